From an optimization exercise on the open Yosys and OpenROAD flow, aimed at small area; shortcuts taken in it are not production practice. RTL that was checked went through simulation tests only; none was proved equivalent to the original. The runs stand in the order in which they began. Some may have run side by side, so a run need not build on the results above it, and the first need not be the original design. Some runs may be left out. An edit can pass the tests and still lose a function that they never use. The RTL of run 15 was laid out without a check of its function. Power figures rest on the tool's default switching activity, not on a simulated workload.

[flow/design.v]
`default_nettype none
package fetch_pkg;
    localparam int unsigned LANE_W = $clog2(4);
    localparam int unsigned OFS_W  = LANE_W + 2;     
    typedef logic [32-1:0]   addr_t;
    typedef logic [4-1:0]    lane_mask_t;
    typedef logic [LANE_W-1:0]          lane_idx_t;
    typedef logic [4*32-1:0] block_t;
    typedef enum logic [1:0] {
        IDLE,
        REQ,         
        WAIT_DATA
    } fetch_state_e;
endpackage
`default_nettype wire
`default_nettype none
package bpred_pkg;
    localparam int unsigned BTB_IDX_W = $clog2(16);
    localparam int unsigned BTB_TAG_W = 32 - BTB_IDX_W - ($clog2(4) + 2);
    typedef enum logic [1:0] {
        STRONG_NT = 2'b00,
        WEAK_NT   = 2'b01,
        WEAK_T    = 2'b10,
        STRONG_T  = 2'b11
    } ctr_e;
    typedef struct packed {
        logic                   valid;
        logic [BTB_TAG_W-1:0]   tag;
        logic [$clog2(4)-1:0] lane;     
        logic [32-1:0] target;
    } btb_entry_t;
    function automatic logic [1:0] ctr_next(input logic [1:0] cur, input logic taken);
        logic [1:0] nxt;
        nxt = cur;
        case (cur)
            2'b00:   nxt = taken ? 2'b01 : 2'b00;    
            2'b01:   nxt = taken ? 2'b10 : 2'b00;    
            2'b10:   nxt = taken ? 2'b11 : 2'b01;    
            2'b11:   nxt = taken ? 2'b11 : 2'b10;    
            default: nxt = 2'b01;
        endcase
        ctr_next = nxt;
    endfunction
endpackage
`default_nettype wire
`timescale 1ns/1ps
`default_nettype none
module pc_register (
    input  wire                         clk_i,
    input  wire                         arst_n_i,
    input  wire                         req_accept_i,
    input  wire                         exc_valid_i,
    input  wire fetch_pkg::addr_t       exc_pc_i,
    input  wire                         br_mispredict_i,
    input  wire fetch_pkg::addr_t       br_target_i,
    input  wire                         btb_hit_i,
    input  wire fetch_pkg::lane_idx_t   btb_lane_i,
    input  wire fetch_pkg::addr_t       btb_target_i,
    input  wire fetch_pkg::lane_mask_t  pht_taken_i,
    output fetch_pkg::addr_t            fetch_pc_o,
    output fetch_pkg::lane_mask_t       fetch_lane_en_o,
    output logic                        pred_taken_o,
    output fetch_pkg::addr_t            pred_target_o,
    output logic                        flush_o
);
    localparam int unsigned LANE_W = fetch_pkg::LANE_W;
    localparam int unsigned OFS_W  = fetch_pkg::OFS_W;
    fetch_pkg::addr_t       pc_q;
    fetch_pkg::addr_t       seq_pc;
    fetch_pkg::addr_t       redirect_pc;
    fetch_pkg::lane_mask_t  from_ofs;
    fetch_pkg::lane_mask_t  upto_br;
    assign from_ofs = {4{1'b1}} << pc_q[2 +: LANE_W];
    assign upto_br  = {4{1'b1}} >> (4 - 1 - btb_lane_i);
    assign pred_taken_o = btb_hit_i && from_ofs[btb_lane_i] && pht_taken_i[btb_lane_i];
    assign fetch_lane_en_o = pred_taken_o ? (from_ofs & upto_br) : from_ofs;
    assign seq_pc        = {pc_q[32-1:OFS_W] + 1'b1, {OFS_W{1'b0}}};
    assign pred_target_o = pred_taken_o ? btb_target_i : seq_pc;
    assign flush_o     = exc_valid_i | br_mispredict_i;
    assign redirect_pc = exc_valid_i ? exc_pc_i : br_target_i;   
    always_ff @(posedge clk_i or negedge arst_n_i) begin
        if (!arst_n_i) begin
            pc_q <= 32'h0000_1000;
        end else if (flush_o) begin
            pc_q <= redirect_pc;
        end else if (req_accept_i) begin
            pc_q <= pred_target_o;
        end
    end
    assign fetch_pc_o = pc_q;
endmodule
`default_nettype wire
`timescale 1ns/1ps
`default_nettype none
module branch_target_buffer (
    input  wire                         clk_i,
    input  wire                         arst_n_i,
    input  wire fetch_pkg::addr_t       fetch_pc_i,
    input  wire                         upd_valid_i,
    input  wire fetch_pkg::addr_t       upd_pc_i,
    input  wire                         upd_taken_i,
    input  wire fetch_pkg::addr_t       upd_target_i,
    output logic                        hit_o,
    output fetch_pkg::lane_idx_t        lane_o,
    output fetch_pkg::addr_t            target_o
);
    localparam int unsigned OFS_W = fetch_pkg::OFS_W;
    localparam int unsigned IDX_W = bpred_pkg::BTB_IDX_W;
    localparam int unsigned TAG_W = bpred_pkg::BTB_TAG_W;
    logic [16-1:0]                            valid_q;
    logic [16-1:0][TAG_W-1:0]                 tag_q;
    logic [16-1:0][fetch_pkg::LANE_W-1:0]     lane_q;
    logic [16-1:0][32-1:0]         target_q;
    bpred_pkg::btb_entry_t  rd_entry;
    bpred_pkg::btb_entry_t  upd_entry;
    bpred_pkg::btb_entry_t  upd_old;
    logic [IDX_W-1:0]       rd_idx;
    logic [TAG_W-1:0]       rd_tag;
    logic [IDX_W-1:0]       upd_idx;
    logic [TAG_W-1:0]       upd_tag;
    fetch_pkg::lane_idx_t   upd_lane;
    logic                   upd_match;
    assign rd_idx   = fetch_pc_i[OFS_W +: IDX_W];
    assign rd_tag   = fetch_pc_i[32-1 -: TAG_W];
    always_comb begin
        rd_entry        = '0;
        rd_entry.valid  = valid_q[rd_idx];
        rd_entry.tag    = tag_q[rd_idx];
        rd_entry.lane   = lane_q[rd_idx];
        rd_entry.target = target_q[rd_idx];
    end
    assign hit_o    = rd_entry.valid && (rd_entry.tag == rd_tag);
    assign lane_o   = rd_entry.lane;
    assign target_o = rd_entry.target;
    assign upd_idx  = upd_pc_i[OFS_W +: IDX_W];
    assign upd_tag  = upd_pc_i[32-1 -: TAG_W];
    assign upd_lane = upd_pc_i[2 +: fetch_pkg::LANE_W];
    always_comb begin
        upd_old        = '0;
        upd_old.valid  = valid_q[upd_idx];
        upd_old.tag    = tag_q[upd_idx];
        upd_old.lane   = lane_q[upd_idx];
        upd_old.target = target_q[upd_idx];
    end
    assign upd_match = upd_old.valid && (upd_old.tag == upd_tag) && (upd_old.lane == upd_lane);
    always_comb begin
        upd_entry        = '0;
        upd_entry.valid  = 1'b1;
        upd_entry.tag    = upd_tag;
        upd_entry.lane   = upd_lane;
        upd_entry.target = upd_target_i;
    end
    for (genvar i = 0; i < 16; i++) begin : g_entry
        always_ff @(posedge clk_i or negedge arst_n_i) begin
            if (!arst_n_i) begin
                valid_q[i]  <= 1'b0;
                tag_q[i]    <= '0;
                lane_q[i]   <= '0;
                target_q[i] <= '0;
            end else if (upd_valid_i && (upd_idx == IDX_W'(i))) begin
                if (upd_taken_i) begin
                    valid_q[i]  <= upd_entry.valid;
                    tag_q[i]    <= upd_entry.tag;
                    lane_q[i]   <= upd_entry.lane;
                    target_q[i] <= upd_entry.target;
                end else if (upd_match) begin
                    valid_q[i]  <= 1'b0;         
                end
            end
        end
    end
endmodule
`default_nettype wire
`timescale 1ns/1ps
`default_nettype none
module pattern_history_table (
    input  wire                         clk_i,
    input  wire                         arst_n_i,
    input  wire fetch_pkg::addr_t       fetch_pc_i,
    input  wire                         upd_valid_i,
    input  wire fetch_pkg::addr_t       upd_pc_i,
    input  wire                         upd_taken_i,
    output fetch_pkg::lane_mask_t       taken_o
);
    localparam int unsigned LANE_W = fetch_pkg::LANE_W;
    localparam int unsigned OFS_W  = fetch_pkg::OFS_W;
    localparam int unsigned IDX_W  = $clog2(64);
    logic [64-1:0][1:0] ctr_q;
    logic [IDX_W-1:0]   upd_idx;
    for (genvar l = 0; l < 4; l++) begin : g_lane
        logic [IDX_W-1:0] rd_idx;
        assign rd_idx = {fetch_pc_i[OFS_W +: IDX_W-LANE_W], LANE_W'(l)};
        assign taken_o[l] = (ctr_q[rd_idx] == bpred_pkg::WEAK_T) ||
                            (ctr_q[rd_idx] == bpred_pkg::STRONG_T);
    end
    assign upd_idx = upd_pc_i[2 +: IDX_W];      
    for (genvar i = 0; i < 64; i++) begin : g_ctr
        always_ff @(posedge clk_i or negedge arst_n_i) begin
            if (!arst_n_i) begin
                ctr_q[i] <= bpred_pkg::WEAK_NT;
            end else if (upd_valid_i && (upd_idx == IDX_W'(i))) begin
                ctr_q[i] <= bpred_pkg::ctr_next(ctr_q[i], upd_taken_i);
            end
        end
    end
endmodule
`default_nettype wire
`timescale 1ns/1ps
`default_nettype none
module fetch_ctrl (
    input  wire                         clk_i,
    input  wire                         arst_n_i,
    input  wire fetch_pkg::addr_t       fetch_pc_i,
    input  wire fetch_pkg::lane_mask_t  fetch_lane_en_i,
    input  wire                         pred_taken_i,
    input  wire fetch_pkg::addr_t       pred_target_i,
    input  wire                         flush_i,
    input  wire                         inst_index_ok_i,
    input  wire                         inst_data_ok_i,
    input  wire fetch_pkg::block_t      inst_rdata_i,
    input  wire                         iq_ready_i,
    output logic                        req_accept_o,
    output logic                        inst_req_o,
    output fetch_pkg::addr_t            inst_index_o,
    output logic                        iq_valid_o,
    output fetch_pkg::addr_t            iq_pc_o,
    output fetch_pkg::block_t           iq_inst_o,
    output fetch_pkg::lane_mask_t       iq_lane_en_o,
    output logic                        iq_pred_taken_o,
    output fetch_pkg::addr_t            iq_pred_target_o
);
    localparam int unsigned OFS_W = fetch_pkg::OFS_W;
    fetch_pkg::fetch_state_e    state_q;
    fetch_pkg::fetch_state_e    state_d;
    logic                       drop_q;      
    logic                       data_fire;
    logic                       iq_fire;
    logic                       can_issue;
    fetch_pkg::addr_t           meta_pc_q;
    fetch_pkg::lane_mask_t      meta_lane_en_q;
    logic                       meta_pred_taken_q;
    fetch_pkg::addr_t           meta_pred_target_q;
    logic                       buf_valid_q;
    fetch_pkg::addr_t           buf_pc_q;
    fetch_pkg::block_t          buf_inst_q;
    fetch_pkg::lane_mask_t      buf_lane_en_q;
    logic                       buf_pred_taken_q;
    fetch_pkg::addr_t           buf_pred_target_q;
    assign inst_req_o   = (state_q == fetch_pkg::REQ) && !flush_i;   
    assign inst_index_o = {fetch_pc_i[32-1:OFS_W], {OFS_W{1'b0}}};
    assign req_accept_o = inst_req_o && inst_index_ok_i;
    assign iq_fire   = buf_valid_q && iq_ready_i;
    assign can_issue = !buf_valid_q || iq_ready_i;
    assign data_fire = (state_q == fetch_pkg::WAIT_DATA) && inst_data_ok_i && !drop_q && !flush_i;
    always_comb begin
        state_d = state_q;
        case (state_q)
            fetch_pkg::IDLE: begin
                if (can_issue) begin
                    state_d = fetch_pkg::REQ;
                end
            end
            fetch_pkg::REQ: begin
                if (req_accept_o) begin
                    state_d = fetch_pkg::WAIT_DATA;
                end
            end
            fetch_pkg::WAIT_DATA: begin
                if (inst_data_ok_i) begin
                    state_d = fetch_pkg::IDLE;
                end
            end
            default: state_d = fetch_pkg::IDLE;
        endcase
    end
    always_ff @(posedge clk_i or negedge arst_n_i) begin
        if (!arst_n_i) begin
            state_q <= fetch_pkg::IDLE;
            drop_q  <= 1'b0;
        end else begin
            state_q <= state_d;
            if (state_q == fetch_pkg::WAIT_DATA) begin
                if (inst_data_ok_i) begin
                    drop_q <= 1'b0;
                end else if (flush_i) begin
                    drop_q <= 1'b1;
                end
            end
        end
    end
    always_ff @(posedge clk_i) begin
        if (req_accept_o) begin
            meta_pc_q          <= fetch_pc_i;
            meta_lane_en_q     <= fetch_lane_en_i;
            meta_pred_taken_q  <= pred_taken_i;
            meta_pred_target_q <= pred_target_i;
        end
    end
    always_ff @(posedge clk_i or negedge arst_n_i) begin
        if (!arst_n_i) begin
            buf_valid_q <= 1'b0;
        end else if (flush_i) begin
            buf_valid_q <= 1'b0;
        end else if (data_fire) begin
            buf_valid_q <= 1'b1;
        end else if (iq_fire) begin
            buf_valid_q <= 1'b0;
        end
    end
    always_ff @(posedge clk_i) begin
        if (data_fire) begin
            buf_pc_q          <= meta_pc_q;
            buf_inst_q        <= inst_rdata_i;
            buf_lane_en_q     <= meta_lane_en_q;
            buf_pred_taken_q  <= meta_pred_taken_q;
            buf_pred_target_q <= meta_pred_target_q;
        end
    end
    assign iq_valid_o       = buf_valid_q;
    assign iq_pc_o          = buf_pc_q;
    assign iq_inst_o        = buf_inst_q;
    assign iq_lane_en_o     = buf_lane_en_q;
    assign iq_pred_taken_o  = buf_pred_taken_q;
    assign iq_pred_target_o = buf_pred_target_q;
endmodule
`default_nettype wire
`timescale 1ns/1ps
`default_nettype none
module fetch_stage (
    input  wire                         clk_i,
    input  wire                         arst_n_i,
    output logic                        inst_req_o,
    output fetch_pkg::addr_t            inst_index_o,
    input  wire                         inst_index_ok_i,
    input  wire                         inst_data_ok_i,
    input  wire fetch_pkg::block_t      inst_rdata_i,
    output logic                        iq_valid_o,
    input  wire                         iq_ready_i,
    output fetch_pkg::addr_t            iq_pc_o,
    output fetch_pkg::block_t           iq_inst_o,
    output fetch_pkg::lane_mask_t       iq_lane_en_o,
    output logic                        iq_pred_taken_o,
    output fetch_pkg::addr_t            iq_pred_target_o,
    input  wire                         br_update_valid_i,
    input  wire fetch_pkg::addr_t       br_pc_i,
    input  wire                         br_taken_i,
    input  wire fetch_pkg::addr_t       br_target_i,
    input  wire                         br_mispredict_i,
    input  wire                         exc_valid_i,
    input  wire fetch_pkg::addr_t       exc_pc_i
);
    fetch_pkg::addr_t       fetch_pc;
    fetch_pkg::lane_mask_t  fetch_lane_en;
    logic                   pred_taken;
    fetch_pkg::addr_t       pred_target;
    logic                   flush;
    logic                   req_accept;
    logic                   btb_hit;
    fetch_pkg::lane_idx_t   btb_lane;
    fetch_pkg::addr_t       btb_target;
    fetch_pkg::lane_mask_t  pht_taken;
    pc_register u_pc_register (
        .clk_i           (clk_i),
        .arst_n_i        (arst_n_i),
        .req_accept_i    (req_accept),
        .exc_valid_i     (exc_valid_i),
        .exc_pc_i        (exc_pc_i),
        .br_mispredict_i (br_mispredict_i),
        .br_target_i     (br_target_i),
        .btb_hit_i       (btb_hit),
        .btb_lane_i      (btb_lane),
        .btb_target_i    (btb_target),
        .pht_taken_i     (pht_taken),
        .fetch_pc_o      (fetch_pc),
        .fetch_lane_en_o (fetch_lane_en),
        .pred_taken_o    (pred_taken),
        .pred_target_o   (pred_target),
        .flush_o         (flush)
    );
    branch_target_buffer u_branch_target_buffer (
        .clk_i        (clk_i),
        .arst_n_i     (arst_n_i),
        .fetch_pc_i   (fetch_pc),
        .upd_valid_i  (br_update_valid_i),
        .upd_pc_i     (br_pc_i),
        .upd_taken_i  (br_taken_i),
        .upd_target_i (br_target_i),
        .hit_o        (btb_hit),
        .lane_o       (btb_lane),
        .target_o     (btb_target)
    );
    pattern_history_table u_pattern_history_table (
        .clk_i       (clk_i),
        .arst_n_i    (arst_n_i),
        .fetch_pc_i  (fetch_pc),
        .upd_valid_i (br_update_valid_i),
        .upd_pc_i    (br_pc_i),
        .upd_taken_i (br_taken_i),
        .taken_o     (pht_taken)
    );
    fetch_ctrl u_fetch_ctrl (
        .clk_i            (clk_i),
        .arst_n_i         (arst_n_i),
        .fetch_pc_i       (fetch_pc),
        .fetch_lane_en_i  (fetch_lane_en),
        .pred_taken_i     (pred_taken),
        .pred_target_i    (pred_target),
        .flush_i          (flush),
        .inst_index_ok_i  (inst_index_ok_i),
        .inst_data_ok_i   (inst_data_ok_i),
        .inst_rdata_i     (inst_rdata_i),
        .iq_ready_i       (iq_ready_i),
        .req_accept_o     (req_accept),
        .inst_req_o       (inst_req_o),
        .inst_index_o     (inst_index_o),
        .iq_valid_o       (iq_valid_o),
        .iq_pc_o          (iq_pc_o),
        .iq_inst_o        (iq_inst_o),
        .iq_lane_en_o     (iq_lane_en_o),
        .iq_pred_taken_o  (iq_pred_taken_o),
        .iq_pred_target_o (iq_pred_target_o)
    );
endmodule
`default_nettype wire
[flow/run.sh]
#!/bin/bash
# synth_recipe.tcl (not shown) runs the flow's synth.tcl, then flattens the netlist and writes it again
# the make line also repeats each setting of config.mk as NAME=value (left out here)
make -C /OpenROAD-flow-scripts/flow DESIGN_CONFIG=/design/flow/config.mk WORK_HOME=/design/flow/orfs CLKGATE_MAP_FILE= SYNTH_SCRIPT=/design/flow/synth_recipe.tcl finish
[flow/constraint.sdc]
create_clock -name core_clock -period 6.0 [get_ports {clk_i}]
set_input_delay 1.2000 -clock core_clock [delete_from_list [all_inputs] [get_ports {clk_i}]]
set_output_delay 1.2000 -clock core_clock [all_outputs]
set_load 0.01 [all_outputs]
[flow/config.mk]
export PLATFORM = sky130hd
export DESIGN_NAME = fetch_stage
export DESIGN_NICKNAME = fetch_stage
export VERILOG_FILES = /design/flow/design.v
export SDC_FILE = /design/flow/constraint.sdc
export NUM_CORES = 4
export LEC_CHECK = 0
export CAP_MARGIN = 20
export CORE_MARGIN = 2
export CORE_UTILIZATION = 40
export SLEW_MARGIN = 20
==> results of run 1 <==
==> cell usage after synthesis (65+ instances only) <==
master,count,area share [%]
mux2_2,960,17
mux2i_1,84,1.3
dfstp_2,65,2.6
buf_1,75,0.43
mux4_2,400,14
nor2_1,193,1.1
edfxtp_1,266,12
xnor2_1,68,0.92
clkbuf_1,254,1.5
a21oi_1,167,1.3
dfrtp_1,1043,40
o21ai_0,239,1.8
nand2_1,200,1.2
==> layout by cell type, fill, tap and decap left out, drive strengths merged, types with 9 or more instances in the layout <==
master / netlist / final
nand2: 200 / 200
nand4: 18 / 18
nor3: 14 / 14
nand3: 19 / 19
xor2: 18 / 18
edfxtp: 266 / 266
mux2: 975 / 975
dfrtp: 1043 / 1043
nor2b: 12 / 12
dfstp: 65 / 65
xnor2: 68 / 68
nand2b: 19 / 19
a31oi: 47 / 47
clkdlybuf4s50: 0 / 449
nor2: 193 / 193
inv: 9 / 15
clkbuf: 256 / 239
o21a: 9 / 9
mux2i: 84 / 84
a22o: 19 / 19
buf: 159 / 135
mux4: 400 / 400
a22oi: 16 / 16
a21oi: 167 / 167
nor3b: 46 / 46
clkinv: 1 / 26
o21ai: 240 / 240
and3: 27 / 27
==> state kept, by name, indices dropped and copies added (netlist names), 2 cells and up <==
signal                           flops
u_branch_target_buffer.lane_q       32
u_branch_target_buffer.tag_q       384
u_fetch_ctrl.meta_lane_en_q          4
u_fetch_ctrl.buf_lane_en_q           4
u_pattern_history_table.ctr_q      128
u_fetch_ctrl.state_q                 2
u_fetch_ctrl.buf_inst_q            128
u_fetch_ctrl.meta_pc_q              32
u_branch_target_buffer.target_q    512
u_fetch_ctrl.buf_pred_target_q      32
u_fetch_ctrl.buf_pc_q               32
u_pc_register.pc_q                  32
u_branch_target_buffer.valid_q      16
u_fetch_ctrl.meta_pred_target_q     32
==> metal layers <==
| layer | GRT usage, % | vias to the layer above | wire length (um) |
|---|---|---|---|
| li1 | - | 17400 | - |
| met1 | 32.6 | 22000 | 86000 |
| met2 | 37.0 | 1313 | 91200 |
| met3 | 4.58 | 262 | 11700 |
| met4 | 6.26 | 14 | 4760 |
| met5 | 0 | - | 88 |
==> area by class of cell <==
| type | instances | area (sq um) |
|---|---|---|
| diodes | 5 | 12.5 |
| clock buffers | 238 | 4590 |
| clock inverters | 40 | 427 |
| fillers | 13900 | 84000 |
| inverters | 10 | 40.0 |
| multi-input cells | 2676 | 27600 |
| flip-flops and latches | 1374 | 35800 |
| well taps | 2160 | 2700 |
| repair buffers | 585 | 5810 |
==> power groups by stage <==
stage | clock, W | combinational, W | sequential, W
6_report | 0.00942 | 0.00448 | 0.0118
5_1_grt | 0.0100 | 0.00481 | 0.0119
4_1_cts | 0.00961 | 0.00452 | 0.0118
3_5_place_dp | 0 | 0.00450 | 0.0119
3_3_place_gp | 0 | 0.00441 | 0.0119
2_1_floorplan | 0 | 0.00336 | 0.0115
==> stage by stage <==
| step | util [%] | instances | instance area [sq um] | worst slack [ns] |
|---|---|---|---|---|
| after floorplan | - | 4475 | 65100 | -0.718 |
| after global placement | 44.7 | 6804 | 71900 | 1.28 |
| after detailed placement | 44.7 | 6805 | 71900 | 1.24 |
| after CTS | 47.8 | 7083 | 76900 | 1.34 |
| after global routing | 47.8 | 7086 | 76900 | 1.06 |
| final | 47.8 | 7088 | 76900 | 1.25 |
==> cell families after synthesis <==
kind of cell	after synthesis	synth area share [%]
AOI/OAI and AO/OA	545	4.70
xor gates and xnor gates	86	1.16
adders and majority gates	1	0.0192
buffers and inverters	425	2.83
DFF	1374	55.1
muxes	1459	32.1
other	1	0.00577
and+or+nand+nor	581	4.14
==> final timing paths <==
check / to / slack, ns / cells past startpoint
setup reg to reg: u_fetch_ctrl.meta_lane_en_q[1]$_DFFE_PP_ / 1.25 / 10
min in group asynchronous: u_pattern_history_table.ctr_q[61]$_DFFE_PN0P_ / 0.50 / 1
setup / recovery: u_fetch_ctrl.meta_lane_en_q[1]$_DFFE_PP_ / 1.25 / 10
hold / removal: u_fetch_ctrl.buf_pred_target_q[15]$_DFFE_PP_ / 0.41 / 0
max in group asynchronous: u_branch_target_buffer.tag_q[128]$_DFFE_PN0P_ / 3.95 / 2
hold reg to reg: u_fetch_ctrl.buf_pred_target_q[15]$_DFFE_PP_ / 0.41 / 0
==> reports/results.ini, run 1 <==
[run_status]
status = complete, no violations

[die]
rows = 147
die_y_um = 407
coreArea_sq_mm = 0.161
dieArea_sq_mm = 0.166
ioPinCount = 464
die_w_um = 407
start_util_pct = 40.4

[global_route]
antenna_found_initial = 20
grt_overflow = 0
grt_max_degree = 167
grt_pass1_wl_mm = 288
grt_pass1_vias = 41700
track_usage_pct = 23.2

[synthesis]
synth-edff-count = 266
syn_area_per_cell_sq_um = 14.5
synth-main-ff-cell = dfrtp_1
yosysUniqueCellTypes = 65
yosysSeqAreaShare_pct = 55.1
yosysWarnings = 4
syn_inst = 4472
async_reset_ff_share_pct = 80.6
syn_area_sq_mm = 0.0650
ys_ff_latch = 1374

[power]
power_density_mw_per_mm2 = 334
seq_power_share_pct = 45.9
pwr-share-clk_pct = 36.7
finalPower_w = 0.0257
ir_drop_v = 0.000314
p_sw_w = 0.00666
swShare_pct = 25.9
p_int_w = 0.0190
pwr-share-comb_pct = 17.5
power.leakage_nw = 31.3

[timing]
drv_slew = 0
fin_tns_setup_ns = 0
timing.fmax_mhz = 211
setup_viol = 0
fin_skew_ns = 0.0239
tightestPinTransition_ns = 1.05
holdWs_ns = 0.412
hold_viol_final = 0
finalCritPeriodShare_pct = 79.2
slew_headroom_pct = 29.7
rsz0062_at_grt = no
fin_crit_ns = 4.75

[worst_setup_path]
worstPathRequired_ns = 6.48
critPathArrivalTime_ns = 5.23
start_kind = flip-flop
path_buf_inv = 2
path_cells = buf_4 -> nor2b_1 -> a22oi_1 -> o31a_1 -> a22oi_1 -> o21ai_0 -> nand3b_1 -> or4_1 -> inv_1 -> a31oi_1
cp_top_family = simple AND/OR/NAND/NOR gates
criticalPathCategory = flip-flop to flip-flop
cpMaxStageDelayCell = dfrtp_4
rr_startpoint = u_pc_register.pc_q[7]$_DFFE_PN0P_
path_max_fanout = 45
timing.critical_path.mode_cell = a22oi_1
slowest_delay_ns = 0.89
critPathLaunch = u_pc_register.pc_q[7]$_DFFE_PN0P_
end_kind = flip-flop

[clocking]
cts_root_buf = clkbuf_16
cts_num_sinks = 1374
cts_buffer_depth = 3
ctsHoldBuffers = 0
clk_pin_slew_worst_paths_ns = 0.06
ctsHtreeMaxLevel = 4
clk_latency_ns = 0.78
post-cts-setup-buffers = 0
numCtsBuffers = 152
cts_tree = built
cts-resized-gates = 0

[routing]
vias = 41000
drt_iter0_markers = 3189
ant_nets = 0
drtPass1Iterations = 6
viasPerCell = 5.79
drt_wl_total_mm = 194
wl_per_cell_um = 27.3
drc = 0

[layout]
fin_nets = 5033
syn_to_final_growth_pct = 18.3
drive_gt1_share_pct = 37.2

[hold_path]
worstHoldStart = u_fetch_ctrl.meta_pred_target_q[15]$_DFFE_PP_
hp-class = flip-flop to flip-flop

[placement]
dp_hpwl_mm = 120
portBuffers = 457
place.gp.congestion = 0.824

[job]
drv_cap = 0

==> run 2, diff against run 1 <==
==> flow/design.v (replaced) <==
`default_nettype none
package fetch_pkg;
    localparam int unsigned LANE_W = $clog2(4);
    localparam int unsigned OFS_W  = LANE_W + 2;     
    typedef logic [32-1:0]   addr_t;
    typedef logic [4-1:0]    lane_mask_t;
    typedef logic [LANE_W-1:0]          lane_idx_t;
    typedef logic [4*32-1:0] block_t;
    typedef enum logic [1:0] {
        IDLE      = 2'b00,
        REQ       = 2'b01,   
        WAIT_DATA = 2'b10,
        WAIT_DROP = 2'b11    
    } fetch_state_e;
endpackage
`default_nettype wire
`default_nettype none
package bpred_pkg;
    localparam int unsigned BTB_IDX_W = $clog2(16);
    localparam int unsigned BTB_TAG_W = 32 - BTB_IDX_W - ($clog2(4) + 2);
    typedef enum logic [1:0] {
        STRONG_NT = 2'b00,
        WEAK_NT   = 2'b01,
        WEAK_T    = 2'b10,
        STRONG_T  = 2'b11
    } ctr_e;
    typedef struct packed {
        logic                   valid;
        logic [BTB_TAG_W-1:0]   tag;
        logic [$clog2(4)-1:0] lane;     
        logic [32-1:0] target;
    } btb_entry_t;
    function automatic logic [1:0] ctr_next(input logic [1:0] cur, input logic taken);
        logic [1:0] nxt;
        nxt = cur;
        case (cur)
            2'b00:   nxt = taken ? 2'b01 : 2'b00;    
            2'b01:   nxt = taken ? 2'b10 : 2'b00;    
            2'b10:   nxt = taken ? 2'b11 : 2'b01;    
            2'b11:   nxt = taken ? 2'b11 : 2'b10;    
            default: nxt = 2'b01;
        endcase
        ctr_next = nxt;
    endfunction
endpackage
`default_nettype wire
`timescale 1ns/1ps
`default_nettype none
module pc_register (
    input  wire                         clk_i,
    input  wire                         arst_n_i,
    input  wire                         req_accept_i,
    input  wire                         exc_valid_i,
    input  wire fetch_pkg::addr_t       exc_pc_i,
    input  wire                         br_mispredict_i,
    input  wire fetch_pkg::addr_t       br_target_i,
    input  wire                         btb_hit_i,
    input  wire fetch_pkg::lane_idx_t   btb_lane_i,
    input  wire fetch_pkg::addr_t       btb_target_i,
    input  wire                         pht_taken_i,     
    output fetch_pkg::addr_t            fetch_pc_o,
    output fetch_pkg::lane_idx_t        last_lane_o,     
    output logic                        pred_taken_o,
    output logic                        flush_o
);
    localparam int unsigned LANE_W = fetch_pkg::LANE_W;
    localparam int unsigned OFS_W  = fetch_pkg::OFS_W;
    fetch_pkg::addr_t       pc_q;
    fetch_pkg::addr_t       seq_pc;
    fetch_pkg::addr_t       pred_target;
    fetch_pkg::addr_t       redirect_pc;
    assign pred_taken_o = btb_hit_i && (btb_lane_i >= pc_q[2 +: LANE_W]) && pht_taken_i;
    assign last_lane_o  = pred_taken_o ? btb_lane_i : {LANE_W{1'b1}};
    assign seq_pc      = {pc_q[32-1:OFS_W] + 1'b1, {OFS_W{1'b0}}};
    assign pred_target = pred_taken_o ? btb_target_i : seq_pc;
    assign flush_o     = exc_valid_i | br_mispredict_i;
    assign redirect_pc = exc_valid_i ? exc_pc_i : br_target_i;   
    always_ff @(posedge clk_i or negedge arst_n_i) begin
        if (!arst_n_i) begin
            pc_q <= 32'h0000_1000;
        end else if (flush_o) begin
            pc_q <= redirect_pc;
        end else if (req_accept_i) begin
            pc_q <= pred_target;
        end
    end
    assign fetch_pc_o = pc_q;
endmodule
`default_nettype wire
`timescale 1ns/1ps
`default_nettype none
module branch_target_buffer (
    input  wire                         clk_i,
    input  wire                         arst_n_i,
    input  wire fetch_pkg::addr_t       fetch_pc_i,
    input  wire                         upd_valid_i,
    input  wire fetch_pkg::addr_t       upd_pc_i,
    input  wire                         upd_taken_i,
    input  wire fetch_pkg::addr_t       upd_target_i,
    output logic                        hit_o,
    output fetch_pkg::lane_idx_t        lane_o,
    output fetch_pkg::addr_t            target_o
);
    localparam int unsigned OFS_W = fetch_pkg::OFS_W;
    localparam int unsigned IDX_W = bpred_pkg::BTB_IDX_W;
    localparam int unsigned TAG_W = bpred_pkg::BTB_TAG_W;
    localparam int unsigned LANE_W = fetch_pkg::LANE_W;
    logic [16-1:0]                    valid_q;
    logic [16-1:0][TAG_W-1:0]         tag_q;
    logic [16-1:0][LANE_W-1:0]        lane_q;
    logic [16-1:0][32-1:0] target_q;
    logic [IDX_W-1:0]       rd_idx;
    logic [TAG_W-1:0]       rd_tag;
    logic [IDX_W-1:0]       upd_idx;
    logic [TAG_W-1:0]       upd_tag;
    fetch_pkg::lane_idx_t   upd_lane;
    logic                   upd_match;
    assign rd_idx   = fetch_pc_i[OFS_W +: IDX_W];
    assign rd_tag   = fetch_pc_i[32-1 -: TAG_W];
    logic                       rd_valid;
    logic [TAG_W-1:0]           rd_tag_q;
    always_comb begin
        rd_valid = 1'b0;
        rd_tag_q = '0;
        lane_o   = '0;
        target_o = '0;
        for (int i = 0; i < 16; i++) begin
            if (rd_idx == IDX_W'(i)) begin
                rd_valid = rd_valid | valid_q[i];
                rd_tag_q = rd_tag_q | tag_q[i];
                lane_o   = lane_o   | lane_q[i];
                target_o = target_o | target_q[i];
            end
        end
    end
    assign hit_o    = rd_valid && (rd_tag_q == rd_tag);
    assign upd_idx  = upd_pc_i[OFS_W +: IDX_W];
    assign upd_tag  = upd_pc_i[32-1 -: TAG_W];
    assign upd_lane = upd_pc_i[2 +: LANE_W];
    logic                       old_valid;
    logic [TAG_W-1:0]           old_tag;
    fetch_pkg::lane_idx_t       old_lane;
    always_comb begin
        old_valid = 1'b0;
        old_tag   = '0;
        old_lane  = '0;
        for (int i = 0; i < 16; i++) begin
            if (upd_idx == IDX_W'(i)) begin
                old_valid = old_valid | valid_q[i];
                old_tag   = old_tag   | tag_q[i];
                old_lane  = old_lane  | lane_q[i];
            end
        end
    end
    assign upd_match = old_valid && (old_tag == upd_tag) && (old_lane == upd_lane);
    for (genvar i = 0; i < 16; i++) begin : g_entry
        logic sel;
        assign sel = upd_valid_i && (upd_idx == IDX_W'(i));
        always_ff @(posedge clk_i or negedge arst_n_i) begin
            if (!arst_n_i) begin
                valid_q[i] <= 1'b0;
            end else if (sel) begin
                if (upd_taken_i) begin
                    valid_q[i] <= 1'b1;
                end else if (upd_match) begin
                    valid_q[i] <= 1'b0;          
                end
            end
        end
        always_ff @(posedge clk_i) begin
            if (sel && upd_taken_i) begin
                tag_q[i]    <= upd_tag;
                lane_q[i]   <= upd_lane;
                target_q[i] <= upd_target_i;
            end
        end
    end
endmodule
`default_nettype wire
`timescale 1ns/1ps
`default_nettype none
module pattern_history_table (
    input  wire                         clk_i,
    input  wire                         arst_n_i,
    input  wire fetch_pkg::addr_t       fetch_pc_i,
    input  wire fetch_pkg::lane_idx_t   lane_i,
    input  wire                         upd_valid_i,
    input  wire fetch_pkg::addr_t       upd_pc_i,
    input  wire                         upd_taken_i,
    output logic                        taken_o
);
    localparam int unsigned LANE_W = fetch_pkg::LANE_W;
    localparam int unsigned OFS_W  = fetch_pkg::OFS_W;
    localparam int unsigned IDX_W  = $clog2(64);
    logic [64-1:0]    dir_q;
    logic [64-1:0]    strong_q;
    logic [IDX_W-1:0]           rd_idx;
    logic [IDX_W-1:0]           upd_idx;
    assign rd_idx  = {fetch_pc_i[OFS_W +: IDX_W-LANE_W], lane_i};
    assign taken_o = dir_q[rd_idx];
    assign upd_idx = upd_pc_i[2 +: IDX_W];      
    for (genvar i = 0; i < 64; i++) begin : g_ctr
        logic sel;
        assign sel = upd_valid_i && (upd_idx == IDX_W'(i));
        always_ff @(posedge clk_i or negedge arst_n_i) begin
            if (!arst_n_i) begin
                dir_q[i]    <= 1'b0;
                strong_q[i] <= 1'b0;
            end else if (sel) begin
                strong_q[i] <= (dir_q[i] == upd_taken_i);
                if (!strong_q[i]) begin
                    dir_q[i] <= upd_taken_i;
                end
            end
        end
    end
endmodule
`default_nettype wire
`timescale 1ns/1ps
`default_nettype none
module fetch_ctrl (
    input  wire                         clk_i,
    input  wire                         arst_n_i,
    input  wire fetch_pkg::addr_t       fetch_pc_i,
    input  wire fetch_pkg::lane_idx_t   last_lane_i,
    input  wire                         pred_taken_i,
    input  wire                         flush_i,
    input  wire                         inst_index_ok_i,
    input  wire                         inst_data_ok_i,
    input  wire fetch_pkg::block_t      inst_rdata_i,
    input  wire                         iq_ready_i,
    output logic                        req_accept_o,
    output logic                        inst_req_o,
    output fetch_pkg::addr_t            inst_index_o,
    output logic                        iq_valid_o,
    output fetch_pkg::addr_t            iq_pc_o,
    output fetch_pkg::block_t           iq_inst_o,
    output fetch_pkg::lane_mask_t       iq_lane_en_o,
    output logic                        iq_pred_taken_o,
    output fetch_pkg::addr_t            iq_pred_target_o
);
    localparam int unsigned LANE_W = fetch_pkg::LANE_W;
    localparam int unsigned OFS_W  = fetch_pkg::OFS_W;
    fetch_pkg::fetch_state_e    state_q;
    fetch_pkg::fetch_state_e    state_d;
    logic                       buf_valid_q;
    logic                       data_fire;
    fetch_pkg::addr_t           blk_pc_q;
    fetch_pkg::lane_idx_t       blk_last_q;      
    logic                       blk_pred_taken_q;
    fetch_pkg::block_t          blk_inst_q;
    assign inst_req_o   = (state_q == fetch_pkg::REQ) && !flush_i;   
    assign inst_index_o = {fetch_pc_i[32-1:OFS_W], {OFS_W{1'b0}}};
    assign req_accept_o = inst_req_o && inst_index_ok_i;
    assign data_fire = (state_q == fetch_pkg::WAIT_DATA) && inst_data_ok_i && !flush_i;
    always_comb begin
        state_d = state_q;
        case (state_q)
            fetch_pkg::IDLE: begin
                if (!buf_valid_q || iq_ready_i) begin
                    state_d = fetch_pkg::REQ;
                end
            end
            fetch_pkg::REQ: begin
                if (req_accept_o) begin
                    state_d = fetch_pkg::WAIT_DATA;
                end
            end
            fetch_pkg::WAIT_DATA: begin
                if (inst_data_ok_i) begin
                    state_d = fetch_pkg::IDLE;
                end else if (flush_i) begin
                    state_d = fetch_pkg::WAIT_DROP;
                end
            end
            default: begin
                if (inst_data_ok_i) begin
                    state_d = fetch_pkg::IDLE;
                end
            end
        endcase
    end
    always_ff @(posedge clk_i or negedge arst_n_i) begin
        if (!arst_n_i) begin
            state_q     <= fetch_pkg::IDLE;
            buf_valid_q <= 1'b0;
        end else begin
            state_q     <= state_d;
            buf_valid_q <= !flush_i && (buf_valid_q ? !iq_ready_i : data_fire);
        end
    end
    always_ff @(posedge clk_i) begin
        if (state_q == fetch_pkg::REQ) begin
            blk_pc_q         <= fetch_pc_i;
            blk_last_q       <= last_lane_i;
            blk_pred_taken_q <= pred_taken_i;
        end
    end
    always_ff @(posedge clk_i) begin
        if (!buf_valid_q) begin
            blk_inst_q <= inst_rdata_i;
        end
    end
    for (genvar l = 0; l < 4; l++) begin : g_lane
        assign iq_lane_en_o[l] = (blk_pc_q[2 +: LANE_W] <= LANE_W'(l)) &&
                                 (blk_last_q >= LANE_W'(l));
    end
    assign iq_valid_o       = buf_valid_q;
    assign iq_pc_o          = blk_pc_q;
    assign iq_inst_o        = blk_inst_q;
    assign iq_pred_taken_o  = blk_pred_taken_q;
    assign iq_pred_target_o = fetch_pc_i;
endmodule
`default_nettype wire
`timescale 1ns/1ps
`default_nettype none
module fetch_stage (
    input  wire                         clk_i,
    input  wire                         arst_n_i,
    output logic                        inst_req_o,
    output fetch_pkg::addr_t            inst_index_o,
    input  wire                         inst_index_ok_i,
    input  wire                         inst_data_ok_i,
    input  wire fetch_pkg::block_t      inst_rdata_i,
    output logic                        iq_valid_o,
    input  wire                         iq_ready_i,
    output fetch_pkg::addr_t            iq_pc_o,
    output fetch_pkg::block_t           iq_inst_o,
    output fetch_pkg::lane_mask_t       iq_lane_en_o,
    output logic                        iq_pred_taken_o,
    output fetch_pkg::addr_t            iq_pred_target_o,
    input  wire                         br_update_valid_i,
    input  wire fetch_pkg::addr_t       br_pc_i,
    input  wire                         br_taken_i,
    input  wire fetch_pkg::addr_t       br_target_i,
    input  wire                         br_mispredict_i,
    input  wire                         exc_valid_i,
    input  wire fetch_pkg::addr_t       exc_pc_i
);
    fetch_pkg::addr_t       fetch_pc;
    fetch_pkg::lane_idx_t   last_lane;
    logic                   pred_taken;
    logic                   flush;
    logic                   req_accept;
    logic                   btb_hit;
    fetch_pkg::lane_idx_t   btb_lane;
    fetch_pkg::addr_t       btb_target;
    logic                   pht_taken;
    pc_register u_pc_register (
        .clk_i           (clk_i),
        .arst_n_i        (arst_n_i),
        .req_accept_i    (req_accept),
        .exc_valid_i     (exc_valid_i),
        .exc_pc_i        (exc_pc_i),
        .br_mispredict_i (br_mispredict_i),
        .br_target_i     (br_target_i),
        .btb_hit_i       (btb_hit),
        .btb_lane_i      (btb_lane),
        .btb_target_i    (btb_target),
        .pht_taken_i     (pht_taken),
        .fetch_pc_o      (fetch_pc),
        .last_lane_o     (last_lane),
        .pred_taken_o    (pred_taken),
        .flush_o         (flush)
    );
    branch_target_buffer u_branch_target_buffer (
        .clk_i        (clk_i),
        .arst_n_i     (arst_n_i),
        .fetch_pc_i   (fetch_pc),
        .upd_valid_i  (br_update_valid_i),
        .upd_pc_i     (br_pc_i),
        .upd_taken_i  (br_taken_i),
        .upd_target_i (br_target_i),
        .hit_o        (btb_hit),
        .lane_o       (btb_lane),
        .target_o     (btb_target)
    );
    pattern_history_table u_pattern_history_table (
        .clk_i       (clk_i),
        .arst_n_i    (arst_n_i),
        .fetch_pc_i  (fetch_pc),
        .lane_i      (btb_lane),
        .upd_valid_i (br_update_valid_i),
        .upd_pc_i    (br_pc_i),
        .upd_taken_i (br_taken_i),
        .taken_o     (pht_taken)
    );
    fetch_ctrl u_fetch_ctrl (
        .clk_i            (clk_i),
        .arst_n_i         (arst_n_i),
        .fetch_pc_i       (fetch_pc),
        .last_lane_i      (last_lane),
        .pred_taken_i     (pred_taken),
        .flush_i          (flush),
        .inst_index_ok_i  (inst_index_ok_i),
        .inst_data_ok_i   (inst_data_ok_i),
        .inst_rdata_i     (inst_rdata_i),
        .iq_ready_i       (iq_ready_i),
        .req_accept_o     (req_accept),
        .inst_req_o       (inst_req_o),
        .inst_index_o     (inst_index_o),
        .iq_valid_o       (iq_valid_o),
        .iq_pc_o          (iq_pc_o),
        .iq_inst_o        (iq_inst_o),
        .iq_lane_en_o     (iq_lane_en_o),
        .iq_pred_taken_o  (iq_pred_taken_o),
        .iq_pred_target_o (iq_pred_target_o)
    );
endmodule
`default_nettype wire
==> run 2 against run 1 <==
Compared with the run above:
- still clean
- die area is 20% lower
- synthesized cell count shrank 24%
- critical path depth grew 8
- global-route usage rose by 4.9 points
- non-clock buffer count rose by 51
- routed wire length decreased by 0.94%
- fmax shrank 12%
==> reports/results.ini, run 2 <==
[synthesis]
ys_ff_latch = 1270  ; was 1,374
synth_common_cells = 1,091 x edfxtp_1, 202 x a221oi_1, 185 x a22oi_1  ; was 1,043 x dfrtp_1, 960 x mux2_2, 400 x mux4_2
yosysSeqAreaShare_pct = 71.4  ; was 55.1%
synth-main-ff-cell = edfxtp_1  ; was dfrtp_1
synth_top_area_cell = edfxtp_1  ; was dfrtp_1
yosysUniqueCellTypes = 80  ; was 65
synth-simple-area-share_pct = 5.41  ; was 4.14%
syn_area_sq_mm = 0.0522  ; was 0.0650 sq mm
async_reset_ff_share_pct = 14.1  ; was 80.6%
yosysWarnings = 4  ; unchanged
synth-compound-area-share_pct = 14.8  ; was 4.70%
synthTopCellsByArea = edfxtp_1 63%, dfrtp_1 8.5%, a221oi_1 3.4%  ; was dfrtp_1 40%, mux2_2 17%, mux4_2 14%
synth_top_area_share_pct = 62.8  ; was 40.1%
synth-edff-count = 1091  ; was 266
synthAdderAreaFrac_pct = 0.240  ; was 0.0192%
synth_most_common_cell = edfxtp_1  ; was dfrtp_1
synth_xor_area_share_pct = 2.23  ; was 1.16%
syn_inst = 3416  ; was 4,472
syn_area_per_cell_sq_um = 15.3  ; was 14.5 sq um
synth_comb_area_leader = compound AO/OA/AOI/OAI gates  ; was multiplexers
synth_mux_area_share_pct = 3.32  ; was 32.1%

[placement]
portBuffers = 457  ; unchanged
dpl_worst_slack_ns = 0.587  ; was 1.24 ns
dp_hpwl_mm = 118  ; was 120 mm
place.gp.congestion = 0.976  ; was 0.824

[worst_setup_path]
end_kind = flip-flop  ; unchanged
critPathArrivalTime_ns = 6.13  ; was 5.23 ns
path_max_fanout = 46  ; was 45
rr_startpoint = u_pc_register.pc_q[5]$_DFFE_PN0P_  ; was u_pc_register.pc_q[7]$_DFFE_PN0P_
rr_worst_depth = 18  ; was 10
r2r-end = u_pc_register.pc_q[24]$_DFFE_PN0P_  ; was u_fetch_ctrl.meta_lane_en_q[1]$_DFFE_PP_
worstPathRequired_ns = 6.73  ; was 6.48 ns
reg2reg_slack_ns = 0.59  ; was 1.25 ns
criticalPathCategory = flip-flop to flip-flop  ; unchanged
crit_end = u_pc_register.pc_q[24]$_DFFE_PN0P_  ; was u_fetch_ctrl.meta_lane_en_q[1]$_DFFE_PP_
critPathLaunch = u_pc_register.pc_q[5]$_DFFE_PN0P_  ; was u_pc_register.pc_q[7]$_DFFE_PN0P_
start_kind = flip-flop  ; unchanged

[timing]
finalCritPeriodShare_pct = 90.1  ; was 79.2%
tightestPinTransition_ns = 1.16  ; was 1.05 ns
hold_viol_final = 0  ; unchanged
drv_slew = 0  ; unchanged
fin_skew_ns = 0.0320  ; was 0.0239 ns
setup_viol = 0  ; unchanged
timing.fmax_mhz = 185  ; was 211 MHz
final.setup.worst_slack_ns = 0.594  ; was 1.25 ns
rsz0062_at_grt = no  ; unchanged
fin_tns_setup_ns = 0  ; unchanged
fin_crit_ns = 5.41  ; was 4.75 ns
slew_headroom_pct = 22.3  ; was 29.7%

[job]
drv_cap = 0  ; unchanged

[power]
ir_drop_v = 0.000297  ; was 0.000314 V
finalPower_w = 0.0229  ; was 0.0257 W
seq_power_share_pct = 45.4  ; was 45.9%
p_sw_w = 0.00618  ; was 0.00666 W
pwr-share-clk_pct = 39.0  ; was 36.7%
power.leakage_nw = 21.6  ; was 31.3 nW
p_int_w = 0.0167  ; was 0.0190 W
swShare_pct = 27.0  ; was 25.9%
pwr-share-comb_pct = 15.6  ; was 17.5%
power_density_mw_per_mm2 = 355  ; was 334 mW/mm^2

[layout]
fillers = 10900  ; was 13,900
fin_nets = 4160  ; was 5,033
final_cell_mix = 1,091 x edfxtp_1, 454 x clkdlybuf4s50_1, 202 x a221oi_1, 185 x a22oi_1, 176 x dfrtp_1  ; was 1,039 x dfrtp_1, 960 x mux2_2, 449 x clkdlybuf4s50_1, 400 x mux4_2, 266 x edfxtp_1
largest-register = u_branch_target_buffer.target_q  ; unchanged
layout_top_registers = u_branch_target_buffer.target_q: 512 flops, u_branch_target_buffer.tag_q: 384 flops, u_fetch_ctrl.blk_inst_q: 128 flops  ; was u_branch_target_buffer.target_q: 512 flops, u_branch_target_buffer.tag_q: 384 flops
largest_reg_flops = 512  ; unchanged
final_common_cell = edfxtp_1  ; was dfrtp_1
drive_gt1_share_pct = 14.0  ; was 37.2%
syn_to_final_growth_pct = 23.6  ; was 18.3%

[routing]
vias = 37300  ; was 41,000
viasPerCell = 6.44  ; was 5.79
drtPass1Iterations = 11  ; was 6
drt_iter0_markers = 6190  ; was 3,189
drt_wl_total_mm = 192  ; was 194 mm
wl_per_cell_um = 33.2  ; was 27.3 um
ant_nets = 0  ; unchanged
drc = 0  ; unchanged

[global_route]
antenna_found_initial = 20  ; unchanged
grt_overflow = 0  ; unchanged
track_usage_pct = 28.1  ; was 23.2%
grt_pass1_vias = 35100  ; was 41,700
grt_pass1_wl_mm = 265  ; was 288 mm
grt_max_degree = 114  ; was 167

[die]
rows = 132  ; was 147
coreArea_sq_mm = 0.129  ; was 0.161 sq mm
dieArea_sq_mm = 0.133  ; was 0.166 sq mm
die_w_um = 365  ; was 407 um
die_y_um = 365  ; was 407 um
start_util_pct = 40.3  ; was 40.4%
ioPinCount = 464  ; unchanged

[run_status]
status = complete, no violations  ; unchanged

[clocking]
cts_num_sinks = 1270  ; was 1,374
ctsHoldBuffers = 0  ; unchanged
post-cts-setup-buffers = 0  ; unchanged
ctsHtreeMaxLevel = 4  ; unchanged
cts_buffer_depth = 3  ; unchanged
clk_latency_ns = 0.79  ; was 0.78 ns
cts_root_buf = clkbuf_16  ; unchanged
cts_tree = built  ; unchanged
numCtsBuffers = 139  ; was 152
clk_pin_slew_worst_paths_ns = 0.06  ; about the same
cts-resized-gates = 0  ; unchanged

[hold_path]
hp-class = flip-flop to flip-flop  ; unchanged
whs_path_depth = 0  ; unchanged

==> run 2: layout make-up <==
| class | instances | area (sq um) | share of cell area (%) |
|---|---|---|---|
| Tap cell | 1742 | 2180 | 3.38 |
| Timing Repair Buffer | 636 | 6310 | 9.79 |
| Clock inverter | 78 | 1030 | 1.60 |
| Multi-Input combinational cell | 1850 | 13900 | 21.5 |
| Inverter | 20 | 77.6 | 0.120 |
| Antenna cell | 7 | 17.5 | 0.0272 |
| Clock buffer | 180 | 3740 | 5.79 |
| Sequential cell | 1270 | 37200 | 57.7 |
==> run 2: power by group through the flow <==
stage | Sequential (W) | Clock [W] | Combinational [W]
floorplan | 0.0105 | 0 | 0.00171
global placement | 0.0106 | 0 | 0.00345
detailed placement | 0.0106 | 0 | 0.00347
CTS | 0.0104 | 0.00905 | 0.00348
global route | 0.0104 | 0.00940 | 0.00372
finish | 0.0104 | 0.00894 | 0.00356
==> run 2: kinds of logic (layout without fill, tap and decap cells) <==
kind of cell	count (synthesis)	count (layout)
other cells	1	11
mux	147	147
buf+inv	299	914
flops	1270	1270
compound gates	997	997
simple gates	559	559
fa+ha+maj	10	10
xor+xnor	133	133
==> run 2: worst max-delay path, cell delays in order, from the launching register on <==
cell	delay, ns
dfrtp_1	0.34
buf_4	0.36
ha_2	0.37
and2_1	0.52
a222oi_1	0.18
a22o_1	0.29
nand2_1	0.13
inv_2	0.15
ha_1	0.30
nand2b_1	0.09
a21oi_1	0.11
a211o_1	0.29
or4b_1	0.54
a2111oi_2	0.29
o2111ai_2	0.28
nor3b_4	0.29
buf_12	0.29
nor4b_1	0.31
a211o_1	0.15
==> run 2: worst min-delay path by stage <==
stage	from	to	slack, ns
2_1_floorplan	u_pattern_history_table.strong_q[0]$_DFFE_PN0P_	u_pattern_history_table.strong_q[0]$_DFFE_PN0P_	0.48
3_3_place_gp	u_pc_register.pc_q[0]$_DFFE_PN0P_	u_fetch_ctrl.blk_pc_q[0]$_DFFE_PP_	0.49
3_5_place_dp	u_pc_register.pc_q[0]$_DFFE_PN0P_	u_fetch_ctrl.blk_pc_q[0]$_DFFE_PP_	0.48
4_1_cts	u_pc_register.pc_q[0]$_DFFE_PN0P_	u_fetch_ctrl.blk_pc_q[0]$_DFFE_PP_	0.50
5_1_grt	u_pc_register.pc_q[1]$_DFFE_PN0P_	u_fetch_ctrl.blk_pc_q[1]$_DFFE_PP_	0.53
6_report	u_pc_register.pc_q[0]$_DFFE_PN0P_	u_fetch_ctrl.blk_pc_q[0]$_DFFE_PP_	0.49
==> run 2: metrics by stage <==
step | area, sq um | cells | hold WS (ns) | util (%)
5_1_grt | 64500 | 5782 | 0.530 | 49.8
2_1_floorplan | 52200 | 3419 | 0.479 | -
3_5_place_dp | 59700 | 5518 | 0.485 | 46.1
4_1_cts | 64500 | 5776 | 0.497 | 49.8
6_report | 64500 | 5783 | 0.494 | 49.8
3_3_place_gp | 59700 | 5518 | 0.490 | 46.1
==> run 2: per-layer routing <==
| layer | routed length [um] | up-vias | global-route usage (%) |
|---|---|---|---|
| li1 | - | 15000 | - |
| met1 | 72300 | 18600 | 38.1 |
| met2 | 84500 | 3054 | 42.1 |
| met3 | 25600 | 590 | 7.58 |
| met4 | 9350 | 20 | 13.2 |
| met5 | 134 | - | 0 |
==> run 3, diff against run 2 <==
--- a/flow/config.mk
+++ b/flow/config.mk
@@ -8,4 +8,5 @@
 export CAP_MARGIN = 20
 export CORE_MARGIN = 2
 export CORE_UTILIZATION = 40
+export CTS_BUF_LIST = sky130_fd_sc_hd__clkbuf_8
 export SLEW_MARGIN = 20
==> run 3 against run 2 <==
Compared with the run above:
- cell count is 2.1% higher
- synthesized cell count is the same
- die area unchanged
- critical path type unchanged
- critical endpoint unchanged
- register-to-register slack is essentially flat
- still clean on timing, DRC and antenna
==> reports/results.ini, run 3 <==
[power]
power_density_mw_per_mm2 = 332  ; was 355 mW/mm^2
finalPower_w = 0.0212  ; was 0.0229 W
ir_drop_v = 0.000247  ; was 0.000297 V
power.leakage_nw = 21.5  ; was 21.6 nW

[worst_setup_path]
critPathArrivalTime_ns = 6.29  ; was 6.13 ns
start_kind = flip-flop  ; unchanged
criticalPathCategory = flip-flop to flip-flop  ; unchanged
worstPathRequired_ns = 6.90  ; was 6.73 ns
rr_worst_depth = 18  ; unchanged
end_kind = flip-flop  ; unchanged
path_max_fanout = 46  ; unchanged

[synthesis]
syn_area_sq_mm = 0.0522  ; unchanged
synth-main-ff-cell = edfxtp_1  ; unchanged
yosysSeqAreaShare_pct = 71.4  ; unchanged
yosysUniqueCellTypes = 80  ; unchanged
synth-edff-count = 1091  ; unchanged
syn_area_per_cell_sq_um = 15.3  ; unchanged
synth_common_cells = 1,091 x edfxtp_1, 202 x a221oi_1, 185 x a22oi_1  ; unchanged
synth_most_common_cell = edfxtp_1  ; unchanged
syn_inst = 3416  ; unchanged
async_reset_ff_share_pct = 14.1  ; unchanged
ys_ff_latch = 1270  ; unchanged
synth_top_area_share_pct = 62.8  ; unchanged
synth_top_area_cell = edfxtp_1  ; unchanged
synthTopCellsByArea = edfxtp_1 63%, dfrtp_1 8.5%, a221oi_1 3.4%  ; unchanged
yosysWarnings = 4  ; unchanged

[clocking]
cts-resized-gates = 0  ; unchanged
cts_tree = built  ; unchanged
numCtsBuffers = 205  ; was 139
ctsHtreeMaxLevel = 4  ; unchanged
cts_buffer_depth = 3  ; unchanged
post-cts-setup-buffers = 0  ; unchanged
clk_pin_slew_worst_paths_ns = 0.07  ; was 0.06 ns
ctsHoldBuffers = 0  ; unchanged
cts_root_buf = clkbuf_8  ; was clkbuf_16
cts_num_sinks = 1270  ; unchanged
clk_latency_ns = 0.97  ; was 0.79 ns

[global_route]
grt_max_degree = 114  ; unchanged
grt_pass1_wl_mm = 266  ; was 265 mm
grt_overflow = 0  ; unchanged
track_usage_pct = 28.1  ; about the same
antenna_found_initial = 20  ; unchanged
grt_pass1_vias = 35600  ; was 35,100

[routing]
drt_iter0_markers = 5952  ; was 6,190
viasPerCell = 6.33  ; was 6.44
drtPass1Iterations = 13  ; was 11
vias = 37400  ; was 37,300
drc = 0  ; unchanged
ant_nets = 0  ; unchanged
wl_per_cell_um = 32.5  ; was 33.2 um
drt_wl_total_mm = 192  ; about the same

[timing]
hold_viol_final = 0  ; unchanged
timing.fmax_mhz = 185  ; about the same
fin_skew_ns = 0.0685  ; was 0.0320 ns
finalCritPeriodShare_pct = 89.9  ; was 90.1%
drv_slew = 0  ; unchanged
fin_tns_setup_ns = 0  ; unchanged
tightestPinTransition_ns = 1.11  ; was 1.16 ns
holdWs_ns = 0.401  ; was 0.494 ns
slew_headroom_pct = 25.7  ; was 22.3%
fin_crit_ns = 5.39  ; was 5.41 ns
setup_viol = 0  ; unchanged
rsz0062_at_grt = no  ; unchanged

[placement]
portBuffers = 457  ; unchanged
dp_hpwl_mm = 118  ; unchanged
place_area_sq_mm = 0.0597  ; unchanged
place.gp.congestion = 0.976  ; unchanged

[die]
die_y_um = 365  ; unchanged
die_w_um = 365  ; unchanged
dieArea_sq_mm = 0.133  ; unchanged
ioPinCount = 464  ; unchanged
start_util_pct = 40.3  ; unchanged
rows = 132  ; unchanged
coreArea_sq_mm = 0.129  ; unchanged

[run_status]
status = complete, no violations  ; unchanged

[job]
drv_cap = 0  ; unchanged

[layout]
fin_nets = 4226  ; was 4,160
fillers = 11100  ; was 10,900
layout_top_registers = u_branch_target_buffer.target_q: 512 flops, u_branch_target_buffer.tag_q: 384 flops, u_fetch_ctrl.blk_inst_q: 128 flops  ; unchanged
syn_to_final_growth_pct = 22.0  ; was 23.6%
drive_gt1_share_pct = 15.2  ; was 14.0%
largest-register = u_branch_target_buffer.target_q  ; unchanged
design_area_sq_mm = 0.0637  ; was 0.0645 sq mm
final_cell_mix = 1,091 x edfxtp_1, 454 x clkdlybuf4s50_1, 229 x clkbuf_8, 202 x a221oi_1, 185 x a22oi_1  ; was 1,091 x edfxtp_1, 454 x clkdlybuf4s50_1, 202 x a221oi_1, 185 x a22oi_1, 176 x dfrtp_1
final_common_cell = edfxtp_1  ; unchanged
largest_reg_flops = 512  ; unchanged

[hold_path]
hp-class = input pin to async pin  ; was flip-flop to flip-flop

## run 3: cell counts after synthesis
No cell type changed its count.
## run 3: final timing paths
kind / start / slack, ns / endpoint
worst min-delay path: arst_n_i / 0.40 / u_pattern_history_table.dir_q[5]$_DFFE_PN0P_
min in group core_clock: u_pc_register.pc_q[0]$_DFFE_PN0P_ / 0.50 / u_fetch_ctrl.blk_pc_q[0]$_DFFE_PP_
worst min register to register: u_pc_register.pc_q[0]$_DFFE_PN0P_ / 0.50 / u_fetch_ctrl.blk_pc_q[0]$_DFFE_PP_
worst max-delay path: u_pc_register.pc_q[5]$_DFFE_PN0P_ / 0.61 / u_pc_register.pc_q[24]$_DFFE_PN0P_
worst max register to register: u_pc_register.pc_q[5]$_DFFE_PN0P_ / 0.61 / u_pc_register.pc_q[24]$_DFFE_PN0P_
max in group asynchronous: arst_n_i / 4.55 / u_pc_register.pc_q[6]$_DFFE_PN0P_
## run 3: layout make-up
type                    instances  area [sq um]  share of cell area [%]
clock buffers                 228          3140                    4.93
diodes                          8          20.0                  0.0314
well taps                    1742          2180                    3.42
flip-flops and latches       1270         37200                    58.5
repair buffers                636          6310                    9.92
clock inverters               153           790                    1.24
multi-input cells            1850         13900                    21.8
inverters                      20          77.6                   0.122
## run 3: cell families after synthesis
group                      count (synthesis)  share of synthesized area (%)
adders and majority gates                 10                          0.240
buffers and inverters                    299                           2.61
muxes                                    147                           3.32
and+or+nand+nor                          559                           5.41
DFF                                     1270                           71.4
AOI/OAI and AO/OA                        997                           14.8
xor gates and xnor gates                 133                           2.23
other                                      1                        0.00719
## run 3: where the power goes
group	switching, W	internal, W
clock	0.00355	0.00363
sequential	0.000362	0.0101
combinational	0.00218	0.00138
total	0.00610	0.0151
## run 3: layer usage
| layer | GRT usage [%] | vias up | part of all wire, % |
|---|---|---|---|
| li1 | - | 15200 | - |
| met1 | 37.5 | 18600 | 38 |
| met2 | 41.9 | 2997 | 44 |
| met3 | 8.58 | 574 | 13 |
| met4 | 13.2 | 20 | 4.7 |
| met5 | 0 | - | 0.071 |
## run 3: critical path: stages, from the launching register on
cell and delay (ns):
dfrtp_1 0.34, buf_4 0.35, ha_2 0.38, and2_1 0.52, a222oi_1 0.18, a22o_1 0.30, nand2_1 0.12, inv_2 0.14
ha_1 0.30, nand2b_1 0.09, a21oi_1 0.12, a211o_1 0.30, or4b_1 0.54, a2111oi_2 0.29, o2111ai_2 0.28, nor3b_4 0.28
buf_12 0.28, nor4b_1 0.30, a211o_1 0.15
## run 3: per-stage QoR
step / cells / util, % / setup WS, ns
floorplan: 3419 / - / 0.643
global placement: 5518 / 46.1 / 0.614
detailed placement: 5518 / 46.1 / 0.587
CTS: 5899 / 49.2 / 0.696
global route: 5905 / 49.2 / 0.436
finish: 5907 / 49.2 / 0.608
==> run 4, diff against run 3 <==
--- a/flow/config.mk
+++ b/flow/config.mk
@@ -8,5 +8,5 @@
 export CAP_MARGIN = 20
 export CORE_MARGIN = 2
 export CORE_UTILIZATION = 40
-export CTS_BUF_LIST = sky130_fd_sc_hd__clkbuf_8
+export CTS_BUF_LIST = sky130_fd_sc_hd__clkbuf_4
 export SLEW_MARGIN = 20
==> run 4 against run 3 <==
Compared with the run above:
- sequential share of layout area decreased by 0.11 points
- via count rose by 2.7%
- count of clock-buffer cells in the layout is 260 higher
- cell area rose by 0.19%
- worst hold slack got worse by 0.33 ns
- largest cell class unchanged
- cell count grew 3.3%
- power rose by 0.76%
- worst setup slack worse by 0.054 ns
- still clean
- synthesized area is the same
- routed wire length grew 0.80%
==> reports/results.ini, run 4 <==
[global_route]
grt_pass1_wl_mm = 269  ; was 266 mm
antenna_found_initial = 23  ; was 20
track_usage_pct = 28.4  ; was 28.1%
gr-usage-met3_pct = 9.21  ; was 8.58%
grt_pass1_vias = 36900  ; was 35,600
top_usage_layer = met2  ; unchanged
grt_overflow = 0  ; unchanged
grt_max_degree = 114  ; unchanged
grtUsageMet2_pct = 42.2  ; was 41.9%
met1_usage_pct = 37.4  ; was 37.5%

[routing]
wl_per_cell_um = 31.7  ; was 32.5 um
viasPerCell = 6.29  ; was 6.33
ant_nets = 0  ; unchanged
drtPass1Iterations = 9  ; was 13
drc = 0  ; unchanged
vias = 38400  ; was 37,400
drt_iter0_markers = 6054  ; was 5,952
drt_wl_total_mm = 194  ; was 192 mm

[clocking]
ctsHtreeMaxLevel = 5  ; was 4
clk_latency_ns = 1.33  ; was 0.97 ns
ctsHoldBuffers = 0  ; unchanged
cts_num_sinks = 1270  ; unchanged
cts_root_buf = clkbuf_4  ; was clkbuf_8
post-cts-setup-buffers = 0  ; unchanged
cts_tree = built  ; unchanged
cts_buffer_depth = 4  ; was 3
numCtsBuffers = 344  ; was 205
cts-resized-gates = 0  ; unchanged
clk_pin_slew_worst_paths_ns = 0.07  ; about the same

[synthesis]
synth_top_area_cell = edfxtp_1  ; unchanged
synth_common_cells = 1,091 x edfxtp_1, 202 x a221oi_1, 185 x a22oi_1  ; unchanged
synth_most_common_cell = edfxtp_1  ; unchanged
yosysUniqueCellTypes = 80  ; unchanged
syn_area_per_cell_sq_um = 15.3  ; unchanged
synth-edff-count = 1091  ; unchanged
synth-main-ff-cell = edfxtp_1  ; unchanged
synth-simple-area-share_pct = 5.41  ; unchanged
synth_comb_area_leader = compound AO/OA/AOI/OAI gates  ; unchanged
synthTopCellsByArea = edfxtp_1 63%, dfrtp_1 8.5%, a221oi_1 3.4%  ; unchanged
synth_top_area_share_pct = 62.8  ; unchanged
synth-compound-area-share_pct = 14.8  ; unchanged
synth_mux_area_share_pct = 3.32  ; unchanged
syn_area_sq_mm = 0.0522  ; unchanged
yosysWarnings = 4  ; unchanged
synth_xor_area_share_pct = 2.23  ; unchanged
syn_inst = 3416  ; unchanged
synthAdderAreaFrac_pct = 0.240  ; unchanged
async_reset_ff_share_pct = 14.1  ; unchanged
ys_ff_latch = 1270  ; unchanged
yosysSeqAreaShare_pct = 71.4  ; unchanged

[layout]
layout_top_registers = u_branch_target_buffer.target_q: 512 flops, u_branch_target_buffer.tag_q: 384 flops, u_fetch_ctrl.blk_inst_q: 128 flops  ; unchanged
syn_to_final_growth_pct = 22.2  ; was 22.0%
final_common_cell = edfxtp_1  ; unchanged
design_area_sq_mm = 0.0638  ; was 0.0637 sq mm
final_cell_mix = 1,091 x edfxtp_1, 488 x clkbuf_4, 454 x clkdlybuf4s50_1, 202 x a221oi_1, 185 x a22oi_1  ; was 1,091 x edfxtp_1, 454 x clkdlybuf4s50_1, 229 x clkbuf_8, 202 x a221oi_1, 185 x a22oi_1
fin_nets = 4365  ; was 4,226
largest-register = u_branch_target_buffer.target_q  ; unchanged
drive_gt1_share_pct = 20.0  ; was 15.2%
fillers = 11200  ; was 11,100
largest_reg_flops = 512  ; unchanged

[timing]
tightestPinTransition_ns = 1.13  ; was 1.11 ns
finalCritPeriodShare_pct = 90.8  ; was 89.9%
fin_crit_ns = 5.45  ; was 5.39 ns
rsz0062_at_grt = no  ; unchanged
setup_viol = 0  ; unchanged
drv_slew = 0  ; unchanged
slew_headroom_pct = 24.6  ; was 25.7%
fin_skew_ns = 0.169  ; was 0.0685 ns
fin_tns_setup_ns = 0  ; unchanged
timing.fmax_mhz = 184  ; was 185 MHz
hold_viol_final = 0  ; unchanged

[worst_setup_path]
critPathArrivalTime_ns = 6.67  ; was 6.29 ns
end_kind = flip-flop  ; unchanged
worstPathRequired_ns = 7.22  ; was 6.90 ns
path_max_fanout = 46  ; unchanged
start_kind = flip-flop  ; unchanged
reg2reg_slack_ns = 0.55  ; was 0.61 ns
criticalPathCategory = flip-flop to flip-flop  ; unchanged

[power]
seq_power_share_pct = 48.8  ; was 49.2%
pwr-share-comb_pct = 16.7  ; was 16.8%
ir_drop_v = 0.000224  ; was 0.000247 V
pwr-share-clk_pct = 34.5  ; was 33.9%
p_int_w = 0.0152  ; was 0.0151 W
power.leakage_nw = 21.7  ; was 21.5 nW
p_sw_w = 0.00614  ; was 0.00610 W
swShare_pct = 28.8  ; about the same
power_density_mw_per_mm2 = 334  ; was 332 mW/mm^2

[placement]
dp_hpwl_mm = 118  ; unchanged
place.gp.congestion = 0.976  ; unchanged
portBuffers = 457  ; unchanged
place_area_sq_mm = 0.0597  ; unchanged

[die]
ioPinCount = 464  ; unchanged
dieArea_sq_mm = 0.133  ; unchanged
start_util_pct = 40.3  ; unchanged
die_w_um = 365  ; unchanged
coreArea_sq_mm = 0.129  ; unchanged
rows = 132  ; unchanged
die_y_um = 365  ; unchanged

[job]
drv_cap = 0  ; unchanged

[run_status]
status = complete, no violations  ; unchanged

[hold_path]
hp-class = input pin to async pin  ; unchanged

[run 4: cell count changes in the layout (fill, tap and decap cells not counted), sizes merged]
cell,before,now
clkinv,80,77
inv,85,22
bufinv,3,1
clkinvlp,5,2
diode,8,16
clkbuf,229,489
[run 4: cell families (layout without fill, tap and decap cells)]
family	after synthesis	count (layout)
DFF	1270	1270
AOI/OAI and AO/OA	997	997
and+or+nand+nor	559	559
buffers and inverters	299	1226
muxes	147	147
xor gates and xnor gates	133	133
adders and majority gates	10	10
other	1	20
[run 4: stage by stage]
| stage | setup WS, ns | hold slack (ns) | total power (W) | instances | utilization, % |
|---|---|---|---|---|---|
| floorplan | 0.643 | 0.479 | 0.0122 | 3419 | - |
| detailed placement | 0.587 | 0.485 | 0.0141 | 5518 | 46.1 |
| global route | 0.398 | 0.0874 | 0.0221 | 6098 | 49.2 |
| CTS | 0.647 | 0.00267 | 0.0214 | 6088 | 49.2 |
| global placement | 0.614 | 0.490 | 0.0140 | 5518 | 46.1 |
| finish | 0.554 | 0.0700 | 0.0213 | 6104 | 49.3 |
[run 4: cell type report]
type                            instances  area (sq um)  area share, %
Tap cell                             1742          2180           3.42
Sequential cell                      1270         37200           58.4
Timing Repair Buffer                  636          6310           9.90
Inverter                               20          77.6          0.122
Multi-Input combinational cell       1850         13900           21.8
Clock buffer                          488          3660           5.74
Clock inverter                         82           364          0.571
Antenna cell                           16          40.0         0.0628
[run 4: per-layer routing]
metal,up-vias,share of wire [%]
met1,19000,37
met3,580,14
met2,3223,44
met5,-,0.057
met4,18,4.8
li1,15600,-
[run 4: power groups by stage]
| stage | combinational, W | clock [W] | sequential (W) |
|---|---|---|---|
| after floorplan | 0.00171 | 0 | 0.0105 |
| after detailed placement | 0.00347 | 0 | 0.0106 |
| after global routing | 0.00372 | 0.00798 | 0.0104 |
| after global placement | 0.00345 | 0 | 0.0106 |
| after CTS | 0.00348 | 0.00751 | 0.0104 |
| final | 0.00356 | 0.00736 | 0.0104 |
[run 4: worst paths after layout]
kind,depth (start not counted),to,start
worst max-delay path,18,u_pc_register.pc_q[24]$_DFFE_PN0P_,u_pc_register.pc_q[5]$_DFFE_PN0P_
worst min-delay path,1,u_pattern_history_table.strong_q[39]$_DFFE_PN0P_,arst_n_i
worst max register to register,18,u_pc_register.pc_q[24]$_DFFE_PN0P_,u_pc_register.pc_q[5]$_DFFE_PN0P_
worst min register to register,0,u_fetch_ctrl.blk_pc_q[0]$_DFFE_PP_,u_pc_register.pc_q[0]$_DFFE_PN0P_
max in group asynchronous,2,u_pc_register.pc_q[7]$_DFFE_PN0P_,arst_n_i
min in group core_clock,1,u_fetch_ctrl.blk_inst_q[24]$_DFFE_PN_,inst_rdata_i[24]
[run 4: worst max-delay path: stages, from the launching register on]
cell and delay [ns]:
dfrtp_1 0.34, buf_4 0.37, ha_2 0.38, and2_1 0.53
a222oi_1 0.19, a22o_1 0.29, nand2_1 0.12, inv_2 0.15
ha_1 0.30, nand2b_1 0.09, a21oi_1 0.11, a211o_1 0.30
or4b_1 0.55, a2111oi_2 0.31, o2111ai_2 0.28, nor3b_4 0.29
buf_12 0.29, nor4b_1 0.31, a211o_1 0.15
==> run 5, diff against run 4 <==
==> flow/flow/run.sh (new file) <==
#!/bin/bash
# The standard layout, with the smallest buffer on the ports and a clock
# tree without dummy loads. Full make output goes to flow_make.log here; each
# ORFS step also keeps its own log under orfs/logs/.
set -euo pipefail
bash standard.sh \
    "BUFFER_PORTS_ARGS=-buffer_cell sky130_fd_sc_hd__buf_1" \
    "CTS_ARGS=-sink_clustering_enable -repair_clock_nets -dont_use_dummy_load -buf_list sky130_fd_sc_hd__clkbuf_4" \
    finish > flow_make.log 2>&1
==> flow/standard.sh (new file) <==
#!/bin/bash
# synth_recipe.tcl (not shown) runs the flow's synth.tcl, then flattens the netlist and writes it again
# the make line also repeats each setting of config.mk as NAME=value (left out here)
make -C /OpenROAD-flow-scripts/flow DESIGN_CONFIG=/design/flow/config.mk WORK_HOME=/design/flow/orfs CLKGATE_MAP_FILE= SYNTH_SCRIPT=/design/flow/synth_recipe.tcl "${@:-finish}"
--- a/flow/config.mk
+++ b/flow/config.mk
@@ -8,5 +8,4 @@
 export CAP_MARGIN = 20
 export CORE_MARGIN = 2
 export CORE_UTILIZATION = 40
-export CTS_BUF_LIST = sky130_fd_sc_hd__clkbuf_4
 export SLEW_MARGIN = 20
removed: flow/run.sh
==> run 5 against run 4 <==
Compared with the run above:
- still clean
- sequential power is essentially flat
- sequential share of layout area grew 3.6 points
- clock skew shrank 0.043 ns
- synthesized area is the same
- combinational power shrank 8.7%
- cell area shrank 5.7%
- largest power group unchanged
==> reports/results.ini, run 5 <==
[layout]
fin_nets = 4435  ; was 4,365
largest-register = u_branch_target_buffer.target_q  ; unchanged
largest_reg_flops = 512  ; unchanged
drive_gt1_share_pct = 16.5  ; was 20.0%
final_cell_mix = 1,091 x edfxtp_1, 454 x buf_1, 349 x clkbuf_4, 202 x a221oi_1, 185 x a22oi_1  ; was 1,091 x edfxtp_1, 488 x clkbuf_4, 454 x clkdlybuf4s50_1, 202 x a221oi_1, 185 x a22oi_1
layout_top_registers = u_branch_target_buffer.target_q: 512 flops, u_branch_target_buffer.tag_q: 384 flops, u_fetch_ctrl.blk_inst_q: 128 flops  ; unchanged
fillers = 11400  ; was 11,200
final_common_cell = edfxtp_1  ; unchanged
finalNonFillerCells = 5951  ; was 6,104
syn_to_final_growth_pct = 15.2  ; was 22.2%
multi_input_area_sq_mm = 0.0139  ; unchanged
regArea_sq_mm = 0.0372  ; unchanged

[placement]
place.gp.congestion = 0.923  ; was 0.976
dpl_worst_slack_ns = 0.777  ; was 0.587 ns
portBuffers = 457  ; unchanged
dp_hpwl_mm = 112  ; was 118 mm
dp_cells = 5505  ; was 5,518

[timing]
setup_viol = 0  ; unchanged
fin_skew_ns = 0.126  ; was 0.169 ns
holdWs_ns = 0.162  ; was 0.0700 ns
tightestPinTransition_ns = 1.19  ; was 1.13 ns
finalCritPeriodShare_pct = 89.8  ; was 90.8%
timing.fmax_mhz = 186  ; was 184 MHz
rsz0062_at_grt = no  ; unchanged
final.setup.worst_slack_ns = 0.611  ; was 0.554 ns
fin_crit_ns = 5.39  ; was 5.45 ns
hold_viol_final = 0  ; unchanged
fin_tns_setup_ns = 0  ; unchanged
drv_slew = 0  ; unchanged
slew_headroom_pct = 20.8  ; was 24.6%

[power]
finalPower_w = 0.0195  ; was 0.0213 W
power.leakage_nw = 19.9  ; was 21.7 nW
power_density_mw_per_mm2 = 324  ; was 334 mW/mm^2
ir_drop_v = 0.000223  ; was 0.000224 V

[worst_setup_path]
start_kind = flip-flop  ; unchanged
r2r-end = u_pc_register.pc_q[25]$_DFFE_PN0P_  ; was u_pc_register.pc_q[24]$_DFFE_PN0P_
critPathArrivalTime_ns = 6.58  ; was 6.67 ns
rr_worst_depth = 18  ; unchanged
path_max_fanout = 46  ; unchanged
crit_end = u_pc_register.pc_q[25]$_DFFE_PN0P_  ; was u_pc_register.pc_q[24]$_DFFE_PN0P_
end_kind = flip-flop  ; unchanged
worstPathRequired_ns = 7.19  ; was 7.22 ns
critPathLaunch = u_pc_register.pc_q[4]$_DFFE_PN0P_  ; was u_pc_register.pc_q[5]$_DFFE_PN0P_
rr_startpoint = u_pc_register.pc_q[4]$_DFFE_PN0P_  ; was u_pc_register.pc_q[5]$_DFFE_PN0P_
reg2reg_slack_ns = 0.61  ; was 0.55 ns
criticalPathCategory = flip-flop to flip-flop  ; unchanged

[global_route]
antenna_found_initial = 25  ; was 23
grt_pass1_wl_mm = 264  ; was 269 mm
grt_pass1_vias = 36900  ; unchanged
grt_overflow = 0  ; unchanged
grt_max_degree = 91  ; was 114
track_usage_pct = 27.8  ; was 28.4%

[routing]
ant_nets = 0  ; unchanged
viasPerCell = 6.40  ; was 6.29
wl_per_cell_um = 32.0  ; was 31.7 um
drc = 0  ; unchanged
drt_iter0_markers = 5969  ; was 6,054
vias = 38100  ; was 38,400
drt_wl_total_mm = 190  ; was 194 mm
drtPass1Iterations = 8  ; was 9

[synthesis]
synth-edff-count = 1091  ; unchanged
synth_common_cells = 1,091 x edfxtp_1, 202 x a221oi_1, 185 x a22oi_1  ; unchanged
syn_area_sq_mm = 0.0522  ; unchanged
syn_area_per_cell_sq_um = 15.3  ; unchanged
synth_top_area_cell = edfxtp_1  ; unchanged
synth_most_common_cell = edfxtp_1  ; unchanged
ys_ff_latch = 1270  ; unchanged
yosysWarnings = 4  ; unchanged
yosysSeqAreaShare_pct = 71.4  ; unchanged
synthTopCellsByArea = edfxtp_1 63%, dfrtp_1 8.5%, a221oi_1 3.4%  ; unchanged
syn_inst = 3416  ; unchanged
synth-main-ff-cell = edfxtp_1  ; unchanged
async_reset_ff_share_pct = 14.1  ; unchanged
synth_top_area_share_pct = 62.8  ; unchanged
yosysUniqueCellTypes = 80  ; unchanged

[clocking]
ctsHtreeMaxLevel = 5  ; unchanged
cts_tree = built  ; unchanged
numCtsBuffers = 347  ; was 344
clk_latency_ns = 1.29  ; was 1.33 ns
cts_num_sinks = 1270  ; unchanged
clk_pin_slew_worst_paths_ns = 0.06  ; was 0.07 ns
cts_buffer_depth = 4  ; unchanged
cts_root_buf = clkbuf_4  ; unchanged

[hold_path]
hp-class = input pin to flip-flop  ; was input pin to async pin

[die]
die_y_um = 365  ; unchanged
die_w_um = 365  ; unchanged
rows = 132  ; unchanged
start_util_pct = 40.3  ; unchanged
dieArea_sq_mm = 0.133  ; unchanged
ioPinCount = 464  ; unchanged
coreArea_sq_mm = 0.129  ; unchanged

[job]
drv_cap = 0  ; unchanged

[run_status]
status = complete, no violations  ; unchanged

-- run 5: cell counts after synthesis --
Identical to the previous run, type by type.
-- run 5: how the worst min path moves through the flow --
stage                                                startpoint                                                to  slack [ns]  cells past startpoint
4_1_cts                                        inst_rdata_i[84]             u_fetch_ctrl.blk_inst_q[84]$_DFFE_PN_       0.002                      1
5_1_grt                                        inst_rdata_i[83]             u_fetch_ctrl.blk_inst_q[83]$_DFFE_PN_        0.03                      1
3_5_place_dp   u_pattern_history_table.strong_q[38]$_DFFE_PN0P_  u_pattern_history_table.strong_q[38]$_DFFE_PN0P_        0.50                      2
3_3_place_gp   u_pattern_history_table.strong_q[30]$_DFFE_PN0P_  u_pattern_history_table.strong_q[30]$_DFFE_PN0P_        0.49                      2
6_report                                      inst_rdata_i[116]            u_fetch_ctrl.blk_inst_q[116]$_DFFE_PN_        0.16                      1
2_1_floorplan   u_pattern_history_table.strong_q[0]$_DFFE_PN0P_   u_pattern_history_table.strong_q[0]$_DFFE_PN0P_        0.48                      2
-- run 5: cell families after synthesis --
| logic type | count (synthesis) | synth area share, % |
|---|---|---|
| fa+ha+maj | 10 | 0.240 |
| xor+xnor | 133 | 2.23 |
| mux | 147 | 3.32 |
| simple gates | 559 | 5.41 |
| flops | 1270 | 71.4 |
| buf+inv | 299 | 2.61 |
| other cells | 1 | 0.00719 |
| compound gates | 997 | 14.8 |
-- run 5: through the flow --
stage          utilization [%]  instance area (sq um)
3_3_place_gp              43.8                  56700
6_report                  46.4                  60100
3_5_place_dp              43.8                  56700
5_1_grt                   46.4                  60100
2_1_floorplan                -                  52200
4_1_cts                   46.4                  60100
-- run 5: critical path, cell delays in order, from the launching register on --
cell,delay [ns]
dfrtp_1,0.35
buf_4,0.31
ha_2,0.32
and2_1,0.65
a222oi_1,0.22
a22o_1,0.29
nand2_1,0.14
inv_2,0.15
ha_1,0.30
nand2b_1,0.10
a21oi_1,0.10
a211o_1,0.28
or4b_1,0.55
a2111oi_2,0.27
o2111ai_2,0.26
nor3b_4,0.28
buf_12,0.29
nor4b_1,0.30
a211o_1,0.15
-- run 5: timing repair --
action,4_1_cts,5_1_grt
resized for setup,0,0
setup buffers,0,0
hold buffers,80,0
setup endpoints to repair,0,0
endpoints found under the hold margin,96,0
-- run 5: report_power, final --
part	leakage (nW)	internal (W)	total, W	switching, W
combinational	5.95	0.00107	0.00325	0.00218
clock	1.60	0.00262	0.00579	0.00318
sequential	12.3	0.0101	0.0104	0.000360
-- run 5: area by class of cell --
cell class / count / area share (%)
antenna: 19 / 0.0791
clock buffer: 347 / 4.33
inverter: 20 / 0.129
multi-input combinational: 1850 / 23.1
sequential: 1270 / 62.0
tap: 1742 / 3.63
timing repair buffer: 703 / 6.77
-- run 5: per-layer routing --
layer,global-route usage [%],vias up,wire (um)
li1,-,15600,-
met1,36.4,18900,70800
met2,41.7,3133,84100
met3,9.24,514,26800
met4,13.4,16,8340
met5,0,-,136
==> run 6, diff against run 5 <==
==> flow/run.sh (new file) <==
#!/bin/bash
# synth_recipe.tcl (not shown) runs the flow's synth.tcl, then flattens the netlist and writes it again
# the make line also repeats each setting of config.mk as NAME=value (left out here)
make -C /OpenROAD-flow-scripts/flow DESIGN_CONFIG=/design/flow/config.mk WORK_HOME=/design/flow/orfs CLKGATE_MAP_FILE= SYNTH_SCRIPT=/design/flow/synth_recipe.tcl finish
--- a/flow/config.mk
+++ b/flow/config.mk
@@ -8,4 +8,7 @@
 export CAP_MARGIN = 20
 export CORE_MARGIN = 2
 export CORE_UTILIZATION = 40
+export CTS_BUF_LIST = sky130_fd_sc_hd__clkbuf_16
+export CTS_CLUSTER_DIAMETER = 80
+export CTS_CLUSTER_SIZE = 30
 export SLEW_MARGIN = 20
removed: flow/flow/run.sh
removed: flow/standard.sh
==> run 6 against run 5 <==
Compared with the run above:
- core utilization grew 1.5 points
- global-route usage shrank 0.18 points
- die area is the same
- combinational power grew 9.2%
- critical endpoint is now u_pc_register.pc_q[24]$_DFFE_PN0P_
- power grew 0.56%
- via count shrank 4.5%
- cell area grew 3.3%
- highest routed layer unchanged
- synthesized cell count is the same
- fmax shrank 1.1%
- clock power shrank 3%
==> reports/results.ini, run 6 <==
[synthesis]
synth-simple-area-share_pct = 5.41  ; unchanged
synth-edff-count = 1091  ; unchanged
syn_area_per_cell_sq_um = 15.3  ; unchanged
synth_top_area_share_pct = 62.8  ; unchanged
syn_inst = 3416  ; unchanged
syn_area_sq_mm = 0.0522  ; unchanged
ys_ff_latch = 1270  ; unchanged
synth-main-ff-cell = edfxtp_1  ; unchanged
yosysUniqueCellTypes = 80  ; unchanged
synthAdderAreaFrac_pct = 0.240  ; unchanged
synth_xor_area_share_pct = 2.23  ; unchanged
synth_most_common_cell = edfxtp_1  ; unchanged
yosysSeqAreaShare_pct = 71.4  ; unchanged
async_reset_ff_share_pct = 14.1  ; unchanged
synthTopCellsByArea = edfxtp_1 63%, dfrtp_1 8.5%, a221oi_1 3.4%  ; unchanged
synth-compound-area-share_pct = 14.8  ; unchanged
yosysWarnings = 4  ; unchanged
synth_comb_area_leader = compound AO/OA/AOI/OAI gates  ; unchanged
synth_common_cells = 1,091 x edfxtp_1, 202 x a221oi_1, 185 x a22oi_1  ; unchanged
synth_top_area_cell = edfxtp_1  ; unchanged
synth_mux_area_share_pct = 3.32  ; unchanged

[layout]
regArea_sq_mm = 0.0372  ; unchanged
fillers = 11100  ; was 11,400
syn_to_final_growth_pct = 19.0  ; was 15.2%
multi_input_area_sq_mm = 0.0139  ; unchanged
largest_reg_flops = 512  ; unchanged
largest-register = u_branch_target_buffer.target_q  ; unchanged
layout_top_registers = u_branch_target_buffer.target_q: 512 flops, u_branch_target_buffer.tag_q: 384 flops, u_fetch_ctrl.blk_inst_q: 128 flops  ; unchanged
drive_gt1_share_pct = 12.0  ; was 16.5%
utilization_pct = 48.0  ; was 46.4%
final_common_cell = edfxtp_1  ; unchanged
final_cell_mix = 1,091 x edfxtp_1, 454 x clkdlybuf4s50_1, 202 x a221oi_1, 185 x a22oi_1, 176 x dfrtp_1  ; was 1,091 x edfxtp_1, 454 x buf_1, 349 x clkbuf_4, 202 x a221oi_1, 185 x a22oi_1
fin_nets = 4088  ; was 4,435

[routing]
drc = 0  ; unchanged
met2_length_mm = 84.5  ; was 84.1 mm
ant_nets = 0  ; unchanged
viasPerCell = 6.45  ; was 6.40
m1WireLength_mm = 72.5  ; was 70.8 mm
drtPass1Iterations = 10  ; was 8
drt_wl_total_mm = 190  ; about the same
wl_per_cell_um = 33.6  ; was 32.0 um
top_layer = met5  ; unchanged
vias = 36400  ; was 38,100
drt_iter0_markers = 6051  ; was 5,969
wl_met3_mm = 24.3  ; was 26.8 mm

[power]
power_density_mw_per_mm2 = 315  ; was 324 mW/mm^2
power.leakage_nw = 20.5  ; was 19.9 nW
ir_drop_v = 0.000230  ; was 0.000223 V
finalPower_w = 0.0196  ; was 0.0195 W

[clocking]
cts-resized-gates = 0  ; unchanged
cts_root_buf = clkbuf_16  ; was clkbuf_4
clk_latency_ns = 0.72  ; was 1.29 ns
clk_pin_slew_worst_paths_ns = 0.11  ; was 0.06 ns
cts_buffer_depth = 3  ; was 4
post-cts-setup-buffers = 0  ; unchanged
ctsHoldBuffers = 0  ; was 80
cts_tree = built  ; unchanged
cts_num_sinks = 1270  ; unchanged
numCtsBuffers = 67  ; was 347
ctsHtreeMaxLevel = 3  ; was 5

[timing]
timing.fmax_mhz = 183  ; was 186 MHz
hold_viol_final = 0  ; unchanged
rsz0062_at_grt = no  ; unchanged
fin_crit_ns = 5.45  ; was 5.39 ns
slew_headroom_pct = 23.3  ; was 20.8%
tightestPinTransition_ns = 1.15  ; was 1.19 ns
drv_slew = 0  ; unchanged
final.setup.worst_slack_ns = 0.549  ; was 0.611 ns
setup_viol = 0  ; unchanged
finalCritPeriodShare_pct = 90.8  ; was 89.8%
fin_skew_ns = 0.0573  ; was 0.126 ns
fin_tns_setup_ns = 0  ; unchanged

[global_route]
grt_max_degree = 114  ; was 91
grt_pass1_wl_mm = 262  ; was 264 mm
track_usage_pct = 27.6  ; was 27.8%
grt_pass1_vias = 34300  ; was 36,900
antenna_found_initial = 17  ; was 25
grt_overflow = 0  ; unchanged

[hold_path]
hp-class = flip-flop to flip-flop  ; was input pin to flip-flop
worstHoldStart = u_pc_register.pc_q[0]$_DFFE_PN0P_  ; was inst_rdata_i[116]

[worst_setup_path]
worstPathRequired_ns = 6.64  ; was 7.19 ns
criticalPathCategory = flip-flop to flip-flop  ; unchanged
rr_startpoint = u_pc_register.pc_q[5]$_DFFE_PN0P_  ; was u_pc_register.pc_q[4]$_DFFE_PN0P_
start_kind = flip-flop  ; unchanged
reg2reg_slack_ns = 0.55  ; was 0.61 ns
critPathLaunch = u_pc_register.pc_q[5]$_DFFE_PN0P_  ; was u_pc_register.pc_q[4]$_DFFE_PN0P_
critPathArrivalTime_ns = 6.09  ; was 6.58 ns
path_max_fanout = 46  ; unchanged
end_kind = flip-flop  ; unchanged

[placement]
dpl_worst_slack_ns = 0.587  ; was 0.777 ns
portBuffers = 457  ; unchanged
dp_hpwl_mm = 118  ; was 112 mm
place.gp.congestion = 0.976  ; was 0.923

[job]
drv_cap = 0  ; unchanged

[die]
start_util_pct = 40.3  ; unchanged
coreArea_sq_mm = 0.129  ; unchanged
dieArea_sq_mm = 0.133  ; unchanged
rows = 132  ; unchanged
die_w_um = 365  ; unchanged
die_y_um = 365  ; unchanged
ioPinCount = 464  ; unchanged

[run_status]
status = complete, no violations  ; unchanged

-- run 6: per-layer routing --
metal	vias to the layer above	global-route usage, %
met5	-	0
li1	14800	-
met1	18300	37.7
met4	12	11.4
met2	2760	42.0
met3	488	7.28
-- run 6: kinds of logic (layout without fill, tap and decap cells) --
kind of cell,count (synthesis),after routing
flops,1270,1270
buf+inv,299,776
compound gates,997,997
fa+ha+maj,10,10
xor+xnor,133,133
other cells,1,13
mux,147,147
simple gates,559,559
-- run 6: worst paths after layout --
check,end,depth (start not counted)
min reg2reg,u_fetch_ctrl.blk_pc_q[0]$_DFFE_PP_,0
max reg2reg,u_pc_register.pc_q[24]$_DFFE_PN0P_,18
min in group asynchronous,u_pattern_history_table.dir_q[5]$_DFFE_PN0P_,1
max,u_pc_register.pc_q[24]$_DFFE_PN0P_,18
max in group asynchronous,u_pc_register.pc_q[6]$_DFFE_PN0P_,2
min,u_fetch_ctrl.blk_pc_q[0]$_DFFE_PP_,0
-- run 6: cell type report --
type | instances | share of cell area [%]
diodes | 9 | 0.0363
clock buffers | 69 | 2.78
clock inverters | 51 | 1.04
inverters | 20 | 0.125
multi-input cells | 1850 | 22.4
flip-flops and latches | 1270 | 60.0
well taps | 1742 | 3.51
repair buffers | 636 | 10.2
-- run 6: per-stage QoR --
step / cell area (sq um) / cells / hold WS, ns
detailed placement: 59700 / 5518 / 0.485
floorplan: 52200 / 3419 / 0.479
global route: 62100 / 5644 / 0.547
global placement: 59700 / 5518 / 0.490
CTS: 62100 / 5638 / 0.512
finish: 62100 / 5647 / 0.510
-- run 6: worst max-delay path, stage by stage, from the launching register on --
cell,delay (ns)
dfrtp_1,0.36
buf_4,0.36
ha_2,0.38
and2_1,0.53
a222oi_1,0.19
a22o_1,0.29
nand2_1,0.12
inv_2,0.15
ha_1,0.30
nand2b_1,0.09
a21oi_1,0.11
a211o_1,0.29
or4b_1,0.54
a2111oi_2,0.30
o2111ai_2,0.27
nor3b_4,0.29
buf_12,0.29
nor4b_1,0.31
a211o_1,0.15
-- run 6: power breakdown --
part           total (W)  switching (W)  leakage (nW)  internal, W
logic            0.00355        0.00218          6.95      0.00138
registers         0.0104       0.000363          12.3       0.0100
clock network    0.00561        0.00318          1.17      0.00243
==> run 7, diff against run 6 <==
--- a/flow/config.mk
+++ b/flow/config.mk
@@ -8,7 +8,7 @@
 export CAP_MARGIN = 20
 export CORE_MARGIN = 2
 export CORE_UTILIZATION = 40
-export CTS_BUF_LIST = sky130_fd_sc_hd__clkbuf_16
-export CTS_CLUSTER_DIAMETER = 80
-export CTS_CLUSTER_SIZE = 30
+export CTS_BUF_LIST = sky130_fd_sc_hd__clkbuf_8
+export CTS_CLUSTER_DIAMETER = 60
+export CTS_CLUSTER_SIZE = 16
 export SLEW_MARGIN = 20
==> run 7 against run 6 <==
Compared with the run above:
- core utilization is 0.15 points higher
- largest power group unchanged
- critical path depth is 6 lower
- worst setup slack better by 0.039 ns
- non-clock buffer count stayed put
- first-iteration DRC count is 2.7% lower
- sequential power hardly changed
- highest routed layer unchanged
- combinational power hardly changed
- global-route usage is 0.16 points higher
- critical endpoint unchanged
- synthesized area stayed put
==> reports/results.ini, run 7 <==
[global_route]
grt_pass1_vias = 34700  ; was 34,300
grt_max_degree = 114  ; unchanged
grt_pass1_wl_mm = 263  ; was 262 mm
track_usage_pct = 27.8  ; was 27.6%
grt_overflow = 0  ; unchanged
antenna_found_initial = 20  ; was 17

[synthesis]
synth-compound-area-share_pct = 14.8  ; unchanged
synthTopCellsByArea = edfxtp_1 63%, dfrtp_1 8.5%, a221oi_1 3.4%  ; unchanged
synth_xor_area_share_pct = 2.23  ; unchanged
synth_top_area_share_pct = 62.8  ; unchanged
synth-main-ff-cell = edfxtp_1  ; unchanged
syn_area_per_cell_sq_um = 15.3  ; unchanged
synth_most_common_cell = edfxtp_1  ; unchanged
synth_mux_area_share_pct = 3.32  ; unchanged
async_reset_ff_share_pct = 14.1  ; unchanged
syn_area_sq_mm = 0.0522  ; unchanged
synth-simple-area-share_pct = 5.41  ; unchanged
synth_top_area_cell = edfxtp_1  ; unchanged
yosysWarnings = 4  ; unchanged
yosysUniqueCellTypes = 80  ; unchanged
synth_comb_area_leader = compound AO/OA/AOI/OAI gates  ; unchanged
syn_inst = 3416  ; unchanged
synthAdderAreaFrac_pct = 0.240  ; unchanged
ys_ff_latch = 1270  ; unchanged
yosysSeqAreaShare_pct = 71.4  ; unchanged
synth-edff-count = 1091  ; unchanged
synth_common_cells = 1,091 x edfxtp_1, 202 x a221oi_1, 185 x a22oi_1  ; unchanged

[hold_path]
hp-class = input pin to async pin  ; was flip-flop to flip-flop

[clocking]
post-cts-setup-buffers = 0  ; unchanged
cts_buffer_depth = 3  ; unchanged
cts_root_buf = clkbuf_8  ; was clkbuf_16
cts-resized-gates = 0  ; unchanged
ctsHtreeMaxLevel = 3  ; unchanged
ctsHoldBuffers = 0  ; unchanged
clk_pin_slew_worst_paths_ns = 0.11  ; about the same
clk_latency_ns = 0.91  ; was 0.72 ns
cts_num_sinks = 1270  ; unchanged
cts_tree = built  ; unchanged
numCtsBuffers = 115  ; was 67

[timing]
setup_viol = 0  ; unchanged
slew_headroom_pct = 23.0  ; was 23.3%
final.setup.worst_slack_ns = 0.588  ; was 0.549 ns
finalCritPeriodShare_pct = 90.2  ; was 90.8%
fin_tns_setup_ns = 0  ; unchanged
tightestPinTransition_ns = 1.15  ; about the same
fin_crit_ns = 5.41  ; was 5.45 ns
rsz0062_at_grt = no  ; unchanged
hold_viol_final = 0  ; unchanged
fin_skew_ns = 0.0816  ; was 0.0573 ns
timing.fmax_mhz = 185  ; was 183 MHz
holdWs_ns = 0.490  ; was 0.510 ns
drv_slew = 0  ; unchanged

[worst_setup_path]
slowest_delay_ns = 0.85  ; was 0.54 ns
criticalPathCategory = flip-flop to flip-flop  ; unchanged
worstPathRequired_ns = 6.84  ; was 6.64 ns
end_kind = flip-flop  ; unchanged
r2r-end = u_pc_register.pc_q[24]$_DFFE_PN0P_  ; unchanged
critPathArrivalTime_ns = 6.25  ; was 6.09 ns
path_max_fanout = 46  ; unchanged
rr_worst_depth = 12  ; was 18
cpMaxStageDelayCell = dfrtp_4  ; was or4b_1
rr_startpoint = u_pc_register.pc_q[7]$_DFFE_PN0P_  ; was u_pc_register.pc_q[5]$_DFFE_PN0P_
start_kind = flip-flop  ; unchanged
path_buf_inv = 2  ; was 3
path_cells = buf_4 -> and2_1 -> a31oi_1 -> o22ai_1 -> xor2_1 -> or4b_1 -> a2111oi_2 -> o2111ai_2 -> nor3b_4 -> buf_12 -> nor4b_1 -> a211o_1  ; was buf_4 -> ha_2 -> and2_1 -> a222oi_1 -> a22o_1 -> nand2_1 -> inv_2 -> ha_1 -> nand2b_1 -> a21oi_1 -> a211o_1 -> or4b_1 -> a2111oi_2 -> o2111ai_2 -> nor3b_4 -> buf_12 -> nor4b_1 -> a211o_1
reg2reg_slack_ns = 0.59  ; was 0.55 ns
cp_top_family = simple AND/OR/NAND/NOR gates  ; unchanged

[placement]
place.gp.congestion = 0.976  ; unchanged
place_area_sq_mm = 0.0597  ; unchanged
dpl_worst_slack_ns = 0.587  ; unchanged
portBuffers = 457  ; unchanged
dp_hpwl_mm = 118  ; unchanged

[layout]
fin_nets = 4136  ; was 4,088
largest_reg_flops = 512  ; unchanged
final_cell_mix = 1,091 x edfxtp_1, 454 x clkdlybuf4s50_1, 202 x a221oi_1, 185 x a22oi_1, 176 x dfrtp_1  ; unchanged
largest-register = u_branch_target_buffer.target_q  ; unchanged
drive_gt1_share_pct = 13.5  ; was 12.0%
final_common_cell = edfxtp_1  ; unchanged
fillers = 11200  ; was 11,100
design_area_sq_mm = 0.0623  ; was 0.0621 sq mm
layout_top_registers = u_branch_target_buffer.target_q: 512 flops, u_branch_target_buffer.tag_q: 384 flops, u_fetch_ctrl.blk_inst_q: 128 flops  ; unchanged
syn_to_final_growth_pct = 19.4  ; was 19.0%

[routing]
drt_wl_total_mm = 191  ; was 190 mm
wl_per_cell_um = 33.2  ; was 33.6 um
drc = 0  ; unchanged
ant_nets = 0  ; unchanged
drtPass1Iterations = 10  ; unchanged
drt_iter0_markers = 5888  ; was 6,051
vias = 36800  ; was 36,400
viasPerCell = 6.41  ; was 6.45

[die]
coreArea_sq_mm = 0.129  ; unchanged
rows = 132  ; unchanged
dieArea_sq_mm = 0.133  ; unchanged
start_util_pct = 40.3  ; unchanged
die_w_um = 365  ; unchanged
die_y_um = 365  ; unchanged
ioPinCount = 464  ; unchanged

[power]
ir_drop_v = 0.000176  ; was 0.000230 V
power.leakage_nw = 20.7  ; was 20.5 nW
power_density_mw_per_mm2 = 315  ; about the same

[run_status]
status = complete, no violations  ; unchanged

[job]
drv_cap = 0  ; unchanged

-- run 7: cell counts after synthesis --
Identical to the previous run, type by type.
-- run 7: metrics by stage --
stage,cells,power [W],util [%]
2_1_floorplan,3419,0.0122,-
3_3_place_gp,5518,0.0140,46.1
3_5_place_dp,5518,0.0141,46.1
4_1_cts,5731,0.0197,48.1
5_1_grt,5737,0.0203,48.1
6_report,5738,0.0196,48.1
-- run 7: how the worst max path moves through the flow --
stage | slack, ns | endpoint | depth (start not counted) | startpoint
final | 0.59 | u_pc_register.pc_q[24]$_DFFE_PN0P_ | 12 | u_pc_register.pc_q[7]$_DFFE_PN0P_
after global routing | 0.44 | u_pc_register.pc_q[24]$_DFFE_PN0P_ | 19 | u_pc_register.pc_q[5]$_DFFE_PN0P_
after CTS | 0.69 | u_pc_register.pc_q[24]$_DFFE_PN0P_ | 18 | u_pc_register.pc_q[5]$_DFFE_PN0P_
after detailed placement | 0.59 | u_branch_target_buffer.valid_q[15]$_DFFE_PN0P_ | 14 | br_pc_i[4]
after global placement | 0.61 | u_branch_target_buffer.valid_q[15]$_DFFE_PN0P_ | 14 | br_pc_i[4]
after floorplan | 0.64 | u_branch_target_buffer.lane_q[22]$_DFFE_PP_ | 6 | br_pc_i[7]
-- run 7: where the power goes --
group	internal, W	total [W]	leakage, nW	switching, W
Clock	0.00244	0.00569	1.38	0.00326
Sequential	0.0100	0.0104	12.3	0.000363
Combinational	0.00138	0.00356	6.95	0.00218
-- run 7: cell type report --
type	instances	area (sq um)	share of cell area (%)
flip-flops and latches	1270	37200	59.8
multi-input cells	1850	13900	22.3
repair buffers	636	6310	10.1
well taps	1742	2180	3.50
clock buffers	122	1680	2.69
clock inverters	91	892	1.43
inverters	20	77.6	0.125
diodes	7	17.5	0.0281
-- run 7: cells by family (layout without fill, tap and decap cells) --
group,after synthesis,after routing
flip-flops,1270,1270
XOR/XNOR,133,133
AND/OR/NAND/NOR,559,559
buffers and inverters,299,869
other,1,11
multiplexers,147,147
adder cells (fa/ha/maj),10,10
AO/OA/AOI/OAI,997,997
-- run 7: metal layers --
metal / vias to the layer above / global-route usage, % / share of wire, %
met3: 527 / 7.12 / 13
li1: 14900 / - / -
met5: - / 0 / 0.079
met4: 22 / 12.3 / 4.6
met1: 18500 / 37.9 / 38
met2: 2863 / 42.1 / 44
==> run 8, diff against run 7 <==
==> flow/flow/run.sh (new file) <==
#!/bin/bash
# The standard layout (standard.sh), with:
#  - an area-oriented ABC script in synthesis (flow/synth.tcl, flow/area.abc)
#  - the smallest buffer on every port
#  - a clock tree without dummy loads
# The make output goes to flow_make.log here; each ORFS step also keeps its
# own log under orfs/logs/.
set -euo pipefail
export AREA_ABC_SCRIPT="$PWD/flow/area.abc"
bash standard.sh \
    "SYNTH_SCRIPT=$PWD/flow/synth.tcl" \
    "BUFFER_PORTS_ARGS=-buffer_cell sky130_fd_sc_hd__buf_1" \
    "CTS_ARGS=-sink_clustering_enable -repair_clock_nets -dont_use_dummy_load -buf_list sky130_fd_sc_hd__clkbuf_4" \
    finish > flow_make.log 2>&1
==> flow/flow/area.abc (new file) <==
&get -n
&st
&dch -f
&nf -a -R 1000
&put
==> flow/flow/synth.tcl (new file) <==
# The standard synthesis script (synth_recipe.tcl), with ABC's mapping
# script swapped for an area-oriented one. Registers are mapped before ABC
# runs, so they are the standard synthesis's.
proc synth {args} { yosys synth -nofsm -noshare {*}$args }
proc abc {args} {
  set i [lsearch -exact $args -script]
  if {$i >= 0} { lset args [expr {$i + 1}] $::env(AREA_ABC_SCRIPT) }
  yosys abc {*}$args
}
source $::env(SCRIPTS_DIR)/synth.tcl
# left out here: clear keep_hierarchy, flatten, clean up, hide names made inside functions, write 1_2_yosys.v
==> flow/standard.sh (new file) <==
#!/bin/bash
# synth_recipe.tcl (not shown) runs the flow's synth.tcl, then flattens the netlist and writes it again
# the make line also repeats each setting of config.mk as NAME=value (left out here)
make -C /OpenROAD-flow-scripts/flow DESIGN_CONFIG=/design/flow/config.mk WORK_HOME=/design/flow/orfs CLKGATE_MAP_FILE= SYNTH_SCRIPT=/design/flow/synth_recipe.tcl "${@:-finish}"
--- a/flow/config.mk
+++ b/flow/config.mk
@@ -8,7 +8,4 @@
 export CAP_MARGIN = 20
 export CORE_MARGIN = 2
 export CORE_UTILIZATION = 40
-export CTS_BUF_LIST = sky130_fd_sc_hd__clkbuf_8
-export CTS_CLUSTER_DIAMETER = 60
-export CTS_CLUSTER_SIZE = 16
 export SLEW_MARGIN = 20
removed: flow/run.sh
==> run 8 against run 7 <==
Compared with the run above:
- first-iteration DRC count down 14%
- global-route usage down 1.8 points
- largest cell class unchanged
- register-to-register slack worse by 0.32 ns
- synthesized area down 4.0%
- sequential share of layout area up 4.2 points
- combinational power down 12%
- routed wire length down 10%
- count of clock-buffer cells in the layout up 229
- clock skew up 0.067 ns
- still clean on timing, DRC and antenna
- worst setup slack worse by 0.32 ns
- critical endpoint is now u_pc_register.pc_q[9]$_DFFE_PN0P_
- critical path depth up 8
- fmax down 5.5%
==> reports/results.ini, run 8 <==
[run_status]
status = complete, no violations  ; unchanged

[synthesis]
syn_area_sq_mm = 0.0501  ; was 0.0522 sq mm
synth-edff-count = 1091  ; unchanged
syn_area_per_cell_sq_um = 16.3  ; was 15.3 sq um
syn_inst = 3081  ; was 3,416
ys_ff_latch = 1270  ; unchanged
synth-main-ff-cell = edfxtp_1  ; unchanged
yosysWarnings = 4  ; unchanged
yosysUniqueCellTypes = 47  ; was 80
synth_most_common_cell = edfxtp_1  ; unchanged
synth_top_area_share_pct = 65.4  ; was 62.8%
synth_top_area_cell = edfxtp_1  ; unchanged
async_reset_ff_share_pct = 14.1  ; unchanged
yosysSeqAreaShare_pct = 74.3  ; was 71.4%
synth_common_cells = 1,091 x edfxtp_1, 225 x nand2_1, 178 x dfrtp_1  ; was 1,091 x edfxtp_1, 202 x a221oi_1, 185 x a22oi_1
synthTopCellsByArea = edfxtp_1 65%, dfrtp_1 8.9%, a221o_1 3.3%  ; was edfxtp_1 63%, dfrtp_1 8.5%, a221oi_1 3.4%

[timing]
holdWs_ns = 0.134  ; was 0.490 ns
drv_slew = 0  ; unchanged
hold_viol_final = 0  ; unchanged
timing.fmax_mhz = 175  ; was 185 MHz
fin_skew_ns = 0.149  ; was 0.0816 ns
fin_tns_setup_ns = 0  ; unchanged
slew_headroom_pct = 29.1  ; was 23.0%
rsz0062_at_grt = no  ; unchanged
finalCritPeriodShare_pct = 95.4  ; was 90.2%
final.setup.worst_slack_ns = 0.273  ; was 0.588 ns
fin_crit_ns = 5.73  ; was 5.41 ns
tightestPinTransition_ns = 1.06  ; was 1.15 ns
setup_viol = 0  ; unchanged

[layout]
largest-register = u_branch_target_buffer.target_q  ; unchanged
layout_top_registers = u_branch_target_buffer.target_q: 512 flops, u_branch_target_buffer.tag_q: 384 flops, u_fetch_ctrl.blk_inst_q: 128 flops  ; unchanged
final_cell_mix = 1,091 x edfxtp_1, 453 x buf_1, 353 x clkbuf_4, 225 x nand2_1, 176 x dfrtp_1  ; was 1,091 x edfxtp_1, 454 x clkdlybuf4s50_1, 202 x a221oi_1, 185 x a22oi_1, 176 x dfrtp_1
fin_nets = 4282  ; was 4,136
final_common_cell = edfxtp_1  ; unchanged
fillers = 10900  ; was 11,200
syn_to_final_growth_pct = 16.1  ; was 19.4%
largest_reg_flops = 512  ; unchanged
design_area_sq_mm = 0.0582  ; was 0.0623 sq mm
drive_gt1_share_pct = 14.8  ; was 13.5%

[placement]
portBuffers = 457  ; unchanged
place.gp.congestion = 0.872  ; was 0.976
dpl_worst_slack_ns = 0.101  ; was 0.587 ns
place_area_sq_mm = 0.0555  ; was 0.0597 sq mm
dp_hpwl_mm = 103  ; was 118 mm

[die]
ioPinCount = 464  ; unchanged
start_util_pct = 40.4  ; was 40.3%
dieArea_sq_mm = 0.128  ; was 0.133 sq mm
rows = 129  ; was 132
coreArea_sq_mm = 0.124  ; was 0.129 sq mm
die_y_um = 358  ; was 365 um
die_w_um = 358  ; was 365 um

[clocking]
cts_root_buf = clkbuf_4  ; was clkbuf_8
cts_buffer_depth = 4  ; was 3
clk_latency_ns = 1.34  ; was 0.91 ns
clk_pin_slew_worst_paths_ns = 0.06  ; was 0.11 ns
ctsHtreeMaxLevel = 5  ; was 3
cts_num_sinks = 1270  ; unchanged
post-cts-setup-buffers = 0  ; unchanged
cts_tree = built  ; unchanged
numCtsBuffers = 351  ; was 115

[hold_path]
hp-class = input pin to flip-flop  ; was input pin to async pin

[routing]
drtPass1Iterations = 8  ; was 10
vias = 35600  ; was 36,800
wl_per_cell_um = 30.1  ; was 33.2 um
ant_nets = 0  ; unchanged
drc = 0  ; unchanged
drt_wl_total_mm = 171  ; was 191 mm
viasPerCell = 6.26  ; was 6.41
drt_iter0_markers = 5048  ; was 5,888

[worst_setup_path]
path_max_fanout = 18  ; was 46
start_kind = flip-flop  ; unchanged
criticalPathCategory = flip-flop to flip-flop  ; unchanged
end_kind = flip-flop  ; unchanged
critPathArrivalTime_ns = 6.83  ; was 6.25 ns
worstPathRequired_ns = 7.11  ; was 6.84 ns

[global_route]
grt_pass1_wl_mm = 240  ; was 263 mm
grt_max_degree = 167  ; was 114
track_usage_pct = 26.1  ; was 27.8%
grt_pass1_vias = 34800  ; was 34,700
antenna_found_initial = 14  ; was 20
grt_overflow = 0  ; unchanged

[power]
ir_drop_v = 0.000216  ; was 0.000176 V
power.leakage_nw = 20.0  ; was 20.7 nW
power_density_mw_per_mm2 = 332  ; was 315 mW/mm^2

[job]
drv_cap = 0  ; unchanged

## run 8: final cells by class
type,count,area (sq um),share of cell area [%]
Sequential cell,1270,37200,64.0
Multi-Input combinational cell,1763,12900,22.1
Timing Repair Buffer,634,3290,5.65
Clock buffer,351,2640,4.53
Tap cell,1637,2050,3.52
Inverter,19,73.8,0.127
Antenna cell,16,40.0,0.0688
## run 8: worst max-delay path, cell delays in order, from the launching register on
cell and delay, ns:
dfrtp_2 0.45, clkinv_1 0.17, ha_1 0.28, and2_4 0.21
buf_4 0.22, a222oi_1 0.35, nand2_1 0.10, a221o_1 0.27
a221oi_1 0.25, nand3_1 0.20, xor2_1 0.24, or4_1 0.63
a2111oi_2 0.36, buf_4 0.19, or4b_2 0.64, buf_12 0.22
buf_4 0.19, o31ai_1 0.27, a21oi_1 0.10, a21oi_1 0.12
o21ai_0 0.08
## run 8: timing repair
action	CTS	global route
endpoints found under the hold margin	13	0
endpoints found under the setup margin	0	19
gates resized for setup	0	4
hold buffers	1	0
## run 8: layer usage
layer | global-route usage [%] | wire length (um) | up-vias
met5 | 0 | 75 | -
met3 | 6.63 | 19300 | 408
met4 | 11.6 | 6210 | 10
met1 | 34.3 | 66300 | 17900
met2 | 40.8 | 79500 | 2434
li1 | - | - | 14900
## run 8: worst paths after layout
| check | endpoint | slack, ns | cells after the start | start |
|---|---|---|---|---|
| setup / recovery | u_pc_register.pc_q[9]$_DFFE_PN0P_ | 0.27 | 20 | u_pc_register.pc_q[4]$_DFFE_PN0P_ |
| hold / removal | u_fetch_ctrl.blk_inst_q[26]$_DFFE_PN_ | 0.13 | 1 | inst_rdata_i[26] |
| setup reg to reg | u_pc_register.pc_q[9]$_DFFE_PN0P_ | 0.27 | 20 | u_pc_register.pc_q[4]$_DFFE_PN0P_ |
| hold reg to reg | u_pattern_history_table.strong_q[17]$_DFFE_PN0P_ | 0.48 | 2 | u_pattern_history_table.strong_q[17]$_DFFE_PN0P_ |
| max in group asynchronous | u_pattern_history_table.strong_q[9]$_DFFE_PN0P_ | 4.24 | 4 | arst_n_i |
| min in group asynchronous | u_pattern_history_table.dir_q[63]$_DFFE_PN0P_ | 0.42 | 2 | arst_n_i |
## run 8: logic make-up (layout without fill, tap and decap cells)
family                     Yosys count  after routing  synth area share, %
buffers and inverters               51           1004                0.622
adders and majority gates           10             10                0.250
xor gates and xnor gates           127            127                 2.22
and+or+nand+nor                    624            624                 5.76
DFF                               1270           1270                 74.3
muxes                              134            134                 3.11
AOI/OAI and AO/OA                  864            864                 13.7
other                                1             20              0.00748
## run 8: report_power, final
| part | internal [W] | switching (W) |
|---|---|---|
| Combinational | 0.00108 | 0.00205 |
| Sequential | 0.0101 | 0.000335 |
| Clock | 0.00265 | 0.00315 |
| Total | 0.0138 | 0.00553 |
## run 8: stage by stage
step,cells,power [W],util (%)
global placement,5319,0.0136,44.7
detailed placement,5321,0.0136,44.7
floorplan,3084,0.0121,-
finish,5690,0.0193,46.9
global route,5687,0.0201,46.9
CTS,5673,0.0194,46.9
==> run 9, diff against run 8 <==
--- a/flow/flow/run.sh
+++ b/flow/flow/run.sh
@@ -10,5 +10,5 @@
 bash standard.sh \
     "SYNTH_SCRIPT=$PWD/flow/synth.tcl" \
     "BUFFER_PORTS_ARGS=-buffer_cell sky130_fd_sc_hd__buf_1" \
-    "CTS_ARGS=-sink_clustering_enable -repair_clock_nets -dont_use_dummy_load -buf_list sky130_fd_sc_hd__clkbuf_4" \
+    "CTS_ARGS=-sink_clustering_enable -repair_clock_nets -dont_use_dummy_load -buf_list sky130_fd_sc_hd__clkbuf_8 -sink_clustering_size 16 -sink_clustering_max_diameter 60" \
     finish > flow_make.log 2>&1
==> run 9 against run 8 <==
Compared with the run above:
- worst hold slack improved by 0.064 ns
- sequential power barely moved
- via count fell by 3.5%
- sequential cell count did not move
- still clean
==> reports/results.ini, run 9 <==
[run_status]
status = complete, no violations  ; unchanged

[synthesis]
ys_ff_latch = 1270  ; unchanged
yosysSeqAreaShare_pct = 74.3  ; unchanged
async_reset_ff_share_pct = 14.1  ; unchanged
synth-main-ff-cell = edfxtp_1  ; unchanged
syn_area_per_cell_sq_um = 16.3  ; unchanged
syn_area_sq_mm = 0.0501  ; unchanged
syn_inst = 3081  ; unchanged
synth_top_area_share_pct = 65.4  ; unchanged
synthTopCellsByArea = edfxtp_1 65%, dfrtp_1 8.9%, a221o_1 3.3%  ; unchanged
synth_common_cells = 1,091 x edfxtp_1, 225 x nand2_1, 178 x dfrtp_1  ; unchanged
yosysUniqueCellTypes = 47  ; unchanged
synth_top_area_cell = edfxtp_1  ; unchanged
synth_most_common_cell = edfxtp_1  ; unchanged
yosysWarnings = 4  ; unchanged
synth-edff-count = 1091  ; unchanged

[global_route]
grt_pass1_wl_mm = 235  ; was 240 mm
grt_overflow = 0  ; unchanged
track_usage_pct = 25.5  ; was 26.1%
antenna_found_initial = 12  ; was 14
grt_pass1_vias = 32700  ; was 34,800
grt_max_degree = 167  ; unchanged

[power]
power.leakage_nw = 19.2  ; was 20.0 nW
p_int_w = 0.0127  ; was 0.0138 W
power_density_mw_per_mm2 = 313  ; was 332 mW/mm^2
swShare_pct = 28.8  ; was 28.6%
seq_power_share_pct = 58.0  ; was 53.8%
p_sw_w = 0.00514  ; was 0.00553 W
pwr-share-comb_pct = 17.5  ; was 16.2%
ir_drop_v = 0.000257  ; was 0.000216 V
pwr-share-clk_pct = 24.5  ; was 30.0%

[timing]
setup_viol = 0  ; unchanged
fin_tns_setup_ns = 0  ; unchanged
slew_headroom_pct = 28.1  ; was 29.1%
fin_crit_ns = 5.69  ; was 5.73 ns
timing.fmax_mhz = 176  ; was 175 MHz
hold_viol_final = 0  ; unchanged
rsz0062_at_grt = no  ; unchanged
fin_skew_ns = 0.116  ; was 0.149 ns
tightestPinTransition_ns = 1.08  ; was 1.06 ns
finalCritPeriodShare_pct = 94.8  ; was 95.4%
drv_slew = 0  ; unchanged

[die]
coreArea_sq_mm = 0.124  ; unchanged
die_y_um = 358  ; unchanged
dieArea_sq_mm = 0.128  ; unchanged
ioPinCount = 464  ; unchanged
start_util_pct = 40.4  ; unchanged
rows = 129  ; unchanged
die_w_um = 358  ; unchanged

[routing]
drtPass1Iterations = 13  ; was 8
wl_per_cell_um = 31.1  ; was 30.1 um
viasPerCell = 6.32  ; was 6.26
ant_nets = 0  ; unchanged
drt_wl_total_mm = 169  ; was 171 mm
drc = 0  ; unchanged
drt_iter0_markers = 5408  ; was 5,048
vias = 34400  ; was 35,600

[worst_setup_path]
timing.critical_path.mode_cell = buf_4  ; unchanged
slowest_delay_ns = 0.64  ; about the same
rr_worst_depth = 20  ; unchanged
criticalPathCategory = flip-flop to flip-flop  ; unchanged
path_buf_inv = 5  ; unchanged
start_kind = flip-flop  ; unchanged
path_max_fanout = 18  ; unchanged
path_cells = clkinv_1 -> ha_1 -> and2_4 -> buf_4 -> a222oi_1 -> nand2_1 -> a221o_1 -> a221oi_1 -> nand3_1 -> xor2_1 -> or4_1 -> a2111oi_2 -> buf_4 -> or4b_2 -> buf_12 -> buf_4 -> o31ai_1 -> a21oi_1 -> a21oi_1 -> o21ai_0  ; unchanged
cp_top_family = compound AO/OA/AOI/OAI gates  ; unchanged
worstPathRequired_ns = 6.69  ; was 7.11 ns
end_kind = flip-flop  ; unchanged
cpMaxStageDelayCell = or4b_2  ; unchanged
crit_cells = 20  ; unchanged
critPathArrivalTime_ns = 6.38  ; was 6.83 ns

[layout]
drive_gt1_share_pct = 9.43  ; was 14.8%
largest_reg_flops = 512  ; unchanged
layout_top_registers = u_branch_target_buffer.target_q: 512 flops, u_branch_target_buffer.tag_q: 384 flops, u_fetch_ctrl.blk_inst_q: 128 flops  ; unchanged
final_common_cell = edfxtp_1  ; unchanged
largest-register = u_branch_target_buffer.target_q  ; unchanged
final_cell_mix = 1,091 x edfxtp_1, 453 x buf_1, 225 x nand2_1, 176 x dfrtp_1, 165 x a221o_1  ; was 1,091 x edfxtp_1, 453 x buf_1, 353 x clkbuf_4, 225 x nand2_1, 176 x dfrtp_1
design_area_sq_mm = 0.0570  ; was 0.0582 sq mm
syn_to_final_growth_pct = 13.8  ; was 16.1%
fin_nets = 4040  ; was 4,282

[placement]
portBuffers = 457  ; unchanged
place.gp.congestion = 0.872  ; unchanged
dp_hpwl_mm = 103  ; unchanged
place_area_sq_mm = 0.0555  ; unchanged

[hold_path]
hp-class = input pin to async pin  ; was input pin to flip-flop

[job]
drv_cap = 0  ; unchanged

[clocking]
cts_tree = built  ; unchanged
ctsHtreeMaxLevel = 3  ; was 5
cts_num_sinks = 1270  ; unchanged
clk_latency_ns = 0.89  ; was 1.34 ns
cts_buffer_depth = 3  ; was 4
clk_pin_slew_worst_paths_ns = 0.10  ; was 0.06 ns
numCtsBuffers = 110  ; was 351
ctsHoldBuffers = 0  ; was 1
cts_root_buf = clkbuf_8  ; was clkbuf_4

run 9: cell counts after synthesis:
Identical to the previous run, type by type.
run 9: worst paths after layout:
check	startpoint	endpoint	slack, ns
min	arst_n_i	u_pattern_history_table.dir_q[63]$_DFFE_PN0P_	0.20
min in group core_clock	u_pattern_history_table.strong_q[31]$_DFFE_PN0P_	u_pattern_history_table.strong_q[31]$_DFFE_PN0P_	0.48
max reg2reg	u_pc_register.pc_q[4]$_DFFE_PN0P_	u_pc_register.pc_q[9]$_DFFE_PN0P_	0.31
max	u_pc_register.pc_q[4]$_DFFE_PN0P_	u_pc_register.pc_q[9]$_DFFE_PN0P_	0.31
min reg2reg	u_pattern_history_table.strong_q[31]$_DFFE_PN0P_	u_pattern_history_table.strong_q[31]$_DFFE_PN0P_	0.48
max in group asynchronous	arst_n_i	u_pc_register.pc_q[2]$_DFFE_PN0P_	4.44
run 9: metrics by stage:
| step | total power (W) | hold slack [ns] | setup WS (ns) | utilization [%] | instances |
|---|---|---|---|---|---|
| 2_1_floorplan | 0.0121 | 0.450 | 0.00341 | - | 3084 |
| 3_3_place_gp | 0.0136 | 0.464 | 0.176 | 44.7 | 5319 |
| 3_5_place_dp | 0.0136 | 0.472 | 0.101 | 44.7 | 5321 |
| 4_1_cts | 0.0179 | 0.141 | 0.237 | 46.0 | 5431 |
| 5_1_grt | 0.0185 | 0.187 | 0.0540 | 46.0 | 5437 |
| 6_report | 0.0179 | 0.198 | 0.310 | 46.0 | 5440 |
run 9: power by group through the flow:
stage                     Combinational [W]  Clock, W  Sequential, W
after floorplan                     0.00158         0         0.0105
after global placement              0.00304         0         0.0105
after detailed placement            0.00306         0         0.0106
after CTS                           0.00308   0.00445         0.0104
after global routing                0.00331   0.00475         0.0104
final                               0.00312   0.00439         0.0104
run 9: cells by family after synthesis:
kind of cell	synth area share (%)
buffers and inverters	0.622
xor gates and xnor gates	2.22
DFF	74.3
other	0.00748
AOI/OAI and AO/OA	13.7
and+or+nand+nor	5.76
muxes	3.11
adders and majority gates	0.250
run 9: cell type report:
cell class / instances / area [sq um]
fillers: 10900 / 66900
flip-flops and latches: 1270 / 37200
inverters: 19 / 73.8
multi-input cells: 1763 / 12900
diodes: 8 / 20.0
well taps: 1637 / 2050
clock buffers: 110 / 1510
repair buffers: 633 / 3280
run 9: timing repair:
action / in CTS / in global routing
gates resized for setup: 0 / 4
setup endpoints to repair: 0 / 21
setup buffers: 0 / 0
run 9: layer usage:
metal / GRT usage, % / up-vias / share of wire [%]
met5: 0 / - / 0.037
met4: 9.23 / 8 / 3.5
met3: 5.54 / 357 / 11
met2: 40.4 / 2294 / 46
met1: 34.8 / 17500 / 39
li1: - / 14200 / -
run 9: worst reg2reg max path, delay by kind of cell, from the launching register on:
| family | cells | cell delay (ns) |
|---|---|---|
| and+or+nand+nor | 5 | 1.76 |
| buffers and inverters | 5 | 1.01 |
| DFF | 1 | 0.46 |
| adders and majority gates | 1 | 0.29 |
| AOI/OAI and AO/OA | 8 | 1.79 |
| xor gates and xnor gates | 1 | 0.23 |
==> run 10, diff against run 9 <==
==> flow/flow/area.abc (replaced) <==
&get -n
&st
&syn3
&dch -f
&nf -a -R 1000
&put
==> run 10 against run 9 <==
Compared with the run above:
- global-route usage grew 0.15 points
- first-iteration DRC count grew 18%
- fmax grew 4.3%
- clock power is essentially flat
- via count shrank 0.38%
- core utilization shrank 0.49 points
- count of clock-buffer cells in the layout shrank 1
- sequential cell count is the same
- still clean on timing, DRC and antenna
- synthesized area shrank 0.94%
- cell count shrank 0.28%
==> reports/results.ini, run 10 <==
[worst_setup_path]
start_kind = flip-flop  ; unchanged
end_kind = flip-flop  ; unchanged
critPathArrivalTime_ns = 6.21  ; was 6.38 ns
criticalPathCategory = flip-flop to flip-flop  ; unchanged
path_max_fanout = 40  ; was 18
worstPathRequired_ns = 6.76  ; was 6.69 ns

[global_route]
antenna_found_initial = 20  ; was 12
grt_overflow = 0  ; unchanged
track_usage_pct = 25.7  ; was 25.5%
grt_max_degree = 84  ; was 167
grt_pass1_vias = 32600  ; was 32,700
grt_pass1_wl_mm = 235  ; about the same

[layout]
fillers = 10800  ; was 10,900
final_common_cell = edfxtp_1  ; unchanged
syn_to_final_growth_pct = 13.2  ; was 13.8%
largest_reg_flops = 512  ; unchanged
drive_gt1_share_pct = 7.97  ; was 9.43%
largest-register = u_branch_target_buffer.target_q  ; unchanged
fin_nets = 4022  ; was 4,040
layout_top_registers = u_branch_target_buffer.target_q: 512 flops, u_branch_target_buffer.tag_q: 384 flops, u_fetch_ctrl.blk_inst_q: 128 flops  ; unchanged
utilization_pct = 45.5  ; was 46.0%
final_cell_mix = 1,091 x edfxtp_1, 453 x buf_1, 349 x nand2_1, 242 x a222oi_1, 178 x dfrtp_1  ; was 1,091 x edfxtp_1, 453 x buf_1, 225 x nand2_1, 176 x dfrtp_1, 165 x a221o_1

[timing]
fin_tns_setup_ns = 0  ; unchanged
fin_crit_ns = 5.46  ; was 5.69 ns
timing.fmax_mhz = 183  ; was 176 MHz
hold_viol_final = 0  ; unchanged
fin_skew_ns = 0.125  ; was 0.116 ns
finalCritPeriodShare_pct = 91.0  ; was 94.8%
slew_headroom_pct = 29.1  ; was 28.1%
rsz0062_at_grt = no  ; unchanged
drv_slew = 0  ; unchanged
tightestPinTransition_ns = 1.06  ; was 1.08 ns
holdWs_ns = 0.409  ; was 0.198 ns
setup_viol = 0  ; unchanged

[clocking]
cts_num_sinks = 1270  ; unchanged
ctsHoldBuffers = 0  ; unchanged
numCtsBuffers = 109  ; was 110
cts_tree = built  ; unchanged
cts_buffer_depth = 3  ; unchanged
clk_pin_slew_worst_paths_ns = 0.10  ; about the same
cts_root_buf = clkbuf_8  ; unchanged
clk_latency_ns = 0.90  ; was 0.89 ns
cts-resized-gates = 0  ; unchanged
ctsHtreeMaxLevel = 3  ; unchanged
post-cts-setup-buffers = 0  ; unchanged

[routing]
vias = 34300  ; was 34,400
drtPass1Iterations = 10  ; was 13
viasPerCell = 6.32  ; about the same
drt_wl_total_mm = 168  ; was 169 mm
ant_nets = 0  ; unchanged
met2_length_mm = 77.3  ; was 77.8 mm
m1WireLength_mm = 64.0  ; was 66.5 mm
wl_met3_mm = 20.5  ; was 18.9 mm
drt_iter0_markers = 6383  ; was 5,408
drc = 0  ; unchanged
top_layer = met5  ; unchanged
wl_per_cell_um = 31.0  ; was 31.1 um

[synthesis]
syn_area_sq_mm = 0.0497  ; was 0.0501 sq mm
synth_common_cells = 1,091 x edfxtp_1, 349 x nand2_1, 242 x a222oi_1  ; was 1,091 x edfxtp_1, 225 x nand2_1, 178 x dfrtp_1
yosysWarnings = 4  ; unchanged
syn_area_per_cell_sq_um = 15.9  ; was 16.3 sq um
synthTopCellsByArea = edfxtp_1 66%, dfrtp_1 9.0%, a222oi_1 4.9%  ; was edfxtp_1 65%, dfrtp_1 8.9%, a221o_1 3.3%
ys_ff_latch = 1270  ; unchanged
yosysUniqueCellTypes = 47  ; unchanged
synth_most_common_cell = edfxtp_1  ; unchanged
syn_inst = 3114  ; was 3,081
async_reset_ff_share_pct = 14.1  ; unchanged
synth_top_area_share_pct = 66.0  ; was 65.4%
synth_top_area_cell = edfxtp_1  ; unchanged
synth-main-ff-cell = edfxtp_1  ; unchanged
synth-edff-count = 1091  ; unchanged
yosysSeqAreaShare_pct = 75.0  ; was 74.3%

[run_status]
status = complete, no violations  ; unchanged

[placement]
place.gp.congestion = 0.852  ; was 0.872
dp_hpwl_mm = 98.4  ; was 103 mm
portBuffers = 457  ; unchanged

[die]
start_util_pct = 40.2  ; was 40.4%
die_y_um = 356  ; was 358 um
coreArea_sq_mm = 0.123  ; was 0.124 sq mm
die_w_um = 356  ; was 358 um
dieArea_sq_mm = 0.127  ; was 0.128 sq mm
rows = 129  ; unchanged
ioPinCount = 464  ; unchanged

[hold_path]
hp-class = input pin to async pin  ; unchanged

[power]
power.leakage_nw = 18.5  ; was 19.2 nW
ir_drop_v = 0.000243  ; was 0.000257 V
power_density_mw_per_mm2 = 315  ; was 313 mW/mm^2

[job]
drv_cap = 0  ; unchanged

[run 10: cell count changes after synthesis, sizes merged, moves of 31 or more]
cell    before  now
nand2      225  349
a222oi     146  242
nor3        48   14
mux2i       34    3
nand3       76   29
a221o      165   14
[run 10: power by group]
part	total, W	switching (W)	internal (W)
logic	0.00297	0.00201	0.000956
clock network	0.00436	0.00275	0.00161
registers	0.0104	0.000333	0.0101
total	0.0177	0.00510	0.0126
[run 10: cell families after synthesis]
| group | after synthesis | synth area share (%) |
|---|---|---|
| AOI/OAI and AO/OA | 857 | 13.4 |
| xor gates and xnor gates | 135 | 2.38 |
| adders and majority gates | 10 | 0.252 |
| buffers and inverters | 55 | 0.658 |
| DFF | 1270 | 75.0 |
| muxes | 66 | 1.49 |
| other | 1 | 0.00755 |
| and+or+nand+nor | 720 | 6.76 |
[run 10: critical path, stage by stage (launching register included)]
cell and delay, ns:
dfrtp_1 0.47, clkinv_1 0.31, ha_1 0.36, and2_4 0.17, a222oi_1 0.36, nand3_1 0.14
or4_1 0.53, clkinv_1 0.07, buf_4 0.25, ha_1 0.15, nand2b_1 0.09, a21oi_1 0.15
a31oi_1 0.24, o21ai_0 0.12, a2111oi_0 0.37, and4_1 0.27, nand4_1 0.14, nor4_4 0.21
buf_12 0.30, a41oi_1 0.17, o21ai_0 0.11, nand2_1 0.06, o21ai_0 0.15, o21ai_0 0.13
[run 10: per-stage QoR]
step / total power (W) / area (sq um) / setup WS [ns] / std cells
2_1_floorplan: 0.0121 / 49700 / 0.0781 / 3117
3_3_place_gp: 0.0135 / 54700 / 0.572 / 5305
3_5_place_dp: 0.0135 / 54700 / 0.542 / 5305
4_1_cts: 0.0178 / 56200 / 0.556 / 5414
5_1_grt: 0.0183 / 56200 / 0.165 / 5422
6_report: 0.0177 / 56200 / 0.543 / 5425
[run 10: area by class of cell]
| type | count | area (sq um) | area share (%) |
|---|---|---|---|
| Antenna cell | 11 | 27.5 | 0.0490 |
| Clock buffer | 109 | 1500 | 2.67 |
| Inverter | 23 | 90.1 | 0.160 |
| Multi-Input combinational cell | 1792 | 12400 | 22.1 |
| Sequential cell | 1270 | 37200 | 66.3 |
| Tap cell | 1637 | 2050 | 3.64 |
| Timing Repair Buffer | 583 | 2900 | 5.15 |
[run 10: worst paths after layout]
kind                                                                  start                                          endpoint  slack [ns]  cells past startpoint
min reg2reg                u_pattern_history_table.strong_q[57]$_DFFE_PN0P_  u_pattern_history_table.strong_q[57]$_DFFE_PN0P_        0.49                      2
min                                                                arst_n_i      u_pattern_history_table.dir_q[7]$_DFFE_PN0P_        0.41                      1
max in group asynchronous                                          arst_n_i     u_pattern_history_table.dir_q[26]$_DFFE_PN0P_        4.23                      2
max reg2reg                               u_pc_register.pc_q[5]$_DFFE_PN0P_                u_pc_register.pc_q[16]$_DFFE_PN0P_        0.54                     23
max                                       u_pc_register.pc_q[5]$_DFFE_PN0P_                u_pc_register.pc_q[16]$_DFFE_PN0P_        0.54                     23
min in group core_clock    u_pattern_history_table.strong_q[57]$_DFFE_PN0P_  u_pattern_history_table.strong_q[57]$_DFFE_PN0P_        0.49                      2
[run 10: routing by layer]
layer / GRT usage [%] / up-vias
met5: 0 / -
met4: 9.78 / 14
met3: 6.11 / 406
met2: 40.5 / 2479
met1: 34.6 / 17100
li1: - / 14200
==> run 11, diff against run 10 <==
--- a/flow/config.mk
+++ b/flow/config.mk
@@ -5,7 +5,7 @@
 export SDC_FILE = /design/flow/constraint.sdc
 export NUM_CORES = 4
 export LEC_CHECK = 0
-export CAP_MARGIN = 20
+export CAP_MARGIN = 0
 export CORE_MARGIN = 2
 export CORE_UTILIZATION = 40
-export SLEW_MARGIN = 20
+export SLEW_MARGIN = 0
==> run 11 against run 10 <==
Compared with the run above:
- first-iteration DRC count is 3.7% lower
- cell count hardly changed
- die area stayed put
- count of clock-buffer cells in the layout is 1 lower
- fmax is 0.62% higher
- sequential cell count stayed put
- core utilization hardly changed
- clock skew is 0.0060 ns lower
- non-clock buffer count stayed put
- cell area hardly changed
- routed wire length is 0.10% higher
==> reports/results.ini, run 11 <==
[run_status]
status = complete, no violations  ; unchanged

[global_route]
grt_pass1_vias = 32600  ; about the same
track_usage_pct = 25.7  ; about the same
grt_overflow = 0  ; unchanged
antenna_found_initial = 23  ; was 20
grt_pass1_wl_mm = 235  ; about the same
grt_max_degree = 84  ; unchanged

[timing]
final.setup.worst_slack_ns = 0.576  ; was 0.543 ns
holdWs_ns = 0.410  ; was 0.409 ns
setup_viol = 0  ; unchanged
drv_slew = 0  ; unchanged
fin_tns_setup_ns = 0  ; unchanged
finalCritPeriodShare_pct = 90.4  ; was 91.0%
timing.fmax_mhz = 184  ; was 183 MHz
rsz0062_at_grt = no  ; unchanged
fin_skew_ns = 0.119  ; was 0.125 ns
hold_viol_final = 0  ; unchanged
fin_crit_ns = 5.42  ; was 5.46 ns
tightestPinTransition_ns = 1.34  ; was 1.06 ns
slew_headroom_pct = 10.0  ; was 29.1%

[worst_setup_path]
critPathArrivalTime_ns = 6.15  ; was 6.21 ns
path_max_fanout = 40  ; unchanged
start_kind = flip-flop  ; unchanged
worstPathRequired_ns = 6.72  ; was 6.76 ns
criticalPathCategory = flip-flop to flip-flop  ; unchanged
end_kind = flip-flop  ; unchanged

[layout]
drive_gt1_share_pct = 7.92  ; was 7.97%
fillers = 10900  ; was 10,800
utilization_pct = 45.5  ; about the same
largest_reg_flops = 512  ; unchanged
multi_input_area_sq_mm = 0.0124  ; about the same
regArea_sq_mm = 0.0372  ; unchanged
largest-register = u_branch_target_buffer.target_q  ; unchanged
final_cell_mix = 1,091 x edfxtp_1, 453 x buf_1, 349 x nand2_1, 242 x a222oi_1, 178 x dfrtp_1  ; unchanged
layout_top_registers = u_branch_target_buffer.target_q: 512 flops, u_branch_target_buffer.tag_q: 384 flops, u_fetch_ctrl.blk_inst_q: 128 flops  ; unchanged
fin_nets = 4021  ; was 4,022
final_common_cell = edfxtp_1  ; unchanged
syn_to_final_growth_pct = 13.2  ; about the same

[clocking]
clk_pin_slew_worst_paths_ns = 0.11  ; was 0.10 ns
numCtsBuffers = 108  ; was 109
cts_root_buf = clkbuf_8  ; unchanged
cts_tree = built  ; unchanged
cts_buffer_depth = 3  ; unchanged
clk_latency_ns = 0.89  ; was 0.90 ns
ctsHtreeMaxLevel = 3  ; unchanged
cts-resized-gates = 0  ; unchanged
cts_num_sinks = 1270  ; unchanged
ctsHoldBuffers = 0  ; unchanged
post-cts-setup-buffers = 0  ; unchanged

[die]
rows = 129  ; unchanged
ioPinCount = 464  ; unchanged
coreArea_sq_mm = 0.123  ; unchanged
dieArea_sq_mm = 0.127  ; unchanged
die_y_um = 356  ; unchanged
start_util_pct = 40.2  ; unchanged
die_w_um = 356  ; unchanged

[power]
power_density_mw_per_mm2 = 315  ; about the same
power.leakage_nw = 18.5  ; about the same
ir_drop_v = 0.000240  ; was 0.000243 V

[routing]
ant_nets = 0  ; unchanged
drtPass1Iterations = 9  ; was 10
viasPerCell = 6.29  ; was 6.32
drt_wl_total_mm = 168  ; about the same
drt_iter0_markers = 6148  ; was 6,383
drc = 0  ; unchanged
vias = 34100  ; was 34,300
wl_per_cell_um = 31.1  ; was 31.0 um

[placement]
portBuffers = 457  ; unchanged
dpl_worst_slack_ns = 0.553  ; was 0.542 ns
place.gp.congestion = 0.852  ; unchanged
dp_hpwl_mm = 98.5  ; was 98.4 mm

[synthesis]
ys_ff_latch = 1270  ; unchanged
synth-main-ff-cell = edfxtp_1  ; unchanged
synth_top_area_share_pct = 66.0  ; unchanged
synthTopCellsByArea = edfxtp_1 66%, dfrtp_1 9.0%, a222oi_1 4.9%  ; unchanged
syn_inst = 3114  ; unchanged
syn_area_per_cell_sq_um = 15.9  ; unchanged
syn_area_sq_mm = 0.0497  ; unchanged
synth-edff-count = 1091  ; unchanged
yosysUniqueCellTypes = 47  ; unchanged
synth_most_common_cell = edfxtp_1  ; unchanged
synth_common_cells = 1,091 x edfxtp_1, 349 x nand2_1, 242 x a222oi_1  ; unchanged
yosysWarnings = 4  ; unchanged
async_reset_ff_share_pct = 14.1  ; unchanged
yosysSeqAreaShare_pct = 75.0  ; unchanged
synth_top_area_cell = edfxtp_1  ; unchanged

[job]
drv_cap = 0  ; unchanged

[hold_path]
hp-class = input pin to async pin  ; unchanged

[run 11: cell counts after synthesis]
Identical to the previous run, type by type.
[run 11: worst paths after layout]
| path | slack, ns | start | to | cells after the start |
|---|---|---|---|---|
| hold reg to reg | 0.49 | u_pattern_history_table.strong_q[4]$_DFFE_PN0P_ | u_pattern_history_table.strong_q[4]$_DFFE_PN0P_ | 2 |
| setup / recovery | 0.58 | u_pc_register.pc_q[4]$_DFFE_PN0P_ | u_pc_register.pc_q[16]$_DFFE_PN0P_ | 24 |
| min in group core_clock | 0.49 | u_pattern_history_table.strong_q[4]$_DFFE_PN0P_ | u_pattern_history_table.strong_q[4]$_DFFE_PN0P_ | 2 |
| max in group asynchronous | 4.25 | arst_n_i | u_pc_register.pc_q[2]$_DFFE_PN0P_ | 2 |
| hold / removal | 0.41 | arst_n_i | u_pattern_history_table.strong_q[7]$_DFFE_PN0P_ | 1 |
| setup reg to reg | 0.58 | u_pc_register.pc_q[4]$_DFFE_PN0P_ | u_pc_register.pc_q[16]$_DFFE_PN0P_ | 24 |
[run 11: area by class of cell]
type / count / share of cell area (%)
sequential: 1270 / 66.3
inverter: 23 / 0.160
tap: 1637 / 3.65
clock buffer: 108 / 2.65
multi-input combinational: 1792 / 22.1
timing repair buffer: 583 / 5.16
antenna: 8 / 0.0356
[run 11: logic make-up after synthesis]
| family | count (synthesis) | share of synthesized area [%] |
|---|---|---|
| mux | 66 | 1.49 |
| compound gates | 857 | 13.4 |
| simple gates | 720 | 6.76 |
| flops | 1270 | 75.0 |
| other cells | 1 | 0.00755 |
| buf+inv | 55 | 0.658 |
| fa+ha+maj | 10 | 0.252 |
| xor+xnor | 135 | 2.38 |
[run 11: critical path: stages (launching register included)]
cell	delay, ns
dfrtp_1	0.36
buf_4	0.22
clkinv_1	0.22
ha_1	0.33
and2_4	0.17
a222oi_1	0.33
nand3_1	0.13
or4_1	0.53
clkinv_1	0.07
buf_4	0.26
ha_1	0.16
nand2b_1	0.09
a21oi_1	0.15
a31oi_1	0.24
o21ai_0	0.12
a2111oi_0	0.36
and4_1	0.27
nand4_1	0.14
nor4_4	0.21
buf_12	0.30
a41oi_1	0.17
o21ai_0	0.11
nand2_1	0.07
o21ai_0	0.15
o21ai_0	0.13
[run 11: stage by stage]
stage / total power, W / std cells / area (sq um)
finish: 0.0177 / 5421 / 56200
global placement: 0.0135 / 5305 / 54700
global route: 0.0183 / 5420 / 56200
detailed placement: 0.0135 / 5305 / 54700
CTS: 0.0178 / 5413 / 56200
floorplan: 0.0121 / 3117 / 49700
[run 11: power by group]
part | switching (W) | internal (W) | total, W | leakage (nW)
Clock | 0.00277 | 0.00159 | 0.00437 | 0.777
Sequential | 0.000333 | 0.0101 | 0.0104 | 12.3
Combinational | 0.00202 | 0.000957 | 0.00297 | 5.34
Total | 0.00512 | 0.0126 | 0.0177 | 18.5
[run 11: metal layers]
layer,up-vias,share of wire [%],track usage [%]
met2,2447,46,40.7
met5,-,0.067,0
met4,16,3.8,9.98
met3,390,12,6.04
li1,14200,-,-
met1,17000,38,34.5
==> run 12, diff against run 11 <==
==> flow/config.mk (replaced) <==
export PLATFORM = sky130hd
export DESIGN_NAME = fetch_stage
export DESIGN_NICKNAME = fetch_stage
export VERILOG_FILES = /design/flow/design.v
export SDC_FILE = /design/flow/constraint.sdc
export NUM_CORES = 4
export LEC_CHECK = 0
export CAP_MARGIN = 20
export CORE_MARGIN = 2
export CORE_UTILIZATION = 65
export PLACE_DENSITY = 0.75
export SLEW_MARGIN = 20
==> run 12 against run 11 <==
Compared with the run above:
- highest routed layer unchanged
- non-clock buffer count increased by 3
- sequential power about the same
- cell count decreased by 12%
- still clean
==> reports/results.ini, run 12 <==
[die]
coreArea_sq_mm = 0.0758  ; was 0.123 sq mm
ioPinCount = 464  ; unchanged
start_util_pct = 65.5  ; was 40.2%
rows = 101  ; was 129
die_w_um = 280  ; was 356 um
dieArea_sq_mm = 0.0786  ; was 0.127 sq mm
die_y_um = 280  ; was 356 um

[timing]
fin_tns_setup_ns = 0  ; unchanged
fin_skew_ns = 0.0856  ; was 0.119 ns
setup_viol = 0  ; unchanged
fin_crit_ns = 5.58  ; was 5.42 ns
rsz0062_at_grt = no  ; unchanged
finalCritPeriodShare_pct = 93.1  ; was 90.4%
tightestPinTransition_ns = 1.09  ; was 1.34 ns
timing.fmax_mhz = 179  ; was 184 MHz
drv_slew = 0  ; unchanged
slew_headroom_pct = 27.4  ; was 10.0%
hold_viol_final = 0  ; unchanged

[clocking]
numCtsBuffers = 93  ; was 108
post-cts-setup-buffers = 0  ; unchanged
cts_tree = built  ; unchanged
cts_buffer_depth = 3  ; unchanged
clk_latency_ns = 0.75  ; was 0.89 ns
ctsHoldBuffers = 0  ; unchanged
ctsHtreeMaxLevel = 3  ; unchanged
clk_pin_slew_worst_paths_ns = 0.10  ; was 0.11 ns
cts_num_sinks = 1270  ; unchanged
cts_root_buf = clkbuf_8  ; unchanged
cts-resized-gates = 0  ; unchanged

[routing]
top_layer = met5  ; unchanged
m1WireLength_mm = 52.0  ; was 63.6 mm
vias = 35500  ; was 34,100
met2_length_mm = 72.1  ; was 77.5 mm
drt_wl_total_mm = 159  ; was 168 mm
viasPerCell = 7.47  ; was 6.29
drt_iter0_markers = 7683  ; was 6,148
drc = 0  ; unchanged
wl_per_cell_um = 33.4  ; was 31.1 um
wl_met3_mm = 25.6  ; was 20.8 mm
ant_nets = 0  ; unchanged
drtPass1Iterations = 11  ; was 9

[job]
drv_cap = 0  ; unchanged

[synthesis]
yosysSeqAreaShare_pct = 75.0  ; unchanged
synth_comb_area_leader = compound AO/OA/AOI/OAI gates  ; unchanged
async_reset_ff_share_pct = 14.1  ; unchanged
synth-edff-count = 1091  ; unchanged
synth_top_area_cell = edfxtp_1  ; unchanged
yosysUniqueCellTypes = 47  ; unchanged
synth_mux_area_share_pct = 1.49  ; unchanged
yosysWarnings = 4  ; unchanged
syn_inst = 3114  ; unchanged
synth_xor_area_share_pct = 2.38  ; unchanged
synth_most_common_cell = edfxtp_1  ; unchanged
syn_area_sq_mm = 0.0497  ; unchanged
synth_common_cells = 1,091 x edfxtp_1, 349 x nand2_1, 242 x a222oi_1  ; unchanged
synth-simple-area-share_pct = 6.76  ; unchanged
syn_area_per_cell_sq_um = 15.9  ; unchanged
synth-main-ff-cell = edfxtp_1  ; unchanged
synth-compound-area-share_pct = 13.4  ; unchanged
synth_top_area_share_pct = 66.0  ; unchanged
synthAdderAreaFrac_pct = 0.252  ; unchanged
ys_ff_latch = 1270  ; unchanged
synthTopCellsByArea = edfxtp_1 66%, dfrtp_1 9.0%, a222oi_1 4.9%  ; unchanged

[layout]
fin_nets = 4009  ; was 4,021
final_common_cell = edfxtp_1  ; unchanged
drive_gt1_share_pct = 7.55  ; was 7.92%
design_area_sq_mm = 0.0551  ; was 0.0562 sq mm
fillers = 4772  ; was 10,900
syn_to_final_growth_pct = 10.9  ; was 13.2%
utilization_pct = 72.6  ; was 45.5%
largest_reg_flops = 512  ; unchanged
layout_top_registers = u_branch_target_buffer.target_q: 512 flops, u_branch_target_buffer.tag_q: 384 flops, u_fetch_ctrl.blk_inst_q: 128 flops  ; unchanged
final_cell_mix = 1,091 x edfxtp_1, 453 x buf_1, 349 x nand2_1, 242 x a222oi_1, 178 x dfrtp_1  ; unchanged
largest-register = u_branch_target_buffer.target_q  ; unchanged

[power]
power_density_mw_per_mm2 = 315  ; about the same
ir_drop_v = 0.000271  ; was 0.000240 V
power.leakage_nw = 18.4  ; was 18.5 nW

[hold_path]
hp-class = input pin to async pin  ; unchanged

[global_route]
grt_pass1_vias = 34700  ; was 32,600
antenna_found_initial = 16  ; was 23
track_usage_pct = 39.7  ; was 25.7%
grt_max_degree = 180  ; was 84
grt_overflow = 0  ; unchanged
grt_pass1_wl_mm = 225  ; was 235 mm

[placement]
place.gp.congestion = 0.897  ; was 0.852
portBuffers = 457  ; unchanged
dp_hpwl_mm = 91.2  ; was 98.5 mm
place_area_sq_mm = 0.0537  ; was 0.0547 sq mm

[worst_setup_path]
worstPathRequired_ns = 6.64  ; was 6.72 ns
start_kind = flip-flop  ; unchanged
criticalPathCategory = flip-flop to flip-flop  ; unchanged
path_max_fanout = 40  ; unchanged
cp_top_family = compound AO/OA/AOI/OAI gates  ; unchanged
end_kind = flip-flop  ; unchanged
cpMaxStageDelayCell = buf_4  ; was or4_1
slowest_delay_ns = 0.51  ; was 0.53 ns
timing.critical_path.mode_cell = o21ai_0  ; unchanged
critPathArrivalTime_ns = 6.22  ; was 6.15 ns
path_cells = clkinv_1 -> ha_1 -> and2_2 -> a222oi_1 -> nand3_1 -> or4_1 -> buf_4 -> clkinv_1 -> ha_1 -> nand2b_1 -> a21oi_1 -> a31oi_1 -> o21ai_0 -> a2111oi_0 -> and4_1 -> nand4_1 -> nor4_4 -> buf_4 -> a41oi_1 -> o21ai_0 -> nand2_1 -> o21ai_0 -> o21ai_0  ; was buf_4 -> clkinv_1 -> ha_1 -> and2_4 -> a222oi_1 -> nand3_1 -> or4_1 -> clkinv_1 -> buf_4 -> ha_1 -> nand2b_1 -> a21oi_1 -> a31oi_1 -> o21ai_0 -> a2111oi_0 -> and4_1 -> nand4_1 -> nor4_4 -> buf_12 -> a41oi_1 -> o21ai_0 -> nand2_1 -> o21ai_0 -> o21ai_0
path_buf_inv = 4  ; was 5

[run_status]
status = complete, no violations  ; unchanged

## run 12: cell counts after synthesis
No cell type changed its count.
## run 12: layout make-up
| type | instances | area (sq um) | area share, % |
|---|---|---|---|
| diodes | 12 | 30.0 | 0.0545 |
| clock buffers | 93 | 1280 | 2.32 |
| inverters | 23 | 90.1 | 0.164 |
| multi-input cells | 1792 | 12300 | 22.3 |
| flip-flops and latches | 1270 | 37200 | 67.6 |
| well taps | 978 | 1220 | 2.22 |
| repair buffers | 586 | 2910 | 5.29 |
## run 12: where the power goes
part	internal, W	leakage (nW)	switching, W
logic	0.000951	5.36	0.00199
registers	0.0101	12.3	0.000360
clock network	0.00139	0.669	0.00260
## run 12: through the flow
step / cells / hold WS, ns / setup slack (ns) / total power, W
finish: 4754 / 0.444 / 0.415 / 0.0173
global route: 4750 / 0.459 / 0.146 / 0.0178
CTS: 4740 / 0.485 / 0.532 / 0.0172
detailed placement: 4647 / 0.469 / 0.502 / 0.0134
global placement: 4647 / 0.461 / 0.704 / 0.0133
floorplan: 3117 / 0.450 / 0.0781 / 0.0121
## run 12: final timing paths
path | from | to | slack, ns | cells after the start
min in group core_clock | u_pattern_history_table.strong_q[34]$_DFFE_PN0P_ | u_pattern_history_table.strong_q[34]$_DFFE_PN0P_ | 0.48 | 2
max reg2reg | u_pc_register.pc_q[5]$_DFFE_PN0P_ | u_pc_register.pc_q[27]$_DFFE_PN0P_ | 0.42 | 23
max in group asynchronous | arst_n_i | u_pc_register.pc_q[3]$_DFFE_PN0P_ | 4.53 | 3
min | arst_n_i | u_branch_target_buffer.valid_q[5]$_DFFE_PN0P_ | 0.44 | 2
min reg2reg | u_pattern_history_table.strong_q[34]$_DFFE_PN0P_ | u_pattern_history_table.strong_q[34]$_DFFE_PN0P_ | 0.48 | 2
max | u_pc_register.pc_q[5]$_DFFE_PN0P_ | u_pc_register.pc_q[27]$_DFFE_PN0P_ | 0.42 | 23
## run 12: metal layers
metal / vias up / GRT usage, %
met5: - / 0
met4: 10 / 19.5
met3: 702 / 12.7
met2: 3365 / 61.1
met1: 17200 / 51.6
li1: 14200 / -
## run 12: cells by family after synthesis
kind of cell | Yosys count
xor+xnor | 135
fa+ha+maj | 10
other cells | 1
compound gates | 857
simple gates | 720
buf+inv | 55
mux | 66
flops | 1270
==> run 13, diff against run 12 <==
--- a/flow/config.mk
+++ b/flow/config.mk
@@ -8,5 +8,6 @@
 export CAP_MARGIN = 20
 export CORE_MARGIN = 2
 export CORE_UTILIZATION = 65
+export GPL_TIMING_DRIVEN = 0
 export PLACE_DENSITY = 0.75
 export SLEW_MARGIN = 20
==> run 13 against run 12 <==
Compared with the run above:
- still clean on timing, DRC and antenna
- sequential power about the same
- worst setup slack worse by 0.27 ns
- core utilization is 1.7 points higher
- clock power hardly changed
- non-clock buffer count up 7
- first-iteration DRC count increased by 3.0%
- cell count is 0.53% higher
- synthesized cell count did not move
- power is 1.7% higher
- register-to-register slack worse by 0.27 ns
==> reports/results.ini, run 13 <==
[run_status]
status = complete, no violations  ; unchanged

[placement]
dp_hpwl_mm = 94.0  ; was 91.2 mm
place.gp.congestion = 0.883  ; was 0.897
portBuffers = 457  ; unchanged
dpl_worst_slack_ns = -2.59  ; was 0.502 ns
place_area_sq_mm = 0.0546  ; was 0.0537 sq mm
dp_cells = 4639  ; was 4,647

[synthesis]
async_reset_ff_share_pct = 14.1  ; unchanged
yosysUniqueCellTypes = 47  ; unchanged
synth-edff-count = 1091  ; unchanged
syn_inst = 3114  ; unchanged
synth-main-ff-cell = edfxtp_1  ; unchanged
yosysWarnings = 4  ; unchanged
yosysSeqAreaShare_pct = 75.0  ; unchanged
syn_area_sq_mm = 0.0497  ; unchanged
ys_ff_latch = 1270  ; unchanged
synth_common_cells = 1,091 x edfxtp_1, 349 x nand2_1, 242 x a222oi_1  ; unchanged
synth_most_common_cell = edfxtp_1  ; unchanged
synth_top_area_cell = edfxtp_1  ; unchanged
synth_top_area_share_pct = 66.0  ; unchanged
synthTopCellsByArea = edfxtp_1 66%, dfrtp_1 9.0%, a222oi_1 4.9%  ; unchanged
syn_area_per_cell_sq_um = 15.9  ; unchanged

[clocking]
cts_root_buf = clkbuf_8  ; unchanged
ctsHoldBuffers = 0  ; unchanged
cts_tree = built  ; unchanged
cts_num_sinks = 1270  ; unchanged
clk_pin_slew_worst_paths_ns = 0.10  ; about the same
clk_latency_ns = 0.77  ; was 0.75 ns
cts_buffer_depth = 3  ; unchanged
numCtsBuffers = 94  ; was 93
ctsHtreeMaxLevel = 3  ; unchanged

[routing]
drt_iter0_markers = 7911  ; was 7,683
ant_nets = 0  ; unchanged
drtPass1Iterations = 11  ; unchanged
viasPerCell = 7.53  ; was 7.47
drc = 0  ; unchanged
drt_wl_total_mm = 164  ; was 159 mm
vias = 36000  ; was 35,500
wl_per_cell_um = 34.3  ; was 33.4 um

[die]
die_y_um = 280  ; unchanged
dieArea_sq_mm = 0.0786  ; unchanged
start_util_pct = 65.5  ; unchanged
ioPinCount = 464  ; unchanged
die_w_um = 280  ; unchanged
rows = 101  ; unchanged
coreArea_sq_mm = 0.0758  ; unchanged

[layout]
finalNonFillerCells = 4779  ; was 4,754
largest-register = u_branch_target_buffer.target_q  ; unchanged
largest_reg_flops = 512  ; unchanged
syn_to_final_growth_pct = 13.5  ; was 10.9%
design_area_sq_mm = 0.0564  ; was 0.0551 sq mm
final_cell_mix = 1,091 x edfxtp_1, 452 x buf_1, 349 x nand2_1, 242 x a222oi_1, 174 x dfrtp_1  ; was 1,091 x edfxtp_1, 453 x buf_1, 349 x nand2_1, 242 x a222oi_1, 178 x dfrtp_1
fin_nets = 4033  ; was 4,009
drive_gt1_share_pct = 8.76  ; was 7.55%
final_common_cell = edfxtp_1  ; unchanged
layout_top_registers = u_branch_target_buffer.target_q: 512 flops, u_branch_target_buffer.tag_q: 384 flops, u_fetch_ctrl.blk_inst_q: 128 flops  ; unchanged

[timing]
fin_skew_ns = 0.0889  ; was 0.0856 ns
fin_crit_ns = 5.86  ; was 5.58 ns
tightestPinTransition_ns = 1.16  ; was 1.09 ns
timing.fmax_mhz = 171  ; was 179 MHz
drv_slew = 0  ; unchanged
finalCritPeriodShare_pct = 97.6  ; was 93.1%
slew_headroom_pct = 22.9  ; was 27.4%
final.setup.worst_slack_ns = 0.142  ; was 0.415 ns
setup_viol = 0  ; unchanged
hold_viol_final = 0  ; unchanged
fin_tns_setup_ns = 0  ; unchanged

[hold_path]
hp-class = input pin to async pin  ; unchanged

[global_route]
grt_max_degree = 90  ; was 180
grt_overflow = 0  ; unchanged
top_usage_layer = met2  ; unchanged
met1_usage_pct = 54.2  ; was 51.6%
grtUsageMet2_pct = 61.8  ; was 61.1%
track_usage_pct = 41.3  ; was 39.7%
antenna_found_initial = 19  ; was 16
gr-usage-met3_pct = 13.0  ; was 12.7%
grt_pass1_vias = 35500  ; was 34,700
grt_pass1_wl_mm = 233  ; was 225 mm

[power]
ir_drop_v = 0.000252  ; was 0.000271 V
finalPower_w = 0.0176  ; was 0.0173 W
power.leakage_nw = 18.8  ; was 18.4 nW
power_density_mw_per_mm2 = 313  ; was 315 mW/mm^2

[worst_setup_path]
criticalPathCategory = flip-flop to flip-flop  ; unchanged
rr_startpoint = u_pc_register.pc_q[5]$_DFFE_PN0P_  ; unchanged
reg2reg_slack_ns = 0.14  ; was 0.42 ns
end_kind = flip-flop  ; unchanged
path_max_fanout = 35  ; was 40
worstPathRequired_ns = 6.68  ; was 6.64 ns
critPathArrivalTime_ns = 6.54  ; was 6.22 ns
start_kind = flip-flop  ; unchanged
rr_worst_depth = 21  ; was 23
r2r-end = u_pc_register.pc_q[6]$_DFFE_PN0P_  ; was u_pc_register.pc_q[27]$_DFFE_PN0P_

[job]
drv_cap = 0  ; unchanged

run 13: cell counts after synthesis:
No cell type changed its count.
run 13: what timing repair did:
action,in CTS,in global routing
pin swaps,13,2
setup buffers,11,6
endpoints found under the setup margin,35,28
gates resized for setup,24,11
gates cloned,16,0
run 13: power by group:
| part | total (W) | internal, W | switching (W) |
|---|---|---|---|
| Combinational | 0.00319 | 0.00108 | 0.00211 |
| Clock | 0.00400 | 0.00140 | 0.00260 |
| Sequential | 0.0104 | 0.0101 | 0.000384 |
| Total | 0.0176 | 0.0125 | 0.00509 |
run 13: cell type report:
| class | instances | area, sq um |
|---|---|---|
| flip-flops and latches | 1270 | 37300 |
| inverters | 23 | 118 |
| plain buffers | 32 | 240 |
| clock buffers | 94 | 1290 |
| multi-input cells | 1808 | 12600 |
| repair buffers | 561 | 3580 |
| fillers | 4655 | 19500 |
| diodes | 13 | 32.5 |
| well taps | 978 | 1220 |
run 13: layer usage:
layer  vias up  routed length [um]
met4        12               10300
met5         -                  86
met3       749               26100
met1     17500               53800
li1      14300                   -
met2      3502               73700
run 13: cells by family after synthesis:
logic type,Yosys count,synth area share [%]
simple gates,720,6.76
compound gates,857,13.4
xor+xnor,135,2.38
other cells,1,0.00755
fa+ha+maj,10,0.252
flops,1270,75.0
buf+inv,55,0.658
mux,66,1.49
run 13: worst max-delay path: stages (launching register included):
cell and delay, ns:
dfrtp_4 0.57, ha_2 0.31, and2_4 0.32, buf_16 0.28
a22oi_1 0.23, and4_2 0.32, and4b_4 0.38, clkinv_8 0.19
ha_1 0.33, a21oi_1 0.21, a31oi_2 0.32, o21ai_0 0.15
a2111oi_1 0.42, and4_1 0.28, nand4_1 0.15, nor4_4 0.29
buf_4 0.28, buf_6 0.19, nand2b_1 0.16, nand3_1 0.10
o211ai_1 0.12, a22o_1 0.15
run 13: how the worst max path moves through the flow:
stage	slack, ns	start	to	cells past startpoint
global route	-0.05	u_pc_register.pc_q[5]$_DFFE_PN0P_	u_pc_register.pc_q[23]$_DFFE_PN0P_	22
CTS	0.08	u_pc_register.pc_q[4]$_DFFE_PN0P_	u_pc_register.pc_q[6]$_DFFE_PN0P_	21
finish	0.14	u_pc_register.pc_q[5]$_DFFE_PN0P_	u_pc_register.pc_q[6]$_DFFE_PN0P_	21
floorplan	0.08	u_pc_register.pc_q[5]$_DFFE_PN0P_	u_pc_register.pc_q[27]$_DFFE_PN0P_	20
global placement	-5.16	arst_n_i	u_pc_register.pc_q[28]$_DFFE_PN0P_	1
detailed placement	-2.59	u_pc_register.pc_q[5]$_DFFE_PN0P_	u_pc_register.pc_q[6]$_DFFE_PN0P_	21
run 13: through the flow:
step           utilization (%)  hold WS (ns)
2_1_floorplan                -         0.450
3_3_place_gp              69.4         0.457
3_5_place_dp              72.1         0.466
4_1_cts                   74.1         0.317
5_1_grt                   74.3         0.354
6_report                  74.3         0.359
==> run 14, diff against run 13 <==
--- a/flow/config.mk
+++ b/flow/config.mk
@@ -7,7 +7,6 @@
 export LEC_CHECK = 0
 export CAP_MARGIN = 20
 export CORE_MARGIN = 2
-export CORE_UTILIZATION = 65
-export GPL_TIMING_DRIVEN = 0
-export PLACE_DENSITY = 0.75
+export CORE_UTILIZATION = 75
+export PLACE_DENSITY = 0.85
 export SLEW_MARGIN = 20
==> run 14 against run 13 <==
Compared with the run above:
- clock power fell by 2%
- count of clock-buffer cells in the layout fell by 4
- sequential share of layout area rose by 1.7 points
- critical path type unchanged
- critical endpoint is now u_pc_register.pc_q[23]$_DFFE_PN0P_
- highest routed layer unchanged
==> reports/results.ini, run 14 <==
[hold_path]
worstHoldStart = u_pattern_history_table.strong_q[19]$_DFFE_PN0P_
hp-class = flip-flop to flip-flop  ; was input pin to async pin
whs_path_depth = 2
hold_end = u_pattern_history_table.strong_q[19]$_DFFE_PN0P_

[synthesis]
yosysWarnings = 4  ; unchanged
synthTopCellsByArea = edfxtp_1 66%, dfrtp_1 9.0%, a222oi_1 4.9%  ; unchanged
async_reset_ff_share_pct = 14.1  ; unchanged
syn_inst = 3114  ; unchanged
synth_most_common_cell = edfxtp_1  ; unchanged
synth_common_cells = 1,091 x edfxtp_1, 349 x nand2_1, 242 x a222oi_1  ; unchanged
synth_top_area_share_pct = 66.0  ; unchanged
syn_area_per_cell_sq_um = 15.9  ; unchanged
synth-edff-count = 1091  ; unchanged
synth-main-ff-cell = edfxtp_1  ; unchanged
yosysUniqueCellTypes = 47  ; unchanged
synth_top_area_cell = edfxtp_1  ; unchanged
ys_ff_latch = 1270  ; unchanged
yosysSeqAreaShare_pct = 75.0  ; unchanged
syn_area_sq_mm = 0.0497  ; unchanged

[clocking]
post-cts-setup-buffers = 0  ; was 11
numCtsBuffers = 90  ; was 94
ctsHtreeMaxLevel = 3  ; unchanged
clk_pin_slew_worst_paths_ns = 0.10  ; about the same
cts_num_sinks = 1270  ; unchanged
cts_buffer_depth = 3  ; unchanged
cts_tree = built  ; unchanged
ctsHoldBuffers = 0  ; unchanged
clk_latency_ns = 0.76  ; was 0.77 ns
cts_root_buf = clkbuf_8  ; unchanged

[job]
drv_cap = 0  ; unchanged

[layout]
utilization_pct = 83.6  ; was 74.3%
syn_to_final_growth_pct = 10.6  ; was 13.5%
final_cell_mix = 1,091 x edfxtp_1, 453 x buf_1, 349 x nand2_1, 242 x a222oi_1, 178 x dfrtp_1  ; was 1,091 x edfxtp_1, 452 x buf_1, 349 x nand2_1, 242 x a222oi_1, 174 x dfrtp_1
drive_gt1_share_pct = 7.30  ; was 8.76%
largest-register = u_branch_target_buffer.target_q  ; unchanged
largest_reg_flops = 512  ; unchanged
final_common_cell = edfxtp_1  ; unchanged
fin_nets = 4000  ; was 4,033
layout_top_registers = u_branch_target_buffer.target_q: 512 flops, u_branch_target_buffer.tag_q: 384 flops, u_fetch_ctrl.blk_inst_q: 128 flops  ; unchanged

[timing]
setup_viol = 0  ; unchanged
hold_viol_final = 0  ; unchanged
fin_crit_ns = 5.74  ; was 5.86 ns
fin_skew_ns = 0.0534  ; was 0.0889 ns
tightestPinTransition_ns = 1.26  ; was 1.16 ns
drv_slew = 0  ; unchanged
rsz0062_at_grt = no
timing.fmax_mhz = 174  ; was 171 MHz
fin_tns_setup_ns = 0  ; unchanged
finalCritPeriodShare_pct = 95.6  ; was 97.6%
slew_headroom_pct = 15.8  ; was 22.9%

[run_status]
status = complete, no violations  ; unchanged

[global_route]
grt_pass1_vias = 35600  ; was 35,500
track_usage_pct = 50.1  ; was 41.3%
grt_overflow = 0  ; unchanged
grt_max_degree = 180  ; was 90
grt_pass1_wl_mm = 239  ; was 233 mm
antenna_found_initial = 36  ; was 19

[worst_setup_path]
r2r-end = u_pc_register.pc_q[23]$_DFFE_PN0P_  ; was u_pc_register.pc_q[6]$_DFFE_PN0P_
rr_worst_depth = 22  ; was 21
reg2reg_slack_ns = 0.26  ; was 0.14 ns
rr_startpoint = u_pc_register.pc_q[5]$_DFFE_PN0P_  ; unchanged
criticalPathCategory = flip-flop to flip-flop  ; unchanged
path_max_fanout = 32  ; was 35
end_kind = flip-flop  ; unchanged
critPathArrivalTime_ns = 6.29  ; was 6.54 ns
start_kind = flip-flop  ; unchanged
worstPathRequired_ns = 6.56  ; was 6.68 ns

[routing]
drt_iter0_markers = 9292  ; was 7,911
drt_wl_total_mm = 172  ; was 164 mm
wl_per_cell_um = 36.9  ; was 34.3 um
ant_nets = 0  ; unchanged
viasPerCell = 7.92  ; was 7.53
drc = 0  ; unchanged
vias = 36800  ; was 36,000
drtPass1Iterations = 14  ; was 11

[die]
dieArea_sq_mm = 0.0683  ; was 0.0786 sq mm
coreArea_sq_mm = 0.0656  ; was 0.0758 sq mm
die_w_um = 261  ; was 280 um
die_y_um = 261  ; was 280 um
ioPinCount = 464  ; unchanged
rows = 94  ; was 101
start_util_pct = 75.7  ; was 65.5%

[placement]
place.gp.congestion = 0.913  ; was 0.883
portBuffers = 457  ; unchanged
dp_hpwl_mm = 102  ; was 94.0 mm

[power]
ir_drop_v = 0.000255  ; was 0.000252 V
power_density_mw_per_mm2 = 317  ; was 313 mW/mm^2
power.leakage_nw = 18.3  ; was 18.8 nW

## run 14: what timing repair did
| item | CTS | global route |
|---|---|---|
| gates resized for setup | 0 | 3 |
| endpoints found under the setup margin | 0 | 7 |
| endpoints found under the hold margin | 0 | 0 |
## run 14: layout make-up
| class | count | area, sq um |
|---|---|---|
| Antenna cell | 30 | 75.1 |
| Clock buffer | 90 | 1240 |
| Fill cell | 3195 | 10700 |
| Inverter | 23 | 90.1 |
| Multi-Input combinational cell | 1792 | 12300 |
| Sequential cell | 1270 | 37200 |
| Tap cell | 864 | 1080 |
| Timing Repair Buffer | 580 | 2880 |
## run 14: worst max path at each step
stage / depth (start not counted) / endpoint / slack, ns / start
after floorplan: 20 / u_pc_register.pc_q[27]$_DFFE_PN0P_ / 0.08 / u_pc_register.pc_q[5]$_DFFE_PN0P_
after global placement: 22 / u_pc_register.pc_q[16]$_DFFE_PN0P_ / 0.64 / u_pc_register.pc_q[5]$_DFFE_PN0P_
after detailed placement: 22 / u_pc_register.pc_q[23]$_DFFE_PN0P_ / 0.42 / u_pc_register.pc_q[5]$_DFFE_PN0P_
after CTS: 22 / u_pc_register.pc_q[23]$_DFFE_PN0P_ / 0.31 / u_pc_register.pc_q[5]$_DFFE_PN0P_
after global routing: 22 / u_pc_register.pc_q[23]$_DFFE_PN0P_ / 0.01 / u_pc_register.pc_q[5]$_DFFE_PN0P_
final: 22 / u_pc_register.pc_q[23]$_DFFE_PN0P_ / 0.26 / u_pc_register.pc_q[5]$_DFFE_PN0P_
## run 14: metrics by stage
stage | area (sq um) | total power [W] | hold WS [ns] | setup WS (ns) | std cells
after floorplan | 49700 | 0.0121 | 0.450 | 0.0781 | 3117
after CTS | 54800 | 0.0171 | 0.491 | 0.309 | 4618
after detailed placement | 53500 | 0.0135 | 0.469 | 0.424 | 4528
after global placement | 53500 | 0.0133 | 0.455 | 0.644 | 4528
after global routing | 54900 | 0.0178 | 0.517 | 0.0138 | 4639
final | 54900 | 0.0174 | 0.490 | 0.262 | 4649
## run 14: where the power goes
| group | internal [W] | switching (W) | leakage (nW) | total, W |
|---|---|---|---|---|
| Clock | 0.00134 | 0.00259 | 0.647 | 0.00393 |
| Sequential | 0.0101 | 0.000401 | 12.3 | 0.0105 |
| Combinational | 0.000944 | 0.00208 | 5.32 | 0.00303 |
| Total | 0.0123 | 0.00507 | 18.3 | 0.0174 |
## run 14: routing by layer
metal / up-vias / GRT usage (%) / wire, um
met1: 17300 / 60.2 / 48700
met2: 4325 / 71.9 / 74800
li1: 14200 / - / -
met5: - / 0 / 168
met3: 955 / 23.3 / 33300
met4: 28 / 36.0 / 14600
## run 14: kinds of logic after synthesis
logic type,count (synthesis),share of synthesized area (%)
AO/OA/AOI/OAI,857,13.4
multiplexers,66,1.49
flip-flops,1270,75.0
XOR/XNOR,135,2.38
AND/OR/NAND/NOR,720,6.76
buffers and inverters,55,0.658
other,1,0.00755
adder cells (fa/ha/maj),10,0.252
## run 14: worst max-delay path: stages (launching register included)
cell and delay, ns:
dfrtp_1 0.37, clkinv_1 0.31, ha_1 0.36, and2_2 0.41, a222oi_1 0.42, nand3_1 0.12, or4_1 0.55, clkinv_1 0.09
ha_1 0.11, nand2b_1 0.09, a21oi_1 0.11, a31oi_1 0.27, o21ai_0 0.13, a2111oi_0 0.40, and4_1 0.33, nand4_1 0.17
nor4_4 0.26, buf_8 0.33, a41oi_1 0.21, o21ai_0 0.15, nand2_1 0.09, o21ai_0 0.08, o21ai_0 0.14
==> run 15, diff against run 14 <==
--- a/flow/design.v
+++ b/flow/design.v
@@ -194,10 +194,19 @@
     localparam int unsigned IDX_W  = $clog2(64);
     logic [64-1:0]    dir_q;
     logic [64-1:0]    strong_q;
-    logic [IDX_W-1:0]           rd_idx;
     logic [IDX_W-1:0]           upd_idx;
-    assign rd_idx  = {fetch_pc_i[OFS_W +: IDX_W-LANE_W], lane_i};
-    assign taken_o = dir_q[rd_idx];
+    logic [IDX_W-LANE_W-1:0]        rd_blk;
+    logic [4-1:0]        blk_dir;
+    assign rd_blk = fetch_pc_i[OFS_W +: IDX_W-LANE_W];
+    always_comb begin
+        blk_dir = '0;
+        for (int b = 0; b < 64/4; b++) begin
+            if (rd_blk == (IDX_W-LANE_W)'(b)) begin
+                blk_dir = blk_dir | dir_q[b*4 +: 4];
+            end
+        end
+    end
+    assign taken_o = blk_dir[lane_i];
     assign upd_idx = upd_pc_i[2 +: IDX_W];      
     for (genvar i = 0; i < 64; i++) begin : g_ctr
         logic sel;
--- a/flow/config.mk
+++ b/flow/config.mk
@@ -7,6 +7,6 @@
 export LEC_CHECK = 0
 export CAP_MARGIN = 20
 export CORE_MARGIN = 2
-export CORE_UTILIZATION = 75
-export PLACE_DENSITY = 0.85
+export CORE_UTILIZATION = 65
+export PLACE_DENSITY = 0.75
 export SLEW_MARGIN = 20
==> run 15 against run 14 <==
Compared with the run above:
- critical endpoint is now u_pc_register.pc_q[9]$_DFFE_PN0P_
- sequential cell count unchanged
- worst setup slack improved by 0.056 ns
- largest power group unchanged
- non-clock buffer count increased by 13
- core utilization decreased by 11 points
- clock power about the same
- first-iteration DRC count decreased by 16%
- routed wire length decreased by 8.9%
- global-route usage decreased by 11 points
- sequential power about the same
- clock skew increased by 0.028 ns
- sequential share of layout area decreased by 0.21 points
- critical path type unchanged
==> reports/results.ini, run 15 <==
[run_status]
status = complete, no violations  ; unchanged

[synthesis]
async_reset_ff_share_pct = 14.1  ; unchanged
syn_area_per_cell_sq_um = 16.0  ; was 15.9 sq um
yosysSeqAreaShare_pct = 75.2  ; was 75.0%
yosysUniqueCellTypes = 46  ; was 47
yosysWarnings = 4  ; unchanged
synth_top_area_cell = edfxtp_1  ; unchanged
synth_top_area_share_pct = 66.2  ; was 66.0%
synth-edff-count = 1091  ; unchanged
synth_common_cells = 1,091 x edfxtp_1, 315 x nand2_1, 237 x a222oi_1  ; was 1,091 x edfxtp_1, 349 x nand2_1, 242 x a222oi_1
synthTopCellsByArea = edfxtp_1 66%, dfrtp_1 9.0%, a222oi_1 4.8%  ; was edfxtp_1 66%, dfrtp_1 9.0%, a222oi_1 4.9%
ys_ff_latch = 1270  ; unchanged
syn_area_sq_mm = 0.0495  ; was 0.0497 sq mm
syn_inst = 3087  ; was 3,114
synth_most_common_cell = edfxtp_1  ; unchanged
synth-main-ff-cell = edfxtp_1  ; unchanged

[worst_setup_path]
start_kind = flip-flop  ; unchanged
end_kind = flip-flop  ; unchanged
critPathLaunch = u_pc_register.pc_q[5]$_DFFE_PN0P_  ; unchanged
critPathArrivalTime_ns = 6.32  ; was 6.29 ns
worstPathRequired_ns = 6.63  ; was 6.56 ns
criticalPathCategory = flip-flop to flip-flop  ; unchanged
rr_startpoint = u_pc_register.pc_q[5]$_DFFE_PN0P_  ; unchanged
path_max_fanout = 18  ; was 32

[routing]
drtPass1Iterations = 10  ; was 14
viasPerCell = 7.41  ; was 7.92
drt_wl_total_mm = 156  ; was 172 mm
wl_per_cell_um = 33.0  ; was 36.9 um
drc = 0  ; unchanged
ant_nets = 0  ; unchanged
drt_iter0_markers = 7831  ; was 9,292
vias = 35100  ; was 36,800

[timing]
rsz0062_at_grt = no  ; unchanged
finalCritPeriodShare_pct = 94.7  ; was 95.6%
setup_viol = 0  ; unchanged
slew_headroom_pct = 23.6  ; was 15.8%
timing.fmax_mhz = 176  ; was 174 MHz
fin_tns_setup_ns = 0  ; unchanged
fin_crit_ns = 5.68  ; was 5.74 ns
fin_skew_ns = 0.0819  ; was 0.0534 ns
hold_viol_final = 0  ; unchanged
tightestPinTransition_ns = 1.14  ; was 1.26 ns
drv_slew = 0  ; unchanged

[global_route]
antenna_found_initial = 13  ; was 36
grt_max_degree = 129  ; was 180
grt_pass1_vias = 33600  ; was 35,600
grt_overflow = 0  ; unchanged
grt_pass1_wl_mm = 220  ; was 239 mm
track_usage_pct = 39.1  ; was 50.1%

[die]
ioPinCount = 464  ; unchanged
rows = 101  ; was 94
die_w_um = 280  ; was 261 um
coreArea_sq_mm = 0.0757  ; was 0.0656 sq mm
die_y_um = 280  ; was 261 um
start_util_pct = 65.4  ; was 75.7%
dieArea_sq_mm = 0.0784  ; was 0.0683 sq mm

[clocking]
ctsHtreeMaxLevel = 3  ; unchanged
cts_buffer_depth = 3  ; unchanged
post-cts-setup-buffers = 0  ; unchanged
cts_tree = built  ; unchanged
ctsHoldBuffers = 0  ; unchanged
clk_latency_ns = 0.75  ; was 0.76 ns
cts-resized-gates = 0  ; unchanged
numCtsBuffers = 94  ; was 90
cts_root_buf = clkbuf_8  ; unchanged
cts_num_sinks = 1270  ; unchanged
clk_pin_slew_worst_paths_ns = 0.09  ; was 0.10 ns

[power]
swShare_pct = 27.7  ; was 29.1%
power_density_mw_per_mm2 = 310  ; was 317 mW/mm^2
pwr-share-clk_pct = 23.1  ; was 22.6%
p_int_w = 0.0124  ; was 0.0123 W
power.leakage_nw = 18.2  ; was 18.3 nW
seq_power_share_pct = 60.9  ; was 60.0%
pwr-share-comb_pct = 16.0  ; was 17.4%
p_sw_w = 0.00474  ; was 0.00507 W
ir_drop_v = 0.000258  ; was 0.000255 V

[layout]
fin_nets = 3990  ; was 4,000
largest-register = u_branch_target_buffer.target_q  ; unchanged
final_common_cell = edfxtp_1  ; unchanged
layout_top_registers = u_branch_target_buffer.target_q: 512 flops, u_branch_target_buffer.tag_q: 384 flops, u_fetch_ctrl.blk_inst_q: 128 flops  ; unchanged
largest_reg_flops = 512  ; unchanged
utilization_pct = 72.7  ; was 83.6%
syn_to_final_growth_pct = 11.2  ; was 10.6%
final_cell_mix = 1,091 x edfxtp_1, 453 x buf_1, 314 x nand2_1, 237 x a222oi_1, 178 x dfrtp_1  ; was 1,091 x edfxtp_1, 453 x buf_1, 349 x nand2_1, 242 x a222oi_1, 178 x dfrtp_1
drive_gt1_share_pct = 7.74  ; was 7.30%
finalNonFillerCells = 4735  ; was 4,649

[hold_path]
hp-class = flip-flop to flip-flop  ; unchanged
worstHoldStart = u_pattern_history_table.strong_q[47]$_DFFE_PN0P_  ; was u_pattern_history_table.strong_q[19]$_DFFE_PN0P_

[placement]
dp_hpwl_mm = 94.5  ; was 102 mm
place.gp.congestion = 0.929  ; was 0.913
portBuffers = 457  ; unchanged
dp_cells = 4628  ; was 4,528

[job]
drv_cap = 0  ; unchanged

-- run 15: changes by cell type in the layout (fill, tap and decap cells not counted), moves of 9 or more --
cell      before  now
a21o_1        20    2
a22o_1        77   94
diode_2       30   12
o21ai_0      137  174
a21oi_1      101   58
and3_1        32   45
buf_4        105  114
nand2_1      349  314
and3_4        16    0
a41oi_1       14    1
nor2_4         0   16
nand4_1       73   84
a221oi_1      68   86
-- run 15: path summary, 6_finish.rpt --
path	endpoint	slack (ns)	cells past startpoint
worst max-delay path	u_pc_register.pc_q[9]$_DFFE_PN0P_	0.32	18
worst min-delay path	u_pattern_history_table.strong_q[47]$_DFFE_PN0P_	0.48	2
worst max register to register	u_pc_register.pc_q[9]$_DFFE_PN0P_	0.32	18
worst min register to register	u_pattern_history_table.strong_q[47]$_DFFE_PN0P_	0.48	2
max in group asynchronous	u_pc_register.pc_q[19]$_DFFE_PN0P_	4.11	2
min in group asynchronous	u_pattern_history_table.dir_q[47]$_DFFE_PN0P_	0.58	1
-- run 15: cell type report --
type | count | area (sq um)
flip-flops and latches | 1270 | 37200
fillers | 4776 | 20600
multi-input cells | 1769 | 12200
repair buffers | 593 | 3020
clock buffers | 94 | 1290
well taps | 978 | 1220
inverters | 19 | 73.8
diodes | 12 | 30.0
-- run 15: worst max-delay path, cell delays in order, from the launching register on --
cell and delay [ns]:
dfrtp_1 0.57, buf_4 0.19, ha_1 0.28, and2_2 0.66
a222oi_1 0.20, nand3_1 0.14, nor2_1 0.07, buf_4 0.17
ha_1 0.27, nand2b_1 0.09, a21oi_1 0.10, a31oi_1 0.61
nand3_1 0.14, nor3_1 0.32, nand3_2 0.46, a2111oi_0 0.94
a21oi_1 0.07, o21ai_0 0.19, nand2_1 0.08
-- run 15: routing by layer --
metal | track usage [%] | wire, um
met1 | 52.7 | 52100
met2 | 59.4 | 71100
met3 | 11.6 | 25700
met4 | 18.2 | 7400
met5 | 0 | 46
-- run 15: kinds of logic (layout without fill, tap and decap cells) --
kind of cell | after synthesis | count (layout) | synth area share (%)
adders and majority gates | 10 | 10 | 0.253
and+or+nand+nor | 719 | 719 | 6.80
AOI/OAI and AO/OA | 835 | 835 | 13.2
xor gates and xnor gates | 136 | 136 | 2.41
other | 1 | 16 | 0.00758
muxes | 65 | 65 | 1.47
DFF | 1270 | 1270 | 75.2
buffers and inverters | 51 | 706 | 0.629
-- run 15: power by group through the flow --
stage          registers, W  clock network, W  logic (W)
6_report             0.0104           0.00395    0.00273
5_1_grt              0.0104           0.00426    0.00287
4_1_cts              0.0104           0.00397    0.00265
3_5_place_dp         0.0106                 0    0.00264
3_3_place_gp         0.0106                 0    0.00257
2_1_floorplan        0.0106                 0    0.00137
-- run 15: stage by stage --
stage	setup slack (ns)	hold WS (ns)	cell area [sq um]	power, W
floorplan	0.0139	0.450	49500	0.0119
finish	0.318	0.482	55100	0.0171
CTS	0.602	0.489	55000	0.0170
global placement	0.795	0.462	53700	0.0131
global route	0.208	0.503	55100	0.0176
detailed placement	0.656	0.472	53700	0.0132
==> run 16, diff against run 15 <==
--- a/flow/design.v
+++ b/flow/design.v
@@ -75,13 +75,23 @@
     assign pred_target = pred_taken_o ? btb_target_i : seq_pc;
     assign flush_o     = exc_valid_i | br_mispredict_i;
     assign redirect_pc = exc_valid_i ? exc_pc_i : br_target_i;   
+    logic sel_exc, sel_br, sel_btb, sel_seq, sel_hold;
+    fetch_pkg::addr_t pc_d;
+    assign sel_exc  = exc_valid_i;
+    assign sel_br   = !exc_valid_i && br_mispredict_i;
+    assign sel_btb  = !flush_o && req_accept_i && pred_taken_o;
+    assign sel_seq  = !flush_o && req_accept_i && !pred_taken_o;
+    assign sel_hold = !flush_o && !req_accept_i;
+    assign pc_d = ({32{sel_exc}}  & exc_pc_i)     |
+                  ({32{sel_br}}   & br_target_i)  |
+                  ({32{sel_btb}}  & btb_target_i) |
+                  ({32{sel_seq}}  & seq_pc)       |
+                  ({32{sel_hold}} & pc_q);
     always_ff @(posedge clk_i or negedge arst_n_i) begin
         if (!arst_n_i) begin
             pc_q <= 32'h0000_1000;
-        end else if (flush_o) begin
-            pc_q <= redirect_pc;
-        end else if (req_accept_i) begin
-            pc_q <= pred_target;
+        end else begin
+            pc_q <= pc_d;
         end
     end
     assign fetch_pc_o = pc_q;
==> run 16 against run 15 <==
Compared with the run above:
- non-clock buffer count fell by 6
- core utilization rose by 0.089 points
- via count fell by 1.4%
- sequential power barely moved
- combinational power fell by 21%
- cell count fell by 3.4%
- sequential cell count did not move
- highest routed layer unchanged
==> reports/results.ini, run 16 <==
[synthesis]
yosysWarnings = 4  ; unchanged
synth-edff-count = 1091  ; unchanged
syn_inst = 2950  ; was 3,087
synthTopCellsByArea = edfxtp_1 67%, dfrtp_1 9.1%, a222oi_1 5.1%  ; was edfxtp_1 66%, dfrtp_1 9.0%, a222oi_1 4.8%
syn_area_sq_mm = 0.0490  ; was 0.0495 sq mm
syn_area_per_cell_sq_um = 16.6  ; was 16.0 sq um
async_reset_ff_share_pct = 14.1  ; unchanged
synth_common_cells = 1,091 x edfxtp_1, 280 x nand2_1, 250 x a222oi_1  ; was 1,091 x edfxtp_1, 315 x nand2_1, 237 x a222oi_1
yosysSeqAreaShare_pct = 76.1  ; was 75.2%
yosysUniqueCellTypes = 52  ; was 46
ys_ff_latch = 1270  ; unchanged
synth-main-ff-cell = edfxtp_1  ; unchanged
synth_top_area_cell = edfxtp_1  ; unchanged
synth_most_common_cell = edfxtp_1  ; unchanged
synth_top_area_share_pct = 66.9  ; was 66.2%

[clocking]
cts_tree = built  ; unchanged
clk_pin_slew_worst_paths_ns = 0.10  ; was 0.09 ns
cts_root_buf = clkbuf_8  ; unchanged
cts_buffer_depth = 3  ; unchanged
numCtsBuffers = 92  ; was 94
cts-resized-gates = 0  ; unchanged
ctsHoldBuffers = 0  ; unchanged
ctsHtreeMaxLevel = 3  ; unchanged
post-cts-setup-buffers = 0  ; unchanged
clk_latency_ns = 0.77  ; was 0.75 ns
cts_num_sinks = 1270  ; unchanged

[layout]
final_common_cell = edfxtp_1  ; unchanged
design_area_sq_mm = 0.0543  ; was 0.0551 sq mm
largest_reg_flops = 512  ; unchanged
layout_top_registers = u_branch_target_buffer.target_q: 512 flops, u_branch_target_buffer.tag_q: 384 flops, u_fetch_ctrl.blk_inst_q: 128 flops  ; unchanged
fin_nets = 3845  ; was 3,990
final_cell_mix = 1,091 x edfxtp_1, 454 x buf_1, 280 x nand2_1, 250 x a222oi_1, 178 x dfrtp_1  ; was 1,091 x edfxtp_1, 453 x buf_1, 314 x nand2_1, 237 x a222oi_1, 178 x dfrtp_1
fillers = 4681  ; was 4,776
utilization_pct = 72.8  ; was 72.7%
syn_to_final_growth_pct = 10.9  ; was 11.2%
largest-register = u_branch_target_buffer.target_q  ; unchanged
drive_gt1_share_pct = 7.83  ; was 7.74%

[routing]
drc = 0  ; unchanged
drt_iter0_markers = 7936  ; was 7,831
vias = 34600  ; was 35,100
wl_per_cell_um = 34.4  ; was 33.0 um
drt_wl_total_mm = 157  ; was 156 mm
ant_nets = 0  ; unchanged
drtPass1Iterations = 13  ; was 10
viasPerCell = 7.56  ; was 7.41

[global_route]
antenna_found_initial = 11  ; was 13
grt_max_degree = 180  ; was 129
grt_overflow = 0  ; unchanged
grt_pass1_vias = 34000  ; was 33,600
track_usage_pct = 39.9  ; was 39.1%
grt_pass1_wl_mm = 223  ; was 220 mm

[die]
coreArea_sq_mm = 0.0746  ; was 0.0757 sq mm
dieArea_sq_mm = 0.0775  ; was 0.0784 sq mm
die_y_um = 278  ; was 280 um
ioPinCount = 464  ; unchanged
start_util_pct = 65.7  ; was 65.4%
die_w_um = 278  ; was 280 um
rows = 100  ; was 101

[timing]
finalCritPeriodShare_pct = 97.3  ; was 94.7%
fin_skew_ns = 0.0909  ; was 0.0819 ns
slew_headroom_pct = 19.8  ; was 23.6%
drv_slew = 0  ; unchanged
fin_tns_setup_ns = 0  ; unchanged
fin_crit_ns = 5.84  ; was 5.68 ns
setup_viol = 0  ; unchanged
hold_viol_final = 0  ; unchanged
tightestPinTransition_ns = 1.20  ; was 1.14 ns
timing.fmax_mhz = 171  ; was 176 MHz
final.setup.worst_slack_ns = 0.160  ; was 0.318 ns
rsz0062_at_grt = no  ; unchanged

[worst_setup_path]
criticalPathCategory = flip-flop to flip-flop  ; unchanged
end_kind = flip-flop  ; unchanged
start_kind = flip-flop  ; unchanged
critPathArrivalTime_ns = 6.54  ; was 6.32 ns
path_max_fanout = 14  ; was 18
worstPathRequired_ns = 6.70  ; was 6.63 ns

[power]
power.leakage_nw = 18.2  ; about the same
ir_drop_v = 0.000237  ; was 0.000258 V
power_density_mw_per_mm2 = 303  ; was 310 mW/mm^2

[run_status]
status = complete, no violations  ; unchanged

[placement]
portBuffers = 457  ; unchanged
dpl_worst_slack_ns = 0.648  ; was 0.656 ns
place.gp.congestion = 0.963  ; was 0.929
dp_hpwl_mm = 93.3  ; was 94.5 mm
place_area_sq_mm = 0.0530  ; was 0.0537 sq mm

[job]
drv_cap = 0  ; unchanged

[hold_path]
hp-class = input pin to async pin  ; was flip-flop to flip-flop

run 16: cell count changes after synthesis, sizes merged, moves of 8 or more:
cell	before	now
a22oi	147	163
xnor2	44	25
nand2	315	280
a211oi	1	14
o221ai	1	17
a222oi	237	250
a21oi	59	20
and4	19	11
o21ai	174	79
nand4	84	73
a21o	2	16
run 16: worst paths after layout:
| check | to | slack, ns | start | depth (start not counted) |
|---|---|---|---|---|
| worst max-delay path | u_pc_register.pc_q[11]$_DFF_PN0_ | 0.16 | u_pc_register.pc_q[4]$_DFF_PN0_ | 18 |
| worst max register to register | u_pc_register.pc_q[11]$_DFF_PN0_ | 0.16 | u_pc_register.pc_q[4]$_DFF_PN0_ | 18 |
| worst min register to register | u_fetch_ctrl.blk_pc_q[0]$_DFFE_PP_ | 0.49 | u_pc_register.pc_q[0]$_DFF_PN0_ | 0 |
| max in group asynchronous | u_pattern_history_table.dir_q[25]$_DFFE_PN0P_ | 4.54 | arst_n_i | 3 |
| min in group core_clock | u_fetch_ctrl.blk_pc_q[0]$_DFFE_PP_ | 0.49 | u_pc_register.pc_q[0]$_DFF_PN0_ | 0 |
| worst min-delay path | u_pattern_history_table.strong_q[38]$_DFFE_PN0P_ | 0.48 | arst_n_i | 2 |
run 16: cells by family (layout without fill, tap and decap cells):
| logic type | Yosys count | count (layout) | synth area share, % |
|---|---|---|---|
| xor gates and xnor gates | 112 | 112 | 2.00 |
| muxes | 65 | 65 | 1.49 |
| DFF | 1270 | 1270 | 76.1 |
| buffers and inverters | 53 | 700 | 0.652 |
| other | 1 | 8 | 0.00766 |
| AOI/OAI and AO/OA | 776 | 776 | 13.2 |
| and+or+nand+nor | 663 | 663 | 6.33 |
| adders and majority gates | 10 | 10 | 0.256 |
run 16: critical path, stage by stage, from the launching register on:
cell and delay [ns]:
dfrtp_1 0.59, clkinv_1 0.20, ha_1 0.28, and3_2 0.44
buf_4 0.26, a22o_1 0.23, a221o_1 0.26, a211oi_1 0.17
nand2_1 0.23, clkinv_1 0.18, o22ai_1 0.18, nor4_1 0.77
nand4_1 0.28, a311oi_1 0.31, buf_4 0.21, nand3_2 0.44
buf_4 0.41, a41o_1 0.24, nand4_1 0.08
run 16: layout make-up:
| type | instances | area, sq um | area share (%) |
|---|---|---|---|
| Sequential cell | 1270 | 37200 | 68.6 |
| Timing Repair Buffer | 587 | 2850 | 5.25 |
| Clock buffer | 92 | 1270 | 2.33 |
| Antenna cell | 4 | 10.0 | 0.0184 |
| Multi-Input combinational cell | 1630 | 11600 | 21.4 |
| Tap cell | 969 | 1210 | 2.23 |
| Inverter | 21 | 81.3 | 0.150 |
run 16: where the power goes:
group / switching (W) / internal, W
Sequential: 0.000314 / 0.0100
Clock: 0.00257 / 0.00137
Combinational: 0.00147 / 0.000683
run 16: metal layers:
| layer | global-route usage [%] | wire (um) | share of wire [%] | vias up |
|---|---|---|---|---|
| met5 | 0.188 | 80 | 0.051 | - |
| li1 | - | - | - | 13700 |
| met1 | 53.6 | 52400 | 33 | 16800 |
| met3 | 13.4 | 26600 | 17 | 694 |
| met4 | 18.5 | 8590 | 5.5 | 12 |
| met2 | 59.6 | 69500 | 44 | 3402 |
run 16: stage by stage:
step / power, W / hold WS [ns] / cells
global route: 0.0168 / 0.486 / 4572
detailed placement: 0.0126 / 0.468 / 4475
global placement: 0.0125 / 0.461 / 4475
floorplan: 0.0115 / 0.450 / 2953
finish: 0.0164 / 0.478 / 4573
CTS: 0.0163 / 0.483 / 4567
==> run 17, diff against run 16 <==
--- a/flow/config.mk
+++ b/flow/config.mk
@@ -7,6 +7,5 @@
 export LEC_CHECK = 0
 export CAP_MARGIN = 20
 export CORE_MARGIN = 2
-export CORE_UTILIZATION = 65
-export PLACE_DENSITY = 0.75
+export CORE_UTILIZATION = 40
 export SLEW_MARGIN = 20
==> run 17 against run 16 <==
Compared with the run above:
- sequential power is essentially flat
- clock power grew 8.4%
- via count shrank 3.1%
- critical path depth shrank 2
- worst hold slack lost 0.21 ns
- fmax grew 9.9%
- die area grew 61%
- power grew 1.9%
- critical path type unchanged
- largest cell class unchanged
==> reports/results.ini, run 17 <==
[run_status]
status = complete, no violations  ; unchanged

[power]
ir_drop_v = 0.000224  ; was 0.000237 V
power.leakage_nw = 18.3  ; was 18.2 nW
power_density_mw_per_mm2 = 302  ; was 303 mW/mm^2

[routing]
drt_iter0_markers = 6477  ; was 7,936
wl_met3_mm = 21.2  ; was 26.6 mm
ant_nets = 0  ; unchanged
vias = 33500  ; was 34,600
drt_wl_total_mm = 167  ; was 157 mm
drtPass1Iterations = 10  ; was 13
wl_per_cell_um = 31.8  ; was 34.4 um
drc = 0  ; unchanged
m1WireLength_mm = 62.0  ; was 52.4 mm
met2_length_mm = 77.7  ; was 69.5 mm
viasPerCell = 6.38  ; was 7.56
top_layer = met5  ; unchanged

[die]
die_y_um = 354  ; was 278 um
dieArea_sq_mm = 0.125  ; was 0.0775 sq mm
die_w_um = 354  ; was 278 um
rows = 128  ; was 100
start_util_pct = 40.3  ; was 65.7%
coreArea_sq_mm = 0.122  ; was 0.0746 sq mm
ioPinCount = 464  ; unchanged

[layout]
fin_nets = 3868  ; was 3,845
regArea_sq_mm = 0.0372  ; unchanged
final_cell_mix = 1,091 x edfxtp_1, 454 x buf_1, 280 x nand2_1, 250 x a222oi_1, 178 x dfrtp_1  ; unchanged
drive_gt1_share_pct = 8.47  ; was 7.83%
final_common_cell = edfxtp_1  ; unchanged
layout_top_registers = u_branch_target_buffer.target_q: 512 flops, u_branch_target_buffer.tag_q: 384 flops, u_fetch_ctrl.blk_inst_q: 128 flops  ; unchanged
largest-register = u_branch_target_buffer.target_q  ; unchanged
multi_input_area_sq_mm = 0.0117  ; was 0.0116 sq mm
largest_reg_flops = 512  ; unchanged
utilization_pct = 45.7  ; was 72.8%
fillers = 10600  ; was 4,681
syn_to_final_growth_pct = 13.3  ; was 10.9%
design_area_sq_mm = 0.0555  ; was 0.0543 sq mm

[synthesis]
synthTopCellsByArea = edfxtp_1 67%, dfrtp_1 9.1%, a222oi_1 5.1%  ; unchanged
synth_mux_area_share_pct = 1.49  ; unchanged
synth_top_area_cell = edfxtp_1  ; unchanged
yosysSeqAreaShare_pct = 76.1  ; unchanged
synth-simple-area-share_pct = 6.33  ; unchanged
yosysWarnings = 4  ; unchanged
synth-main-ff-cell = edfxtp_1  ; unchanged
synth_comb_area_leader = compound AO/OA/AOI/OAI gates  ; unchanged
synth_top_area_share_pct = 66.9  ; unchanged
synth_common_cells = 1,091 x edfxtp_1, 280 x nand2_1, 250 x a222oi_1  ; unchanged
syn_area_sq_mm = 0.0490  ; unchanged
yosysUniqueCellTypes = 52  ; unchanged
synth-compound-area-share_pct = 13.2  ; unchanged
ys_ff_latch = 1270  ; unchanged
synth_most_common_cell = edfxtp_1  ; unchanged
syn_area_per_cell_sq_um = 16.6  ; unchanged
syn_inst = 2950  ; unchanged
synthAdderAreaFrac_pct = 0.256  ; unchanged
async_reset_ff_share_pct = 14.1  ; unchanged
synth-edff-count = 1091  ; unchanged
synth_xor_area_share_pct = 2.00  ; unchanged

[clocking]
ctsHoldBuffers = 0  ; unchanged
numCtsBuffers = 105  ; was 92
cts_buffer_depth = 3  ; unchanged
cts_tree = built  ; unchanged
ctsHtreeMaxLevel = 3  ; unchanged
cts-resized-gates = 0  ; unchanged
cts_num_sinks = 1270  ; unchanged
clk_pin_slew_worst_paths_ns = 0.11  ; was 0.10 ns
clk_latency_ns = 0.88  ; was 0.77 ns
post-cts-setup-buffers = 0  ; unchanged
cts_root_buf = clkbuf_8  ; unchanged

[placement]
place.gp.congestion = 0.890  ; was 0.963
place_area_sq_mm = 0.0540  ; was 0.0530 sq mm
portBuffers = 457  ; unchanged
dp_hpwl_mm = 102  ; was 93.3 mm
dpl_worst_slack_ns = 0.721  ; was 0.648 ns

[worst_setup_path]
criticalPathCategory = flip-flop to flip-flop  ; unchanged
end_kind = flip-flop  ; unchanged
critPathArrivalTime_ns = 6.08  ; was 6.54 ns
start_kind = flip-flop  ; unchanged
worstPathRequired_ns = 6.77  ; was 6.70 ns
path_max_fanout = 32  ; was 14

[timing]
fin_crit_ns = 5.31  ; was 5.84 ns
slew_headroom_pct = 29.3  ; was 19.8%
fin_skew_ns = 0.135  ; was 0.0909 ns
fin_tns_setup_ns = 0  ; unchanged
tightestPinTransition_ns = 1.06  ; was 1.20 ns
holdWs_ns = 0.269  ; was 0.478 ns
drv_slew = 0  ; unchanged
final.setup.worst_slack_ns = 0.687  ; was 0.160 ns
rsz0062_at_grt = no  ; unchanged
setup_viol = 0  ; unchanged
finalCritPeriodShare_pct = 88.6  ; was 97.3%
timing.fmax_mhz = 188  ; was 171 MHz
hold_viol_final = 0  ; unchanged

[global_route]
antenna_found_initial = 15  ; was 11
grt_pass1_wl_mm = 234  ; was 223 mm
track_usage_pct = 25.9  ; was 39.9%
grt_overflow = 0  ; unchanged
grt_pass1_vias = 32000  ; was 34,000
grt_max_degree = 173  ; was 180

[hold_path]
hp-class = input pin to async pin  ; unchanged

[job]
drv_cap = 0  ; unchanged

run 17: cell counts after synthesis:
Identical to the previous run, type by type.
run 17: routing by layer:
metal,vias to the layer above,global-route usage (%)
met5,-,0
met4,16,9.58
met3,394,6.07
met2,2582,41.9
met1,16800,34.2
li1,13700,-
run 17: final timing paths:
check                                                                 start  slack (ns)  cells past startpoint                                                to
max                                         u_pc_register.pc_q[7]$_DFF_PN0_        0.69                     16                   u_pc_register.pc_q[7]$_DFF_PN0_
min                                                                arst_n_i        0.27                      1  u_pattern_history_table.strong_q[14]$_DFFE_PN0P_
max reg2reg                                 u_pc_register.pc_q[7]$_DFF_PN0_        0.69                     16                   u_pc_register.pc_q[7]$_DFF_PN0_
min reg2reg                u_pattern_history_table.strong_q[30]$_DFFE_PN0P_        0.48                      2  u_pattern_history_table.strong_q[30]$_DFFE_PN0P_
max in group asynchronous                                          arst_n_i        4.52                      3  u_pattern_history_table.strong_q[21]$_DFFE_PN0P_
min in group core_clock    u_pattern_history_table.strong_q[30]$_DFFE_PN0P_        0.48                      2  u_pattern_history_table.strong_q[30]$_DFFE_PN0P_
run 17: where the power goes:
| part | internal (W) | switching (W) | total [W] |
|---|---|---|---|
| Sequential | 0.0100 | 0.000311 | 0.0103 |
| Clock | 0.00155 | 0.00272 | 0.00427 |
| Combinational | 0.000695 | 0.00145 | 0.00215 |
run 17: per-stage QoR:
step	power [W]	instances
2_1_floorplan	0.0115	2953
3_3_place_gp	0.0126	5142
3_5_place_dp	0.0126	5142
4_1_cts	0.0168	5247
5_1_grt	0.0173	5251
6_report	0.0168	5256
run 17: cell families after synthesis:
kind of cell	count (synthesis)
buf+inv	53
flops	1270
simple gates	663
xor+xnor	112
mux	65
compound gates	776
fa+ha+maj	10
other cells	1
run 17: layout make-up:
cell class                      count  area share (%)
Antenna cell                        8          0.0361
Tap cell                         1625            3.66
Multi-Input combinational cell   1630            21.1
Clock buffer                      105            2.60
Inverter                           21           0.147
Sequential cell                  1270            67.1
Timing Repair Buffer              597            5.33
run 17: worst max-delay path, stage by stage, from the launching register on:
cell and delay (ns):
dfrtp_1 0.51, buf_4 0.24, nor2b_1 0.27, and2_4 0.57, buf_4 0.69, a222oi_1 0.17, nand4_1 0.16, nor2_1 0.06
xnor2_1 0.14, a2111oi_0 0.67, nand4_1 0.25, a311oi_1 0.27, buf_4 0.22, nand3b_1 0.17, buf_12 0.22, nor4_1 0.11
or3_1 0.38
==> run 18, diff against run 17 <==
==> flow/flow/area.abc (replaced) <==
&get -n
&st
&syn2
&syn3
&dch -f
&nf -a -p -R 1000 -C 32
&put
--- a/flow/config.mk
+++ b/flow/config.mk
@@ -7,5 +7,6 @@
 export LEC_CHECK = 0
 export CAP_MARGIN = 20
 export CORE_MARGIN = 2
-export CORE_UTILIZATION = 40
+export CORE_UTILIZATION = 65
+export PLACE_DENSITY = 0.75
 export SLEW_MARGIN = 20
==> run 18 against run 17 <==
Compared with the run above:
- clock power is 7.0% lower
- sequential power hardly changed
- count of clock-buffer cells in the layout is 11 lower
- critical endpoint is now u_pc_register.pc_q[1]$_DFF_PN0_
- cell count is 13% lower
- power is 1.7% lower
- first-iteration DRC count is 28% higher
- fmax is 3.4% lower
- combinational power hardly changed
==> reports/results.ini, run 18 <==
[timing]
drv_slew = 0  ; unchanged
hold_viol_final = 0  ; unchanged
slew_headroom_pct = 24.4  ; was 29.3%
fin_crit_ns = 5.50  ; was 5.31 ns
fin_tns_setup_ns = 0  ; unchanged
final.setup.worst_slack_ns = 0.498  ; was 0.687 ns
tightestPinTransition_ns = 1.13  ; was 1.06 ns
setup_viol = 0  ; unchanged
fin_skew_ns = 0.0766  ; was 0.135 ns
finalCritPeriodShare_pct = 91.7  ; was 88.6%
rsz0062_at_grt = no  ; unchanged
timing.fmax_mhz = 182  ; was 188 MHz

[layout]
final_common_cell = edfxtp_1  ; unchanged
finalNonFillerCells = 4570  ; was 5,256
final_cell_mix = 1,091 x edfxtp_1, 454 x buf_1, 287 x a222oi_1, 260 x nand2_1, 205 x a22oi_1  ; was 1,091 x edfxtp_1, 454 x buf_1, 280 x nand2_1, 250 x a222oi_1, 178 x dfrtp_1
utilization_pct = 72.9  ; was 45.7%
multi_input_area_sq_mm = 0.0118  ; was 0.0117 sq mm
fillers = 4697  ; was 10,600
largest_reg_flops = 512  ; unchanged
fin_nets = 3841  ; was 3,868
regArea_sq_mm = 0.0372  ; unchanged
drive_gt1_share_pct = 7.06  ; was 8.47%
layout_top_registers = u_branch_target_buffer.target_q: 512 flops, u_branch_target_buffer.tag_q: 384 flops, u_fetch_ctrl.blk_inst_q: 128 flops  ; unchanged
largest-register = u_branch_target_buffer.target_q  ; unchanged
syn_to_final_growth_pct = 10.8  ; was 13.3%

[routing]
drt_iter0_markers = 8278  ; was 6,477
ant_nets = 0  ; unchanged
viasPerCell = 7.56  ; was 6.38
drt_wl_total_mm = 158  ; was 167 mm
drc = 0  ; unchanged
vias = 34600  ; was 33,500
wl_per_cell_um = 34.6  ; was 31.8 um
drtPass1Iterations = 15  ; was 10

[placement]
place.gp.congestion = 0.979  ; was 0.890
dpl_worst_slack_ns = 0.876  ; was 0.721 ns
dp_cells = 4470  ; was 5,142
portBuffers = 457  ; unchanged
dp_hpwl_mm = 89.2  ; was 102 mm

[synthesis]
yosysUniqueCellTypes = 43  ; was 52
async_reset_ff_share_pct = 14.1  ; unchanged
syn_inst = 2973  ; was 2,950
synth_top_area_share_pct = 66.7  ; was 66.9%
ys_ff_latch = 1270  ; unchanged
yosysSeqAreaShare_pct = 75.9  ; was 76.1%
synthTopCellsByArea = edfxtp_1 67%, dfrtp_1 9.1%, a222oi_1 5.9%  ; was edfxtp_1 67%, dfrtp_1 9.1%, a222oi_1 5.1%
yosysWarnings = 4  ; unchanged
synth_common_cells = 1,091 x edfxtp_1, 287 x a222oi_1, 262 x nand2_1  ; was 1,091 x edfxtp_1, 280 x nand2_1, 250 x a222oi_1
synth-edff-count = 1091  ; unchanged
synth_top_area_cell = edfxtp_1  ; unchanged
syn_area_per_cell_sq_um = 16.5  ; was 16.6 sq um
synth-main-ff-cell = edfxtp_1  ; unchanged
syn_area_sq_mm = 0.0491  ; was 0.0490 sq mm
synth_most_common_cell = edfxtp_1  ; unchanged

[clocking]
numCtsBuffers = 94  ; was 105
clk_latency_ns = 0.75  ; was 0.88 ns
cts_tree = built  ; unchanged
cts_root_buf = clkbuf_8  ; unchanged
cts_buffer_depth = 3  ; unchanged
cts_num_sinks = 1270  ; unchanged
ctsHtreeMaxLevel = 3  ; unchanged
post-cts-setup-buffers = 0  ; unchanged
cts-resized-gates = 0  ; unchanged
ctsHoldBuffers = 0  ; unchanged
clk_pin_slew_worst_paths_ns = 0.10  ; was 0.11 ns

[die]
die_w_um = 279  ; was 354 um
dieArea_sq_mm = 0.0777  ; was 0.125 sq mm
ioPinCount = 464  ; unchanged
coreArea_sq_mm = 0.0746  ; was 0.122 sq mm
die_y_um = 279  ; was 354 um
rows = 100  ; was 128
start_util_pct = 65.8  ; was 40.3%

[worst_setup_path]
worstPathRequired_ns = 6.66  ; was 6.77 ns
critPathArrivalTime_ns = 6.17  ; was 6.08 ns
rr_worst_depth = 13  ; was 16
start_kind = flip-flop  ; unchanged
path_max_fanout = 41  ; was 32
end_kind = flip-flop  ; unchanged
criticalPathCategory = flip-flop to flip-flop  ; unchanged

[power]
ir_drop_v = 0.000332  ; was 0.000224 V
power.leakage_nw = 17.9  ; was 18.3 nW
power_density_mw_per_mm2 = 303  ; was 302 mW/mm^2
finalPower_w = 0.0165  ; was 0.0168 W

[global_route]
antenna_found_initial = 8  ; was 15
grt_pass1_wl_mm = 225  ; was 234 mm
grt_pass1_vias = 33800  ; was 32,000
track_usage_pct = 40.0  ; was 25.9%
grt_max_degree = 126  ; was 173
grt_overflow = 0  ; unchanged

[job]
drv_cap = 0  ; unchanged

[hold_path]
whs_path_depth = 2
hp-class = flip-flop to flip-flop  ; was input pin to async pin

[run_status]
status = complete, no violations  ; unchanged

## run 18: routing by layer
layer  GRT usage (%)  wire length (um)  part of all wire, %  vias to the layer above
met3            12.9             27400                   17                      701
met1            54.3             51600                   33                    16600
li1                -                 -                    -                    13700
met5               0                35                0.022                        -
met2            59.8             70200                   44                     3551
met4            18.6              8730                  5.5                        6
## run 18: kinds of logic (layout without fill, tap and decap cells)
kind of cell	Yosys count	after routing	share of synthesized area, %
and+or+nand+nor	688	688	6.65
other	1	9	0.00764
buffers and inverters	39	659	0.543
adders and majority gates	10	10	0.255
muxes	64	64	1.47
xor gates and xnor gates	136	136	2.43
DFF	1270	1270	75.9
AOI/OAI and AO/OA	765	765	12.8
## run 18: metrics by stage
stage,area [sq um],hold WS (ns)
final,54400,0.489
after global routing,54400,0.501
after CTS,54300,0.491
after detailed placement,53100,0.471
after global placement,53100,0.462
after floorplan,49100,0.450
## run 18: worst paths after layout
path	from	end	slack [ns]
max in group asynchronous	arst_n_i	u_pc_register.pc_q[5]$_DFF_PN0_	4.13
worst min register to register	u_pattern_history_table.strong_q[3]$_DFFE_PN0P_	u_pattern_history_table.strong_q[3]$_DFFE_PN0P_	0.49
worst min-delay path	u_pattern_history_table.strong_q[3]$_DFFE_PN0P_	u_pattern_history_table.strong_q[3]$_DFFE_PN0P_	0.49
worst max-delay path	u_pc_register.pc_q[6]$_DFF_PN0_	u_pc_register.pc_q[1]$_DFF_PN0_	0.50
worst max register to register	u_pc_register.pc_q[6]$_DFF_PN0_	u_pc_register.pc_q[1]$_DFF_PN0_	0.50
min in group asynchronous	arst_n_i	u_pattern_history_table.strong_q[23]$_DFFE_PN0P_	0.60
## run 18: final cells by class
class                      instances  share of cell area, %
multi-input combinational       1667                   21.8
antenna                            5                 0.0230
clock buffer                      94                   2.38
tap                              969                   2.23
timing repair buffer             558                   5.06
inverter                           7                 0.0529
sequential                      1270                   68.5
## run 18: worst max-delay path: stages (launching register included)
cell	delay, ns
dfrtp_1	0.80
nor2b_1	0.35
and2_4	0.55
buf_4	0.82
a222oi_1	0.15
and4_1	0.28
a31oi_1	0.48
o21ai_0	0.20
a211oi_1	0.30
o2111ai_1	0.17
nor4_2	0.41
buf_4	0.30
nand2_1	0.28
o21ai_0	0.27
## run 18: power breakdown
part | internal, W | total (W) | switching [W]
Sequential | 0.0100 | 0.0103 | 0.000312
Clock | 0.00140 | 0.00397 | 0.00257
Combinational | 0.000673 | 0.00215 | 0.00148
Total | 0.0121 | 0.0165 | 0.00436
==> run 19, diff against run 18 <==
==> flow/flow/area.abc (replaced) <==
&get -n
&st
&syn3
&dch -f
&nf -a -R 1000
&put
--- a/flow/config.mk
+++ b/flow/config.mk
@@ -7,6 +7,6 @@
 export LEC_CHECK = 0
 export CAP_MARGIN = 20
 export CORE_MARGIN = 2
-export CORE_UTILIZATION = 65
-export PLACE_DENSITY = 0.75
+export CORE_UTILIZATION = 55
+export PLACE_DENSITY = 0.7
 export SLEW_MARGIN = 20
==> run 19 against run 18 <==
Compared with the run above:
- non-clock buffer count grew 17
- worst setup slack improved by 0.096 ns
- cell count is 4.2% higher
- register-to-register slack gained 0.096 ns
- routed wire length up 2.3%
- global-route usage shrank 5.6 points
- cell area rose by 0.58%
==> reports/results.ini, run 19 <==
[run_status]
status = complete, no violations  ; unchanged

[placement]
place.gp.congestion = 0.951  ; was 0.979
portBuffers = 457  ; unchanged
dp_hpwl_mm = 95.6  ; was 89.2 mm
dpl_worst_slack_ns = 0.734  ; was 0.876 ns
place_area_sq_mm = 0.0533  ; was 0.0531 sq mm

[global_route]
grt_max_degree = 146  ; was 126
antenna_found_initial = 15  ; was 8
track_usage_pct = 34.4  ; was 40.0%
grt_pass1_wl_mm = 225  ; about the same
grt_overflow = 0  ; unchanged
grt_pass1_vias = 33200  ; was 33,800

[worst_setup_path]
worstPathRequired_ns = 6.66  ; about the same
start_kind = flip-flop  ; unchanged
timing.critical_path.mode_cell = buf_4
path_buf_inv = 5  ; was 2
critPathArrivalTime_ns = 6.06  ; was 6.17 ns
end_kind = flip-flop  ; unchanged
path_cells = clkinv_1 -> ha_1 -> and3_4 -> buf_4 -> a22o_1 -> a221oi_1 -> and3_1 -> nand4_1 -> o21ai_0 -> a2111oi_0 -> buf_4 -> nand4_1 -> a311oi_1 -> buf_4 -> nand3b_1 -> buf_12 -> nor4_1 -> or3_1  ; was nor2b_1 -> and2_4 -> buf_4 -> a222oi_1 -> and4_1 -> a31oi_1 -> o21ai_0 -> a211oi_1 -> o2111ai_1 -> nor4_2 -> buf_4 -> nand2_1 -> o21ai_0
path_max_fanout = 28  ; was 41
criticalPathCategory = flip-flop to flip-flop  ; unchanged
slowest_delay_ns = 0.70  ; was 0.82 ns
cpMaxStageDelayCell = a2111oi_0  ; was buf_4
cp_top_family = simple AND/OR/NAND/NOR gates  ; unchanged

[layout]
fin_nets = 3840  ; was 3,841
syn_to_final_growth_pct = 11.7  ; was 10.8%
utilization_pct = 61.9  ; was 72.9%
design_area_sq_mm = 0.0547  ; was 0.0544 sq mm
final_cell_mix = 1,091 x edfxtp_1, 454 x buf_1, 280 x nand2_1, 250 x a222oi_1, 178 x dfrtp_1  ; was 1,091 x edfxtp_1, 454 x buf_1, 287 x a222oi_1, 260 x nand2_1, 205 x a22oi_1
final_common_cell = edfxtp_1  ; unchanged
largest_reg_flops = 512  ; unchanged
largest-register = u_branch_target_buffer.target_q  ; unchanged
layout_top_registers = u_branch_target_buffer.target_q: 512 flops, u_branch_target_buffer.tag_q: 384 flops, u_fetch_ctrl.blk_inst_q: 128 flops  ; unchanged
drive_gt1_share_pct = 7.71  ; was 7.06%

[clocking]
post-cts-setup-buffers = 0  ; unchanged
cts-resized-gates = 0  ; unchanged
cts_buffer_depth = 3  ; unchanged
ctsHoldBuffers = 0  ; unchanged
cts_tree = built  ; unchanged
cts_root_buf = clkbuf_8  ; unchanged
ctsHtreeMaxLevel = 3  ; unchanged
cts_num_sinks = 1270  ; unchanged
clk_latency_ns = 0.81  ; was 0.75 ns
clk_pin_slew_worst_paths_ns = 0.08  ; was 0.10 ns
numCtsBuffers = 99  ; was 94

[synthesis]
ys_ff_latch = 1270  ; unchanged
synth_mux_area_share_pct = 1.49  ; was 1.47%
syn_area_per_cell_sq_um = 16.6  ; was 16.5 sq um
synth_most_common_cell = edfxtp_1  ; unchanged
synthTopCellsByArea = edfxtp_1 67%, dfrtp_1 9.1%, a222oi_1 5.1%  ; was edfxtp_1 67%, dfrtp_1 9.1%, a222oi_1 5.9%
synth_top_area_share_pct = 66.9  ; was 66.7%
syn_inst = 2950  ; was 2,973
synth-main-ff-cell = edfxtp_1  ; unchanged
synth_top_area_cell = edfxtp_1  ; unchanged
synth-edff-count = 1091  ; unchanged
synth-simple-area-share_pct = 6.33  ; was 6.65%
syn_area_sq_mm = 0.0490  ; was 0.0491 sq mm
yosysUniqueCellTypes = 52  ; was 43
synth-compound-area-share_pct = 13.2  ; was 12.8%
async_reset_ff_share_pct = 14.1  ; unchanged
yosysWarnings = 4  ; unchanged
synthAdderAreaFrac_pct = 0.256  ; was 0.255%
synth_common_cells = 1,091 x edfxtp_1, 280 x nand2_1, 250 x a222oi_1  ; was 1,091 x edfxtp_1, 287 x a222oi_1, 262 x nand2_1
yosysSeqAreaShare_pct = 76.1  ; was 75.9%
synth_comb_area_leader = compound AO/OA/AOI/OAI gates  ; unchanged
synth_xor_area_share_pct = 2.00  ; was 2.43%

[power]
power_density_mw_per_mm2 = 303  ; about the same
swShare_pct = 26.5  ; about the same
power.leakage_nw = 18.2  ; was 17.9 nW
ir_drop_v = 0.000243  ; was 0.000332 V
p_sw_w = 0.00439  ; was 0.00436 W
seq_power_share_pct = 62.5  ; was 62.8%
p_int_w = 0.0122  ; was 0.0121 W
pwr-share-comb_pct = 12.9  ; was 13.1%
pwr-share-clk_pct = 24.6  ; was 24.1%

[timing]
fin_tns_setup_ns = 0  ; unchanged
slew_headroom_pct = 29.2  ; was 24.4%
timing.fmax_mhz = 185  ; was 182 MHz
fin_crit_ns = 5.41  ; was 5.50 ns
final.setup.worst_slack_ns = 0.594  ; was 0.498 ns
tightestPinTransition_ns = 1.06  ; was 1.13 ns
holdWs_ns = 0.426  ; was 0.489 ns
hold_viol_final = 0  ; unchanged
fin_skew_ns = 0.101  ; was 0.0766 ns
drv_slew = 0  ; unchanged
setup_viol = 0  ; unchanged
rsz0062_at_grt = no  ; unchanged
finalCritPeriodShare_pct = 90.1  ; was 91.7%

[routing]
vias = 34100  ; was 34,600
wl_per_cell_um = 33.9  ; was 34.6 um
drtPass1Iterations = 12  ; was 15
drc = 0  ; unchanged
viasPerCell = 7.17  ; was 7.56
drt_iter0_markers = 7276  ; was 8,278
ant_nets = 0  ; unchanged
drt_wl_total_mm = 162  ; was 158 mm

[die]
start_util_pct = 55.4  ; was 65.8%
die_y_um = 302  ; was 279 um
die_w_um = 302  ; was 279 um
rows = 109  ; was 100
ioPinCount = 464  ; unchanged
dieArea_sq_mm = 0.0914  ; was 0.0777 sq mm
coreArea_sq_mm = 0.0884  ; was 0.0746 sq mm

[hold_path]
hp-class = input pin to async pin  ; was flip-flop to flip-flop

[job]
drv_cap = 0  ; unchanged

[run 19: changes by cell type after synthesis, sizes merged, moves of 15 or more]
| cell | previous run | this run |
|---|---|---|
| nand2 | 262 | 280 |
| a222oi | 287 | 250 |
| o21ai | 120 | 79 |
| a21o | 0 | 16 |
| o221ai | 0 | 17 |
| and2 | 29 | 14 |
| a22o | 43 | 91 |
| and3 | 31 | 51 |
| o31ai | 23 | 1 |
| xor2 | 108 | 87 |
| a22oi | 205 | 163 |
| nand4 | 99 | 73 |
| a221oi | 41 | 84 |
[run 19: final timing paths]
| check | cells past startpoint | slack [ns] | start | end |
|---|---|---|---|---|
| worst min-delay path | 1 | 0.43 | arst_n_i | u_pattern_history_table.dir_q[27]$_DFFE_PN0P_ |
| worst min register to register | 2 | 0.48 | u_pattern_history_table.strong_q[25]$_DFFE_PN0P_ | u_pattern_history_table.strong_q[25]$_DFFE_PN0P_ |
| worst max-delay path | 18 | 0.59 | u_pc_register.pc_q[5]$_DFF_PN0_ | u_pc_register.pc_q[7]$_DFF_PN0_ |
| max in group asynchronous | 2 | 4.25 | arst_n_i | u_pattern_history_table.dir_q[25]$_DFFE_PN0P_ |
| worst max register to register | 18 | 0.59 | u_pc_register.pc_q[5]$_DFF_PN0_ | u_pc_register.pc_q[7]$_DFF_PN0_ |
| min in group core_clock | 2 | 0.48 | u_pattern_history_table.strong_q[25]$_DFFE_PN0P_ | u_pattern_history_table.strong_q[25]$_DFFE_PN0P_ |
[run 19: routing by layer]
layer	track usage [%]	part of all wire, %	up-vias
li1	-	-	13700
met1	45.2	34	16700
met2	53.1	45	3171
met3	9.85	16	616
met4	17.0	5.4	20
met5	0.362	0.087	-
[run 19: layout make-up]
cell class	instances	area, sq um
Clock buffer	99	1360
Inverter	21	81.3
Fill cell	6502	33700
Sequential cell	1270	37200
Antenna cell	4	10.0
Tap cell	1165	1460
Multi-Input combinational cell	1630	11600
Timing Repair Buffer	575	2910
[run 19: power groups by stage]
stage,Clock (W),Sequential (W),Combinational [W]
2_1_floorplan,0,0.0105,0.00101
3_3_place_gp,0,0.0105,0.00202
3_5_place_dp,0,0.0105,0.00208
4_1_cts,0.00411,0.0103,0.00208
5_1_grt,0.00439,0.0104,0.00225
6_report,0.00409,0.0104,0.00214
[run 19: cells by family after synthesis]
| family | count (synthesis) |
|---|---|
| adder cells (fa/ha/maj) | 10 |
| AND/OR/NAND/NOR | 663 |
| multiplexers | 65 |
| other | 1 |
| buffers and inverters | 53 |
| XOR/XNOR | 112 |
| AO/OA/AOI/OAI | 776 |
| flip-flops | 1270 |
[run 19: stage by stage]
step / power (W) / std cells
floorplan: 0.0115 / 2953
global placement: 0.0125 / 4659
detailed placement: 0.0126 / 4661
CTS: 0.0165 / 4760
global route: 0.0170 / 4764
finish: 0.0166 / 4764
==> run 20, diff against run 19 <==
--- a/flow/flow/run.sh
+++ b/flow/flow/run.sh
@@ -10,5 +10,5 @@
 bash standard.sh \
     "SYNTH_SCRIPT=$PWD/flow/synth.tcl" \
     "BUFFER_PORTS_ARGS=-buffer_cell sky130_fd_sc_hd__buf_1" \
-    "CTS_ARGS=-sink_clustering_enable -repair_clock_nets -dont_use_dummy_load -buf_list sky130_fd_sc_hd__clkbuf_8 -sink_clustering_size 16 -sink_clustering_max_diameter 60" \
+    "CTS_ARGS=-sink_clustering_enable -repair_clock_nets -dont_use_dummy_load -buf_list sky130_fd_sc_hd__clkbuf_4 -sink_clustering_size 10 -sink_clustering_max_diameter 40" \
     finish > flow_make.log 2>&1
==> run 20 against run 19 <==
Compared with the run above:
- fmax decreased by 3.4%
- synthesized area is the same
- global-route usage rose by 0.35 points
- via count rose by 1.1%
- still clean
- highest routed layer unchanged
- non-clock buffer count unchanged
- critical endpoint is now u_pc_register.pc_q[6]$_DFF_PN0_
- register-to-register slack got worse by 0.19 ns
- sequential cell count is the same
- worst hold slack got worse by 0.36 ns
==> reports/results.ini, run 20 <==
[worst_setup_path]
rr_worst_depth = 19  ; was 18
cp_top_family = compound AO/OA/AOI/OAI gates  ; was simple AND/OR/NAND/NOR gates
start_kind = flip-flop  ; unchanged
critPathArrivalTime_ns = 6.60  ; was 6.06 ns
path_max_fanout = 28  ; unchanged
criticalPathCategory = flip-flop to flip-flop  ; unchanged
path_buf_inv = 5  ; unchanged
end_kind = flip-flop  ; unchanged
timing.critical_path.mode_cell = buf_4  ; unchanged
cpMaxStageDelayCell = a2111oi_0  ; unchanged
slowest_delay_ns = 0.73  ; was 0.70 ns
worstPathRequired_ns = 7.00  ; was 6.66 ns
path_cells = clkinv_1 -> ha_1 -> and3_4 -> buf_4 -> a22o_1 -> a221oi_1 -> and3_1 -> nand4_1 -> o21ai_0 -> a2111oi_0 -> buf_4 -> nand4_1 -> a311oi_1 -> buf_4 -> nand3b_1 -> buf_12 -> nor2_1 -> a221oi_1 -> o211ai_1  ; was clkinv_1 -> ha_1 -> and3_4 -> buf_4 -> a22o_1 -> a221oi_1 -> and3_1 -> nand4_1 -> o21ai_0 -> a2111oi_0 -> buf_4 -> nand4_1 -> a311oi_1 -> buf_4 -> nand3b_1 -> buf_12 -> nor4_1 -> or3_1
crit_cells = 19  ; was 18

[layout]
syn_to_final_growth_pct = 11.5  ; was 11.7%
largest_reg_flops = 512  ; unchanged
fillers = 6565  ; was 6,502
fin_nets = 3906  ; was 3,840
largest-register = u_branch_target_buffer.target_q  ; unchanged
drive_gt1_share_pct = 9.37  ; was 7.71%
layout_top_registers = u_branch_target_buffer.target_q: 512 flops, u_branch_target_buffer.tag_q: 384 flops, u_fetch_ctrl.blk_inst_q: 128 flops  ; unchanged
final_common_cell = edfxtp_1  ; unchanged
final_cell_mix = 1,091 x edfxtp_1, 454 x buf_1, 280 x nand2_1, 250 x a222oi_1, 178 x dfrtp_1  ; unchanged

[timing]
fin_crit_ns = 5.60  ; was 5.41 ns
rsz0062_at_grt = no  ; unchanged
final.setup.worst_slack_ns = 0.404  ; was 0.594 ns
drv_slew = 0  ; unchanged
setup_viol = 0  ; unchanged
timing.fmax_mhz = 179  ; was 185 MHz
tightestPinTransition_ns = 1.07  ; was 1.06 ns
finalCritPeriodShare_pct = 93.3  ; was 90.1%
fin_skew_ns = 0.124  ; was 0.101 ns
hold_viol_final = 0  ; unchanged
slew_headroom_pct = 28.9  ; was 29.2%
fin_tns_setup_ns = 0  ; unchanged

[clocking]
ctsHoldBuffers = 0  ; unchanged
ctsHtreeMaxLevel = 4  ; was 3
cts-resized-gates = 0  ; unchanged
post-cts-setup-buffers = 0  ; unchanged
cts_root_buf = clkbuf_4  ; was clkbuf_8
clk_pin_slew_worst_paths_ns = 0.11  ; was 0.08 ns
clk_latency_ns = 1.19  ; was 0.81 ns
cts_num_sinks = 1270  ; unchanged
numCtsBuffers = 165  ; was 99
cts_tree = built  ; unchanged
cts_buffer_depth = 3  ; unchanged

[synthesis]
synth_mux_area_share_pct = 1.49  ; unchanged
synth_most_common_cell = edfxtp_1  ; unchanged
synth-compound-area-share_pct = 13.2  ; unchanged
synth_comb_area_leader = compound AO/OA/AOI/OAI gates  ; unchanged
syn_inst = 2950  ; unchanged
ys_ff_latch = 1270  ; unchanged
syn_area_sq_mm = 0.0490  ; unchanged
syn_area_per_cell_sq_um = 16.6  ; unchanged
async_reset_ff_share_pct = 14.1  ; unchanged
synth_top_area_cell = edfxtp_1  ; unchanged
yosysUniqueCellTypes = 52  ; unchanged
synthAdderAreaFrac_pct = 0.256  ; unchanged
synthTopCellsByArea = edfxtp_1 67%, dfrtp_1 9.1%, a222oi_1 5.1%  ; unchanged
yosysSeqAreaShare_pct = 76.1  ; unchanged
yosysWarnings = 4  ; unchanged
synth_top_area_share_pct = 66.9  ; unchanged
synth-edff-count = 1091  ; unchanged
synth-main-ff-cell = edfxtp_1  ; unchanged
synth_xor_area_share_pct = 2.00  ; unchanged
synth-simple-area-share_pct = 6.33  ; unchanged
synth_common_cells = 1,091 x edfxtp_1, 280 x nand2_1, 250 x a222oi_1  ; unchanged

[routing]
wl_per_cell_um = 33.6  ; was 33.9 um
drt_wl_total_mm = 162  ; about the same
viasPerCell = 7.13  ; was 7.17
drc = 0  ; unchanged
drtPass1Iterations = 13  ; was 12
ant_nets = 0  ; unchanged
vias = 34500  ; was 34,100
drt_iter0_markers = 7160  ; was 7,276

[die]
die_w_um = 302  ; unchanged
rows = 109  ; unchanged
coreArea_sq_mm = 0.0884  ; unchanged
die_y_um = 302  ; unchanged
ioPinCount = 464  ; unchanged
dieArea_sq_mm = 0.0914  ; unchanged
start_util_pct = 55.4  ; unchanged

[placement]
portBuffers = 457  ; unchanged
dp_hpwl_mm = 95.6  ; unchanged
place.gp.congestion = 0.951  ; unchanged
dpl_worst_slack_ns = 0.734  ; unchanged

[global_route]
grt_pass1_wl_mm = 226  ; was 225 mm
antenna_found_initial = 18  ; was 15
grt_pass1_vias = 33700  ; was 33,200
grt_overflow = 0  ; unchanged
track_usage_pct = 34.8  ; was 34.4%
grt_max_degree = 146  ; unchanged

[power]
power_density_mw_per_mm2 = 301  ; was 303 mW/mm^2
power.leakage_nw = 18.2  ; about the same
ir_drop_v = 0.000258  ; was 0.000243 V

[hold_path]
hp-class = input pin to async pin  ; unchanged

[run_status]
status = complete, no violations  ; unchanged

[job]
drv_cap = 0  ; unchanged

run 20: cell counts after synthesis:
Identical to the previous run, type by type.
run 20: through the flow:
step	total power, W	std cells	area, sq um	hold slack, ns	utilization, %
finish	0.0164	4838	54600	0.0644	61.8
floorplan	0.0115	2953	49000	0.450	-
global placement	0.0125	4659	53300	0.463	60.3
CTS	0.0164	4826	54600	0.00656	61.7
detailed placement	0.0126	4661	53300	0.473	60.3
global route	0.0169	4834	54600	0.0702	61.8
run 20: cell families (layout without fill, tap and decap cells):
family,count (synthesis),count (layout)
AOI/OAI and AO/OA,776,776
xor gates and xnor gates,112,112
adders and majority gates,10,10
buffers and inverters,53,761
DFF,1270,1270
muxes,65,65
other,1,16
and+or+nand+nor,663,663
run 20: report_power, final:
part	switching [W]	total, W	internal [W]
Sequential	0.000328	0.0104	0.0100
Clock	0.00268	0.00394	0.00126
Combinational	0.00144	0.00213	0.000693
run 20: final timing paths:
path	endpoint	slack (ns)	startpoint
setup reg to reg	u_pc_register.pc_q[6]$_DFF_PN0_	0.40	u_pc_register.pc_q[5]$_DFF_PN0_
min in group core_clock	u_fetch_ctrl.blk_inst_q[86]$_DFFE_PN_	0.24	inst_rdata_i[86]
setup / recovery	u_pc_register.pc_q[6]$_DFF_PN0_	0.40	u_pc_register.pc_q[5]$_DFF_PN0_
hold reg to reg	u_pattern_history_table.strong_q[34]$_DFFE_PN0P_	0.48	u_pattern_history_table.strong_q[34]$_DFFE_PN0P_
hold / removal	u_pattern_history_table.strong_q[24]$_DFFE_PN0P_	0.06	arst_n_i
max in group asynchronous	u_fetch_ctrl.buf_valid_q$_DFF_PN0_	4.61	arst_n_i
run 20: cell type report:
cell class	instances	area [sq um]	share of cell area, %
diodes	12	30.0	0.0550
multi-input cells	1630	11600	21.3
flip-flops and latches	1270	37200	68.2
inverters	21	81.3	0.149
well taps	1165	1460	2.67
clock buffers	165	1240	2.27
repair buffers	575	2910	5.32
run 20: metal layers:
metal / global-route usage, % / share of wire, % / vias up
met5: 0.362 / 0.097 / -
met4: 19.3 / 5.8 / 22
met3: 10.7 / 16 / 632
met2: 52.8 / 45 / 3170
met1: 45.0 / 34 / 16800
li1: - / - / 13900

-- port drivers added, routing unchanged --
No port has a modelled driver above. Below, the same layouts with a new extraction and two added sets of constraints. Step 1 sets driving cells, clkbuf_16 on the clock port and buf_2 on the other inputs (assumed; they add their load-dependent delay and slew). Step 2 times the ports against the registers' clock, not the clock port: input delays grow and output delays shrink by t, the midpoint of the rising clock arrivals with the driver on. Three values: ideal ports, drivers, drivers and shift; two values: the first two.
run | t, ns | setup slack, ns | clock arrival spread, ns
run 1 | 0.856 | 1.249 / 1.249 / 1.239 | 0.024 / 0.024
run 2 | 0.857 | 0.594 / 0.594 / 0.343 | 0.035 / 0.035
run 3 | 1.002 | 0.608 / 0.608 / 0.333 | 0.072 / 0.073
run 4 | 1.331 | 0.554 / 0.554 / 0.284 | 0.175 / 0.176
run 5 | 1.301 | 0.611 / 0.611 / 0.611 | 0.158 / 0.158
run 6 | 0.762 | 0.549 / 0.549 / 0.424 | 0.075 / 0.076
run 7 | 0.939 | 0.588 / 0.588 / 0.272 | 0.084 / 0.083
run 8 | 1.322 | 0.273 / 0.273 / -0.047 | 0.173 / 0.172
run 9 | 0.903 | 0.310 / 0.310 / -0.009 | 0.135 / 0.136
run 10 | 0.899 | 0.543 / 0.543 / 0.486 | 0.152 / 0.153
run 11 | 0.891 | 0.576 / 0.576 / 0.363 | 0.142 / 0.141
run 12 | 0.791 | 0.415 / 0.415 / 0.415 | 0.115 / 0.115
run 13 | 0.795 | 0.142 / 0.142 / -0.237 | 0.089 / 0.089
run 14 | 0.794 | 0.262 / 0.262 / 0.262 | 0.068 / 0.068
run 15 | 0.767 | 0.318 / 0.318 / 0.318 | 0.083 / 0.082
run 16 | 0.795 | 0.160 / 0.160 / 0.160 | 0.092 / 0.091
run 17 | 0.885 | 0.687 / 0.687 / 0.578 | 0.143 / 0.143
run 18 | 0.784 | 0.498 / 0.498 / 0.311 | 0.078 / 0.079
run 19 | 0.828 | 0.594 / 0.594 / 0.350 | 0.108 / 0.109
run 20 | 1.200 | 0.404 / 0.404 / 0.400 | 0.133 / 0.133
With both steps, setup timing fails in run 8, run 9 and run 13, where it was met with ideal ports. For run 13, which loses most, drivers alone change the setup slack by 0.000 ns; drivers and shift together by -0.379 ns.
